What follows belongs to an exercise in optimizing a design on an open flow for small area and few clock cycles per item; a production flow would make more cautious choices.
In this exercise RTL edits were held to simulation tests only and were not proved equivalent to the original.
Order is by start time. A run may have started before the one above it ended, and the first run may already hold edits.
The series may have gaps, and a smaller design here may also do less where the tests do not look.
Power and IR drop assume default switching activity.

--- design/flow/config.mk ---
export PLATFORM = sky130hd
export DESIGN_NAME = reshapeConcatTop
export DESIGN_NICKNAME = reshapeConcatTop
export VERILOG_FILES = /design/flow/design.v
export SDC_FILE = /design/flow/constraint.sdc
export NUM_CORES = 4
export LEC_CHECK = 0
export CAP_MARGIN = 20
export CORE_MARGIN = 2
export CORE_UTILIZATION = 40
export SLEW_MARGIN = 20
--- design/flow/constraint.sdc ---
create_clock -name core_clock -period 9.0 [get_ports {clk}]
set_input_delay 1.8000 -clock core_clock [delete_from_list [all_inputs] [get_ports {clk}]]
set_output_delay 1.8000 -clock core_clock [all_outputs]
set_load 0.01 [all_outputs]
--- design/flow/design.v ---
`timescale 1ns/1ns
`default_nettype none
package reshapeCmdPkg;
    typedef enum logic [1:0] {
        OpNop       = 2'b00,
        OpDrain     = 2'b01,
        OpStoreOnly = 2'b10,
        OpConcat    = 2'b11
    } reshapeOp;
    typedef enum logic [1:0] {
        SeqIdle  = 2'd0,
        SeqRun   = 2'd1,
        SeqFlush = 2'd2
    } seqState;
endpackage
`default_nettype wire
`timescale 1ns/1ns
`default_nettype none
package reshapeDataPkg;
    typedef logic signed [7:0] elemT;
    typedef logic signed [31:0] scaleT;
    typedef logic signed [31:0] zeroPointT;
    typedef enum logic {
        SrcFirst  = 1'b0,
        SrcSecond = 1'b1
    } concatSrc;
endpackage
`default_nettype wire
`timescale 1ns/1ns
`default_nettype none
module reshapeInstrLatch
(
    input  logic                       clk,
    input  logic                       arstN,
    input  logic                       start,
    input  logic                       busy,
    input  logic [31:0]                reg4,
    input  logic [31:0]                reg5,
    input  logic [31:0]                reg6,
    input  logic [31:0]                reg7,
    input  logic [31:0]                reg8,
    input  logic [31:0]                reg9,
    output logic [1:0]                   op,
    output logic [11-1:0]  rowNumIn,
    output logic [11-1:0]  rowNumOut,
    output logic [10-1:0]   channelInNum,
    output logic [10-1:0]   channelRamNum,
    output reshapeDataPkg::scaleT                      scale1,
    output reshapeDataPkg::scaleT                      scale2,
    output reshapeDataPkg::zeroPointT                  zeroPoint1,
    output reshapeDataPkg::zeroPointT                  zeroPoint2
);
    logic [191:0] instr;
    always_ff @(posedge clk or negedge arstN) begin
        if (!arstN) begin
            instr <= '0;
        end else if (start && !busy) begin
            instr <= {reg9, reg8, reg7, reg6, reg5, reg4};
        end
    end
    assign channelInNum  = instr[31:22];
    assign op            = instr[1:0];
    assign rowNumIn      = instr[63:53];
    assign channelRamNum = instr[52:43];
    assign rowNumOut     = instr[42:32];
    assign scale1        = instr[95:64];
    assign scale2        = instr[127:96];
    assign zeroPoint1    = instr[159:128];
    assign zeroPoint2    = instr[191:160];
endmodule
`default_nettype wire
`timescale 1ns/1ns
`default_nettype none
module concatSequencer
(
    input  logic                       clk,
    input  logic                       arstN,
    input  logic                       launch,
    input  logic [1:0]                   op,
    input  logic [11-1:0]  rowNumIn,
    input  logic [11-1:0]  rowNumOut,
    input  logic [10-1:0]   channelInNum,
    input  logic [10-1:0]   channelRamNum,
    input  logic                       inValid,
    input  logic                       outCredit,
    output logic                       inCredit,
    output logic                       inPop,
    output logic                       pipeValid,
    output reshapeDataPkg::concatSrc                   pipeSrc,
    output logic                       busy,
    output logic                       done
);
    reshapeCmdPkg::seqState                     state;
    logic [11-1:0]   rowIdx;
    logic [10:0]      chIdx;
    logic [10:0]      chTotal;
    logic [3-1:0]  outCred;
    logic [3-1:0]  parkCount;
    logic                        flushCnt;
    logic                        emptyJob;
    logic                        emitElem;
    logic                        pop;
    logic                        lastCh;
    logic                        lastRow;
    assign chTotal  = {1'b0, channelInNum} + {1'b0, channelRamNum};
    assign emptyJob = (op == reshapeCmdPkg::OpNop) || (op == reshapeCmdPkg::OpStoreOnly)
                      || (rowNumIn == '0) || (chTotal == '0);
    assign emitElem = (op == reshapeCmdPkg::OpConcat) && (rowIdx < rowNumOut);
    assign pop = (state == reshapeCmdPkg::SeqRun) && !emptyJob && (parkCount != '0)
                 && (!emitElem || (outCred != '0));
    assign inPop     = pop;
    assign pipeValid = pop && emitElem;
    assign pipeSrc   = (chIdx < {1'b0, channelInNum}) ? reshapeDataPkg::SrcFirst : reshapeDataPkg::SrcSecond;
    assign lastCh    = (chIdx == chTotal - 1'b1);
    assign lastRow   = (rowIdx == rowNumIn - 1'b1);
    assign busy      = (state != reshapeCmdPkg::SeqIdle);
    always_ff @(posedge clk or negedge arstN) begin
        if (!arstN) begin
            outCred <= 3'(4);
        end else if (pipeValid && !outCredit) begin
            outCred <= outCred - 1'b1;
        end else if (!pipeValid && outCredit) begin
            outCred <= outCred + 1'b1;
        end
    end
    always_ff @(posedge clk or negedge arstN) begin
        if (!arstN) begin
            parkCount <= '0;
        end else if (inValid && !pop) begin
            parkCount <= parkCount + 1'b1;
        end else if (!inValid && pop) begin
            parkCount <= parkCount - 1'b1;
        end
    end
    always_ff @(posedge clk or negedge arstN) begin
        if (!arstN) begin
            inCredit <= 1'b0;
        end else begin
            inCredit <= pop;
        end
    end
    always_ff @(posedge clk or negedge arstN) begin
        if (!arstN) begin
            state    <= reshapeCmdPkg::SeqIdle;
            rowIdx   <= '0;
            chIdx    <= '0;
            flushCnt <= 1'b0;
            done     <= 1'b0;
        end else begin
            done <= 1'b0;
            case (state)
                reshapeCmdPkg::SeqIdle: begin
                    if (launch) begin
                        state    <= reshapeCmdPkg::SeqRun;
                        rowIdx   <= '0;
                        chIdx    <= '0;
                        flushCnt <= 1'b0;
                    end
                end
                reshapeCmdPkg::SeqRun: begin
                    if (emptyJob) begin
                        state <= reshapeCmdPkg::SeqIdle;
                        done  <= 1'b1;
                    end else if (pop) begin
                        if (lastCh) begin
                            chIdx  <= '0;
                            rowIdx <= rowIdx + 1'b1;
                            if (lastRow) begin
                                state <= reshapeCmdPkg::SeqFlush;
                            end
                        end else begin
                            chIdx <= chIdx + 1'b1;
                        end
                    end
                end
                reshapeCmdPkg::SeqFlush: begin
                    if (flushCnt) begin
                        state <= reshapeCmdPkg::SeqIdle;
                        done  <= 1'b1;
                    end
                    flushCnt <= ~flushCnt;
                end
                default: begin
                    state <= reshapeCmdPkg::SeqIdle;
                end
            endcase
        end
    end
endmodule
`default_nettype wire
`timescale 1ns/1ns
`default_nettype none
module concatRequant
(
    input  logic       clk,
    input  logic       arstN,
    input  logic       inValid,
    input  logic       inPop,
    input  logic       pipeValid,
    input  reshapeDataPkg::concatSrc   pipeSrc,
    input  reshapeDataPkg::elemT       inData,
    input  reshapeDataPkg::scaleT      scale1,
    input  reshapeDataPkg::scaleT      scale2,
    input  reshapeDataPkg::zeroPointT  zeroPoint1,
    input  reshapeDataPkg::zeroPointT  zeroPoint2,
    output logic       outValid,
    output reshapeDataPkg::elemT       outData
);
    localparam int Depth   = 4;
    localparam int PtrW    = $clog2(Depth);
    localparam int FracW   = 16;
    reshapeDataPkg::elemT                parkMem [Depth];
    logic [PtrW-1:0]     wrPtr;
    logic [PtrW-1:0]     rdPtr;
    logic signed [15:0]  selZp;
    reshapeDataPkg::scaleT               selScale;
    logic signed [16:0]  diffNext;
    logic                s1Valid;
    logic signed [16:0]  s1Diff;
    reshapeDataPkg::scaleT               s1Scale;
    logic signed [49:0]  prod;
    logic signed [49:0]  shifted;
    always_ff @(posedge clk) begin
        if (inValid) begin
            parkMem[wrPtr] <= inData;
        end
    end
    always_ff @(posedge clk or negedge arstN) begin
        if (!arstN) begin
            wrPtr <= '0;
            rdPtr <= '0;
        end else begin
            if (inValid) begin
                wrPtr <= (wrPtr == PtrW'(Depth - 1)) ? '0 : wrPtr + 1'b1;
            end
            if (inPop) begin
                rdPtr <= (rdPtr == PtrW'(Depth - 1)) ? '0 : rdPtr + 1'b1;
            end
        end
    end
    assign selZp    = (pipeSrc == reshapeDataPkg::SrcFirst) ? zeroPoint1[15:0] : zeroPoint2[15:0];
    assign selScale = (pipeSrc == reshapeDataPkg::SrcFirst) ? scale1 : scale2;
    assign diffNext = 17'(parkMem[rdPtr]) - 17'(selZp);
    always_ff @(posedge clk) begin
        s1Diff  <= diffNext;
        s1Scale <= selScale;
    end
    assign prod    = 50'(s1Diff) * 50'(s1Scale) + 50'(32768);
    assign shifted = prod >>> FracW;
    always_ff @(posedge clk) begin
        if (shifted > 50'sd127) begin
            outData <= 8'sd127;
        end else if (shifted < -50'sd128) begin
            outData <= -8'sd128;
        end else begin
            outData <= shifted[7:0];
        end
    end
    always_ff @(posedge clk or negedge arstN) begin
        if (!arstN) begin
            s1Valid  <= 1'b0;
            outValid <= 1'b0;
        end else begin
            s1Valid  <= pipeValid;
            outValid <= s1Valid;
        end
    end
endmodule
`default_nettype wire
`timescale 1ns/1ns
`default_nettype none
module reshapeConcatTop
(
    input  logic         clk,
    input  logic         arstN,
    input  logic         start,
    input  logic [31:0]  reg4,
    input  logic [31:0]  reg5,
    input  logic [31:0]  reg6,
    input  logic [31:0]  reg7,
    input  logic [31:0]  reg8,
    input  logic [31:0]  reg9,
    input  logic         inValid,
    input  logic signed [7:0]         inData,
    input  logic         outCredit,
    output logic         inCredit,
    output logic         outValid,
    output logic signed [7:0]         outData,
    output logic         busy,
    output logic         done
);
    logic [1:0]                    op;
    logic [11-1:0]   rowNumIn;
    logic [11-1:0]   rowNumOut;
    logic [10-1:0]    channelInNum;
    logic [10-1:0]    channelRamNum;
    reshapeDataPkg::scaleT                       scale1;
    reshapeDataPkg::scaleT                       scale2;
    reshapeDataPkg::zeroPointT                   zeroPoint1;
    reshapeDataPkg::zeroPointT                   zeroPoint2;
    logic                        launch;
    logic                        inPop;
    logic                        pipeValid;
    reshapeDataPkg::concatSrc                    pipeSrc;
    assign launch = start && !busy;
    reshapeInstrLatch u_instrLatch (
        .clk           (clk),
        .arstN         (arstN),
        .start         (start),
        .busy          (busy),
        .reg4          (reg4),
        .reg5          (reg5),
        .reg6          (reg6),
        .reg7          (reg7),
        .reg8          (reg8),
        .reg9          (reg9),
        .op            (op),
        .rowNumIn      (rowNumIn),
        .rowNumOut     (rowNumOut),
        .channelInNum  (channelInNum),
        .channelRamNum (channelRamNum),
        .scale1        (scale1),
        .scale2        (scale2),
        .zeroPoint1    (zeroPoint1),
        .zeroPoint2    (zeroPoint2)
    );
    concatSequencer u_sequencer (
        .clk           (clk),
        .arstN         (arstN),
        .launch        (launch),
        .op            (op),
        .rowNumIn      (rowNumIn),
        .rowNumOut     (rowNumOut),
        .channelInNum  (channelInNum),
        .channelRamNum (channelRamNum),
        .inValid       (inValid),
        .outCredit     (outCredit),
        .inCredit      (inCredit),
        .inPop         (inPop),
        .pipeValid     (pipeValid),
        .pipeSrc       (pipeSrc),
        .busy          (busy),
        .done          (done)
    );
    concatRequant u_requant (
        .clk        (clk),
        .arstN      (arstN),
        .inValid    (inValid),
        .inPop      (inPop),
        .pipeValid  (pipeValid),
        .pipeSrc    (pipeSrc),
        .inData     (inData),
        .scale1     (scale1),
        .scale2     (scale2),
        .zeroPoint1 (zeroPoint1),
        .zeroPoint2 (zeroPoint2),
        .outValid   (outValid),
        .outData    (outData)
    );
endmodule
`default_nettype wire
--- design/flow/run.sh ---
#!/bin/bash
# synth_recipe.tcl (not shown) runs the flow's synth.tcl, then flattens the netlist and writes it again
# the make line also repeats each setting of config.mk as NAME=value (left out here)
make -C /OpenROAD-flow-scripts/flow DESIGN_CONFIG=/design/flow/config.mk WORK_HOME=/design/flow/orfs CLKGATE_MAP_FILE= SYNTH_SCRIPT=/design/flow/synth_recipe.tcl finish
==> run_results.csv, run 1 <==
group,metric,value,unit
finish,fin_cells,4419,
yosys,ys_ff_latch,268,
finish,layout_common_cells,"inv_1 (651), fa_1 (530), nand2_1 (402)",
global_routing,grt_pass1_vias,23800,
finish,fin_nets,4248,
setup_path,crit_path_frequent_cell,"fa_1",
placed_design,port_buffers,164,
timing,rsz0062_at_grt,"no",
clock_network,cts-root-buf,"clkbuf_16",
yosys,async_flop_share,0.668,
yosys,syn_area,31900,sq um
detailed_routing,vias,22200,
setup_path,crit_slowest_cell,"inv_1",
setup_path,cp-end-kind,"register",
detailed_routing,ant_nets,0,
placed_design,gp_congestion,0.861,
global_routing,grt_first_pass_wirelength,129,mm
finish,layout_commonest_cell,"inv_1",
clock_network,cts_max_level,1,
clock_network,clkTransAtPathRegs,0.07,ns
placed_design,placed_cells,4361,
floorplanning,initial_core_util,0.404,
setup_path,slowest_delay,0.61,ns
timing,setup_viol,0,
clock_network,cts_sinks,268,
global_routing,overflow,0,
run,max_cap_viol_count,0,
setup_path,arrival,8.54,ns
setup_path,worstSetupPathType,"reg -> reg",
yosys,synthTopCellsByArea,"fa_1 (33%), dfrtp_1 (14%), inv_1 (7.7%)",
yosys,synth_edf_count,32,
global_routing,grt_antenna_before_repair,3,
detailed_routing,viasPerCell,5.03,
detailed_routing,wl,78.3,mm
clock_network,cts_hold_buf,0,
worst_hold_path,whs_path_depth,0,
floorplanning,rows,103,
yosys,yosysTopAreaCell,"fa_1",
timing,drv_slew,0,
yosys,synth_ff_type,"dfrtp_1",
timing,period_share,0.899,
timing,finalCriticalPeriod,8.09,ns
setup_path,cp_max_fo,15,
clock_network,clock_latency,0.61,ns
floorplanning,die_w,286,um
global_routing,grt_max_degree,118,
placed_design,hpwl,61.0,mm
detailed_routing,wl_per_cell,17.7,um
floorplanning,die_area,81900,sq um
timing,tightest_slew,1.10,ns
clock_network,post-cts-setup-buffer-count,0,
clock_network,cts-buffers-inserted,31,
detailed_routing,firstDrtPassIters,5,
floorplanning,die-height,286,um
timing,fin_skew,0.0200,ns
floorplanning,ios,217,
yosys,yosysSeqAreaShare,0.207,
finish,drive_above_1_share,0.0864,
yosys,ys_warn_count,3,
timing,relSlewSlack,0.268,
finish,n_antenna_cell,0,
yosys,synthCells,3262,
timing,finalHoldViolations,0,
yosys,yosys.area.top_type_share,0.333,
yosys,syn-num-nets,4166,
clock_network,ctsResizeCount,0,
worst_hold_path,hp-class,"reg -> reg",
setup_path,r2r_cells,26,
setup_path,required,9.45,ns
timing,fmax,0.124,GHz
detailed_routing,drc,0,
detailed_routing,drt-initial-drc-count,1150,
floorplanning,coreArea,78900,sq um
clock_network,clock_path_buffers,3,
finish,syn_to_final_growth,11.6,%
outcome,status,"no timing/DRC/antenna violations",
yosys,avgSynthCellArea,9.77,sq um
global_routing,gr-usage-all-layers,0.197,
yosys,synth_cell_types,76,
setup_path,crit_path_start_kind,"register",
clock_network,cts_tree,"done",
timing,tns,0,ns
[synth_stat cells, drive strengths merged (17+ instances only)]
master  number
xor2        35
and2       210
inv        652
clkbuf     130
dfrtp      178
o21ai       75
nor3        27
edfxtp      32
mux2i       21
a31oi       17
a21o        27
mux2       179
nand4       21
nor2        95
nand3       29
nand2      403
xnor2       47
fa         530
a21oi       87
dfxtp       57
ha         169
[worst paths after layout]
check / startpoint / endpoint / slack (ns)
worst max-delay path: u_requant.s1Diff[16] / u_requant.outData[2] / 0.91
worst min-delay path: u_requant.s1Valid / u_requant.outValid / 0.37
worst max register to register: u_requant.s1Diff[16] / u_requant.outData[2] / 0.91
worst min register to register: u_requant.s1Valid / u_requant.outValid / 0.37
max in group asynchronous: arstN / u_instrLatch.instr[105] / 6.19
min in group asynchronous: arstN / u_instrLatch.instr[86] / 1.35
[metal layers]
metal	global-route usage	share of wire	vias up
met5	0	0.00059	-
met1	0.276	0.46	11300
met4	0.0374	0.019	6
met2	0.327	0.47	511
li1	-	-	10300
met3	0.0296	0.052	95
[state kept, by name, summed over array words and instances (netlist names), 8 cells and up]
signal / count
u_instrLatch.instr: 140
u_requant.parkMem: 32
u_requant.s1Scale: 32
u_requant.s1Diff: 17
u_sequencer.chIdx: 11
u_sequencer.rowIdx: 11
u_requant.outData: 8
[logic make-up (layout without fill, tap and decap cells)]
family,after synthesis,count (layout),synth area share
AND/OR/NAND/NOR,877,877,0.133
AO/OA/AOI/OAI,330,330,0.0673
multiplexers,208,208,0.0755
flip-flops,268,268,0.207
buffers and inverters,796,903,0.0940
adder cells (fa/ha/maj),699,699,0.399
XOR/XNOR,84,84,0.0240
[area by class of cell]
cell class / count / area, sq um
Fill cell: 7600 / 43300
Multi-Input combinational cell: 2198 / 22300
Sequential cell: 268 / 6590
Inverter: 652 / 2450
Timing Repair Buffer: 193 / 1860
Tap cell: 1050 / 1310
Clock buffer: 45 / 921
Clock inverter: 13 / 104
[metrics by stage]
stage | instance area (sq um) | util | hold slack, ns | setup slack (ns)
after floorplan | 31900 | - | 0.331 | 2.17
after global placement | 34500 | 0.438 | 0.333 | 0.913
after detailed placement | 34500 | 0.438 | 0.361 | 0.815
after CTS | 35500 | 0.451 | 0.367 | 0.833
after global routing | 35500 | 0.451 | 0.375 | 0.416
final | 35500 | 0.451 | 0.367 | 0.908
[worst max-delay path: cells and delay by family (launching register included)]
| family | cells | cell delay (ns) |
|---|---|---|
| compound gates | 7 | 1.80 |
| xor+xnor | 1 | 0.22 |
| fa+ha+maj | 7 | 3.57 |
| buf+inv | 7 | 1.29 |
| flops | 1 | 0.30 |
| simple gates | 4 | 0.73 |
Testbench counts, summed over its fixed seeds: cycles 44,049, items 34,023.
Power of run 1 is not shown: default switching activity piles up to over one toggle a cycle in this logic, so the estimate is an artifact.
==> inputs of run 2 (changes only) <==
==> design/flow/design.v (replaced) <==
`timescale 1ns/1ns
`default_nettype none
package reshapeCmdPkg;
    typedef enum logic [1:0] {
        OpNop       = 2'b00,
        OpDrain     = 2'b01,
        OpStoreOnly = 2'b10,
        OpConcat    = 2'b11
    } reshapeOp;
    typedef enum logic [1:0] {
        SeqIdle  = 2'd0,
        SeqRun   = 2'd1,
        SeqFlush = 2'd2
    } seqState;
endpackage
`default_nettype wire
`timescale 1ns/1ns
`default_nettype none
package reshapeDataPkg;
    typedef logic signed [7:0] elemT;
    typedef logic signed [31:0] scaleT;
    typedef logic signed [31:0] zeroPointT;
    typedef enum logic {
        SrcFirst  = 1'b0,
        SrcSecond = 1'b1
    } concatSrc;
endpackage
`default_nettype wire
`timescale 1ns/1ns
`default_nettype none
module reshapeInstrLatch
(
    input  logic                            clk,
    input  logic                            launch,
    input  logic [31:0]                     reg6,
    input  logic [31:0]                     reg7,
    input  logic [31:0]                     reg8,
    input  logic [31:0]                     reg9,
    output logic signed [15:0]              zeroPoint1,
    output logic signed [15:0]              zeroPoint2,
    output logic [23-1:0]  mag1,
    output logic [23-1:0]  mag2,
    output logic                            magHi1,
    output logic                            magHi2,
    output logic                            neg1,
    output logic                            neg2
);
    localparam int LoW = 23;
    logic [31:0] m1;
    logic [31:0] m2;
    assign m1 = reg6 ^ {32{reg6[31]}};
    assign m2 = reg7 ^ {32{reg7[31]}};
    always_ff @(posedge clk) begin
        if (launch) begin
            zeroPoint1 <= reg8[15:0];
            zeroPoint2 <= reg9[15:0];
            mag1       <= m1[LoW-1:0];
            mag2       <= m2[LoW-1:0];
            magHi1     <= |m1[31:LoW];
            magHi2     <= |m2[31:LoW];
            neg1       <= reg6[31];
            neg2       <= reg7[31];
        end
    end
endmodule
`default_nettype wire
`timescale 1ns/1ns
`default_nettype none
module concatSequencer
(
    input  logic        clk,
    input  logic        arstN,
    input  logic        start,
    input  logic [31:0] reg4,
    input  logic [31:0] reg5,
    input  logic        inValid,
    input  logic        outCredit,
    input  logic        s1Valid,
    output logic        launch,
    output logic        inCredit,
    output logic [1:0]  rdPtr,
    output logic [1:0]  wrPtr,
    output logic        popEmit,
    output logic        curSrc,
    output logic        adv,
    output logic        busy,
    output logic        done
);
    localparam int RowW = 11;
    localparam int ChW  = 10;
    logic [ChW-1:0]   chIn;
    logic [ChW-1:0]   chRam;
    logic [RowW-1:0]  rowsInLeft;
    logic [RowW-1:0]  rowsOutLeft;
    logic [ChW-1:0]   chLeft;
    logic             lastPend;
    logic [2:0]       wp;
    logic [2:0]       rp;
    logic [3-1:0] outCred;
    logic [ChW-1:0]   jChIn;
    logic [ChW-1:0]   jChRam;
    logic [RowW-1:0]  jRowsIn;
    logic [RowW-1:0]  jRowsOut;
    logic             emptyJob;
    logic             parked;
    logic             emit;
    logic             s1Free;
    logic             pop;
    logic             chEnd;
    logic             rowEnd;
    logic             popLast;
    logic             s1Next;
    assign launch   = start && !busy;
    assign jChIn    = reg4[31:22];
    assign jChRam   = reg5[20:11];
    assign jRowsIn  = reg5[31:21];
    assign jRowsOut = reg5[10:0];
    assign emptyJob = !reg4[0] || (jRowsIn == '0) || ((jChIn == '0) && (jChRam == '0));
    assign wrPtr  = wp[1:0];
    assign rdPtr  = rp[1:0];
    assign parked = (wp != rp);
    assign adv     = s1Valid && ((outCred != '0) || outCredit);
    assign s1Free  = !s1Valid || adv;
    assign emit    = (rowsOutLeft != '0);
    assign pop     = busy && !lastPend && parked && (!emit || s1Free);
    assign popEmit = pop && emit;
    assign s1Next  = popEmit || (s1Valid && !adv);
    assign chEnd   = (chLeft == ChW'(1));
    assign rowEnd  = chEnd && (curSrc || (chRam == '0));
    assign popLast = pop && rowEnd && (rowsInLeft == RowW'(1));
    always_ff @(posedge clk or negedge arstN) begin
        if (!arstN) begin
            wp       <= '0;
            rp       <= '0;
            inCredit <= 1'b0;
            outCred  <= 3'(4);
            busy     <= 1'b0;
            done     <= 1'b0;
            lastPend <= 1'b0;
        end else begin
            if (inValid) wp <= wp + 1'b1;
            if (pop) rp <= rp + 1'b1;
            inCredit <= pop;
            if (adv && !outCredit) begin
                outCred <= outCred - 1'b1;
            end else if (!adv && outCredit) begin
                outCred <= outCred + 1'b1;
            end
            done <= 1'b0;
            if (launch) begin
                busy <= !emptyJob;
                done <= emptyJob;
            end else if (busy && (lastPend || popLast) && !s1Next) begin
                busy     <= 1'b0;
                done     <= 1'b1;
                lastPend <= 1'b0;
            end else if (popLast) begin
                lastPend <= 1'b1;
            end
        end
    end
    always_ff @(posedge clk) begin
        if (launch) begin
            chIn        <= jChIn;
            chRam       <= jChRam;
            rowsInLeft  <= jRowsIn;
            rowsOutLeft <= reg4[1] ? jRowsOut : '0;
            curSrc      <= (jChIn == '0);
            chLeft      <= (jChIn == '0) ? jChRam : jChIn;
        end else if (pop) begin
            if (!chEnd) begin
                chLeft <= chLeft - 1'b1;
            end else if (!rowEnd) begin
                curSrc <= 1'b1;
                chLeft <= chRam;
            end else begin
                rowsInLeft <= rowsInLeft - 1'b1;
                if (emit) rowsOutLeft <= rowsOutLeft - 1'b1;
                curSrc <= (chIn == '0);
                chLeft <= (chIn == '0) ? chRam : chIn;
            end
        end
    end
endmodule
`default_nettype wire
`timescale 1ns/1ns
`default_nettype none
module concatRequant
(
    input  logic                            clk,
    input  logic                            arstN,
    input  logic                            inValid,
    input  logic signed [7:0]               inData,
    input  logic [1:0]                      wrPtr,
    input  logic [1:0]                      rdPtr,
    input  logic                            popEmit,
    input  logic                            curSrc,
    input  logic                            adv,
    input  logic signed [15:0]              zeroPoint1,
    input  logic signed [15:0]              zeroPoint2,
    input  logic [23-1:0]  mag1,
    input  logic [23-1:0]  mag2,
    input  logic                            magHi1,
    input  logic                            magHi2,
    input  logic                            neg1,
    input  logic                            neg2,
    output logic                            s1Valid,
    output logic                            outValid,
    output logic signed [7:0]               outData
);
    localparam int LoW = 23;    
    localparam int DW  = 16;                     
    localparam int QW  = 26;
    logic signed [7:0] parkMem [4];
    always_ff @(posedge clk) begin
        if (inValid) parkMem[wrPtr] <= inData;
    end
    logic signed [15:0] zp;
    logic signed [16:0] d;
    logic               dNeg;
    logic [DW-1:0]      dMag;
    logic [DW-1:0]      s1Mag;
    logic               s1DNeg;
    logic               s1Src;
    assign zp   = curSrc ? zeroPoint2 : zeroPoint1;
    assign d    = 17'(parkMem[rdPtr]) - 17'(zp);
    assign dNeg = d[16];
    assign dMag = dNeg ? DW'(-d) : d[DW-1:0];
    always_ff @(posedge clk) begin
        if (popEmit) begin
            s1Mag  <= dMag;
            s1DNeg <= dNeg;
            s1Src  <= curSrc;
        end
    end
    always_ff @(posedge clk or negedge arstN) begin
        if (!arstN) begin
            s1Valid  <= 1'b0;
            outValid <= 1'b0;
        end else begin
            s1Valid  <= popEmit || (s1Valid && !adv);
            outValid <= adv;
        end
    end
    logic [LoW-1:0] m;
    logic           mHi;
    logic           sNeg;
    logic           neg;
    logic [LoW:0]   mGe;      
    logic [DW-1:0]  dGe;      
    logic           bigSat;
    logic [QW-1:0]  rc;
    logic [QW-1:0]  q;
    logic           qSat;
    logic [7:0]     res;
    assign m    = s1Src ? mag2 : mag1;
    assign mHi  = s1Src ? magHi2 : magHi1;
    assign sNeg = s1Src ? neg2 : neg1;
    assign neg  = s1DNeg ^ sNeg;
    always_comb begin
        mGe[LoW] = mHi;
        for (int j = LoW - 1; j >= 0; j--) mGe[j] = mGe[j+1] | m[j];
        dGe[DW-1] = s1Mag[DW-1];
        for (int i = DW - 2; i >= 0; i--) dGe[i] = dGe[i+1] | s1Mag[i];
        bigSat = 1'b0;
        for (int i = 0; i < DW; i++) bigSat = bigSat | (dGe[i] & mGe[LoW-i]);
    end
    assign rc = neg ? QW'(-32'sd32769) : QW'(32768);
    always_comb begin
        q = rc + (sNeg ? QW'(s1Mag) : '0);
        for (int i = 0; i < DW; i++) begin
            q = q + ((QW'(m) & ((QW'(1) << (LoW - i)) - QW'(1)) & {QW{s1Mag[i]}}) << i);
        end
    end
    assign qSat = neg ? (!q[QW-1] && (q[QW-2] || q[QW-3])) : (q[QW-1] || q[QW-2] || q[QW-3]);
    assign res  = (bigSat || qSat) ? (neg ? 8'h80 : 8'h7f) : (q[23:16] ^ {8{neg}});
    always_ff @(posedge clk) begin
        if (adv) outData <= res;
    end
endmodule
`default_nettype wire
`timescale 1ns/1ns
`default_nettype none
module reshapeConcatTop
(
    input  logic         clk,
    input  logic         arstN,
    input  logic         start,
    input  logic [31:0]  reg4,
    input  logic [31:0]  reg5,
    input  logic [31:0]  reg6,
    input  logic [31:0]  reg7,
    input  logic [31:0]  reg8,
    input  logic [31:0]  reg9,
    input  logic         inValid,
    input  logic signed [7:0]         inData,
    input  logic         outCredit,
    output logic         inCredit,
    output logic         outValid,
    output logic signed [7:0]         outData,
    output logic         busy,
    output logic         done
);
    logic                            launch;
    logic [1:0]                      rdPtr;
    logic [1:0]                      wrPtr;
    logic                            popEmit;
    logic                            curSrc;
    logic                            adv;
    logic                            s1Valid;
    logic signed [15:0]              zeroPoint1;
    logic signed [15:0]              zeroPoint2;
    logic [23-1:0]  mag1;
    logic [23-1:0]  mag2;
    logic                            magHi1;
    logic                            magHi2;
    logic                            neg1;
    logic                            neg2;
    reshapeInstrLatch u_instrLatch (
        .clk        (clk),
        .launch     (launch),
        .reg6       (reg6),
        .reg7       (reg7),
        .reg8       (reg8),
        .reg9       (reg9),
        .zeroPoint1 (zeroPoint1),
        .zeroPoint2 (zeroPoint2),
        .mag1       (mag1),
        .mag2       (mag2),
        .magHi1     (magHi1),
        .magHi2     (magHi2),
        .neg1       (neg1),
        .neg2       (neg2)
    );
    concatSequencer u_sequencer (
        .clk       (clk),
        .arstN     (arstN),
        .start     (start),
        .reg4      (reg4),
        .reg5      (reg5),
        .inValid   (inValid),
        .outCredit (outCredit),
        .s1Valid   (s1Valid),
        .launch    (launch),
        .inCredit  (inCredit),
        .rdPtr     (rdPtr),
        .wrPtr     (wrPtr),
        .popEmit   (popEmit),
        .curSrc    (curSrc),
        .adv       (adv),
        .busy      (busy),
        .done      (done)
    );
    concatRequant u_requant (
        .clk        (clk),
        .arstN      (arstN),
        .inValid    (inValid),
        .inData     (inData),
        .wrPtr      (wrPtr),
        .rdPtr      (rdPtr),
        .popEmit    (popEmit),
        .curSrc     (curSrc),
        .adv        (adv),
        .zeroPoint1 (zeroPoint1),
        .zeroPoint2 (zeroPoint2),
        .mag1       (mag1),
        .mag2       (mag2),
        .magHi1     (magHi1),
        .magHi2     (magHi2),
        .neg1       (neg1),
        .neg2       (neg2),
        .s1Valid    (s1Valid),
        .outValid   (outValid),
        .outData    (outData)
    );
endmodule
`default_nettype wire
==> run_results.csv, run 2 <==
group,metric,value,unit
outcome,status,"no timing/DRC/antenna violations",
clock_network,clkTransAtPathRegs,0.06,ns
yosys,yosys.area.top_type_share,0.304,
yosys,synthTopCellsByArea,"edfxtp_1 (30%), fa_1 (25%), ha_1 (5.6%)",
power,pwr-share-seq,0.398,
yosys,synth_comb_area_leader,"adder cells",
setup_path,crit_slowest_cell,"edfxtp_1",
detailed_routing,drt-initial-drc-count,683,
yosys,yosysSeqAreaShare,0.323,
detailed_routing,drc,0,
yosys,yosysTopAreaCell,"edfxtp_1",
clock_network,clock_latency,0.55,ns
setup_path,worstPathCellList,"buf_4 -> mux2_2 -> and2_1 -> fa_1 -> inv_1 -> fa_1 -> fa_1 -> inv_1 -> fa_1 -> inv_1 -> fa_1 -> fa_1 -> inv_1 -> ha_1 -> nand4_1 -> nor3_1 -> a31oi_1 -> nand4_1 -> a41oi_1 -> a311oi_2 -> or3b_1 -> nor2_1 -> a21oi_1",
run,max_cap_viol_count,0,
clock_network,cts-root-buf,"clkbuf_16",
setup_path,timing.rr.end,"u_requant.outData[5]",
power,combPwrFrac,0.316,
clock_network,clock_path_buffers,3,
finish,syn_to_final_growth,15.9,%
power,power.density,144,nW/um^2
detailed_routing,firstDrtPassIters,4,
global_routing,grt_max_degree,77,
setup_path,crit_path_frequent_cell,"fa_1",
power,p_switching,989,uW
setup_path,slowest_delay,1.05,ns
clock_network,cts_tree,"done",
timing,finalHoldViolations,0,
global_routing,overflow,0,
yosys,synthTopCellsByCount,"inv_1 (270), fa_1 (240), nand2_1 (205)",
timing,relSlewSlack,0.264,
yosys,ys_ff_latch,208,
global_routing,grt_first_pass_wirelength,75.3,mm
setup_path,cp-end-kind,"register",
worst_hold_path,hp-class,"reg -> reg",
global_routing,gr-usage-all-layers,0.193,
floorplanning,coreArea,47400,sq um
yosys,yosysMostFrequentCell,"inv_1",
yosys,synth-adder-area-share,0.307,
detailed_routing,wl_per_cell,18.0,um
finish,layout_commonest_cell,"inv_1",
placed_design,hpwl,35.7,mm
yosys,avgSynthCellArea,10.7,sq um
setup_path,cp.depth,23,
setup_path,cp_max_fo,21,
power,power_frac_clock,0.286,
setup_path,worstSetupPathType,"reg -> reg",
finish,drive_above_1_share,0.0525,
setup_path,required,9.28,ns
timing,setup_viol,0,
finish,fin_nets,2458,
timing,period_share,0.917,
yosys,syn-num-nets,2320,
finish,n_antenna_cell,0,
yosys,synth-simple-area-share,0.137,
finish,largest-register,"u_requant.parkMem",
setup_path,r2r-start,"u_requant.s1Src",
clock_network,cts-buffers-inserted,24,
power,p_sw_frac,0.311,
timing,finalCriticalPeriod,8.25,ns
floorplanning,initial_core_util,0.402,
yosys,ys_warn_count,3,
setup_path,crit_buf_inv,5,
setup_path,crit_family,"adder cells",
clock_network,ctsResizeCount,0,
setup_path,r2r_slack,0.75,ns
floorplanning,ios,217,
yosys,synthCells,1790,
detailed_routing,viasPerCell,5.14,
timing,fin_skew,0.0124,ns
yosys,synth-xor-area-share,0.0508,
finish,utilization,0.466,
finish,largest_reg_flops,32,
detailed_routing,wl,46.1,mm
yosys,synth_compound_area_frac,0.0721,
floorplanning,die-height,222,um
power,ir_drop,0.166,mV
yosys,synth_edf_count,193,
timing,drv_slew,0,
yosys,synth_ff_type,"edfxtp_1",
yosys,async_flop_share,0.0721,
placed_design,port_buffers,164,
detailed_routing,ant_nets,0,
placed_design,gp_congestion,0.826,
setup_path,r2r_cells,23,
clock_network,post-cts-setup-buffer-count,0,
yosys,synth_cell_types,76,
yosys,synth.area.mux_share,0.0412,
setup_path,crit_path_start,"u_requant.s1Src",
detailed_routing,vias,13200,
power,p_leak,9.19,nW
setup_path,arrival,8.53,ns
floorplanning,die_w,222,um
finish,reg_top3,"u_requant.parkMem x32, u_instrLatch.mag1 x23, u_instrLatch.mag2 x23",
setup_path,crit_path_start_kind,"register",
yosys,syn_area,19100,sq um
timing,tightest_slew,1.10,ns
floorplanning,die_area,49500,sq um
power,intPower,2.19,mW
timing,fmax,0.121,GHz
global_routing,grt_antenna_before_repair,0,
floorplanning,rows,80,
clock_network,cts_sinks,208,
clock_network,cts_max_level,1,
global_routing,grt_pass1_vias,14400,
clock_network,cts_hold_buf,0,
finish,layout_common_cells,"inv_1 (269), fa_1 (240), nand2_1 (205)",
timing,tns,0,ns
timing,rsz0062_at_grt,"no",
setup_path,worstSetupEndpoint,"u_requant.outData[5]",
## run 2: cell types whose count changed after synthesis, sizes merged, moves of 66 or more
cell | previous run | this run
edfxtp | 32 | 193
nand2 | 403 | 205
clkbuf | 130 | 64
ha | 169 | 85
fa | 530 | 240
inv | 652 | 271
mux2 | 179 | 25
dfrtp | 178 | 14
and2 | 210 | 104
## run 2: cell type report
cell class	count	area, sq um
Multi-Input combinational cell	1239	11600
Tap cell	615	769
Timing Repair Buffer	184	1790
Fill cell	4471	25300
Inverter	271	1020
Clock buffer	30	623
Sequential cell	208	6170
Clock inverter	12	108
## run 2: worst reg2reg max path: cells and delay by family, from the launching register on
family | cells | cell delay [ns]
AO/OA/AOI/OAI | 4 | 0.70
adder cells (fa/ha/maj) | 7 | 3.48
buffers and inverters | 5 | 0.52
flip-flops | 1 | 1.05
multiplexers | 1 | 0.44
AND/OR/NAND/NOR | 6 | 1.80
## run 2: power groups by stage
stage,Clock (mW),Sequential [mW],Combinational (mW)
floorplan,0,1.25,0.792
global placement,0,1.28,0.983
detailed placement,0,1.29,1.01
CTS,0.935,1.27,1.01
global route,0.972,1.28,1.14
finish,0.911,1.27,1.01
## run 2: cell families (layout without fill, tap and decap cells)
logic type | count (synthesis) | in the layout
and+or+nand+nor | 529 | 529
xor gates and xnor gates | 107 | 107
buffers and inverters | 343 | 497
AOI/OAI and AO/OA | 213 | 213
DFF | 208 | 208
muxes | 65 | 65
adders and majority gates | 325 | 325
## run 2: through the flow
step           instances  setup slack [ns]  total power [mW]  hold WS, ns  instance area, sq um
3_5_place_dp        2517             0.745              2.29        0.481                 21400
3_3_place_gp        2517             0.828              2.27        0.477                 21400
2_1_floorplan       1790              1.23              2.04        0.424                 19100
5_1_grt             2559             0.294              3.39        0.504                 22100
6_report            2559             0.748              3.18        0.490                 22100
4_1_cts             2559             0.730              3.22        0.492                 22100
## run 2: worst min-delay path by stage
stage	startpoint	to	slack, ns	cells past startpoint
2_1_floorplan	u_sequencer.curSrc	u_requant.s1Src	0.42	0
3_3_place_gp	u_sequencer.wp[2]	u_sequencer.wp[2]	0.48	1
3_5_place_dp	u_sequencer.rp[2]	u_sequencer.rp[2]	0.48	1
4_1_cts	u_sequencer.wp[2]	u_sequencer.wp[2]	0.49	1
5_1_grt	u_sequencer.wp[2]	u_sequencer.wp[2]	0.50	1
6_report	u_sequencer.wp[2]	u_sequencer.wp[2]	0.49	1
## run 2: routing by layer
| metal | part of all wire | vias to the layer above | GRT usage |
|---|---|---|---|
| li1 | - | 6190 | - |
| met1 | 0.42 | 6544 | 0.236 |
| met2 | 0.50 | 335 | 0.346 |
| met3 | 0.046 | 90 | 0.0290 |
| met4 | 0.034 | 0 | 0.0656 |
| met5 | 0 | - | 0 |
Testbench counts for the RTL of run 2, summed over its fixed seeds: cycles 38,898, items 34,023.
==> inputs of run 3 (changes only) <==
--- a/design/flow/design.v
+++ b/design/flow/design.v
@@ -38,26 +38,22 @@
     input  logic [31:0]                     reg9,
     output logic signed [15:0]              zeroPoint1,
     output logic signed [15:0]              zeroPoint2,
-    output logic [23-1:0]  mag1,
-    output logic [23-1:0]  mag2,
+    output logic [23-1:0]  scaleLo1,
+    output logic [23-1:0]  scaleLo2,
     output logic                            magHi1,
     output logic                            magHi2,
     output logic                            neg1,
     output logic                            neg2
 );
     localparam int LoW = 23;
-    logic [31:0] m1;
-    logic [31:0] m2;
-    assign m1 = reg6 ^ {32{reg6[31]}};
-    assign m2 = reg7 ^ {32{reg7[31]}};
     always_ff @(posedge clk) begin
         if (launch) begin
             zeroPoint1 <= reg8[15:0];
             zeroPoint2 <= reg9[15:0];
-            mag1       <= m1[LoW-1:0];
-            mag2       <= m2[LoW-1:0];
-            magHi1     <= |m1[31:LoW];
-            magHi2     <= |m2[31:LoW];
+            scaleLo1   <= reg6[LoW-1:0];
+            scaleLo2   <= reg7[LoW-1:0];
+            magHi1     <= (reg6[30:LoW] != {(31-LoW){reg6[31]}});
+            magHi2     <= (reg7[30:LoW] != {(31-LoW){reg7[31]}});
             neg1       <= reg6[31];
             neg2       <= reg7[31];
         end
@@ -198,8 +194,8 @@
     input  logic                            adv,
     input  logic signed [15:0]              zeroPoint1,
     input  logic signed [15:0]              zeroPoint2,
-    input  logic [23-1:0]  mag1,
-    input  logic [23-1:0]  mag2,
+    input  logic [23-1:0]  scaleLo1,
+    input  logic [23-1:0]  scaleLo2,
     input  logic                            magHi1,
     input  logic                            magHi2,
     input  logic                            neg1,
@@ -210,7 +206,7 @@
 );
     localparam int LoW = 23;    
     localparam int DW  = 16;                     
-    localparam int QW  = 26;
+    localparam int QW  = 25;
     logic signed [7:0] parkMem [4];
     always_ff @(posedge clk) begin
         if (inValid) parkMem[wrPtr] <= inData;
@@ -242,42 +238,1365 @@
             outValid <= adv;
         end
     end
-    logic [LoW-1:0] m;
-    logic           mHi;
     logic           sNeg;
+    logic [LoW-1:0] e;        
+    logic           mHi;      
     logic           neg;
     logic [LoW:0]   mGe;      
     logic [DW-1:0]  dGe;      
     logic           bigSat;
-    logic [QW-1:0]  rc;
-    logic [QW-1:0]  q;
-    logic           qSat;
+    logic [QW-1:0]  treeA;
+    logic [QW-1:0]  treeB;
+    logic [QW-1:0]  sumN;
+    logic [QW-1:0]  q;        
+    logic [8:0]     mq;
+    logic           sat;
     logic [7:0]     res;
-    assign m    = s1Src ? mag2 : mag1;
-    assign mHi  = s1Src ? magHi2 : magHi1;
     assign sNeg = s1Src ? neg2 : neg1;
+    assign e    = (s1Src ? scaleLo2 : scaleLo1) ^ {LoW{sNeg}};
+    assign mHi  = s1Src ? magHi2 : magHi1;
     assign neg  = s1DNeg ^ sNeg;
     always_comb begin
         mGe[LoW] = mHi;
-        for (int j = LoW - 1; j >= 0; j--) mGe[j] = mGe[j+1] | m[j];
+        for (int j = LoW - 1; j >= 0; j--) mGe[j] = mGe[j+1] | e[j];
         dGe[DW-1] = s1Mag[DW-1];
         for (int i = DW - 2; i >= 0; i--) dGe[i] = dGe[i+1] | s1Mag[i];
         bigSat = 1'b0;
         for (int i = 0; i < DW; i++) bigSat = bigSat | (dGe[i] & mGe[LoW-i]);
     end
-    assign rc = neg ? QW'(-32'sd32769) : QW'(32768);
-    always_comb begin
-        q = rc + (sNeg ? QW'(s1Mag) : '0);
-        for (int i = 0; i < DW; i++) begin
-            q = q + ((QW'(m) & ((QW'(1) << (LoW - i)) - QW'(1)) & {QW{s1Mag[i]}}) << i);
-        end
-    end
-    assign qSat = neg ? (!q[QW-1] && (q[QW-2] || q[QW-3])) : (q[QW-1] || q[QW-2] || q[QW-3]);
-    assign res  = (bigSat || qSat) ? (neg ? 8'h80 : 8'h7f) : (q[23:16] ^ {8{neg}});
+    logic n1;
+    assign n1 = ~(s1Mag[0] & e[0]);
+    logic n2;
+    assign n2 = ~(s1Mag[0] & e[1]);
+    logic n3;
+    assign n3 = ~(s1Mag[0] & e[2]);
+    logic n4;
+    assign n4 = ~(s1Mag[0] & e[3]);
+    logic n5;
+    assign n5 = ~(s1Mag[0] & e[4]);
+    logic n6;
+    assign n6 = ~(s1Mag[0] & e[5]);
+    logic n7;
+    assign n7 = ~(s1Mag[0] & e[6]);
+    logic n8;
+    assign n8 = ~(s1Mag[0] & e[7]);
+    logic n9;
+    assign n9 = ~(s1Mag[0] & e[8]);
+    logic n10;
+    assign n10 = ~(s1Mag[0] & e[9]);
+    logic n11;
+    assign n11 = ~(s1Mag[0] & e[10]);
+    logic n12;
+    assign n12 = ~(s1Mag[0] & e[11]);
+    logic n13;
+    assign n13 = ~(s1Mag[0] & e[12]);
+    logic n14;
+    assign n14 = ~(s1Mag[0] & e[13]);
+    logic n15;
+    assign n15 = ~(s1Mag[0] & e[14]);
+    logic n16;
+    assign n16 = ~(s1Mag[0] & e[15]);
+    logic n17;
+    assign n17 = ~(s1Mag[0] & e[16]);
+    logic n18;
+    assign n18 = ~(s1Mag[0] & e[17]);
+    logic n19;
+    assign n19 = ~(s1Mag[0] & e[18]);
+    logic n20;
+    assign n20 = ~(s1Mag[0] & e[19]);
+    logic n21;
+    assign n21 = ~(s1Mag[0] & e[20]);
+    logic n22;
+    assign n22 = ~(s1Mag[0] & e[21]);
+    logic n23;
+    assign n23 = ~(s1Mag[0] & e[22]);
+    logic n24;
+    assign n24 = ~(s1Mag[1] & e[0]);
+    logic n25;
+    assign n25 = ~(s1Mag[1] & e[1]);
+    logic n26;
+    assign n26 = ~(s1Mag[1] & e[2]);
+    logic n27;
+    assign n27 = ~(s1Mag[1] & e[3]);
+    logic n28;
+    assign n28 = ~(s1Mag[1] & e[4]);
+    logic n29;
+    assign n29 = ~(s1Mag[1] & e[5]);
+    logic n30;
+    assign n30 = ~(s1Mag[1] & e[6]);
+    logic n31;
+    assign n31 = ~(s1Mag[1] & e[7]);
+    logic n32;
+    assign n32 = ~(s1Mag[1] & e[8]);
+    logic n33;
+    assign n33 = ~(s1Mag[1] & e[9]);
+    logic n34;
+    assign n34 = ~(s1Mag[1] & e[10]);
+    logic n35;
+    assign n35 = ~(s1Mag[1] & e[11]);
+    logic n36;
+    assign n36 = ~(s1Mag[1] & e[12]);
+    logic n37;
+    assign n37 = ~(s1Mag[1] & e[13]);
+    logic n38;
+    assign n38 = ~(s1Mag[1] & e[14]);
+    logic n39;
+    assign n39 = ~(s1Mag[1] & e[15]);
+    logic n40;
+    assign n40 = ~(s1Mag[1] & e[16]);
+    logic n41;
+    assign n41 = ~(s1Mag[1] & e[17]);
+    logic n42;
+    assign n42 = ~(s1Mag[1] & e[18]);
+    logic n43;
+    assign n43 = ~(s1Mag[1] & e[19]);
+    logic n44;
+    assign n44 = ~(s1Mag[1] & e[20]);
+    logic n45;
+    assign n45 = ~(s1Mag[1] & e[21]);
+    logic n46;
+    assign n46 = ~(s1Mag[2] & e[0]);
+    logic n47;
+    assign n47 = ~(s1Mag[2] & e[1]);
+    logic n48;
+    assign n48 = ~(s1Mag[2] & e[2]);
+    logic n49;
+    assign n49 = ~(s1Mag[2] & e[3]);
+    logic n50;
+    assign n50 = ~(s1Mag[2] & e[4]);
+    logic n51;
+    assign n51 = ~(s1Mag[2] & e[5]);
+    logic n52;
+    assign n52 = ~(s1Mag[2] & e[6]);
+    logic n53;
+    assign n53 = ~(s1Mag[2] & e[7]);
+    logic n54;
+    assign n54 = ~(s1Mag[2] & e[8]);
+    logic n55;
+    assign n55 = ~(s1Mag[2] & e[9]);
+    logic n56;
+    assign n56 = ~(s1Mag[2] & e[10]);
+    logic n57;
+    assign n57 = ~(s1Mag[2] & e[11]);
+    logic n58;
+    assign n58 = ~(s1Mag[2] & e[12]);
+    logic n59;
+    assign n59 = ~(s1Mag[2] & e[13]);
+    logic n60;
+    assign n60 = ~(s1Mag[2] & e[14]);
+    logic n61;
+    assign n61 = ~(s1Mag[2] & e[15]);
+    logic n62;
+    assign n62 = ~(s1Mag[2] & e[16]);
+    logic n63;
+    assign n63 = ~(s1Mag[2] & e[17]);
+    logic n64;
+    assign n64 = ~(s1Mag[2] & e[18]);
+    logic n65;
+    assign n65 = ~(s1Mag[2] & e[19]);
+    logic n66;
+    assign n66 = ~(s1Mag[2] & e[20]);
+    logic n67;
+    assign n67 = ~(s1Mag[3] & e[0]);
+    logic n68;
+    assign n68 = ~(s1Mag[3] & e[1]);
+    logic n69;
+    assign n69 = ~(s1Mag[3] & e[2]);
+    logic n70;
+    assign n70 = ~(s1Mag[3] & e[3]);
+    logic n71;
+    assign n71 = ~(s1Mag[3] & e[4]);
+    logic n72;
+    assign n72 = ~(s1Mag[3] & e[5]);
+    logic n73;
+    assign n73 = ~(s1Mag[3] & e[6]);
+    logic n74;
+    assign n74 = ~(s1Mag[3] & e[7]);
+    logic n75;
+    assign n75 = ~(s1Mag[3] & e[8]);
+    logic n76;
+    assign n76 = ~(s1Mag[3] & e[9]);
+    logic n77;
+    assign n77 = ~(s1Mag[3] & e[10]);
+    logic n78;
+    assign n78 = ~(s1Mag[3] & e[11]);
+    logic n79;
+    assign n79 = ~(s1Mag[3] & e[12]);
+    logic n80;
+    assign n80 = ~(s1Mag[3] & e[13]);
+    logic n81;
+    assign n81 = ~(s1Mag[3] & e[14]);
+    logic n82;
+    assign n82 = ~(s1Mag[3] & e[15]);
+    logic n83;
+    assign n83 = ~(s1Mag[3] & e[16]);
+    logic n84;
+    assign n84 = ~(s1Mag[3] & e[17]);
+    logic n85;
+    assign n85 = ~(s1Mag[3] & e[18]);
+    logic n86;
+    assign n86 = ~(s1Mag[3] & e[19]);
+    logic n87;
+    assign n87 = ~(s1Mag[4] & e[0]);
+    logic n88;
+    assign n88 = ~(s1Mag[4] & e[1]);
+    logic n89;
+    assign n89 = ~(s1Mag[4] & e[2]);
+    logic n90;
+    assign n90 = ~(s1Mag[4] & e[3]);
+    logic n91;
+    assign n91 = ~(s1Mag[4] & e[4]);
+    logic n92;
+    assign n92 = ~(s1Mag[4] & e[5]);
+    logic n93;
+    assign n93 = ~(s1Mag[4] & e[6]);
+    logic n94;
+    assign n94 = ~(s1Mag[4] & e[7]);
+    logic n95;
+    assign n95 = ~(s1Mag[4] & e[8]);
+    logic n96;
+    assign n96 = ~(s1Mag[4] & e[9]);
+    logic n97;
+    assign n97 = ~(s1Mag[4] & e[10]);
+    logic n98;
+    assign n98 = ~(s1Mag[4] & e[11]);
+    logic n99;
+    assign n99 = ~(s1Mag[4] & e[12]);
+    logic n100;
+    assign n100 = ~(s1Mag[4] & e[13]);
+    logic n101;
+    assign n101 = ~(s1Mag[4] & e[14]);
+    logic n102;
+    assign n102 = ~(s1Mag[4] & e[15]);
+    logic n103;
+    assign n103 = ~(s1Mag[4] & e[16]);
+    logic n104;
+    assign n104 = ~(s1Mag[4] & e[17]);
+    logic n105;
+    assign n105 = ~(s1Mag[4] & e[18]);
+    logic n106;
+    assign n106 = ~(s1Mag[5] & e[0]);
+    logic n107;
+    assign n107 = ~(s1Mag[5] & e[1]);
+    logic n108;
+    assign n108 = ~(s1Mag[5] & e[2]);
+    logic n109;
+    assign n109 = ~(s1Mag[5] & e[3]);
+    logic n110;
+    assign n110 = ~(s1Mag[5] & e[4]);
+    logic n111;
+    assign n111 = ~(s1Mag[5] & e[5]);
+    logic n112;
+    assign n112 = ~(s1Mag[5] & e[6]);
+    logic n113;
+    assign n113 = ~(s1Mag[5] & e[7]);
+    logic n114;
+    assign n114 = ~(s1Mag[5] & e[8]);
+    logic n115;
+    assign n115 = ~(s1Mag[5] & e[9]);
+    logic n116;
+    assign n116 = ~(s1Mag[5] & e[10]);
+    logic n117;
+    assign n117 = ~(s1Mag[5] & e[11]);
+    logic n118;
+    assign n118 = ~(s1Mag[5] & e[12]);
+    logic n119;
+    assign n119 = ~(s1Mag[5] & e[13]);
+    logic n120;
+    assign n120 = ~(s1Mag[5] & e[14]);
+    logic n121;
+    assign n121 = ~(s1Mag[5] & e[15]);
+    logic n122;
+    assign n122 = ~(s1Mag[5] & e[16]);
+    logic n123;
+    assign n123 = ~(s1Mag[5] & e[17]);
+    logic n124;
+    assign n124 = ~(s1Mag[6] & e[0]);
+    logic n125;
+    assign n125 = ~(s1Mag[6] & e[1]);
+    logic n126;
+    assign n126 = ~(s1Mag[6] & e[2]);
+    logic n127;
+    assign n127 = ~(s1Mag[6] & e[3]);
+    logic n128;
+    assign n128 = ~(s1Mag[6] & e[4]);
+    logic n129;
+    assign n129 = ~(s1Mag[6] & e[5]);
+    logic n130;
+    assign n130 = ~(s1Mag[6] & e[6]);
+    logic n131;
+    assign n131 = ~(s1Mag[6] & e[7]);
+    logic n132;
+    assign n132 = ~(s1Mag[6] & e[8]);
+    logic n133;
+    assign n133 = ~(s1Mag[6] & e[9]);
+    logic n134;
+    assign n134 = ~(s1Mag[6] & e[10]);
+    logic n135;
+    assign n135 = ~(s1Mag[6] & e[11]);
+    logic n136;
+    assign n136 = ~(s1Mag[6] & e[12]);
+    logic n137;
+    assign n137 = ~(s1Mag[6] & e[13]);
+    logic n138;
+    assign n138 = ~(s1Mag[6] & e[14]);
+    logic n139;
+    assign n139 = ~(s1Mag[6] & e[15]);
+    logic n140;
+    assign n140 = ~(s1Mag[6] & e[16]);
+    logic n141;
+    assign n141 = ~(s1Mag[7] & e[0]);
+    logic n142;
+    assign n142 = ~(s1Mag[7] & e[1]);
+    logic n143;
+    assign n143 = ~(s1Mag[7] & e[2]);
+    logic n144;
+    assign n144 = ~(s1Mag[7] & e[3]);
+    logic n145;
+    assign n145 = ~(s1Mag[7] & e[4]);
+    logic n146;
+    assign n146 = ~(s1Mag[7] & e[5]);
+    logic n147;
+    assign n147 = ~(s1Mag[7] & e[6]);
+    logic n148;
+    assign n148 = ~(s1Mag[7] & e[7]);
+    logic n149;
+    assign n149 = ~(s1Mag[7] & e[8]);
+    logic n150;
+    assign n150 = ~(s1Mag[7] & e[9]);
+    logic n151;
+    assign n151 = ~(s1Mag[7] & e[10]);
+    logic n152;
+    assign n152 = ~(s1Mag[7] & e[11]);
+    logic n153;
+    assign n153 = ~(s1Mag[7] & e[12]);
+    logic n154;
+    assign n154 = ~(s1Mag[7] & e[13]);
+    logic n155;
+    assign n155 = ~(s1Mag[7] & e[14]);
+    logic n156;
+    assign n156 = ~(s1Mag[7] & e[15]);
+    logic n157;
+    assign n157 = ~(s1Mag[8] & e[0]);
+    logic n158;
+    assign n158 = ~(s1Mag[8] & e[1]);
+    logic n159;
+    assign n159 = ~(s1Mag[8] & e[2]);
+    logic n160;
+    assign n160 = ~(s1Mag[8] & e[3]);
+    logic n161;
+    assign n161 = ~(s1Mag[8] & e[4]);
+    logic n162;
+    assign n162 = ~(s1Mag[8] & e[5]);
+    logic n163;
+    assign n163 = ~(s1Mag[8] & e[6]);
+    logic n164;
+    assign n164 = ~(s1Mag[8] & e[7]);
+    logic n165;
+    assign n165 = ~(s1Mag[8] & e[8]);
+    logic n166;
+    assign n166 = ~(s1Mag[8] & e[9]);
+    logic n167;
+    assign n167 = ~(s1Mag[8] & e[10]);
+    logic n168;
+    assign n168 = ~(s1Mag[8] & e[11]);
+    logic n169;
+    assign n169 = ~(s1Mag[8] & e[12]);
+    logic n170;
+    assign n170 = ~(s1Mag[8] & e[13]);
+    logic n171;
+    assign n171 = ~(s1Mag[8] & e[14]);
+    logic n172;
+    assign n172 = ~(s1Mag[9] & e[0]);
+    logic n173;
+    assign n173 = ~(s1Mag[9] & e[1]);
+    logic n174;
+    assign n174 = ~(s1Mag[9] & e[2]);
+    logic n175;
+    assign n175 = ~(s1Mag[9] & e[3]);
+    logic n176;
+    assign n176 = ~(s1Mag[9] & e[4]);
+    logic n177;
+    assign n177 = ~(s1Mag[9] & e[5]);
+    logic n178;
+    assign n178 = ~(s1Mag[9] & e[6]);
+    logic n179;
+    assign n179 = ~(s1Mag[9] & e[7]);
+    logic n180;
+    assign n180 = ~(s1Mag[9] & e[8]);
+    logic n181;
+    assign n181 = ~(s1Mag[9] & e[9]);
+    logic n182;
+    assign n182 = ~(s1Mag[9] & e[10]);
+    logic n183;
+    assign n183 = ~(s1Mag[9] & e[11]);
+    logic n184;
+    assign n184 = ~(s1Mag[9] & e[12]);
+    logic n185;
+    assign n185 = ~(s1Mag[9] & e[13]);
+    logic n186;
+    assign n186 = ~(s1Mag[10] & e[0]);
+    logic n187;
+    assign n187 = ~(s1Mag[10] & e[1]);
+    logic n188;
+    assign n188 = ~(s1Mag[10] & e[2]);
+    logic n189;
+    assign n189 = ~(s1Mag[10] & e[3]);
+    logic n190;
+    assign n190 = ~(s1Mag[10] & e[4]);
+    logic n191;
+    assign n191 = ~(s1Mag[10] & e[5]);
+    logic n192;
+    assign n192 = ~(s1Mag[10] & e[6]);
+    logic n193;
+    assign n193 = ~(s1Mag[10] & e[7]);
+    logic n194;
+    assign n194 = ~(s1Mag[10] & e[8]);
+    logic n195;
+    assign n195 = ~(s1Mag[10] & e[9]);
+    logic n196;
+    assign n196 = ~(s1Mag[10] & e[10]);
+    logic n197;
+    assign n197 = ~(s1Mag[10] & e[11]);
+    logic n198;
+    assign n198 = ~(s1Mag[10] & e[12]);
+    logic n199;
+    assign n199 = ~(s1Mag[11] & e[0]);
+    logic n200;
+    assign n200 = ~(s1Mag[11] & e[1]);
+    logic n201;
+    assign n201 = ~(s1Mag[11] & e[2]);
+    logic n202;
+    assign n202 = ~(s1Mag[11] & e[3]);
+    logic n203;
+    assign n203 = ~(s1Mag[11] & e[4]);
+    logic n204;
+    assign n204 = ~(s1Mag[11] & e[5]);
+    logic n205;
+    assign n205 = ~(s1Mag[11] & e[6]);
+    logic n206;
+    assign n206 = ~(s1Mag[11] & e[7]);
+    logic n207;
+    assign n207 = ~(s1Mag[11] & e[8]);
+    logic n208;
+    assign n208 = ~(s1Mag[11] & e[9]);
+    logic n209;
+    assign n209 = ~(s1Mag[11] & e[10]);
+    logic n210;
+    assign n210 = ~(s1Mag[11] & e[11]);
+    logic n211;
+    assign n211 = ~(s1Mag[12] & e[0]);
+    logic n212;
+    assign n212 = ~(s1Mag[12] & e[1]);
+    logic n213;
+    assign n213 = ~(s1Mag[12] & e[2]);
+    logic n214;
+    assign n214 = ~(s1Mag[12] & e[3]);
+    logic n215;
+    assign n215 = ~(s1Mag[12] & e[4]);
+    logic n216;
+    assign n216 = ~(s1Mag[12] & e[5]);
+    logic n217;
+    assign n217 = ~(s1Mag[12] & e[6]);
+    logic n218;
+    assign n218 = ~(s1Mag[12] & e[7]);
+    logic n219;
+    assign n219 = ~(s1Mag[12] & e[8]);
+    logic n220;
+    assign n220 = ~(s1Mag[12] & e[9]);
+    logic n221;
+    assign n221 = ~(s1Mag[12] & e[10]);
+    logic n222;
+    assign n222 = ~(s1Mag[13] & e[0]);
+    logic n223;
+    assign n223 = ~(s1Mag[13] & e[1]);
+    logic n224;
+    assign n224 = ~(s1Mag[13] & e[2]);
+    logic n225;
+    assign n225 = ~(s1Mag[13] & e[3]);
+    logic n226;
+    assign n226 = ~(s1Mag[13] & e[4]);
+    logic n227;
+    assign n227 = ~(s1Mag[13] & e[5]);
+    logic n228;
+    assign n228 = ~(s1Mag[13] & e[6]);
+    logic n229;
+    assign n229 = ~(s1Mag[13] & e[7]);
+    logic n230;
+    assign n230 = ~(s1Mag[13] & e[8]);
+    logic n231;
+    assign n231 = ~(s1Mag[13] & e[9]);
+    logic n232;
+    assign n232 = ~(s1Mag[14] & e[0]);
+    logic n233;
+    assign n233 = ~(s1Mag[14] & e[1]);
+    logic n234;
+    assign n234 = ~(s1Mag[14] & e[2]);
+    logic n235;
+    assign n235 = ~(s1Mag[14] & e[3]);
+    logic n236;
+    assign n236 = ~(s1Mag[14] & e[4]);
+    logic n237;
+    assign n237 = ~(s1Mag[14] & e[5]);
+    logic n238;
+    assign n238 = ~(s1Mag[14] & e[6]);
+    logic n239;
+    assign n239 = ~(s1Mag[14] & e[7]);
+    logic n240;
+    assign n240 = ~(s1Mag[14] & e[8]);
+    logic n241;
+    assign n241 = ~(s1Mag[15] & e[0]);
+    logic n242;
+    assign n242 = ~(s1Mag[15] & e[1]);
+    logic n243;
+    assign n243 = ~(s1Mag[15] & e[2]);
+    logic n244;
+    assign n244 = ~(s1Mag[15] & e[3]);
+    logic n245;
+    assign n245 = ~(s1Mag[15] & e[4]);
+    logic n246;
+    assign n246 = ~(s1Mag[15] & e[5]);
+    logic n247;
+    assign n247 = ~(s1Mag[15] & e[6]);
+    logic n248;
+    assign n248 = ~(s1Mag[15] & e[7]);
+    logic n249;
+    assign n249 = ~(sNeg & s1Mag[0]);
+    logic n250;
+    assign n250 = ~(sNeg & s1Mag[1]);
+    logic n251;
+    assign n251 = ~(sNeg & s1Mag[2]);
+    logic n252;
+    assign n252 = ~(sNeg & s1Mag[3]);
+    logic n253;
+    assign n253 = ~(sNeg & s1Mag[4]);
+    logic n254;
+    assign n254 = ~(sNeg & s1Mag[5]);
+    logic n255;
+    assign n255 = ~(sNeg & s1Mag[6]);
+    logic n256;
+    assign n256 = ~(sNeg & s1Mag[7]);
+    logic n257;
+    assign n257 = ~(sNeg & s1Mag[8]);
+    logic n258;
+    assign n258 = ~(sNeg & s1Mag[9]);
+    logic n259;
+    assign n259 = ~(sNeg & s1Mag[10]);
+    logic n260;
+    assign n260 = ~(sNeg & s1Mag[11]);
+    logic n261;
+    assign n261 = ~(sNeg & s1Mag[12]);
+    logic n262;
+    assign n262 = ~(sNeg & s1Mag[13]);
+    logic n263;
+    assign n263 = ~(sNeg & s1Mag[14]);
+    logic n264;
+    assign n264 = ~(sNeg & s1Mag[15]);
+    logic n265;
+    logic n266;
+    csaHa u_n265 (.a(n12), .b(n34), .s(n265), .co(n266));
+    logic n267;
+    logic n268;
+    csaHa u_n267 (.a(n13), .b(n35), .s(n267), .co(n268));
+    logic n269;
+    logic n270;
+    assign n269 = ~(n56 ^ n76);
+    assign n270 = n56 | n76;
+    logic n271;
+    logic n272;
+    csaHa u_n271 (.a(n14), .b(n36), .s(n271), .co(n272));
+    logic n273;
+    logic n274;
+    csaFa u_n273 (.a(n57), .b(n77), .c(n96), .s(n273), .co(n274));
+    logic n275;
+    logic n276;
+    assign n275 = ~(n114 ^ n131);
+    assign n276 = n114 | n131;
+    logic n277;
+    logic n278;
+    csaHa u_n277 (.a(n15), .b(n37), .s(n277), .co(n278));
+    logic n279;
+    logic n280;
+    csaFa u_n279 (.a(n58), .b(n78), .c(n97), .s(n279), .co(n280));
+    logic n281;
+    logic n282;
+    csaFa u_n281 (.a(n115), .b(n132), .c(n148), .s(n281), .co(n282));
+    logic n283;
+    logic n284;
+    assign n283 = ~(n163 ^ n177);
+    assign n284 = n163 | n177;
+    logic n285;
+    logic n286;
+    csaFa u_n285 (.a(n16), .b(n38), .c(n59), .s(n285), .co(n286));
+    logic n287;
+    logic n288;
+    csaFa u_n287 (.a(n79), .b(n98), .c(n116), .s(n287), .co(n288));
+    logic n289;
+    logic n290;
+    csaFa u_n289 (.a(n133), .b(n149), .c(n164), .s(n289), .co(n290));
+    logic n291;
+    logic n292;
+    csaFa u_n291 (.a(n178), .b(n191), .c(n203), .s(n291), .co(n292));
+    logic n293;
+    logic n294;
+    csaFa u_n293 (.a(n17), .b(n39), .c(n60), .s(n293), .co(n294));
+    logic n295;
+    logic n296;
+    csaFa u_n295 (.a(n80), .b(n99), .c(n117), .s(n295), .co(n296));
+    logic n297;
+    logic n298;
+    csaFa u_n297 (.a(n134), .b(n150), .c(n165), .s(n297), .co(n298));
+    logic n299;
+    logic n300;
+    assign n299 = ~(n179 ^ n192);
+    assign n300 = n179 | n192;
+    logic n301;
+    logic n302;
+    csaFa u_n301 (.a(n18), .b(n40), .c(n61), .s(n301), .co(n302));
+    logic n303;
+    logic n304;
+    csaFa u_n303 (.a(n81), .b(n100), .c(n118), .s(n303), .co(n304));
+    logic n305;
+    logic n306;
+    csaFa u_n305 (.a(n135), .b(n151), .c(n166), .s(n305), .co(n306));
+    logic n307;
+    logic n308;
+    assign n307 = ~(n180 ^ n193);
+    assign n308 = n180 | n193;
+    logic n309;
+    logic n310;
+    csaFa u_n309 (.a(n19), .b(n41), .c(n62), .s(n309), .co(n310));
+    logic n311;
+    logic n312;
+    csaFa u_n311 (.a(n82), .b(n101), .c(n119), .s(n311), .co(n312));
+    logic n313;
+    logic n314;
+    csaFa u_n313 (.a(n136), .b(n152), .c(n167), .s(n313), .co(n314));
+    logic n315;
+    logic n316;
+    assign n315 = ~(n181 ^ n194);
+    assign n316 = n181 | n194;
+    logic n317;
+    logic n318;
+    csaFa u_n317 (.a(n20), .b(n42), .c(n63), .s(n317), .co(n318));
+    logic n319;
+    logic n320;
+    csaFa u_n319 (.a(n83), .b(n102), .c(n120), .s(n319), .co(n320));
+    logic n321;
+    logic n322;
+    csaFa u_n321 (.a(n137), .b(n153), .c(n168), .s(n321), .co(n322));
+    logic n323;
+    logic n324;
+    assign n323 = ~(n182 ^ n195);
+    assign n324 = n182 | n195;
+    logic n325;
+    logic n326;
+    csaFa u_n325 (.a(n21), .b(n43), .c(n64), .s(n325), .co(n326));
+    logic n327;
+    logic n328;
+    csaFa u_n327 (.a(n84), .b(n103), .c(n121), .s(n327), .co(n328));
+    logic n329;
+    logic n330;
+    csaFa u_n329 (.a(n138), .b(n154), .c(n169), .s(n329), .co(n330));
+    logic n331;
+    logic n332;
+    assign n331 = ~(n183 ^ n196);
+    assign n332 = n183 | n196;
+    logic n333;
+    logic n334;
+    csaFa u_n333 (.a(n22), .b(n44), .c(n65), .s(n333), .co(n334));
+    logic n335;
+    logic n336;
+    csaFa u_n335 (.a(n85), .b(n104), .c(n122), .s(n335), .co(n336));
+    logic n337;
+    logic n338;
+    csaFa u_n337 (.a(n139), .b(n155), .c(n170), .s(n337), .co(n338));
+    logic n339;
+    logic n340;
+    assign n339 = ~(n184 ^ n197);
+    assign n340 = n184 | n197;
+    logic n341;
+    logic n342;
+    csaFa u_n341 (.a(n23), .b(n45), .c(n66), .s(n341), .co(n342));
+    logic n343;
+    logic n344;
+    csaFa u_n343 (.a(n86), .b(n105), .c(n123), .s(n343), .co(n344));
+    logic n345;
+    logic n346;
+    csaFa u_n345 (.a(n140), .b(n156), .c(n171), .s(n345), .co(n346));
+    logic n347;
+    logic n348;
+    assign n347 = ~(n185 ^ n198);
+    assign n348 = n185 | n198;
+    logic n349;
+    logic n350;
+    csaHa u_n349 (.a(n8), .b(n30), .s(n349), .co(n350));
+    logic n351;
+    logic n352;
+    csaHa u_n351 (.a(n9), .b(n31), .s(n351), .co(n352));
+    logic n353;
+    logic n354;
+    assign n353 = ~(n52 ^ n72);
+    assign n354 = n52 | n72;
+    logic n355;
+    logic n356;
+    csaHa u_n355 (.a(n10), .b(n32), .s(n355), .co(n356));
+    logic n357;
+    logic n358;
+    csaFa u_n357 (.a(n53), .b(n73), .c(n92), .s(n357), .co(n358));
+    logic n359;
+    logic n360;
+    assign n359 = ~(n110 ^ n127);
+    assign n360 = n110 | n127;
+    logic n361;
+    logic n362;
+    csaHa u_n361 (.a(n11), .b(n33), .s(n361), .co(n362));
+    logic n363;
+    logic n364;
+    csaFa u_n363 (.a(n54), .b(n74), .c(n93), .s(n363), .co(n364));
+    logic n365;
+    logic n366;
+    csaFa u_n365 (.a(n111), .b(n128), .c(n144), .s(n365), .co(n366));
+    logic n367;
+    logic n368;
+    assign n367 = ~(n159 ^ n173);
+    assign n368 = n159 | n173;
+    logic n369;
+    logic n370;
+    csaFa u_n369 (.a(n55), .b(n75), .c(n94), .s(n369), .co(n370));
+    logic n371;
+    logic n372;
+    csaFa u_n371 (.a(n112), .b(n129), .c(n145), .s(n371), .co(n372));
+    logic n373;
+    logic n374;
+    csaFa u_n373 (.a(n160), .b(n174), .c(n187), .s(n373), .co(n374));
+    logic n375;
+    logic n376;
+    assign n375 = ~(n199 ^ n260);
+    assign n376 = n199 | n260;
+    logic n377;
+    logic n378;
+    csaFa u_n377 (.a(n95), .b(n113), .c(n130), .s(n377), .co(n378));
+    logic n379;
+    logic n380;
+    csaFa u_n379 (.a(n146), .b(n161), .c(n175), .s(n379), .co(n380));
+    logic n381;
+    logic n382;
+    csaFa u_n381 (.a(n188), .b(n200), .c(n211), .s(n381), .co(n382));
+    logic n383;
+    logic n384;
+    csaFa u_n383 (.a(n261), .b(n266), .c(n267), .s(n383), .co(n384));
+    logic n385;
+    logic n386;
+    csaFa u_n385 (.a(n147), .b(n162), .c(n176), .s(n385), .co(n386));
+    logic n387;
+    logic n388;
+    csaFa u_n387 (.a(n189), .b(n201), .c(n212), .s(n387), .co(n388));
+    logic n389;
+    logic n390;
+    csaFa u_n389 (.a(n222), .b(n262), .c(n268), .s(n389), .co(n390));
+    logic n391;
+    logic n392;
+    csaFa u_n391 (.a(n270), .b(n271), .c(n273), .s(n391), .co(n392));
+    logic n393;
+    logic n394;
+    csaFa u_n393 (.a(n190), .b(n202), .c(n213), .s(n393), .co(n394));
+    logic n395;
+    logic n396;
+    csaFa u_n395 (.a(n223), .b(n232), .c(n263), .s(n395), .co(n396));
+    logic n397;
+    logic n398;
+    csaFa u_n397 (.a(n272), .b(n274), .c(n276), .s(n397), .co(n398));
+    logic n399;
+    logic n400;
+    csaFa u_n399 (.a(n277), .b(n279), .c(n281), .s(n399), .co(n400));
+    logic n401;
+    logic n402;
+    csaFa u_n401 (.a(n214), .b(n224), .c(n233), .s(n401), .co(n402));
+    logic n403;
+    logic n404;
+    csaFa u_n403 (.a(n241), .b(n264), .c(n278), .s(n403), .co(n404));
+    logic n405;
+    logic n406;
+    csaFa u_n405 (.a(n280), .b(n282), .c(n284), .s(n405), .co(n406));
+    logic n407;
+    logic n408;
+    csaFa u_n407 (.a(n285), .b(n287), .c(n289), .s(n407), .co(n408));
+    logic n409;
+    logic n410;
+    csaFa u_n409 (.a(n204), .b(n215), .c(n225), .s(n409), .co(n410));
+    logic n411;
+    logic n412;
+    csaFa u_n411 (.a(n234), .b(n242), .c(n286), .s(n411), .co(n412));
+    logic n413;
+    logic n414;
+    csaFa u_n413 (.a(n288), .b(n290), .c(n292), .s(n413), .co(n414));
+    logic n415;
+    logic n416;
+    csaFa u_n415 (.a(n293), .b(n295), .c(n297), .s(n415), .co(n416));
+    logic n417;
+    logic n418;
+    csaFa u_n417 (.a(n205), .b(n216), .c(n226), .s(n417), .co(n418));
+    logic n419;
+    logic n420;
+    csaFa u_n419 (.a(n235), .b(n243), .c(n294), .s(n419), .co(n420));
+    logic n421;
+    logic n422;
+    csaFa u_n421 (.a(n296), .b(n298), .c(n300), .s(n421), .co(n422));
+    logic n423;
+    logic n424;
+    csaFa u_n423 (.a(n301), .b(n303), .c(n305), .s(n423), .co(n424));
+    logic n425;
+    logic n426;
+    csaFa u_n425 (.a(n206), .b(n217), .c(n227), .s(n425), .co(n426));
+    logic n427;
+    logic n428;
+    csaFa u_n427 (.a(n236), .b(n244), .c(n302), .s(n427), .co(n428));
+    logic n429;
+    logic n430;
+    csaFa u_n429 (.a(n304), .b(n306), .c(n308), .s(n429), .co(n430));
+    logic n431;
+    logic n432;
+    csaFa u_n431 (.a(n309), .b(n311), .c(n313), .s(n431), .co(n432));
+    logic n433;
+    logic n434;
+    csaFa u_n433 (.a(n207), .b(n218), .c(n228), .s(n433), .co(n434));
+    logic n435;
+    logic n436;
+    csaFa u_n435 (.a(n237), .b(n245), .c(n310), .s(n435), .co(n436));
+    logic n437;
+    logic n438;
+    csaFa u_n437 (.a(n312), .b(n314), .c(n316), .s(n437), .co(n438));
+    logic n439;
+    logic n440;
+    csaFa u_n439 (.a(n317), .b(n319), .c(n321), .s(n439), .co(n440));
+    logic n441;
+    logic n442;
+    csaFa u_n441 (.a(n208), .b(n219), .c(n229), .s(n441), .co(n442));
+    logic n443;
+    logic n444;
+    csaFa u_n443 (.a(n238), .b(n246), .c(n318), .s(n443), .co(n444));
+    logic n445;
+    logic n446;
+    csaFa u_n445 (.a(n320), .b(n322), .c(n324), .s(n445), .co(n446));
+    logic n447;
+    logic n448;
+    csaFa u_n447 (.a(n325), .b(n327), .c(n329), .s(n447), .co(n448));
+    logic n449;
+    logic n450;
+    csaFa u_n449 (.a(n209), .b(n220), .c(n230), .s(n449), .co(n450));
+    logic n451;
+    logic n452;
+    csaFa u_n451 (.a(n239), .b(n247), .c(n326), .s(n451), .co(n452));
+    logic n453;
+    logic n454;
+    csaFa u_n453 (.a(n328), .b(n330), .c(n332), .s(n453), .co(n454));
+    logic n455;
+    logic n456;
+    csaFa u_n455 (.a(n333), .b(n335), .c(n337), .s(n455), .co(n456));
+    logic n457;
+    logic n458;
+    csaFa u_n457 (.a(n210), .b(n221), .c(n231), .s(n457), .co(n458));
+    logic n459;
+    logic n460;
+    csaFa u_n459 (.a(n240), .b(n248), .c(n334), .s(n459), .co(n460));
+    logic n461;
+    logic n462;
+    csaFa u_n461 (.a(n336), .b(n338), .c(n340), .s(n461), .co(n462));
+    logic n463;
+    logic n464;
+    csaFa u_n463 (.a(n341), .b(n343), .c(n345), .s(n463), .co(n464));
+    logic n465;
+    logic n466;
+    csaHa u_n465 (.a(n5), .b(n27), .s(n465), .co(n466));
+    logic n467;
+    logic n468;
+    csaHa u_n467 (.a(n6), .b(n28), .s(n467), .co(n468));
+    logic n469;
+    logic n470;
+    assign n469 = ~(n49 ^ n69);
+    assign n470 = n49 | n69;
+    logic n471;
+    logic n472;
+    csaHa u_n471 (.a(n7), .b(n29), .s(n471), .co(n472));
+    logic n473;
+    logic n474;
+    csaFa u_n473 (.a(n50), .b(n70), .c(n89), .s(n473), .co(n474));
+    logic n475;
+    logic n476;
+    assign n475 = ~(n107 ^ n124);
+    assign n476 = n107 | n124;
+    logic n477;
+    logic n478;
+    csaFa u_n477 (.a(n51), .b(n71), .c(n90), .s(n477), .co(n478));
+    logic n479;
+    logic n480;
+    csaFa u_n479 (.a(n108), .b(n125), .c(n141), .s(n479), .co(n480));
+    logic n481;
+    logic n482;
+    assign n481 = ~(n256 ^ n349);
+    assign n482 = n256 | n349;
+    logic n483;
+    logic n484;
+    csaFa u_n483 (.a(n91), .b(n109), .c(n126), .s(n483), .co(n484));
+    logic n485;
+    logic n486;
+    csaFa u_n485 (.a(n142), .b(n157), .c(n257), .s(n485), .co(n486));
+    logic n487;
+    logic n488;
+    csaFa u_n487 (.a(n350), .b(n351), .c(n353), .s(n487), .co(n488));
+    logic n489;
+    logic n490;
+    csaFa u_n489 (.a(n143), .b(n158), .c(n172), .s(n489), .co(n490));
+    logic n491;
+    logic n492;
+    csaFa u_n491 (.a(n258), .b(n352), .c(n354), .s(n491), .co(n492));
+    logic n493;
+    logic n494;
+    csaFa u_n493 (.a(n355), .b(n357), .c(n359), .s(n493), .co(n494));
+    logic n495;
+    logic n496;
+    csaFa u_n495 (.a(n186), .b(n259), .c(n356), .s(n495), .co(n496));
+    logic n497;
+    logic n498;
+    csaFa u_n497 (.a(n358), .b(n360), .c(n361), .s(n497), .co(n498));
+    logic n499;
+    logic n500;
+    csaFa u_n499 (.a(n363), .b(n365), .c(n367), .s(n499), .co(n500));
+    logic n501;
+    logic n502;
+    csaFa u_n501 (.a(n265), .b(n362), .c(n364), .s(n501), .co(n502));
+    logic n503;
+    logic n504;
+    csaFa u_n503 (.a(n366), .b(n368), .c(n369), .s(n503), .co(n504));
+    logic n505;
+    logic n506;
+    csaFa u_n505 (.a(n371), .b(n373), .c(n375), .s(n505), .co(n506));
+    logic n507;
+    logic n508;
+    csaFa u_n507 (.a(n269), .b(n370), .c(n372), .s(n507), .co(n508));
+    logic n509;
+    logic n510;
+    csaFa u_n509 (.a(n374), .b(n376), .c(n377), .s(n509), .co(n510));
+    logic n511;
+    logic n512;
+    csaFa u_n511 (.a(n379), .b(n381), .c(n383), .s(n511), .co(n512));
+    logic n513;
+    logic n514;
+    csaFa u_n513 (.a(n275), .b(n378), .c(n380), .s(n513), .co(n514));
+    logic n515;
+    logic n516;
+    csaFa u_n515 (.a(n382), .b(n384), .c(n385), .s(n515), .co(n516));
+    logic n517;
+    logic n518;
+    csaFa u_n517 (.a(n387), .b(n389), .c(n391), .s(n517), .co(n518));
+    logic n519;
+    logic n520;
+    csaFa u_n519 (.a(n283), .b(n386), .c(n388), .s(n519), .co(n520));
+    logic n521;
+    logic n522;
+    csaFa u_n521 (.a(n390), .b(n392), .c(n393), .s(n521), .co(n522));
+    logic n523;
+    logic n524;
+    csaFa u_n523 (.a(n395), .b(n397), .c(n399), .s(n523), .co(n524));
+    logic n525;
+    logic n526;
+    csaFa u_n525 (.a(n291), .b(n394), .c(n396), .s(n525), .co(n526));
+    logic n527;
+    logic n528;
+    csaFa u_n527 (.a(n398), .b(n400), .c(n401), .s(n527), .co(n528));
+    logic n529;
+    logic n530;
+    csaFa u_n529 (.a(n403), .b(n405), .c(n407), .s(n529), .co(n530));
+    logic n531;
+    logic n532;
+    csaFa u_n531 (.a(n299), .b(n402), .c(n404), .s(n531), .co(n532));
+    logic n533;
+    logic n534;
+    csaFa u_n533 (.a(n406), .b(n408), .c(n409), .s(n533), .co(n534));
+    logic n535;
+    logic n536;
+    csaFa u_n535 (.a(n411), .b(n413), .c(n415), .s(n535), .co(n536));
+    logic n537;
+    logic n538;
+    csaFa u_n537 (.a(n307), .b(n410), .c(n412), .s(n537), .co(n538));
+    logic n539;
+    logic n540;
+    csaFa u_n539 (.a(n414), .b(n416), .c(n417), .s(n539), .co(n540));
+    logic n541;
+    logic n542;
+    csaFa u_n541 (.a(n419), .b(n421), .c(n423), .s(n541), .co(n542));
+    logic n543;
+    logic n544;
+    csaFa u_n543 (.a(n315), .b(n418), .c(n420), .s(n543), .co(n544));
+    logic n545;
+    logic n546;
+    csaFa u_n545 (.a(n422), .b(n424), .c(n425), .s(n545), .co(n546));
+    logic n547;
+    logic n548;
+    csaFa u_n547 (.a(n427), .b(n429), .c(n431), .s(n547), .co(n548));
+    logic n549;
+    logic n550;
+    csaFa u_n549 (.a(n323), .b(n426), .c(n428), .s(n549), .co(n550));
+    logic n551;
+    logic n552;
+    csaFa u_n551 (.a(n430), .b(n432), .c(n433), .s(n551), .co(n552));
+    logic n553;
+    logic n554;
+    csaFa u_n553 (.a(n435), .b(n437), .c(n439), .s(n553), .co(n554));
+    logic n555;
+    logic n556;
+    csaFa u_n555 (.a(n331), .b(n434), .c(n436), .s(n555), .co(n556));
+    logic n557;
+    logic n558;
+    csaFa u_n557 (.a(n438), .b(n440), .c(n441), .s(n557), .co(n558));
+    logic n559;
+    logic n560;
+    csaFa u_n559 (.a(n443), .b(n445), .c(n447), .s(n559), .co(n560));
+    logic n561;
+    logic n562;
+    csaFa u_n561 (.a(n339), .b(n442), .c(n444), .s(n561), .co(n562));
+    logic n563;
+    logic n564;
+    csaFa u_n563 (.a(n446), .b(n448), .c(n449), .s(n563), .co(n564));
+    logic n565;
+    logic n566;
+    csaFa u_n565 (.a(n451), .b(n453), .c(n455), .s(n565), .co(n566));
+    logic n567;
+    logic n568;
+    csaFa u_n567 (.a(n347), .b(n450), .c(n452), .s(n567), .co(n568));
+    logic n569;
+    logic n570;
+    csaFa u_n569 (.a(n454), .b(n456), .c(n457), .s(n569), .co(n570));
+    logic n571;
+    logic n572;
+    csaFa u_n571 (.a(n459), .b(n461), .c(n463), .s(n571), .co(n572));
+    logic n573;
+    logic n574;
+    csaFa u_n573 (.a(n342), .b(n344), .c(n346), .s(n573), .co(n574));
+    logic n575;
+    logic n576;
+    csaFa u_n575 (.a(n348), .b(n458), .c(n460), .s(n575), .co(n576));
+    logic n577;
+    logic n578;
+    assign n577 = ~(n462 ^ n464);
+    assign n578 = n462 | n464;
+    logic n579;
+    logic n580;
+    csaHa u_n579 (.a(n3), .b(n25), .s(n579), .co(n580));
+    logic n581;
+    logic n582;
+    csaHa u_n581 (.a(n4), .b(n26), .s(n581), .co(n582));
+    logic n583;
+    logic n584;
+    assign n583 = ~(n47 ^ n67);
+    assign n584 = n47 | n67;
+    logic n585;
+    logic n586;
+    csaFa u_n585 (.a(n48), .b(n68), .c(n87), .s(n585), .co(n586));
+    logic n587;
+    logic n588;
+    assign n587 = ~(n253 ^ n465);
+    assign n588 = n253 | n465;
+    logic n589;
+    logic n590;
+    csaFa u_n589 (.a(n88), .b(n106), .c(n254), .s(n589), .co(n590));
+    logic n591;
+    logic n592;
+    csaFa u_n591 (.a(n466), .b(n467), .c(n469), .s(n591), .co(n592));
+    logic n593;
+    logic n594;
+    csaFa u_n593 (.a(n255), .b(n468), .c(n470), .s(n593), .co(n594));
+    logic n595;
+    logic n596;
+    csaFa u_n595 (.a(n471), .b(n473), .c(n475), .s(n595), .co(n596));
+    logic n597;
+    logic n598;
+    csaFa u_n597 (.a(n472), .b(n474), .c(n476), .s(n597), .co(n598));
+    logic n599;
+    logic n600;
+    csaFa u_n599 (.a(n477), .b(n479), .c(n481), .s(n599), .co(n600));
+    logic n601;
+    logic n602;
+    csaFa u_n601 (.a(n478), .b(n480), .c(n482), .s(n601), .co(n602));
+    logic n603;
+    logic n604;
+    csaFa u_n603 (.a(n483), .b(n485), .c(n487), .s(n603), .co(n604));
+    logic n605;
+    logic n606;
+    csaFa u_n605 (.a(n484), .b(n486), .c(n488), .s(n605), .co(n606));
+    logic n607;
+    logic n608;
+    csaFa u_n607 (.a(n489), .b(n491), .c(n493), .s(n607), .co(n608));
+    logic n609;
+    logic n610;
+    csaFa u_n609 (.a(n490), .b(n492), .c(n494), .s(n609), .co(n610));
+    logic n611;
+    logic n612;
+    csaFa u_n611 (.a(n495), .b(n497), .c(n499), .s(n611), .co(n612));
+    logic n613;
+    logic n614;
+    csaFa u_n613 (.a(n496), .b(n498), .c(n500), .s(n613), .co(n614));
+    logic n615;
+    logic n616;
+    csaFa u_n615 (.a(n501), .b(n503), .c(n505), .s(n615), .co(n616));
+    logic n617;
+    logic n618;
+    csaFa u_n617 (.a(n502), .b(n504), .c(n506), .s(n617), .co(n618));
+    logic n619;
+    logic n620;
+    csaFa u_n619 (.a(n507), .b(n509), .c(n511), .s(n619), .co(n620));
+    logic n621;
+    logic n622;
+    csaFa u_n621 (.a(n508), .b(n510), .c(n512), .s(n621), .co(n622));
+    logic n623;
+    logic n624;
+    csaFa u_n623 (.a(n513), .b(n515), .c(n517), .s(n623), .co(n624));
+    logic n625;
+    logic n626;
+    csaFa u_n625 (.a(n514), .b(n516), .c(n518), .s(n625), .co(n626));
+    logic n627;
+    logic n628;
+    csaFa u_n627 (.a(n519), .b(n521), .c(n523), .s(n627), .co(n628));
+    logic n629;
+    logic n630;
+    csaFa u_n629 (.a(n520), .b(n522), .c(n524), .s(n629), .co(n630));
+    logic n631;
+    logic n632;
+    csaFa u_n631 (.a(n525), .b(n527), .c(n529), .s(n631), .co(n632));
+    logic n633;
+    logic n634;
+    csaFa u_n633 (.a(n526), .b(n528), .c(n530), .s(n633), .co(n634));
+    logic n635;
+    logic n636;
+    csaFa u_n635 (.a(n531), .b(n533), .c(n535), .s(n635), .co(n636));
+    logic n637;
+    logic n638;
+    csaFa u_n637 (.a(n532), .b(n534), .c(n536), .s(n637), .co(n638));
+    logic n639;
+    logic n640;
+    csaFa u_n639 (.a(n537), .b(n539), .c(n541), .s(n639), .co(n640));
+    logic n641;
+    logic n642;
+    csaFa u_n641 (.a(n538), .b(n540), .c(n542), .s(n641), .co(n642));
+    logic n643;
+    logic n644;
+    csaFa u_n643 (.a(n543), .b(n545), .c(n547), .s(n643), .co(n644));
+    logic n645;
+    logic n646;
+    csaFa u_n645 (.a(n544), .b(n546), .c(n548), .s(n645), .co(n646));
+    logic n647;
+    logic n648;
+    csaFa u_n647 (.a(n549), .b(n551), .c(n553), .s(n647), .co(n648));
+    logic n649;
+    logic n650;
+    csaFa u_n649 (.a(n550), .b(n552), .c(n554), .s(n649), .co(n650));
+    logic n651;
+    logic n652;
+    csaFa u_n651 (.a(n555), .b(n557), .c(n559), .s(n651), .co(n652));
+    logic n653;
+    logic n654;
+    csaFa u_n653 (.a(n556), .b(n558), .c(n560), .s(n653), .co(n654));
+    logic n655;
+    logic n656;
+    csaFa u_n655 (.a(n561), .b(n563), .c(n565), .s(n655), .co(n656));
+    logic n657;
+    logic n658;
+    csaFa u_n657 (.a(n562), .b(n564), .c(n566), .s(n657), .co(n658));
+    logic n659;
+    logic n660;
+    csaFa u_n659 (.a(n567), .b(n569), .c(n571), .s(n659), .co(n660));
+    logic n661;
+    logic n662;
+    csaFa u_n661 (.a(n568), .b(n570), .c(n572), .s(n661), .co(n662));
+    logic n663;
+    logic n664;
+    csaFa u_n663 (.a(n573), .b(n575), .c(n577), .s(n663), .co(n664));
+    logic n665;
+    logic n666;
+    assign n665 = ~(n574 ^ n576);
+    assign n666 = n574 | n576;
+    logic n667;
+    logic n668;
+    csaHa u_n667 (.a(n1), .b(n249), .s(n667), .co(n668));
+    logic n669;
+    logic n670;
+    csaHa u_n669 (.a(n2), .b(n24), .s(n669), .co(n670));
+    logic n671;
+    logic n672;
+    assign n671 = ~(n46 ^ n251);
+    assign n672 = n46 | n251;
+    logic n673;
+    logic n674;
+    csaFa u_n673 (.a(n252), .b(n580), .c(n581), .s(n673), .co(n674));
+    logic n675;
+    logic n676;
+    csaFa u_n675 (.a(n582), .b(n584), .c(n585), .s(n675), .co(n676));
+    logic n677;
+    logic n678;
+    csaFa u_n677 (.a(n586), .b(n588), .c(n589), .s(n677), .co(n678));
+    logic n679;
+    logic n680;
+    csaFa u_n679 (.a(n590), .b(n592), .c(n593), .s(n679), .co(n680));
+    logic n681;
+    logic n682;
+    csaFa u_n681 (.a(n594), .b(n596), .c(n597), .s(n681), .co(n682));
+    logic n683;
+    logic n684;
+    csaFa u_n683 (.a(n598), .b(n600), .c(n601), .s(n683), .co(n684));
+    logic n685;
+    logic n686;
+    csaFa u_n685 (.a(n602), .b(n604), .c(n605), .s(n685), .co(n686));
+    logic n687;
+    logic n688;
+    csaFa u_n687 (.a(n606), .b(n608), .c(n609), .s(n687), .co(n688));
+    logic n689;
+    logic n690;
+    csaFa u_n689 (.a(n610), .b(n612), .c(n613), .s(n689), .co(n690));
+    logic n691;
+    logic n692;
+    csaFa u_n691 (.a(n614), .b(n616), .c(n617), .s(n691), .co(n692));
+    logic n693;
+    logic n694;
+    csaFa u_n693 (.a(n618), .b(n620), .c(n621), .s(n693), .co(n694));
+    logic n695;
+    logic n696;
+    csaFa u_n695 (.a(n622), .b(n624), .c(n625), .s(n695), .co(n696));
+    logic n697;
+    logic n698;
+    csaFa u_n697 (.a(n626), .b(n628), .c(n629), .s(n697), .co(n698));
+    logic n699;
+    logic n700;
+    csaFa u_n699 (.a(n630), .b(n632), .c(n633), .s(n699), .co(n700));
+    logic n701;
+    logic n702;
+    csaFa u_n701 (.a(n634), .b(n636), .c(n637), .s(n701), .co(n702));
+    logic n703;
+    logic n704;
+    csaFa u_n703 (.a(n638), .b(n640), .c(n641), .s(n703), .co(n704));
+    logic n705;
+    logic n706;
+    csaFa u_n705 (.a(n642), .b(n644), .c(n645), .s(n705), .co(n706));
+    logic n707;
+    logic n708;
+    csaFa u_n707 (.a(n646), .b(n648), .c(n649), .s(n707), .co(n708));
+    logic n709;
+    logic n710;
+    csaFa u_n709 (.a(n650), .b(n652), .c(n653), .s(n709), .co(n710));
+    logic n711;
+    logic n712;
+    csaFa u_n711 (.a(n654), .b(n656), .c(n657), .s(n711), .co(n712));
+    logic n713;
+    logic n714;
+    csaFa u_n713 (.a(n658), .b(n660), .c(n661), .s(n713), .co(n714));
+    logic n715;
+    logic n716;
+    csaFa u_n715 (.a(n578), .b(n662), .c(n664), .s(n715), .co(n716));
+    logic n717;
+    logic n718;
+    assign n717 = ~(n250 ^ n668);
+    assign n718 = n250 | n668;
+    logic n719;
+    logic n720;
+    csaFa u_n719 (.a(n579), .b(n670), .c(n671), .s(n719), .co(n720));
+    logic n721;
+    logic n722;
+    csaFa u_n721 (.a(n583), .b(n672), .c(n673), .s(n721), .co(n722));
+    logic n723;
+    logic n724;
+    csaFa u_n723 (.a(n587), .b(n674), .c(n675), .s(n723), .co(n724));
+    logic n725;
+    logic n726;
+    csaFa u_n725 (.a(n591), .b(n676), .c(n677), .s(n725), .co(n726));
+    logic n727;
+    logic n728;
+    csaFa u_n727 (.a(n595), .b(n678), .c(n679), .s(n727), .co(n728));
+    logic n729;
+    logic n730;
+    csaFa u_n729 (.a(n599), .b(n680), .c(n681), .s(n729), .co(n730));
+    logic n731;
+    logic n732;
+    csaFa u_n731 (.a(n603), .b(n682), .c(n683), .s(n731), .co(n732));
+    logic n733;
+    logic n734;
+    csaFa u_n733 (.a(n607), .b(n684), .c(n685), .s(n733), .co(n734));
+    logic n735;
+    logic n736;
+    csaFa u_n735 (.a(n611), .b(n686), .c(n687), .s(n735), .co(n736));
+    logic n737;
+    logic n738;
+    csaFa u_n737 (.a(n615), .b(n688), .c(n689), .s(n737), .co(n738));
+    logic n739;
+    logic n740;
+    csaFa u_n739 (.a(n619), .b(n690), .c(n691), .s(n739), .co(n740));
+    logic n741;
+    logic n742;
+    csaFa u_n741 (.a(n623), .b(n692), .c(n693), .s(n741), .co(n742));
+    logic n743;
+    logic n744;
+    csaFa u_n743 (.a(n627), .b(n694), .c(n695), .s(n743), .co(n744));
+    logic n745;
+    logic n746;
+    csaFa u_n745 (.a(n631), .b(n696), .c(n697), .s(n745), .co(n746));
+    logic n747;
+    logic n748;
+    csaFa u_n747 (.a(n635), .b(n698), .c(n699), .s(n747), .co(n748));
+    logic n749;
+    logic n750;
+    csaFa u_n749 (.a(n639), .b(n700), .c(n701), .s(n749), .co(n750));
+    logic n751;
+    logic n752;
+    csaFa u_n751 (.a(n643), .b(n702), .c(n703), .s(n751), .co(n752));
+    logic n753;
+    logic n754;
+    csaFa u_n753 (.a(n647), .b(n704), .c(n705), .s(n753), .co(n754));
+    logic n755;
+    logic n756;
+    csaFa u_n755 (.a(n651), .b(n706), .c(n707), .s(n755), .co(n756));
+    logic n757;
+    logic n758;
+    csaFa u_n757 (.a(n655), .b(n708), .c(n709), .s(n757), .co(n758));
+    logic n759;
+    logic n760;
+    csaFa u_n759 (.a(n659), .b(n710), .c(n711), .s(n759), .co(n760));
+    logic n761;
+    logic n762;
+    csaFa u_n761 (.a(n663), .b(n712), .c(n713), .s(n761), .co(n762));
+    logic n763;
+    logic n764;
+    csaFa u_n763 (.a(n665), .b(n714), .c(n715), .s(n763), .co(n764));
+    assign treeA = {n762, n760, n758, n756, n754, n752, n750, n748, n746, n744, n742, n740, n738, n736, n734, n732, n730, n728, n726, n724, n722, n720, n718, n669, neg};
+    assign treeB = {n763, n761, n759, n757, n755, n753, n751, n749, n747, n745, n743, n741, n739, n737, n735, n733, n731, n729, n727, n725, n723, n721, n719, n717, n667};
+    assign sumN = treeA + treeB + QW'(1);
+    assign q    = ~sumN;
+    assign mq   = q[QW-1:16];
+    assign sat  = bigSat || mq[8] || mq[7];
+    assign res  = sat ? (neg ? 8'h80 : 8'h7f) : (neg ? 8'(-mq[7:0]) : mq[7:0]);
     always_ff @(posedge clk) begin
         if (adv) outData <= res;
     end
 endmodule
+module csaFa
+(
+    input  logic a,
+    input  logic b,
+    input  logic c,
+    output logic s,
+    output logic co
+);
+    assign s  = a ^ b ^ c;
+    assign co = (a & b) | (c & (a ^ b));
+endmodule
+module csaHa
+(
+    input  logic a,
+    input  logic b,
+    output logic s,
+    output logic co
+);
+    assign s  = a ^ b;
+    assign co = a & b;
+endmodule
 `default_nettype wire
 `timescale 1ns/1ns
 `default_nettype none
@@ -310,8 +1629,8 @@
     logic                            s1Valid;
     logic signed [15:0]              zeroPoint1;
     logic signed [15:0]              zeroPoint2;
-    logic [23-1:0]  mag1;
-    logic [23-1:0]  mag2;
+    logic [23-1:0]  scaleLo1;
+    logic [23-1:0]  scaleLo2;
     logic                            magHi1;
     logic                            magHi2;
     logic                            neg1;
@@ -325,8 +1644,8 @@
         .reg9       (reg9),
         .zeroPoint1 (zeroPoint1),
         .zeroPoint2 (zeroPoint2),
-        .mag1       (mag1),
-        .mag2       (mag2),
+        .scaleLo1   (scaleLo1),
+        .scaleLo2   (scaleLo2),
         .magHi1     (magHi1),
         .magHi2     (magHi2),
         .neg1       (neg1),
@@ -363,8 +1682,8 @@
         .adv        (adv),
         .zeroPoint1 (zeroPoint1),
         .zeroPoint2 (zeroPoint2),
-        .mag1       (mag1),
-        .mag2       (mag2),
+        .scaleLo1   (scaleLo1),
+        .scaleLo2   (scaleLo2),
         .magHi1     (magHi1),
         .magHi2     (magHi2),
         .neg1       (neg1),
--- a/design/flow/config.mk
+++ b/design/flow/config.mk
@@ -9,3 +9,5 @@
 export CORE_MARGIN = 2
 export CORE_UTILIZATION = 40
 export SLEW_MARGIN = 20
+export SYNTH_HIERARCHICAL = 1
+export SYNTH_MINIMUM_KEEP_SIZE = 0
==> run_results.csv, run 3 <==
group,metric,value,unit
clock_network,clkTransAtPathRegs,0.06,ns
yosys,yosysMostFrequentCell,"nand2_1",
yosys,synth-simple-area-share,0.139,
floorplanning,die_w,214,um
setup_path,crit_slowest_cell,"xnor2_1",
setup_path,r2r-start,"u_requant.s1Src",
setup_path,worstPathCellList,"buf_4 -> mux2i_1 -> xnor2_1 -> nand2_1 -> fa_1 -> fa_1 -> fa_1 -> fa_1 -> fa_1 -> fa_1 -> ha_1 -> a21o_1 -> a311oi_1 -> and2_1 -> a311oi_1 -> a31oi_1 -> xnor2_1 -> nand4b_1 -> a221o_1",
floorplanning,ios,217,
timing,fin_skew,0.0186,ns
finish,stdcell_area,20800,sq um
yosys,yosysTopAreaCell,"edfxtp_1",
floorplanning,die-height,214,um
yosys,synth-xor-area-share,0.0553,
setup_path,worstSetupEndpoint,"u_requant.outData[5]",
global_routing,gr-usage-all-layers,0.196,
yosys,ys_warn_count,9,
timing,fmax,0.121,GHz
yosys,synth_edf_count,193,
finish,syn_to_final_growth,18.1,%
timing,tns,0,ns
placed_design,port_buffers,164,
worst_hold_path,hp-class,"reg -> reg",
setup_path,crit_path_start_kind,"register",
clock_network,clock_path_buffers,3,
clock_network,cts_max_level,1,
floorplanning,rows,76,
yosys,synth_cell_types,77,
timing,setup_viol,0,
yosys,avgSynthCellArea,11.4,sq um
timing,relSlewSlack,0.240,
clock_network,cts-root-buf,"clkbuf_16",
clock_network,cts_tree,"done",
placed_design,gp_congestion,0.873,
setup_path,r2r_slack,0.76,ns
yosys,async_flop_share,0.0721,
setup_path,crit_buf_inv,1,
detailed_routing,vias,12200,
floorplanning,initial_core_util,0.407,
finish,fin_nets,2207,
yosys,synth-adder-area-share,0.305,
detailed_routing,drc,0,
setup_path,timing.rr.end,"u_requant.outData[5]",
yosys,yosys.area.top_type_share,0.329,
setup_path,r2r_cells,19,
placed_design,place_area,20000,sq um
yosys,synth_ff_type,"edfxtp_1",
yosys,syn_area,17600,sq um
yosys,syn-num-nets,2052,
yosys,synth.area.mux_share,0.0421,
setup_path,arrival,8.53,ns
timing,rsz0062_at_grt,"no",
setup_path,crit_path_frequent_cell,"fa_1",
setup_path,worstSetupPathType,"reg -> reg",
setup_path,cp_max_fo,27,
yosys,synthTopCellsByArea,"edfxtp_1 (33%), fa_1 (24%), ha_1 (6.2%)",
run,max_cap_viol_count,0,
timing,finalHoldViolations,0,
setup_path,crit_path_start,"u_requant.s1Src",
finish,reg_top3,"u_requant.parkMem x32, u_instrLatch.scaleLo1 x23, u_instrLatch.scaleLo2 x23",
finish,layout_common_cells,"nand2_1 (277), fa_1 (214), edfxtp_1 (193)",
floorplanning,die_area,45700,sq um
setup_path,cp.depth,19,
global_routing,grt_pass1_vias,12900,
clock_network,cts-buffers-inserted,25,
detailed_routing,drt-initial-drc-count,804,
clock_network,cts_hold_buf,0,
finish,multi_input_area,10800,sq um
yosys,synth_compound_area_frac,0.0718,
detailed_routing,wl,43.4,mm
finish,largest-register,"u_requant.parkMem",
timing,period_share,0.916,
detailed_routing,viasPerCell,5.27,
clock_network,ctsResizeCount,0,
finish,drive_above_1_share,0.0727,
finish,layout_commonest_cell,"nand2_1",
clock_network,post-cts-setup-buffer-count,0,
setup_path,slowest_delay,0.87,ns
yosys,yosysSeqAreaShare,0.351,
detailed_routing,wl_per_cell,18.8,um
clock_network,clock_latency,0.54,ns
timing,tightest_slew,1.11,ns
global_routing,grt_antenna_before_repair,12,
yosys,ys_ff_latch,208,
setup_path,required,9.29,ns
yosys,synthCells,1546,
timing,finalCriticalPeriod,8.24,ns
setup_path,crit_family,"adder cells",
detailed_routing,firstDrtPassIters,7,
finish,largest_reg_flops,32,
detailed_routing,ant_nets,0,
placed_design,hpwl,32.7,mm
global_routing,grt_first_pass_wirelength,69.4,mm
clock_network,cts_sinks,208,
global_routing,overflow,0,
setup_path,cp-end-kind,"register",
outcome,status,"no timing/DRC/antenna violations",
timing,drv_slew,0,
yosys,synth_comb_area_leader,"adder cells",
finish,nFillCells,3930,
finish,seq_area,6170,sq um
yosys,synthTopCellsByCount,"nand2_1 (277), fa_1 (214), edfxtp_1 (193)",
floorplanning,coreArea,43300,sq um
global_routing,grt_max_degree,99,
==> run 3: final cells by class <==
class	count	share of cell area
inverter	83	0.0152
timing repair buffer	203	0.0931
tap	585	0.0352
antenna	7	0.000843
multi-input combinational	1180	0.521
sequential	208	0.297
clock buffer	31	0.0312
clock inverter	14	0.00674
==> run 3: cell families (layout without fill, tap and decap cells) <==
family	after synthesis	in the layout
AOI/OAI and AO/OA	190	190
xor gates and xnor gates	111	111
adders and majority gates	301	301
buffers and inverters	158	331
DFF	208	208
muxes	63	63
other	0	7
and+or+nand+nor	515	515
==> run 3: how the worst min path moves through the flow <==
stage                             startpoint           endpoint  slack, ns  cells past startpoint
after floorplan           u_sequencer.curSrc    u_requant.s1Src       0.45                      0
after CTS                  u_sequencer.wp[2]  u_sequencer.wp[2]       0.50                      1
after detailed placement   u_sequencer.wp[2]  u_sequencer.wp[2]       0.49                      1
final                      u_sequencer.wp[2]  u_sequencer.wp[2]       0.50                      1
after global placement     u_sequencer.wp[2]  u_sequencer.wp[2]       0.48                      1
after global routing       u_sequencer.wp[2]  u_sequencer.wp[2]       0.52                      1
==> run 3: metal layers <==
metal,up-vias,share of wire,global-route usage
li1,5662,-,-
met5,-,0.0012,0
met4,10,0.020,0.0462
met3,74,0.089,0.0501
met1,6005,0.42,0.262
met2,437,0.47,0.322
==> run 3: modules after synthesis (local to each module, per instance), excerpt <==
module             area (sq um)  flops+latches  times used
concatRequant              6950             60           1
concatSequencer            3650             66           1
reshapeInstrLatch          2560             82           1
csaFa                      20.0              0         212
csaHa                      12.5              0          15
==> run 3: through the flow <==
stage | cells | utilization | setup WS [ns] | hold WS (ns)
detailed placement | 2259 | 0.461 | 0.706 | 0.491
CTS | 2304 | 0.480 | 0.683 | 0.498
finish | 2311 | 0.480 | 0.759 | 0.499
global placement | 2259 | 0.461 | 0.843 | 0.479
global route | 2306 | 0.480 | 0.285 | 0.524
floorplan | 1546 | - | 1.51 | 0.448
==> run 3: worst register-to-register path: stages, from the launching register on <==
cell	delay, ns
edfxtp_1	0.35
buf_4	0.45
mux2i_1	0.19
xnor2_1	0.87
nand2_1	0.23
fa_1	0.49
fa_1	0.57
fa_1	0.45
fa_1	0.41
fa_1	0.54
fa_1	0.42
ha_1	0.40
a21o_1	0.17
a311oi_1	0.11
and2_1	0.18
a311oi_1	0.62
a31oi_1	0.27
xnor2_1	0.34
nand4b_1	0.43
a221o_1	0.49
Testbench counts for the RTL of run 3, summed over its fixed seeds: cycles 38,898, items 34,023.
Power of run 3 is not shown: default switching activity piles up to over one toggle a cycle in this logic, so the estimate is an artifact.
==> inputs of run 4 (changes only) <==
==> design/flow/flow/run.sh (new file) <==
#!/bin/bash
# The standard layout, with the smallest buffer on every input and output port.
set -euo pipefail
bash standard.sh "BUFFER_PORTS_ARGS=-buffer_cell sky130_fd_sc_hd__buf_1" finish > make_finish.log 2>&1
==> design/flow/standard.sh (new file) <==
#!/bin/bash
# synth_recipe.tcl (not shown) runs the flow's synth.tcl, then flattens the netlist and writes it again
# the make line also repeats each setting of config.mk as NAME=value (left out here)
make -C /OpenROAD-flow-scripts/flow DESIGN_CONFIG=/design/flow/config.mk WORK_HOME=/design/flow/orfs CLKGATE_MAP_FILE= SYNTH_SCRIPT=/design/flow/synth_recipe.tcl "${@:-finish}"
removed: design/flow/run.sh
==> run_results.csv, run 4 <==
group,metric,value,unit
finish,fin_nets,2206,
finish,nFillCells,4044,
timing,fmax,0.122,GHz
detailed_routing,wl,42.5,mm
clock_network,post-cts-setup-buffer-count,0,
placed_design,gp_congestion,0.874,
setup_path,crit_path_start_kind,"register",
yosys,synthTopCellsByCount,"nand2_1 (277), fa_1 (214), edfxtp_1 (193)",
timing,tns,0,ns
finish,layout_common_cells,"nand2_1 (277), fa_1 (214), edfxtp_1 (193)",
clock_network,clock_path_buffers,3,
global_routing,grt_pass1_vias,12800,
setup_path,worstSetupPathType,"reg -> reg",
outcome,status,"no timing/DRC/antenna violations",
finish,drive_above_1_share,0.0728,
floorplanning,coreArea,43300,sq um
setup_path,arrival,8.44,ns
yosys,synth_ff_type,"edfxtp_1",
floorplanning,rows,76,
timing,period_share,0.908,
yosys,async_flop_share,0.0721,
run,max_cap_viol_count,0,
yosys,yosysTopAreaCell,"edfxtp_1",
yosys,synth_cell_types,77,
clock_network,cts_sinks,208,
finish,reg_top3,"u_requant.parkMem x32, u_instrLatch.scaleLo1 x23, u_instrLatch.scaleLo2 x23",
finish,multi_input_area,10800,sq um
yosys,syn_area,17600,sq um
clock_network,cts-buffers-inserted,24,
setup_path,required,9.27,ns
yosys,synthTopCellsByArea,"edfxtp_1 (33%), fa_1 (24%), ha_1 (6.2%)",
yosys,synth_comb_area_leader,"adder cells",
yosys,avgSynthCellArea,11.4,sq um
clock_network,cts-root-buf,"clkbuf_16",
global_routing,overflow,0,
timing,drv_slew,0,
yosys,synth-adder-area-share,0.305,
timing,fin_skew,0.0215,ns
yosys,synth_compound_area_frac,0.0718,
global_routing,grt_first_pass_wirelength,68.1,mm
setup_path,cp_max_fo,25,
floorplanning,die_area,45700,sq um
yosys,synth-xor-area-share,0.0553,
timing,tightest_slew,1.05,ns
finish,utilization,0.456,
timing,finalCriticalPeriod,8.17,ns
detailed_routing,firstDrtPassIters,5,
clock_network,cts_tree,"done",
finish,seq_area,6170,sq um
finish,layout_commonest_cell,"nand2_1",
timing,setup_viol,0,
worst_hold_path,hp-class,"reg -> reg",
clock_network,cts_hold_buf,0,
detailed_routing,wl_per_cell,18.4,um
finish,largest-register,"u_requant.parkMem",
floorplanning,die-height,214,um
clock_network,ctsResizeCount,0,
floorplanning,die_w,214,um
detailed_routing,drt-initial-drc-count,776,
yosys,yosysMostFrequentCell,"nand2_1",
yosys,yosys.area.top_type_share,0.329,
clock_network,cts_max_level,1,
clock_network,clkTransAtPathRegs,0.06,ns
yosys,synth-simple-area-share,0.139,
yosys,ys_ff_latch,208,
placed_design,port_buffers,164,
global_routing,grt_antenna_before_repair,10,
placed_design,hpwl,32.3,mm
timing,finalHoldViolations,0,
detailed_routing,viasPerCell,5.28,
yosys,synth.area.mux_share,0.0421,
detailed_routing,ant_nets,0,
clock_network,clock_latency,0.53,ns
detailed_routing,drc,0,
finish,largest_reg_flops,32,
timing,relSlewSlack,0.298,
yosys,syn-num-nets,2052,
detailed_routing,vias,12200,
setup_path,cp-end-kind,"register",
yosys,synthCells,1546,
global_routing,grt_max_degree,98,
yosys,ys_warn_count,9,
global_routing,gr-usage-all-layers,0.192,
floorplanning,ios,217,
floorplanning,initial_core_util,0.407,
yosys,yosysSeqAreaShare,0.351,
finish,syn_to_final_growth,12.1,%
yosys,synth_edf_count,193,
timing,rsz0062_at_grt,"no",
[run 4: kinds of logic after synthesis]
family          after synthesis
compound gates              190
mux                          63
fa+ha+maj                   301
flops                       208
xor+xnor                    111
simple gates                515
buf+inv                     158
[run 4: critical path, stage by stage (launching register included)]
cell and delay, ns:
edfxtp_1 0.58, mux2_2 0.40, buf_4 0.27, xnor2_1 0.88
nand2_1 0.19, fa_1 0.49, fa_1 0.53, fa_1 0.44
fa_1 0.56, fa_1 0.43, ha_1 0.35, and4_1 0.24
o21ai_0 0.10, o211a_1 0.21, a311oi_1 0.67, a31oi_1 0.28
xnor2_1 0.34, nand4b_1 0.43, a221o_1 0.49
[run 4: metrics by stage]
| stage | hold slack, ns | setup slack (ns) | area, sq um | cells |
|---|---|---|---|---|
| after floorplan | 0.448 | 1.51 | 17600 | 1546 |
| after detailed placement | 0.479 | 0.594 | 18900 | 2259 |
| after CTS | 0.493 | 0.573 | 19700 | 2303 |
| after global placement | 0.480 | 0.682 | 18900 | 2259 |
| after global routing | 0.519 | 0.323 | 19700 | 2304 |
| final | 0.500 | 0.831 | 19700 | 2307 |
[run 4: path summary, 6_finish.rpt]
| path | end | slack, ns | cells after the start | startpoint |
|---|---|---|---|---|
| hold reg to reg | u_sequencer.rp[2] | 0.50 | 1 | u_sequencer.rp[2] |
| setup / recovery | u_requant.outData[5] | 0.83 | 18 | u_instrLatch.neg2 |
| max in group asynchronous | u_sequencer.outCred[1] | 7.11 | 1 | arstN |
| hold / removal | u_sequencer.rp[2] | 0.50 | 1 | u_sequencer.rp[2] |
| min in group asynchronous | u_sequencer.wp[2] | 1.36 | 1 | arstN |
| setup reg to reg | u_requant.outData[5] | 0.83 | 18 | u_instrLatch.neg2 |
[run 4: layout make-up]
| type | count | area share |
|---|---|---|
| antenna | 4 | 0.000508 |
| clock inverter | 15 | 0.00584 |
| tap | 585 | 0.0371 |
| clock buffer | 29 | 0.0325 |
| multi-input combinational | 1180 | 0.549 |
| sequential | 208 | 0.313 |
| timing repair buffer | 203 | 0.0461 |
| inverter | 83 | 0.0161 |
[run 4: routing by layer]
metal,share of wire,up-vias,track usage
li1,-,5652,-
met1,0.43,6026,0.261
met2,0.47,415,0.313
met3,0.081,69,0.0494
met4,0.017,12,0.0405
met5,0.0015,-,0
[run 4: Yosys stat by module, one instance, submodules excluded, a selection]
| module | flops+latches | copies in the design |
|---|---|---|
| reshapeInstrLatch | 82 | 1 |
| csaFa | 0 | 212 |
| concatSequencer | 66 | 1 |
| concatRequant | 60 | 1 |
| csaHa | 0 | 15 |
Power of run 4 is left out for the same reason.
==> inputs of run 5 (changes only) <==
==> design/flow/run.sh (new file) <==
#!/bin/bash
# synth_recipe.tcl (not shown) runs the flow's synth.tcl, then flattens the netlist and writes it again
# the make line also repeats each setting of config.mk as NAME=value (left out here)
make -C /OpenROAD-flow-scripts/flow DESIGN_CONFIG=/design/flow/config.mk WORK_HOME=/design/flow/orfs CLKGATE_MAP_FILE= SYNTH_SCRIPT=/design/flow/synth_recipe.tcl finish
--- a/design/flow/config.mk
+++ b/design/flow/config.mk
@@ -8,6 +8,8 @@
 export CAP_MARGIN = 20
 export CORE_MARGIN = 2
 export CORE_UTILIZATION = 40
+export CTS_BUF_LIST = sky130_fd_sc_hd__clkbuf_4
+export CTS_CLUSTER_SIZE = 30
 export SLEW_MARGIN = 20
 export SYNTH_HIERARCHICAL = 1
 export SYNTH_MINIMUM_KEEP_SIZE = 0
removed: design/flow/flow/run.sh
removed: design/flow/standard.sh
==> run_results.csv, run 5 <==
group,metric,value,unit
outcome,status,"no timing/DRC/antenna violations",
timing,finalCriticalPeriod,8.32,ns
timing,rsz0062_at_grt,"no",
placed_design,hpwl,32.7,mm
yosys,yosysMostFrequentCell,"nand2_1",
finish,largest-register,"u_requant.parkMem",
finish,fin_nets,2238,
finish,layout_common_cells,"nand2_1 (277), fa_1 (214), edfxtp_1 (193)",
yosys,synthTopCellsByCount,"nand2_1 (277), fa_1 (214), edfxtp_1 (193)",
detailed_routing,firstDrtPassIters,5,
setup_path,arrival,8.82,ns
clock_network,cts-root-buf,"clkbuf_4",
clock_network,ctsResizeCount,0,
global_routing,gr-usage-all-layers,0.200,
clock_network,cts_sinks,208,
detailed_routing,ant_nets,0,
yosys,async_flop_share,0.0721,
detailed_routing,viasPerCell,5.23,
clock_network,cts-buffers-inserted,56,
yosys,yosysTopAreaCell,"edfxtp_1",
finish,stdcell_area,20800,sq um
floorplanning,die-height,214,um
clock_network,clock_latency,0.79,ns
clock_network,clock_path_buffers,3,
yosys,synth_cell_types,77,
timing,period_share,0.925,
timing,tns,0,ns
yosys,yosysSeqAreaShare,0.351,
detailed_routing,vias,12400,
finish,reg_top3,"u_requant.parkMem x32, u_instrLatch.scaleLo1 x23, u_instrLatch.scaleLo2 x23",
timing,fin_skew,0.0799,ns
floorplanning,die_area,45700,sq um
clock_network,clkTransAtPathRegs,0.06,ns
timing,relSlewSlack,0.225,
floorplanning,die_w,214,um
clock_network,post-cts-setup-buffer-count,0,
yosys,synthCells,1546,
setup_path,r2r-start,"u_requant.s1Src",
worst_hold_path,hold_end,"u_sequencer.wp[2]",
placed_design,gp_congestion,0.873,
timing,drv_slew,0,
worst_hold_path,whs_path_depth,1,
finish,drive_above_1_share,0.101,
timing,fmax,0.120,GHz
finish,largest_reg_flops,32,
global_routing,grt_max_degree,99,
floorplanning,ios,217,
detailed_routing,drt-initial-drc-count,767,
setup_path,cp_max_fo,27,
detailed_routing,wl,44.0,mm
global_routing,overflow,0,
setup_path,r2r_cells,19,
worst_hold_path,hp-class,"reg -> reg",
run,max_cap_viol_count,0,
clock_network,cts_max_level,2,
floorplanning,initial_core_util,0.407,
setup_path,cp-end-kind,"register",
timing,setup_viol,0,
setup_path,required,9.50,ns
setup_path,worstSetupPathType,"reg -> reg",
yosys,yosys.area.top_type_share,0.329,
yosys,syn-num-nets,2052,
setup_path,timing.rr.end,"u_requant.outData[5]",
floorplanning,coreArea,43300,sq um
detailed_routing,drc,0,
yosys,avgSynthCellArea,11.4,sq um
clock_network,cts_tree,"done",
global_routing,grt_pass1_vias,13200,
global_routing,grt_first_pass_wirelength,70.1,mm
timing,finalHoldViolations,0,
yosys,ys_ff_latch,208,
finish,layout_commonest_cell,"nand2_1",
yosys,syn_area,17600,sq um
setup_path,crit_path_start_kind,"register",
placed_design,place_area,20000,sq um
setup_path,r2r_slack,0.68,ns
clock_network,cts_hold_buf,0,
yosys,synth_ff_type,"edfxtp_1",
global_routing,grt_antenna_before_repair,11,
yosys,synth_edf_count,193,
worst_hold_path,hold_path_startpoint,"u_sequencer.wp[2]",
detailed_routing,wl_per_cell,18.6,um
placed_design,port_buffers,164,
yosys,ys_warn_count,9,
yosys,synthTopCellsByArea,"edfxtp_1 (33%), fa_1 (24%), ha_1 (6.2%)",
finish,syn_to_final_growth,18.2,%
timing,tightest_slew,1.15,ns
floorplanning,rows,76,
## run 5: routing by layer
metal	global-route usage	part of all wire	routed length (um)	vias up
met5	0	0.0014	61	-
met4	0.0575	0.019	847	10
met3	0.0605	0.087	3830	75
met2	0.325	0.47	20800	449
met1	0.259	0.42	18500	6097
li1	-	-	-	5772
## run 5: how the worst max path moves through the flow
stage               startpoint  depth (start not counted)              endpoint
2_1_floorplan  u_requant.s1Src                         23  u_requant.outData[5]
3_3_place_gp   u_requant.s1Src                         20  u_requant.outData[5]
3_5_place_dp   u_requant.s1Src                         19  u_requant.outData[5]
4_1_cts        u_requant.s1Src                         19  u_requant.outData[5]
5_1_grt        u_requant.s1Src                         20  u_requant.outData[5]
6_report       u_requant.s1Src                         19  u_requant.outData[5]
## run 5: modules after synthesis (local to each module, per instance), excerpt
module             flops+latches  copies in the design
concatRequant                 60                     1
reshapeInstrLatch             82                     1
csaFa                          0                   212
concatSequencer               66                     1
csaHa                          0                    15
## run 5: layout make-up
| class | instances | area [sq um] |
|---|---|---|
| multi-input combinational | 1180 | 10800 |
| tap | 585 | 732 |
| inverter | 83 | 317 |
| clock inverter | 22 | 181 |
| fill | 3976 | 22500 |
| timing repair buffer | 203 | 1930 |
| sequential | 208 | 6170 |
| clock buffer | 83 | 623 |
| antenna | 6 | 15.0 |
## run 5: logic make-up after synthesis
kind of cell / share of synthesized area
simple gates: 0.139
compound gates: 0.0718
buf+inv: 0.0356
flops: 0.351
xor+xnor: 0.0553
mux: 0.0421
fa+ha+maj: 0.305
## run 5: worst max-delay path, stage by stage (launching register included)
cell,delay [ns]
edfxtp_1,0.35
buf_4,0.45
mux2i_1,0.17
xnor2_1,0.92
nand2_1,0.22
fa_1,0.61
fa_1,0.44
fa_1,0.47
fa_1,0.42
fa_1,0.54
fa_1,0.43
ha_1,0.40
a21o_1,0.17
a311oi_1,0.11
and2_1,0.18
a311oi_1,0.62
a31oi_1,0.26
xnor2_1,0.34
nand4b_1,0.42
a221o_1,0.49
## run 5: stage by stage
| stage | std cells | hold WS [ns] | utilization | setup slack [ns] |
|---|---|---|---|---|
| floorplan | 1546 | 0.448 | - | 1.51 |
| global placement | 2259 | 0.479 | 0.461 | 0.843 |
| detailed placement | 2259 | 0.491 | 0.461 | 0.706 |
| CTS | 2364 | 0.498 | 0.480 | 0.665 |
| global route | 2366 | 0.525 | 0.481 | 0.269 |
| finish | 2370 | 0.505 | 0.481 | 0.679 |
Power of run 5 is left out for the same reason.
==> inputs of run 6 (changes only) <==
==> design/flow/flow/run.sh (new file) <==
#!/bin/bash
# The standard layout, with the smallest buffer on every input and output port.
set -euo pipefail
bash standard.sh "BUFFER_PORTS_ARGS=-buffer_cell sky130_fd_sc_hd__buf_1" finish > make_finish.log 2>&1
==> design/flow/standard.sh (new file) <==
#!/bin/bash
# synth_recipe.tcl (not shown) runs the flow's synth.tcl, then flattens the netlist and writes it again
# the make line also repeats each setting of config.mk as NAME=value (left out here)
make -C /OpenROAD-flow-scripts/flow DESIGN_CONFIG=/design/flow/config.mk WORK_HOME=/design/flow/orfs CLKGATE_MAP_FILE= SYNTH_SCRIPT=/design/flow/synth_recipe.tcl "${@:-finish}"
==> design/flow/config.mk (replaced) <==
export PLATFORM = sky130hd
export DESIGN_NAME = reshapeConcatTop
export DESIGN_NICKNAME = reshapeConcatTop
export VERILOG_FILES = /design/flow/design.v
export SDC_FILE = /design/flow/constraint.sdc
export NUM_CORES = 4
export LEC_CHECK = 0
export CAP_MARGIN = 0
export CORE_MARGIN = 2
export CORE_UTILIZATION = 65
export SLEW_MARGIN = 0
export SYNTH_HIERARCHICAL = 1
export SYNTH_MINIMUM_KEEP_SIZE = 0
removed: design/flow/run.sh
==> run_results.csv, run 6 <==
group,metric,value,unit
outcome,status,"no timing/DRC/antenna violations",
yosys,synth_cell_types,77,
clock_network,cts_max_level,1,
clock_network,cts-root-buf,"clkbuf_16",
clock_network,ctsResizeCount,0,
timing,relSlewSlack,0.270,
finish,seq_area,6170,sq um
finish,layout_common_cells,"nand2_1 (277), fa_1 (214), edfxtp_1 (193)",
setup_path,slowest_delay,0.80,ns
clock_network,post-cts-setup-buffer-count,0,
detailed_routing,drt-initial-drc-count,935,
setup_path,cp.depth,18,
setup_path,arrival,8.57,ns
placed_design,port_buffers,164,
setup_path,cp-end-kind,"register",
finish,nFillCells,1944,
finish,layout_commonest_cell,"nand2_1",
timing,setup_viol,0,
floorplanning,initial_core_util,0.656,
timing,rsz0062_at_grt,"no",
global_routing,gr-usage-all-layers,0.291,
yosys,yosysSeqAreaShare,0.351,
setup_path,crit_family,"adder cells",
yosys,yosysMostFrequentCell,"nand2_1",
clock_network,clock_latency,0.52,ns
clock_network,clkTransAtPathRegs,0.06,ns
global_routing,grt_max_degree,88,
yosys,synthTopCellsByCount,"nand2_1 (277), fa_1 (214), edfxtp_1 (193)",
global_routing,grt_antenna_before_repair,1,
detailed_routing,wl,40.1,mm
timing,tns,0,ns
clock_network,cts-buffers-inserted,22,
global_routing,grt_pass1_vias,12500,
yosys,synthCells,1546,
setup_path,crit_path_frequent_cell,"fa_1",
clock_network,cts_hold_buf,0,
setup_path,worstPathCellList,"mux2_2 -> xnor2_1 -> nand2_1 -> fa_1 -> fa_1 -> fa_1 -> fa_1 -> fa_1 -> fa_1 -> ha_1 -> a21o_1 -> a311oi_1 -> and2_1 -> a311oi_1 -> a31oi_1 -> xnor2_1 -> nand4b_1 -> a221o_1",
finish,largest-register,"u_requant.parkMem",
yosys,synth_ff_type,"edfxtp_1",
timing,finalCriticalPeriod,8.32,ns
detailed_routing,drc,0,
placed_design,dp_slack,0.788,ns
floorplanning,die_area,28400,sq um
finish,drive_above_1_share,0.0638,
finish,largest_reg_flops,32,
floorplanning,rows,60,
setup_path,worstSetupPathType,"reg -> reg",
global_routing,overflow,0,
finish,syn_to_final_growth,9.49,%
yosys,synthTopCellsByArea,"edfxtp_1 (33%), fa_1 (24%), ha_1 (6.2%)",
timing,drv_slew,0,
finish,fin_nets,2201,
placed_design,hpwl,30.4,mm
yosys,ys_warn_count,9,
timing,finalHoldViolations,0,
setup_path,crit_slowest_cell,"a311oi_1",
detailed_routing,firstDrtPassIters,5,
timing,tightest_slew,1.09,ns
setup_path,required,9.25,ns
yosys,async_flop_share,0.0721,
yosys,ys_ff_latch,208,
detailed_routing,viasPerCell,6.00,
timing,period_share,0.925,
global_routing,grt_first_pass_wirelength,64.4,mm
yosys,avgSynthCellArea,11.4,sq um
yosys,syn-num-nets,2052,
detailed_routing,ant_nets,0,
finish,multi_input_area,10800,sq um
worst_hold_path,whs_path_depth,1,
detailed_routing,wl_per_cell,19.5,um
yosys,syn_area,17600,sq um
yosys,synth_edf_count,193,
floorplanning,die-height,169,um
timing,setup_ws,0.678,ns
setup_path,cp_max_fo,18,
timing,fmax,0.120,GHz
setup_path,crit_path_start_kind,"register",
yosys,yosysTopAreaCell,"edfxtp_1",
run,max_cap_viol_count,0,
floorplanning,ios,217,
finish,reg_top3,"u_requant.parkMem x32, u_instrLatch.scaleLo1 x23, u_instrLatch.scaleLo2 x23",
setup_path,crit_buf_inv,0,
detailed_routing,vias,12300,
floorplanning,die_w,169,um
clock_network,cts_tree,"done",
clock_network,clock_path_buffers,3,
timing,fin_skew,0.0186,ns
worst_hold_path,hp-class,"reg -> reg",
clock_network,cts_sinks,208,
setup_path,r2r_cells,18,
yosys,yosys.area.top_type_share,0.329,
placed_design,gp_congestion,0.894,
floorplanning,coreArea,26800,sq um
-- run 6: cell counts after synthesis --
No cell type changed its count.
-- run 6: per-module statistics from Yosys (local to each module, per instance), excerpt --
| module | area, sq um | flops+latches | cells | copies in the design |
|---|---|---|---|---|
| concatRequant | 6950 | 60 | 887 | 1 |
| concatSequencer | 3650 | 66 | 334 | 1 |
| reshapeInstrLatch | 2560 | 82 | 98 | 1 |
| csaHa | 12.5 | 0 | 1 | 15 |
| csaFa | 20.0 | 0 | 1 | 212 |
-- run 6: metrics by stage --
| stage | utilization | hold WS, ns | instance area (sq um) | std cells |
|---|---|---|---|---|
| 2_1_floorplan | - | 0.448 | 17600 | 1546 |
| 6_report | 0.719 | 0.500 | 19300 | 2051 |
| 4_1_cts | 0.719 | 0.501 | 19300 | 2050 |
| 3_3_place_gp | 0.694 | 0.477 | 18600 | 2012 |
| 3_5_place_dp | 0.694 | 0.493 | 18600 | 2012 |
| 5_1_grt | 0.719 | 0.504 | 19300 | 2050 |
-- run 6: logic make-up (layout without fill, tap and decap cells) --
kind of cell | Yosys count | in the layout | synth area share
flops | 208 | 208 | 0.351
simple gates | 515 | 515 | 0.139
mux | 63 | 63 | 0.0421
other cells | 0 | 1 | 0
compound gates | 190 | 190 | 0.0718
buf+inv | 158 | 321 | 0.0356
fa+ha+maj | 301 | 301 | 0.305
xor+xnor | 111 | 111 | 0.0553
-- run 6: area by class of cell --
| cell class | count | area share |
|---|---|---|
| Clock buffer | 29 | 0.0321 |
| Antenna cell | 1 | 0.000130 |
| Multi-Input combinational cell | 1180 | 0.560 |
| Tap cell | 341 | 0.0222 |
| Clock inverter | 9 | 0.00253 |
| Sequential cell | 208 | 0.320 |
| Inverter | 83 | 0.0163 |
| Timing Repair Buffer | 200 | 0.0460 |
-- run 6: path summary, 6_finish.rpt --
path,startpoint,endpoint,slack [ns]
max,u_requant.s1Src,u_requant.outData[5],0.68
min,u_sequencer.wp[2],u_sequencer.wp[2],0.50
max reg2reg,u_requant.s1Src,u_requant.outData[5],0.68
min reg2reg,u_sequencer.wp[2],u_sequencer.wp[2],0.50
max in group asynchronous,arstN,u_sequencer.lastPend,7.11
min in group asynchronous,arstN,u_requant.outValid,1.37
-- run 6: routing by layer --
layer	wire, um	GRT usage	vias up
li1	-	-	5642
met1	16600	0.404	6094
met2	19400	0.483	486
met3	3010	0.0507	79
met4	986	0.0750	0
met5	0	0	-
Power of run 6 is left out for the same reason.
==> inputs of run 7 (changes only) <==
--- a/design/flow/config.mk
+++ b/design/flow/config.mk
@@ -8,6 +8,8 @@
 export CAP_MARGIN = 0
 export CORE_MARGIN = 2
 export CORE_UTILIZATION = 65
+export CTS_BUF_LIST = sky130_fd_sc_hd__clkbuf_8
+export CTS_CLUSTER_SIZE = 20
 export SLEW_MARGIN = 0
 export SYNTH_HIERARCHICAL = 1
 export SYNTH_MINIMUM_KEEP_SIZE = 0
==> run_results.csv, run 7 <==
group,metric,value,unit
timing,tns,0,ns
yosys,synthCells,1546,
setup_path,crit_path_start_kind,"register",
floorplanning,ios,217,
timing,setup_viol,0,
yosys,yosysSeqAreaShare,0.351,
finish,drive_above_1_share,0.0721,
placed_design,port_buffers,164,
placed_design,gp_congestion,0.894,
global_routing,gr-usage-all-layers,0.291,
finish,fin_nets,2214,
run,max_cap_viol_count,0,
global_routing,grt_pass1_vias,12700,
yosys,async_flop_share,0.0721,
detailed_routing,drc,0,
clock_network,clkTransAtPathRegs,0.06,ns
detailed_routing,viasPerCell,5.93,
clock_network,cts_hold_buf,0,
floorplanning,die_area,28400,sq um
timing,relSlewSlack,0.278,
floorplanning,rows,60,
yosys,yosysTopAreaCell,"edfxtp_1",
floorplanning,die-height,169,um
setup_path,cp_max_fo,18,
timing,drv_slew,0,
placed_design,hpwl,30.4,mm
yosys,synth_ff_type,"edfxtp_1",
finish,largest-register,"u_requant.parkMem",
yosys,synth_cell_types,77,
finish,layout_common_cells,"nand2_1 (277), fa_1 (214), edfxtp_1 (193)",
clock_network,cts_max_level,2,
clock_network,post-cts-setup-buffer-count,0,
timing,finalCriticalPeriod,8.30,ns
clock_network,cts-root-buf,"clkbuf_8",
finish,layout_commonest_cell,"nand2_1",
worst_hold_path,hp-class,"reg -> reg",
clock_network,cts_tree,"done",
setup_path,crit_slowest_cell,"a311oi_1",
clock_network,cts-buffers-inserted,35,
yosys,yosys.area.top_type_share,0.329,
yosys,avgSynthCellArea,11.4,sq um
timing,fin_skew,0.0223,ns
global_routing,overflow,0,
finish,syn_to_final_growth,9.73,%
yosys,syn-num-nets,2052,
outcome,status,"no timing/DRC/antenna violations",
global_routing,grt_max_degree,88,
setup_path,crit_path_frequent_cell,"fa_1",
detailed_routing,firstDrtPassIters,5,
yosys,syn_area,17600,sq um
detailed_routing,wl,40.0,mm
clock_network,ctsResizeCount,0,
yosys,yosysMostFrequentCell,"nand2_1",
floorplanning,initial_core_util,0.656,
floorplanning,die_w,169,um
timing,period_share,0.922,
detailed_routing,vias,12300,
global_routing,grt_first_pass_wirelength,64.3,mm
finish,reg_top3,"u_requant.parkMem x32, u_instrLatch.scaleLo1 x23, u_instrLatch.scaleLo2 x23",
yosys,synthTopCellsByCount,"nand2_1 (277), fa_1 (214), edfxtp_1 (193)",
timing,finalHoldViolations,0,
detailed_routing,ant_nets,0,
floorplanning,coreArea,26800,sq um
timing,tightest_slew,1.08,ns
global_routing,grt_antenna_before_repair,1,
timing,rsz0062_at_grt,"no",
detailed_routing,drt-initial-drc-count,839,
timing,fmax,0.121,GHz
yosys,synth_edf_count,193,
setup_path,crit_buf_inv,0,
clock_network,cts_sinks,208,
setup_path,slowest_delay,0.79,ns
clock_network,clock_path_buffers,3,
yosys,synthTopCellsByArea,"edfxtp_1 (33%), fa_1 (24%), ha_1 (6.2%)",
finish,largest_reg_flops,32,
setup_path,required,9.25,ns
setup_path,cp-end-kind,"register",
clock_network,clock_latency,0.52,ns
yosys,ys_warn_count,9,
setup_path,crit_family,"adder cells",
detailed_routing,wl_per_cell,19.3,um
setup_path,worstSetupPathType,"reg -> reg",
setup_path,worstPathCellList,"mux2_2 -> xnor2_1 -> nand2_1 -> fa_1 -> fa_1 -> fa_1 -> fa_1 -> fa_1 -> fa_1 -> ha_1 -> a21o_1 -> a311oi_1 -> and2_1 -> a311oi_1 -> a31oi_1 -> xnor2_1 -> nand4b_1 -> a221o_1",
yosys,ys_ff_latch,208,
setup_path,arrival,8.55,ns
## run 7: cell types whose count changed in the layout (fill, tap and decap cells not counted), sizes merged
cell and delta:
bufinv +2, clkbuf +12, inv +13, clkinv -2
## run 7: final cells by class
cell class	instances	area (sq um)
inverters	83	314
flip-flops and latches	208	6170
clock inverters	22	145
clock buffers	41	564
multi-input cells	1180	10800
fillers	1956	7500
repair buffers	200	886
well taps	341	427
diodes	1	2.50
## run 7: worst paths after layout
kind / startpoint / depth (start not counted) / to / slack [ns]
max: u_requant.s1Src / 18 / u_requant.outData[5] / 0.70
min: u_sequencer.wp[2] / 1 / u_sequencer.wp[2] / 0.50
max reg2reg: u_requant.s1Src / 18 / u_requant.outData[5] / 0.70
min reg2reg: u_sequencer.wp[2] / 1 / u_sequencer.wp[2] / 0.50
max in group asynchronous: arstN / 1 / u_sequencer.lastPend / 7.11
min in group asynchronous: arstN / 1 / u_requant.outValid / 1.35
## run 7: per-stage QoR
stage | setup slack, ns | instance area (sq um) | instances | utilization | hold slack, ns
2_1_floorplan | 1.51 | 17600 | 1546 | - | 0.448
3_3_place_gp | 1.01 | 18600 | 2012 | 0.694 | 0.477
6_report | 0.702 | 19300 | 2076 | 0.720 | 0.501
3_5_place_dp | 0.788 | 18600 | 2012 | 0.694 | 0.493
4_1_cts | 0.770 | 19300 | 2075 | 0.720 | 0.500
5_1_grt | 0.418 | 19300 | 2075 | 0.720 | 0.504
## run 7: logic make-up (layout without fill, tap and decap cells)
family / count (synthesis) / after routing / synth area share
flops: 208 / 208 / 0.351
other cells: 0 / 1 / 0
xor+xnor: 111 / 111 / 0.0553
buf+inv: 158 / 346 / 0.0356
fa+ha+maj: 301 / 301 / 0.305
simple gates: 515 / 515 / 0.139
mux: 63 / 63 / 0.0421
compound gates: 190 / 190 / 0.0718
## run 7: worst register-to-register path, stage by stage (launching register included)
cell      delay (ns)
edfxtp_1        0.36
mux2_2          0.56
xnor2_1         0.72
nand2_1         0.18
fa_1            0.60
fa_1            0.44
fa_1            0.46
fa_1            0.41
fa_1            0.54
fa_1            0.42
ha_1            0.39
a21o_1          0.16
a311oi_1        0.18
and2_1          0.22
a311oi_1        0.79
a31oi_1         0.29
xnor2_1         0.34
nand4b_1        0.47
a221o_1         0.50
## run 7: metal layers
layer  wire length [um]  track usage
met3               2920       0.0578
met4               1130       0.0888
met2              19200        0.477
met1              16700        0.398
met5                  0            0
## run 7: modules after synthesis (local to each module, per instance), excerpt
module	flops+latches	times used
concatRequant	60	1
concatSequencer	66	1
reshapeInstrLatch	82	1
csaFa	0	212
csaHa	0	15
Power of run 7 is left out for the same reason.
==> inputs of run 8 (changes only) <==
--- a/design/flow/design.v
+++ b/design/flow/design.v
@@ -121,6 +121,7 @@
     assign pop     = busy && !lastPend && parked && (!emit || s1Free);
     assign popEmit = pop && emit;
     assign s1Next  = popEmit || (s1Valid && !adv);
+    assign lastPend = (rowsInLeft == '0);
     assign chEnd   = (chLeft == ChW'(1));
     assign rowEnd  = chEnd && (curSrc || (chRam == '0));
     assign popLast = pop && rowEnd && (rowsInLeft == RowW'(1));
@@ -132,7 +133,6 @@
             outCred  <= 3'(4);
             busy     <= 1'b0;
             done     <= 1'b0;
-            lastPend <= 1'b0;
         end else begin
             if (inValid) wp <= wp + 1'b1;
             if (pop) rp <= rp + 1'b1;
@@ -149,9 +149,6 @@
             end else if (busy && (lastPend || popLast) && !s1Next) begin
                 busy     <= 1'b0;
                 done     <= 1'b1;
-                lastPend <= 1'b0;
-            end else if (popLast) begin
-                lastPend <= 1'b1;
             end
         end
     end
@@ -1573,7 +1570,7 @@
     assign sat  = bigSat || mq[8] || mq[7];
     assign res  = sat ? (neg ? 8'h80 : 8'h7f) : (neg ? 8'(-mq[7:0]) : mq[7:0]);
     always_ff @(posedge clk) begin
-        if (adv) outData <= res;
+        outData <= res;
     end
 endmodule
 module csaFa
--- a/design/flow/config.mk
+++ b/design/flow/config.mk
@@ -7,9 +7,10 @@
 export LEC_CHECK = 0
 export CAP_MARGIN = 0
 export CORE_MARGIN = 2
-export CORE_UTILIZATION = 65
+export CORE_UTILIZATION = 75
 export CTS_BUF_LIST = sky130_fd_sc_hd__clkbuf_8
-export CTS_CLUSTER_SIZE = 20
+export CTS_CLUSTER_DIAMETER = 50
+export CTS_CLUSTER_SIZE = 22
 export SLEW_MARGIN = 0
 export SYNTH_HIERARCHICAL = 1
 export SYNTH_MINIMUM_KEEP_SIZE = 0
==> run_results.csv, run 8 <==
group,metric,value,unit
global_routing,overflow,0,
setup_path,r2r-start,"u_instrLatch.neg2",
global_routing,grt_antenna_before_repair,5,
clock_network,clock_path_buffers,3,
clock_network,cts_hold_buf,0,
detailed_routing,vias,12900,
setup_path,worstSetupPathType,"reg -> reg",
detailed_routing,firstDrtPassIters,6,
detailed_routing,drt-initial-drc-count,965,
timing,tightest_slew,1.20,ns
setup_path,crit_path_start,"u_instrLatch.neg2",
clock_network,cts-buffers-inserted,20,
placed_design,place_area,18500,sq um
timing,setup_viol,0,
placed_design,hpwl,30.8,mm
global_routing,gr-usage-all-layers,0.339,
placed_design,gp_congestion,0.904,
setup_path,crit_path_start_kind,"register",
detailed_routing,drc,0,
yosys,synth_ff_type,"edfxtp_1",
yosys,yosys.area.top_type_share,0.314,
clock_network,cts_max_level,1,
finish,layout_common_cells,"nand2_1 (279), fa_1 (214), edfxtp_1 (185)",
setup_path,r2r_cells,20,
floorplanning,ios,217,
yosys,synthTopCellsByArea,"edfxtp_1 (31%), fa_1 (24%), ha_1 (6.2%)",
global_routing,grt_pass1_vias,13200,
outcome,status,"no timing/DRC/antenna violations",
timing,relSlewSlack,0.197,
clock_network,post-cts-setup-buffer-count,0,
yosys,yosysSeqAreaShare,0.343,
timing,finalHoldViolations,0,
floorplanning,coreArea,23300,sq um
setup_path,timing.rr.end,"u_requant.outData[6]",
detailed_routing,viasPerCell,6.28,
detailed_routing,wl_per_cell,20.1,um
finish,seq_area,6070,sq um
worst_hold_path,hold_end,"u_sequencer.outCred[0]",
timing,rsz0062_at_grt,"no",
detailed_routing,wl_met3,3.75,mm
clock_network,clock_latency,0.54,ns
timing,fin_skew,0.0253,ns
finish,nFillCells,1421,
yosys,syn-num-nets,2081,
finish,drive_above_1_share,0.0586,
yosys,yosysTopAreaCell,"edfxtp_1",
clock_network,cts-root-buf,"clkbuf_8",
yosys,ys_ff_latch,207,
clock_network,cts_sinks,207,
floorplanning,die_area,24800,sq um
clock_network,ctsResizeCount,0,
worst_hold_path,hold_path_startpoint,"u_sequencer.outCred[0]",
finish,multi_input_area,11000,sq um
yosys,yosysMostFrequentCell,"nand2_1",
yosys,synthTopCellsByCount,"nand2_1 (279), fa_1 (214), edfxtp_1 (185)",
yosys,ys_warn_count,9,
setup_path,cp-end-kind,"register",
setup_path,r2r_slack,0.65,ns
yosys,avgSynthCellArea,11.2,sq um
finish,largest_reg_flops,32,
yosys,synth_edf_count,185,
timing,tns,0,ns
clock_network,clkTransAtPathRegs,0.09,ns
detailed_routing,ant_nets,0,
detailed_routing,wl,41.1,mm
finish,layout_commonest_cell,"nand2_1",
global_routing,grt_first_pass_wirelength,64.5,mm
run,max_cap_viol_count,0,
floorplanning,die_w,157,um
yosys,async_flop_share,0.0676,
detailed_routing,wl_met1,15.4,mm
global_routing,grt_max_degree,75,
timing,drv_slew,0,
setup_path,cp_max_fo,14,
yosys,syn_area,17700,sq um
floorplanning,rows,56,
yosys,synth_cell_types,80,
detailed_routing,wl_met2,20.3,mm
floorplanning,initial_core_util,0.757,
finish,stdcell_area,19000,sq um
timing,fmax,0.120,GHz
setup_path,arrival,8.76,ns
finish,fin_nets,2217,
timing,period_share,0.928,
clock_network,cts_tree,"done",
timing,finalCriticalPeriod,8.35,ns
floorplanning,die-height,157,um
finish,syn_to_final_growth,7.66,%
finish,reg_top3,"u_requant.parkMem x32, u_instrLatch.scaleLo1 x23, u_instrLatch.scaleLo2 x23",
worst_hold_path,whs_path_depth,1,
setup_path,required,9.41,ns
worst_hold_path,hp-class,"reg -> reg",
placed_design,port_buffers,164,
yosys,synthCells,1574,
finish,largest-register,"u_requant.parkMem",
detailed_routing,maxUsedRoutingLayer,"met5",
[run 8: cell type report]
class / instances / share of cell area
multi-input cells: 1209 / 0.576
flip-flops and latches: 207 / 0.319
repair buffers: 190 / 0.0426
well taps: 319 / 0.0210
clock buffers: 23 / 0.0166
inverters: 82 / 0.0163
clock inverters: 13 / 0.00816
diodes: 4 / 0.000526
[run 8: logic make-up after synthesis]
logic type,after synthesis,share of synthesized area
flops,207,0.343
fa+ha+maj,302,0.305
buf+inv,158,0.0368
xor+xnor,93,0.0461
mux,67,0.0445
simple gates,531,0.141
compound gates,216,0.0830
[run 8: per-module statistics from Yosys, one instance, submodules excluded, a selection]
module | cells | cell area, sq um | copies in the design | flops+latches
csaFa | 1 | 20.0 | 212 | 0
csaHa | 1 | 12.5 | 15 | 0
reshapeInstrLatch | 98 | 2560 | 1 | 82
concatRequant | 905 | 7000 | 1 | 60
concatSequencer | 344 | 3680 | 1 | 65
[run 8: worst max path at each step]
stage,end,slack (ns),cells past startpoint
6_report,u_requant.outData[6],0.65,20
4_1_cts,u_requant.outData[6],0.73,20
3_5_place_dp,u_requant.outData[6],0.76,20
3_3_place_gp,u_requant.outData[6],0.99,20
2_1_floorplan,u_requant.outData[6],1.97,23
5_1_grt,u_requant.outData[6],0.28,20
[run 8: critical path, stage by stage (launching register included)]
cell,delay [ns]
edfxtp_1,0.72
mux2_2,0.57
xnor2_1,0.94
buf_4,0.31
nand2_1,0.08
fa_1,0.50
fa_1,0.43
fa_1,0.51
fa_1,0.58
fa_1,0.42
ha_1,0.32
and4_1,0.23
and3_1,0.20
a221oi_1,0.85
o211ai_1,0.27
a21oi_1,0.30
ha_1,0.24
inv_1,0.09
o41a_1,0.42
mux2i_1,0.13
o22ai_1,0.10
[run 8: metal layers]
layer | vias up | GRT usage
met5 | - | 0
met4 | 2 | 0.134
met3 | 149 | 0.0765
met2 | 644 | 0.583
met1 | 6305 | 0.420
li1 | 5752 | -
[run 8: metrics by stage]
| stage | util | setup WS (ns) | hold WS, ns | std cells |
|---|---|---|---|---|
| 2_1_floorplan | - | 1.97 | 0.463 | 1574 |
| 3_3_place_gp | 0.795 | 0.993 | 0.479 | 2007 |
| 3_5_place_dp | 0.795 | 0.758 | 0.490 | 2007 |
| 4_1_cts | 0.815 | 0.733 | 0.507 | 2043 |
| 5_1_grt | 0.815 | 0.282 | 0.534 | 2043 |
| 6_report | 0.815 | 0.647 | 0.514 | 2047 |
Testbench counts for the RTL of run 8, summed over its fixed seeds: cycles 38,898, items 34,023.
Power of run 8 is left out for the same reason.
==> inputs of run 9 (changes only) <==
--- a/design/flow/config.mk
+++ b/design/flow/config.mk
@@ -8,9 +8,9 @@
 export CAP_MARGIN = 0
 export CORE_MARGIN = 2
 export CORE_UTILIZATION = 75
-export CTS_BUF_LIST = sky130_fd_sc_hd__clkbuf_8
-export CTS_CLUSTER_DIAMETER = 50
-export CTS_CLUSTER_SIZE = 22
+export CTS_BUF_LIST = sky130_fd_sc_hd__clkbuf_8 sky130_fd_sc_hd__clkbuf_16
+export CTS_CLUSTER_DIAMETER = 60
+export CTS_CLUSTER_SIZE = 25
 export SLEW_MARGIN = 0
 export SYNTH_HIERARCHICAL = 1
 export SYNTH_MINIMUM_KEEP_SIZE = 0
==> run_results.csv, run 9 <==
group,metric,value,unit
setup_path,arrival,8.82,ns
yosys,syn_area,17700,sq um
worst_hold_path,hold_end,"u_sequencer.outCred[0]",
yosys,ys_warn_count,9,
yosys,yosysTopAreaCell,"edfxtp_1",
global_routing,gr-usage-all-layers,0.342,
clock_network,ctsResizeCount,0,
finish,reg_top3,"u_requant.parkMem x32, u_instrLatch.scaleLo1 x23, u_instrLatch.scaleLo2 x23",
global_routing,overflow,0,
floorplanning,die-height,157,um
clock_network,post-cts-setup-buffer-count,0,
setup_path,r2r-start,"u_instrLatch.neg2",
global_routing,grt_first_pass_wirelength,65.2,mm
setup_path,worstSetupPathType,"reg -> reg",
outcome,status,"no timing/DRC/antenna violations",
detailed_routing,drc,0,
floorplanning,die_w,157,um
yosys,ys_ff_latch,207,
setup_path,cp_max_fo,14,
clock_network,clock_latency,0.49,ns
worst_hold_path,hold_path_startpoint,"u_sequencer.outCred[0]",
floorplanning,rows,56,
detailed_routing,ant_nets,0,
finish,stdcell_area,19100,sq um
timing,fin_skew,0.0284,ns
placed_design,hpwl,30.8,mm
setup_path,crit_family,"adder cells",
global_routing,grt_antenna_before_repair,5,
setup_path,timing.rr.end,"u_requant.outData[6]",
placed_design,place_area,18500,sq um
setup_path,required,9.35,ns
detailed_routing,firstDrtPassIters,5,
worst_hold_path,hp-class,"reg -> reg",
timing,tightest_slew,1.31,ns
floorplanning,die_area,24800,sq um
floorplanning,coreArea,23300,sq um
finish,largest_reg_flops,32,
setup_path,crit_buf_inv,2,
yosys,synthTopCellsByCount,"nand2_1 (279), fa_1 (214), edfxtp_1 (185)",
global_routing,grt_use_met2,0.582,
global_routing,grt-busiest-layer,"met2",
finish,drive_above_1_share,0.0542,
timing,fmax,0.118,GHz
timing,drv_slew,0,
placed_design,port_buffers,164,
clock_network,clock_path_buffers,3,
timing,relSlewSlack,0.123,
setup_path,crit_path_start_kind,"register",
clock_network,cts_hold_buf,0,
detailed_routing,vias,12900,
timing,tns,0,ns
yosys,synth_edf_count,185,
timing,period_share,0.940,
global_routing,grt_max_degree,75,
setup_path,cp-end-kind,"register",
worst_hold_path,whs_path_depth,1,
detailed_routing,wl_per_cell,20.3,um
setup_path,slowest_delay,1.07,ns
detailed_routing,wl,41.3,mm
global_routing,use_met3,0.0840,
run,max_cap_viol_count,0,
finish,layout_commonest_cell,"nand2_1",
floorplanning,initial_core_util,0.757,
clock_network,cts_sinks,207,
yosys,avgSynthCellArea,11.2,sq um
finish,largest-register,"u_requant.parkMem",
yosys,syn-num-nets,2081,
global_routing,grt_pass1_vias,13300,
yosys,yosysSeqAreaShare,0.343,
timing,rsz0062_at_grt,"no",
floorplanning,ios,217,
timing,finalHoldViolations,0,
setup_path,worstPathCellList,"mux2_2 -> xnor2_1 -> buf_4 -> nand2_1 -> fa_1 -> fa_1 -> fa_1 -> fa_1 -> fa_1 -> ha_1 -> and4_1 -> and3_1 -> a221oi_1 -> o211ai_1 -> a21oi_1 -> ha_1 -> inv_1 -> o41a_1 -> mux2i_1 -> o22ai_1",
placed_design,gp_congestion,0.904,
setup_path,crit_slowest_cell,"xnor2_1",
clock_network,cts-buffers-inserted,16,
timing,setup_viol,0,
yosys,synth_ff_type,"edfxtp_1",
setup_path,r2r_cells,20,
yosys,synthCells,1574,
timing,finalCriticalPeriod,8.46,ns
clock_network,clkTransAtPathRegs,0.07,ns
clock_network,cts_tree,"done",
finish,fin_nets,2213,
detailed_routing,viasPerCell,6.31,
finish,layout_common_cells,"nand2_1 (279), fa_1 (214), edfxtp_1 (185)",
clock_network,cts-root-buf,"clkbuf_16",
detailed_routing,drt-initial-drc-count,1104,
finish,syn_to_final_growth,8.19,%
setup_path,r2r_slack,0.54,ns
setup_path,crit_path_frequent_cell,"fa_1",
yosys,async_flop_share,0.0676,
yosys,synth_cell_types,80,
yosys,synthTopCellsByArea,"edfxtp_1 (31%), fa_1 (24%), ha_1 (6.2%)",
global_routing,use_met1,0.423,
yosys,yosys.area.top_type_share,0.314,
clock_network,cts_max_level,1,
yosys,yosysMostFrequentCell,"nand2_1",
==> run 9: final cells by class <==
cell class                      instances  area, sq um
Sequential cell                       207         6070
Fill cell                            1404         4220
Clock inverter                         10          126
Clock buffer                           18          439
Inverter                               82          310
Antenna cell                            4         10.0
Tap cell                              319          399
Multi-Input combinational cell       1209        11000
Timing Repair Buffer                  190          811
==> run 9: per-layer routing <==
layer	wire (um)	up-vias
met3	3860	150
li1	-	5747
met5	13	-
met2	20400	682
met1	15200	6295
met4	1850	2
==> run 9: per-module statistics from Yosys, one instance, submodules excluded, excerpt <==
module / times used / cell area [sq um]
csaFa: 212 / 20.0
concatRequant: 1 / 7000
csaHa: 15 / 12.5
reshapeInstrLatch: 1 / 2560
concatSequencer: 1 / 3680
==> run 9: cells by family after synthesis <==
| group | count (synthesis) | share of synthesized area |
|---|---|---|
| and+or+nand+nor | 531 | 0.141 |
| DFF | 207 | 0.343 |
| adders and majority gates | 302 | 0.305 |
| AOI/OAI and AO/OA | 216 | 0.0830 |
| muxes | 67 | 0.0445 |
| xor gates and xnor gates | 93 | 0.0461 |
| buffers and inverters | 158 | 0.0368 |
==> run 9: worst max-delay path by stage <==
stage                                  from                   end  depth (start not counted)  slack (ns)
after floorplan             u_requant.s1Src  u_requant.outData[6]                         23        1.97
after global placement    u_instrLatch.neg2  u_requant.outData[6]                         20        0.99
after detailed placement  u_instrLatch.neg2  u_requant.outData[6]                         20        0.76
after CTS                 u_instrLatch.neg2  u_requant.outData[6]                         20        0.66
after global routing      u_instrLatch.neg2  u_requant.outData[6]                         20        0.23
final                     u_instrLatch.neg2  u_requant.outData[6]                         20        0.54
==> run 9: stage by stage <==
step            util  cells  worst slack [ns]  hold slack, ns
6_report       0.819   2039             0.536           0.502
5_1_grt        0.819   2035             0.233           0.531
2_1_floorplan      -   1574              1.97           0.463
3_3_place_gp   0.795   2007             0.993           0.479
4_1_cts        0.819   2035             0.662           0.503
3_5_place_dp   0.795   2007             0.758           0.490
Power of run 9 is left out for the same reason.
==> inputs of run 10 (changes only) <==
--- a/design/flow/config.mk
+++ b/design/flow/config.mk
@@ -11,6 +11,8 @@
 export CTS_BUF_LIST = sky130_fd_sc_hd__clkbuf_8 sky130_fd_sc_hd__clkbuf_16
 export CTS_CLUSTER_DIAMETER = 60
 export CTS_CLUSTER_SIZE = 25
+export GPL_ROUTABILITY_DRIVEN = 0
+export GPL_TIMING_DRIVEN = 0
 export SLEW_MARGIN = 0
 export SYNTH_HIERARCHICAL = 1
 export SYNTH_MINIMUM_KEEP_SIZE = 0
==> run_results.csv, run 10 <==
group,metric,value,unit
outcome,status,"no timing/DRC/antenna violations",
timing,rsz0062_at_grt,"no",
yosys,yosys.area.top_type_share,0.314,
clock_network,clock_latency,0.49,ns
finish,layout_common_cells,"nand2_1 (279), fa_1 (214), edfxtp_1 (185)",
detailed_routing,maxUsedRoutingLayer,"met4",
clock_network,cts_max_level,1,
yosys,yosysTopAreaCell,"edfxtp_1",
yosys,yosysSeqAreaShare,0.343,
placed_design,hpwl,33.8,mm
setup_path,worstPathCellList,"buf_6 -> mux2_2 -> buf_4 -> buf_1 -> xnor2_1 -> clkbuf_1 -> nand2_1 -> fa_1 -> fa_1 -> fa_1 -> fa_1 -> fa_1 -> ha_1 -> and4_1 -> and3_1 -> a221oi_2 -> o211ai_1 -> a21oi_1 -> ha_1 -> inv_1 -> o41a_1 -> mux2i_1 -> o22ai_1",
global_routing,gr-usage-all-layers,0.368,
timing,finalHoldViolations,0,
setup_path,crit_path_frequent_cell,"fa_1",
yosys,synth_ff_type,"edfxtp_1",
yosys,synthTopCellsByArea,"edfxtp_1 (31%), fa_1 (24%), ha_1 (6.2%)",
detailed_routing,wl,43.7,mm
detailed_routing,wl_per_cell,20.9,um
timing,fin_skew,0.0339,ns
floorplanning,die_area,24800,sq um
yosys,syn_area,17700,sq um
detailed_routing,viasPerCell,6.30,
worst_hold_path,hp-class,"reg -> reg",
yosys,ys_ff_latch,207,
finish,reg_top3,"u_requant.parkMem x32, u_instrLatch.scaleLo1 x23, u_instrLatch.scaleLo2 x23",
setup_path,r2r_slack,0.43,ns
detailed_routing,drt-initial-drc-count,1279,
run,max_cap_viol_count,0,
finish,largest_reg_flops,32,
clock_network,clock_path_buffers,3,
yosys,avgSynthCellArea,11.2,sq um
finish,drive_above_1_share,0.0476,
detailed_routing,vias,13200,
placed_design,port_buffers,164,
detailed_routing,wl_met3,4.49,mm
detailed_routing,ant_nets,0,
setup_path,cp-end-kind,"register",
detailed_routing,wl_met1,15.7,mm
finish,syn_to_final_growth,8.95,%
timing,relSlewSlack,0.149,
global_routing,overflow,0,
timing,period_share,0.952,
worst_hold_path,hold_path_startpoint,"u_sequencer.outCred[0]",
setup_path,r2r-start,"u_requant.s1Src",
yosys,async_flop_share,0.0676,
floorplanning,rows,56,
yosys,synthTopCellsByCount,"nand2_1 (279), fa_1 (214), edfxtp_1 (185)",
clock_network,clkTransAtPathRegs,0.09,ns
floorplanning,die-height,157,um
setup_path,arrival,8.92,ns
finish,largest-register,"u_requant.parkMem",
global_routing,grt_pass1_vias,13700,
timing,fmax,0.117,GHz
setup_path,timing.rr.end,"u_requant.outData[6]",
placed_design,dp_slack,0.243,ns
global_routing,grt_antenna_before_repair,6,
setup_path,slowest_delay,0.78,ns
worst_hold_path,whs_path_depth,1,
timing,setup_ws,0.433,ns
yosys,syn-num-nets,2081,
clock_network,cts-root-buf,"clkbuf_16",
timing,drv_slew,0,
floorplanning,initial_core_util,0.757,
floorplanning,coreArea,23300,sq um
yosys,yosysMostFrequentCell,"nand2_1",
yosys,synth_cell_types,80,
timing,finalCriticalPeriod,8.57,ns
detailed_routing,drc,0,
setup_path,worstSetupPathType,"reg -> reg",
global_routing,grt_first_pass_wirelength,69.6,mm
setup_path,cp_max_fo,10,
timing,setup_viol,0,
clock_network,cts-buffers-inserted,15,
yosys,synthCells,1574,
yosys,ys_warn_count,9,
yosys,synth_edf_count,185,
clock_network,cts_tree,"done",
clock_network,cts_sinks,207,
worst_hold_path,hold_end,"u_sequencer.outCred[0]",
timing,tightest_slew,1.27,ns
detailed_routing,wl_met2,21.2,mm
floorplanning,die_w,157,um
detailed_routing,firstDrtPassIters,5,
global_routing,grt_max_degree,71,
timing,tns,0,ns
floorplanning,ios,217,
clock_network,post-cts-setup-buffer-count,0,
setup_path,crit_path_start_kind,"register",
finish,layout_commonest_cell,"nand2_1",
setup_path,crit_slowest_cell,"xnor2_1",
setup_path,required,9.35,ns
setup_path,r2r_cells,23,
finish,fin_nets,2263,
==> run 10: changes by cell type in the layout (fill, tap and decap cells not counted), moves of 3 or more <==
| cell | change |
|---|---|
| buf_2 | +6 |
| clkbuf_1 | +54 |
| buf_1 | +5 |
| buf_6 | +3 |
| buf_4 | -19 |
==> run 10: per-layer routing <==
| metal | track usage | up-vias |
|---|---|---|
| li1 | - | 5844 |
| met5 | 0 | - |
| met1 | 0.448 | 6394 |
| met2 | 0.618 | 737 |
| met4 | 0.173 | 0 |
| met3 | 0.0972 | 179 |
==> run 10: cell type report <==
cell class | count | area [sq um]
diodes | 6 | 15.0
multi-input cells | 1209 | 11000
plain buffers | 76 | 345
flip-flops and latches | 207 | 6070
clock inverters | 10 | 136
clock buffers | 15 | 375
repair buffers | 165 | 643
fillers | 1394 | 4080
inverters | 82 | 308
well taps | 319 | 399
==> run 10: how the worst max path moves through the flow <==
stage	start	to	slack [ns]	cells after the start
3_5_place_dp	u_requant.s1Src	u_requant.outData[6]	0.24	23
3_3_place_gp	u_requant.s1Src	u_requant.outData[6]	0.39	23
4_1_cts	u_requant.s1Src	u_requant.outData[6]	0.22	23
2_1_floorplan	u_requant.s1Src	u_requant.outData[6]	1.97	23
5_1_grt	u_requant.s1Src	u_requant.outData[6]	0.26	23
6_report	u_requant.s1Src	u_requant.outData[6]	0.43	23
==> run 10: worst max-delay path: cells and delay by family, from the launching register on <==
kind | cells | cell delay (ns)
AOI/OAI and AO/OA | 5 | 1.66
xor gates and xnor gates | 1 | 0.78
and+or+nand+nor | 3 | 0.61
muxes | 2 | 0.49
DFF | 1 | 0.39
buffers and inverters | 5 | 1.42
adders and majority gates | 7 | 3.06
==> run 10: repair_timing <==
item / 4_1_cts / 5_1_grt
hold buffers: 0 / 0
endpoints found under the setup margin: 0 / 2
gates resized for setup: 0 / 1
==> run 10: through the flow <==
| step | area, sq um | util | hold slack (ns) | instances |
|---|---|---|---|---|
| CTS | 19200 | 0.824 | 0.511 | 2083 |
| floorplan | 17700 | - | 0.463 | 1574 |
| global route | 19200 | 0.824 | 0.541 | 2083 |
| global placement | 18700 | 0.801 | 0.477 | 2057 |
| finish | 19200 | 0.825 | 0.510 | 2089 |
| detailed placement | 18700 | 0.802 | 0.495 | 2058 |
==> run 10: logic make-up after synthesis <==
family | count (synthesis) | share of synthesized area
AND/OR/NAND/NOR | 531 | 0.141
adder cells (fa/ha/maj) | 302 | 0.305
AO/OA/AOI/OAI | 216 | 0.0830
flip-flops | 207 | 0.343
buffers and inverters | 158 | 0.0368
XOR/XNOR | 93 | 0.0461
multiplexers | 67 | 0.0445
==> run 10: modules after synthesis (local to each module, per instance), a selection <==
module	area, sq um	cells	flip-flops and latches
concatRequant	7000	905	60
concatSequencer	3680	344	65
reshapeInstrLatch	2560	98	82
csaFa	20.0	1	0
csaHa	12.5	1	0
Power of run 10 is left out for the same reason.
==> inputs of run 11 (changes only) <==
--- a/design/flow/config.mk
+++ b/design/flow/config.mk
@@ -7,12 +7,10 @@
 export LEC_CHECK = 0
 export CAP_MARGIN = 0
 export CORE_MARGIN = 2
-export CORE_UTILIZATION = 75
+export CORE_UTILIZATION = 85
 export CTS_BUF_LIST = sky130_fd_sc_hd__clkbuf_8 sky130_fd_sc_hd__clkbuf_16
 export CTS_CLUSTER_DIAMETER = 60
 export CTS_CLUSTER_SIZE = 25
-export GPL_ROUTABILITY_DRIVEN = 0
-export GPL_TIMING_DRIVEN = 0
 export SLEW_MARGIN = 0
 export SYNTH_HIERARCHICAL = 1
 export SYNTH_MINIMUM_KEEP_SIZE = 0
==> run_results.csv, run 11 <==
group,metric,value,unit
timing,drv_slew,0,
yosys,syn_area,17700,sq um
yosys,synthTopCellsByArea,"edfxtp_1 (31%), fa_1 (24%), ha_1 (6.2%)",
detailed_routing,wl_met3,7.52,mm
global_routing,gr-usage-all-layers,0.508,
finish,reg_top3,"u_requant.parkMem x32, u_instrLatch.scaleLo1 x23, u_instrLatch.scaleLo2 x23",
setup_path,r2r-start,"u_requant.s1Src",
yosys,yosysMostFrequentCell,"nand2_1",
finish,largest_reg_flops,32,
setup_path,cp_max_fo,27,
yosys,ys_warn_count,9,
timing,relSlewSlack,0.134,
setup_path,required,9.37,ns
floorplanning,die-height,148,um
clock_network,cts_sinks,207,
placed_design,hpwl,35.6,mm
clock_network,cts_hold_buf,0,
timing,tns,0,ns
timing,fmax,0.122,GHz
yosys,synth-adder-area-share,0.305,
finish,layout_commonest_cell,"nand2_1",
yosys,synth-simple-area-share,0.141,
timing,finalCriticalPeriod,8.17,ns
finish,largest-register,"u_requant.parkMem",
floorplanning,rows,52,
global_routing,grt_antenna_before_repair,2,
clock_network,cts_max_level,1,
timing,rsz0062_at_grt,"no",
placed_design,place_area,18500,sq um
yosys,synth.area.mux_share,0.0445,
detailed_routing,drt-initial-drc-count,2189,
detailed_routing,wl_met2,25.3,mm
yosys,synthCells,1574,
yosys,synth_ff_type,"edfxtp_1",
timing,tightest_slew,1.29,ns
detailed_routing,wl_per_cell,27.1,um
setup_path,worstSetupPathType,"reg -> reg",
detailed_routing,vias,14900,
yosys,ys_ff_latch,207,
floorplanning,ios,217,
outcome,status,"no timing/DRC/antenna violations",
finish,stdcell_area,19000,sq um
finish,utilization,0.935,
setup_path,timing.rr.end,"u_requant.outData[5]",
finish,layout_common_cells,"nand2_1 (279), fa_1 (214), edfxtp_1 (185)",
yosys,yosys.area.top_type_share,0.314,
clock_network,cts_tree,"done",
clock_network,ctsResizeCount,0,
yosys,avgSynthCellArea,11.2,sq um
setup_path,crit_path_start,"u_requant.s1Src",
clock_network,cts-buffers-inserted,15,
timing,fin_skew,0.0328,ns
floorplanning,coreArea,20300,sq um
timing,period_share,0.907,
setup_path,worstSetupEndpoint,"u_requant.outData[5]",
placed_design,port_buffers,164,
run,max_cap_viol_count,0,
setup_path,cp-end-kind,"register",
yosys,synth_compound_area_frac,0.0830,
setup_path,arrival,8.54,ns
finish,syn_to_final_growth,7.48,%
placed_design,gp_congestion,0.978,
yosys,synth_edf_count,185,
floorplanning,die_w,148,um
floorplanning,initial_core_util,0.870,
finish,nFillCells,625,
timing,setup_viol,0,
yosys,yosysTopAreaCell,"edfxtp_1",
setup_path,r2r_cells,20,
yosys,synth_cell_types,80,
detailed_routing,drc,0,
global_routing,grt_first_pass_wirelength,84.2,mm
detailed_routing,ant_nets,0,
global_routing,overflow,0,
global_routing,grt_max_degree,72,
finish,drive_above_1_share,0.0537,
detailed_routing,viasPerCell,7.49,
global_routing,grt_pass1_vias,15900,
yosys,async_flop_share,0.0676,
clock_network,clkTransAtPathRegs,0.10,ns
setup_path,crit_path_start_kind,"register",
timing,finalHoldViolations,0,
detailed_routing,firstDrtPassIters,8,
detailed_routing,maxUsedRoutingLayer,"met4",
clock_network,clock_path_buffers,3,
yosys,synth-xor-area-share,0.0461,
worst_hold_path,hold_path_startpoint,"u_sequencer.rp[2]",
detailed_routing,wl,53.9,mm
floorplanning,die_area,22000,sq um
clock_network,clock_latency,0.51,ns
clock_network,cts-root-buf,"clkbuf_16",
worst_hold_path,hp-class,"reg -> reg",
yosys,yosysSeqAreaShare,0.343,
yosys,synthTopCellsByCount,"nand2_1 (279), fa_1 (214), edfxtp_1 (185)",
yosys,syn-num-nets,2081,
finish,fin_nets,2213,
yosys,synth_comb_area_leader,"adder cells",
setup_path,r2r_slack,0.83,ns
detailed_routing,wl_met1,15.6,mm
clock_network,post-cts-setup-buffer-count,0,
## run 11: cells by family after synthesis
kind of cell / count (synthesis)
compound gates: 216
xor+xnor: 93
fa+ha+maj: 302
buf+inv: 158
flops: 207
mux: 67
simple gates: 531
## run 11: worst max-delay path, cell delays in order (launching register included)
cell,delay [ns]
edfxtp_1,0.42
buf_4,0.43
mux2i_1,0.21
xnor2_1,1.03
nand2_1,0.34
fa_1,0.63
fa_1,0.44
fa_1,0.46
fa_1,0.41
fa_1,0.54
fa_1,0.44
ha_1,0.42
a21o_1,0.22
a21o_1,0.22
a21o_1,0.19
a41oi_1,0.20
nand4_1,0.37
a2111oi_2,0.55
and2b_1,0.22
mux2i_1,0.20
o21ai_1,0.08
## run 11: area by class of cell
cell class	instances	area [sq um]	share of cell area
multi-input combinational	1209	11000	0.577
sequential	207	6070	0.320
timing repair buffer	191	818	0.0431
clock buffer	15	375	0.0198
tap	270	338	0.0178
inverter	82	310	0.0163
clock inverter	10	124	0.00652
antenna	2	5.00	0.000264
## run 11: modules after synthesis, one instance, submodules excluded, excerpt
| module | flops+latches | times used |
|---|---|---|
| reshapeInstrLatch | 82 | 1 |
| csaFa | 0 | 212 |
| concatSequencer | 65 | 1 |
| concatRequant | 60 | 1 |
| csaHa | 0 | 15 |
## run 11: metal layers
layer  vias up  global-route usage
met5         -                   0
met3       609               0.161
li1       5745                   -
met1      6864               0.574
met2      1655               0.821
met4         0               0.372
## run 11: per-stage QoR
| step | hold WS [ns] | worst slack [ns] | instances |
|---|---|---|---|
| floorplan | 0.463 | 1.97 | 1574 |
| global placement | 0.481 | 1.56 | 1959 |
| detailed placement | 0.497 | 1.32 | 1959 |
| CTS | 0.521 | 1.20 | 1984 |
| global route | 0.533 | 0.808 | 1984 |
| finish | 0.527 | 0.833 | 1986 |
## run 11: worst min-delay path by stage
stage                        endpoint  cells past startpoint
detailed placement  u_sequencer.rp[2]                      1
floorplan           u_sequencer.rp[2]                      1
finish              u_sequencer.rp[2]                      1
CTS                 u_sequencer.rp[2]                      1
global route        u_sequencer.rp[2]                      1
global placement    u_sequencer.wp[2]                      1
Power of run 11 is left out for the same reason.
==> inputs of run 12 (changes only) <==
--- a/design/flow/config.mk
+++ b/design/flow/config.mk
@@ -7,10 +7,10 @@
 export LEC_CHECK = 0
 export CAP_MARGIN = 0
 export CORE_MARGIN = 2
-export CORE_UTILIZATION = 85
+export CORE_UTILIZATION = 75
 export CTS_BUF_LIST = sky130_fd_sc_hd__clkbuf_8 sky130_fd_sc_hd__clkbuf_16
-export CTS_CLUSTER_DIAMETER = 60
-export CTS_CLUSTER_SIZE = 25
+export CTS_CLUSTER_DIAMETER = 80
+export CTS_CLUSTER_SIZE = 32
 export SLEW_MARGIN = 0
 export SYNTH_HIERARCHICAL = 1
 export SYNTH_MINIMUM_KEEP_SIZE = 0
==> run_results.csv, run 12 <==
group,metric,value,unit
floorplanning,initial_core_util,0.757,
finish,fin_cells,2028,
yosys,syn_area,17700,sq um
setup_path,cp-end-kind,"register",
yosys,synth_compound_area_frac,0.0830,
timing,setup_ws,0.592,ns
global_routing,grt_antenna_before_repair,5,
finish,largest_reg_flops,32,
timing,fin_skew,0.0212,ns
timing,fmax,0.119,GHz
yosys,yosys.area.top_type_share,0.314,
global_routing,overflow,0,
yosys,ys_ff_latch,207,
global_routing,grt_pass1_vias,13200,
setup_path,r2r_cells,20,
finish,layout_common_cells,"nand2_1 (279), fa_1 (214), edfxtp_1 (185)",
yosys,avgSynthCellArea,11.2,sq um
floorplanning,die_area,24800,sq um
clock_network,cts_sinks,207,
detailed_routing,ant_nets,0,
timing,finalCriticalPeriod,8.41,ns
global_routing,grt_first_pass_wirelength,64.2,mm
yosys,synthCells,1574,
clock_network,cts-buffers-inserted,11,
placed_design,gp_congestion,0.904,
clock_network,clock_path_buffers,3,
detailed_routing,drt-initial-drc-count,1071,
detailed_routing,vias,12800,
run,max_cap_viol_count,0,
floorplanning,rows,56,
timing,relSlewSlack,0.197,
placed_design,placed_cells,2007,
placed_design,hpwl,30.8,mm
floorplanning,coreArea,23300,sq um
timing,setup_viol,0,
global_routing,grt-busiest-layer,"met2",
yosys,synth_cell_types,80,
yosys,synth-xor-area-share,0.0461,
yosys,synth-simple-area-share,0.141,
clock_network,post-cts-setup-buffer-count,0,
floorplanning,die_w,157,um
global_routing,use_met1,0.411,
finish,fin_nets,2208,
setup_path,required,9.34,ns
clock_network,cts-root-buf,"clkbuf_16",
yosys,synth-adder-area-share,0.305,
yosys,synthTopCellsByArea,"edfxtp_1 (31%), fa_1 (24%), ha_1 (6.2%)",
global_routing,grt_max_degree,75,
yosys,yosysTopAreaCell,"edfxtp_1",
clock_network,cts_max_level,1,
finish,layout_commonest_cell,"nand2_1",
clock_network,cts_tree,"done",
setup_path,worstSetupPathType,"reg -> reg",
outcome,status,"no timing/DRC/antenna violations",
detailed_routing,wl_per_cell,20.3,um
floorplanning,die-height,157,um
global_routing,gr-usage-all-layers,0.338,
yosys,synth_comb_area_leader,"adder cells",
clock_network,clock_latency,0.47,ns
yosys,synth_edf_count,185,
setup_path,arrival,8.75,ns
global_routing,use_met3,0.0743,
yosys,yosysMostFrequentCell,"nand2_1",
worst_hold_path,hp-class,"reg -> reg",
placed_design,dp_slack,0.758,ns
timing,drv_slew,0,
global_routing,grt_use_met2,0.590,
finish,multi_input_area,11000,sq um
yosys,async_flop_share,0.0676,
yosys,synthTopCellsByCount,"nand2_1 (279), fa_1 (214), edfxtp_1 (185)",
finish,seq_area,6070,sq um
clock_network,cts_hold_buf,0,
worst_hold_path,whs_path_depth,1,
finish,syn_to_final_growth,6.93,%
finish,stdcell_area,18900,sq um
detailed_routing,viasPerCell,6.31,
floorplanning,ios,217,
setup_path,cp_max_fo,14,
detailed_routing,wl,41.1,mm
yosys,syn-num-nets,2081,
setup_path,crit_path_start_kind,"register",
yosys,ys_warn_count,9,
timing,rsz0062_at_grt,"no",
timing,tightest_slew,1.20,ns
clock_network,ctsResizeCount,0,
finish,drive_above_1_share,0.0481,
timing,finalHoldViolations,0,
clock_network,clkTransAtPathRegs,0.11,ns
detailed_routing,drc,0,
finish,reg_top3,"u_requant.parkMem x32, u_instrLatch.scaleLo1 x23, u_instrLatch.scaleLo2 x23",
placed_design,port_buffers,164,
finish,nFillCells,1439,
detailed_routing,firstDrtPassIters,5,
timing,tns,0,ns
yosys,synth_ff_type,"edfxtp_1",
yosys,yosysSeqAreaShare,0.343,
timing,period_share,0.934,
placed_design,place_area,18500,sq um
yosys,synth.area.mux_share,0.0445,
finish,largest-register,"u_requant.parkMem",
## run 12: area by class of cell
type                    count  area share
clock buffers              11      0.0146
multi-input cells        1209       0.580
inverters                  82      0.0164
repair buffers            190      0.0429
flip-flops and latches    207       0.321
diodes                      4    0.000530
well taps                 319      0.0211
clock inverters             6     0.00358
## run 12: critical path: stages, from the launching register on
cell and delay, ns:
edfxtp_1 0.72, mux2_2 0.56, xnor2_1 0.98, buf_4 0.31, nand2_1 0.08, fa_1 0.50
fa_1 0.43, fa_1 0.51, fa_1 0.58, fa_1 0.42, ha_1 0.32, and4_1 0.23
and3_1 0.20, a221oi_1 0.88, o211ai_1 0.27, a21oi_1 0.31, ha_1 0.23, inv_1 0.09
o41a_1 0.42, mux2i_1 0.13, o22ai_1 0.10
## run 12: cells by family (layout without fill, tap and decap cells)
| logic type | after synthesis | in the layout |
|---|---|---|
| buffers and inverters | 158 | 289 |
| muxes | 67 | 67 |
| DFF | 207 | 207 |
| and+or+nand+nor | 531 | 531 |
| adders and majority gates | 302 | 302 |
| xor gates and xnor gates | 93 | 93 |
| AOI/OAI and AO/OA | 216 | 216 |
| other | 0 | 4 |
## run 12: path summary, 6_finish.rpt
kind / from / end / slack (ns)
max: u_instrLatch.neg2 / u_requant.outData[6] / 0.59
min: u_sequencer.rp[2] / u_sequencer.rp[2] / 0.52
max reg2reg: u_instrLatch.neg2 / u_requant.outData[6] / 0.59
min reg2reg: u_sequencer.rp[2] / u_sequencer.rp[2] / 0.52
max in group asynchronous: arstN / u_sequencer.rp[2] / 7.12
min in group asynchronous: arstN / u_sequencer.done / 1.38
## run 12: Yosys stat by module (local to each module, per instance), excerpt
module,flip-flops and latches,area [sq um],times used,cells inside
reshapeInstrLatch,82,2560,1,98
concatRequant,60,7000,1,905
csaFa,0,20.0,212,1
csaHa,0,12.5,15,1
concatSequencer,65,3680,1,344
## run 12: metal layers
layer	wire length, um	vias to the layer above
met5	13	-
met4	1700	2
met3	3930	141
met2	20500	668
met1	15000	6269
li1	-	5722
## run 12: through the flow
step,hold slack [ns],utilization
after detailed placement,0.490,0.795
after CTS,0.509,0.809
after global routing,0.536,0.809
after floorplan,0.463,-
after global placement,0.479,0.795
final,0.519,0.810
Power of run 12 is left out for the same reason.

## re-timing with driven ports
In the flow no input, the clock included, has a driving cell. The finished layouts below were timed again as built, in two steps.
Step 1 (the two cells are an assumption about what drives the block):
set clk [get_ports {clk}]
set_driving_cell -lib_cell sky130_fd_sc_hd__clkbuf_16 $clk
set_driving_cell -lib_cell sky130_fd_sc_hd__buf_2 [delete_from_list [all_inputs] $clk]
Step 2 also shifts input and output timing later by t, the mid clock arrival at the registers, as if the neighbouring blocks saw the same clock.
Three values: no drivers, after step 1, after step 2; two values: the first two.
run | shift t [ns] | slack for setup (ns) | worst slew at a driven data input, ns | pins driven straight from the clock port
run 1 | 0.652 | 0.908 / 0.908 / 0.908 | 0.10 | 1
run 2 | 0.601 | 0.748 / 0.748 / 0.748 | 0.07 | 1
run 3 | 0.582 | 0.759 / 0.759 / 0.759 | 0.10 | 1
run 4 | 0.570 | 0.831 / 0.831 / 0.831 | 0.09 | 1
run 5 | 0.798 | 0.679 / 0.679 / 0.679 | 0.10 | 1
run 6 | 0.553 | 0.678 / 0.678 / 0.678 | 0.07 | 1
run 7 | 0.553 | 0.702 / 0.702 / 0.702 | 0.07 | 1
run 8 | 0.575 | 0.647 / 0.647 / 0.647 | 0.08 | 1
run 9 | 0.525 | 0.536 / 0.536 / 0.536 | 0.08 | 1
run 10 | 0.520 | 0.433 / 0.433 / 0.433 | 0.08 | 1
run 11 | 0.538 | 0.833 / 0.833 / 0.833 | 0.10 | 1
run 12 | 0.510 | 0.592 / 0.592 / 0.592 | 0.08 | 1
After both steps every run listed still meets setup and hold.
